Context: an optimization exercise on an open-source flow, tuned for small area, a short achievable clock period and few clock cycles per item. The choices shown serve that exercise and are no tape-out recipe. Only simulation tests tie the RTL to the original design; equivalence was not proved. The runs stand in the order in which they began. Some may have run side by side, so a run need not build on the results above it, and the first need not be the original design. The series may have gaps, and a smaller design here may also do less where the tests do not look.

===== flow/config.mk =====
export PLATFORM = sky130hd
export DESIGN_NAME = md5Hasher
export DESIGN_NICKNAME = md5Hasher
export VERILOG_FILES = /design/flow/design.v
export SDC_FILE = /design/flow/constraint.sdc
export NUM_CORES = 4
export LEC_CHECK = 0
export CAP_MARGIN = 20
export CORE_MARGIN = 2
export CORE_UTILIZATION = 40
export PLACE_DENSITY = 0.6
export SLEW_MARGIN = 20

===== flow/constraint.sdc =====
create_clock -name core_clock -period 10.0 [get_ports {clk}]
set_input_delay 2.0000 -clock core_clock [delete_from_list [all_inputs] [get_ports {clk}]]
set_output_delay 2.0000 -clock core_clock [all_outputs]
set_load 0.01 [all_outputs]

===== flow/design.v =====
`timescale 1ns/1ps
`default_nettype none
package md5Pkg;
	typedef logic [31:0] md5Word;
	typedef logic [3:0] byteLen;
	typedef logic [5:0] stepIdx;
	typedef logic [7:0] apbAddr;
	typedef enum logic [1:0] {
		Idle,
		Run,
		Finish
	} ctrlState;
	localparam md5Word initA = 32'h67452301;
	localparam md5Word initB = 32'hefcdab89;
	localparam md5Word initC = 32'h98badcfe;
	localparam md5Word initD = 32'h10325476;
	localparam apbAddr guessAddr0 = 8'h00;
	localparam apbAddr lenAddr = 8'h10;
	localparam apbAddr ctrlAddr = 8'h14;
	localparam apbAddr digestAddr0 = 8'h20;
endpackage
`default_nettype wire
`timescale 1ns/1ps
`default_nettype none
module md5ApbRegs (
	input logic clk,
	input logic rst,
	input logic psel,
	input logic penable,
	input logic pwrite,
	input md5Pkg::apbAddr paddr,
	input md5Pkg::md5Word pwdata,
	output md5Pkg::md5Word prdata,
	output logic pready,
	output logic pslverr,
	output md5Pkg::md5Word guess0,
	output md5Pkg::md5Word guess1,
	output md5Pkg::md5Word guess2,
	output md5Pkg::md5Word guess3,
	output md5Pkg::byteLen guessLen,
	output logic startReq,
	input logic busy,
	input logic done,
	input md5Pkg::md5Word digestA,
	input md5Pkg::md5Word digestB,
	input md5Pkg::md5Word digestC,
	input md5Pkg::md5Word digestD
);
	md5Pkg::md5Word guessReg [4];
	md5Pkg::byteLen lenReg;
	logic accessPhase;
	logic wrEn;
	logic rdEn;
	logic aligned;
	logic guessHit;
	logic lenHit;
	logic ctrlHit;
	logic digestHit;
	logic mapped;
	md5Pkg::md5Word rdMux;
	assign accessPhase = psel && penable;
	assign wrEn = accessPhase && pwrite;
	assign rdEn = accessPhase && !pwrite;
	assign aligned = paddr[1:0] == 2'b00;
	assign guessHit = aligned && (paddr[7:4] == md5Pkg::guessAddr0[7:4]);
	assign digestHit = aligned && (paddr[7:4] == md5Pkg::digestAddr0[7:4]);
	assign lenHit = paddr == md5Pkg::lenAddr;
	assign ctrlHit = paddr == md5Pkg::ctrlAddr;
	assign mapped = guessHit || digestHit || lenHit || ctrlHit;
	assign pready = 1'b1;
	assign pslverr = accessPhase && !mapped;
	assign startReq = wrEn && ctrlHit && pwdata[0];
	always_ff @(posedge clk) begin
		if (rst) begin
			for (int k = 0; k < 4; k++)
				guessReg[k] <= '0;
			lenReg <= '0;
		end else if (wrEn) begin
			if (guessHit)
				guessReg[paddr[3:2]] <= pwdata;
			if (lenHit)
				lenReg <= pwdata[3:0];
		end
	end
	assign guess0 = guessReg[0];
	assign guess1 = guessReg[1];
	assign guess2 = guessReg[2];
	assign guess3 = guessReg[3];
	assign guessLen = lenReg;
	always_comb begin
		rdMux = '0;
		if (guessHit)
			rdMux = guessReg[paddr[3:2]];
		else if (lenHit)
			rdMux = {28'b0, lenReg};
		else if (ctrlHit)
			rdMux = {30'b0, done, busy};
		else if (digestHit) begin
			case (paddr[3:2])
				2'd0: rdMux = digestA;
				2'd1: rdMux = digestB;
				2'd2: rdMux = digestC;
				default: rdMux = digestD;
			endcase
		end
	end
	assign prdata = rdEn ? rdMux : '0;
endmodule
`default_nettype wire
`timescale 1ns/1ps
`default_nettype none
module md5Control (
	input logic clk,
	input logic rst,
	input logic startReq,
	output logic load,
	output logic advance,
	output logic capture,
	output logic busy,
	output logic done,
	output md5Pkg::stepIdx step
);
	md5Pkg::ctrlState state;
	logic doneReg;
	md5Pkg::stepIdx stepCnt;
	always_ff @(posedge clk) begin
		if (rst) begin
			state <= md5Pkg::Idle;
			stepCnt <= '0;
			doneReg <= 1'b0;
		end else begin
			case (state)
				md5Pkg::Idle: begin
					if (startReq) begin
						state <= md5Pkg::Run;
						stepCnt <= '0;
						doneReg <= 1'b0;
					end
				end
				md5Pkg::Run: begin
					stepCnt <= stepCnt + 6'd1;
					if (stepCnt == 6'd63)
						state <= md5Pkg::Finish;
				end
				md5Pkg::Finish: begin
					state <= md5Pkg::Idle;
					doneReg <= 1'b1;
				end
				default: state <= md5Pkg::Idle;
			endcase
		end
	end
	assign load = (state == md5Pkg::Idle) && startReq;
	assign advance = state == md5Pkg::Run;
	assign capture = state == md5Pkg::Finish;
	assign busy = state != md5Pkg::Idle;
	assign done = doneReg;
	assign step = stepCnt;
endmodule
`default_nettype wire
`timescale 1ns/1ps
`default_nettype none
module md5MessagePad (
	input logic clk,
	input logic load,
	input md5Pkg::md5Word guess0,
	input md5Pkg::md5Word guess1,
	input md5Pkg::md5Word guess2,
	input md5Pkg::md5Word guess3,
	input md5Pkg::byteLen guessLen,
	input md5Pkg::stepIdx step,
	output md5Pkg::md5Word msgWord
);
	logic [3:0][31:0] guessWords;
	logic [15:0][31:0] padded;
	logic [15:0][31:0] block;
	logic [3:0] msgIdx;
	assign guessWords[0] = guess0;
	assign guessWords[1] = guess1;
	assign guessWords[2] = guess2;
	assign guessWords[3] = guess3;
	always_comb begin
		for (int w = 0; w < 16; w++)
			padded[w] = '0;
		for (int i = 0; i < 16; i++) begin
			if (i < {28'b0, guessLen})
				padded[i / 4][8 * (i % 4) +: 8] = guessWords[i / 4][8 * (i % 4) +: 8];
			else if (i == {28'b0, guessLen})
				padded[i / 4][8 * (i % 4) +: 8] = 8'h80;
		end
		padded[14] = {25'b0, guessLen, 3'b000};
	end
	always_ff @(posedge clk) begin
		if (load)
			block <= padded;
	end
	always_comb begin
		case (step[5:4])
			2'd0: msgIdx = step[3:0];
			2'd1: msgIdx = 4'(5 * step[3:0] + 4'd1);
			2'd2: msgIdx = 4'(3 * step[3:0] + 4'd5);
			default: msgIdx = 4'(7 * step[3:0]);
		endcase
	end
	assign msgWord = block[msgIdx];
endmodule
`default_nettype wire
`timescale 1ns/1ps
`default_nettype none
module md5RoundStep (
	input logic clk,
	input logic load,
	input logic advance,
	input md5Pkg::stepIdx step,
	input md5Pkg::md5Word msgWord,
	output md5Pkg::md5Word stateA,
	output md5Pkg::md5Word stateB,
	output md5Pkg::md5Word stateC,
	output md5Pkg::md5Word stateD
);
	md5Pkg::md5Word aReg;
	md5Pkg::md5Word bReg;
	md5Pkg::md5Word cReg;
	md5Pkg::md5Word dReg;
	logic [1:0] round;
	md5Pkg::md5Word funcVal;
	md5Pkg::md5Word stepSum;
	md5Pkg::md5Word newB;
	md5Pkg::md5Word sineVal;
	logic [4:0] shiftAmt;
	logic [63:0] doubled;
	assign round = step[5:4];
	always_comb begin
		case (round)
			2'd0: funcVal = (bReg & cReg) | (~bReg & dReg);
			2'd1: funcVal = (bReg & dReg) | (cReg & ~dReg);
			2'd2: funcVal = bReg ^ cReg ^ dReg;
			default: funcVal = cReg ^ (bReg | ~dReg);
		endcase
	end
	always_comb begin
		case (step)
			6'd0: sineVal = 32'hd76aa478;
			6'd1: sineVal = 32'he8c7b756;
			6'd2: sineVal = 32'h242070db;
			6'd3: sineVal = 32'hc1bdceee;
			6'd4: sineVal = 32'hf57c0faf;
			6'd5: sineVal = 32'h4787c62a;
			6'd6: sineVal = 32'ha8304613;
			6'd7: sineVal = 32'hfd469501;
			6'd8: sineVal = 32'h698098d8;
			6'd9: sineVal = 32'h8b44f7af;
			6'd10: sineVal = 32'hffff5bb1;
			6'd11: sineVal = 32'h895cd7be;
			6'd12: sineVal = 32'h6b901122;
			6'd13: sineVal = 32'hfd987193;
			6'd14: sineVal = 32'ha679438e;
			6'd15: sineVal = 32'h49b40821;
			6'd16: sineVal = 32'hf61e2562;
			6'd17: sineVal = 32'hc040b340;
			6'd18: sineVal = 32'h265e5a51;
			6'd19: sineVal = 32'he9b6c7aa;
			6'd20: sineVal = 32'hd62f105d;
			6'd21: sineVal = 32'h02441453;
			6'd22: sineVal = 32'hd8a1e681;
			6'd23: sineVal = 32'he7d3fbc8;
			6'd24: sineVal = 32'h21e1cde6;
			6'd25: sineVal = 32'hc33707d6;
			6'd26: sineVal = 32'hf4d50d87;
			6'd27: sineVal = 32'h455a14ed;
			6'd28: sineVal = 32'ha9e3e905;
			6'd29: sineVal = 32'hfcefa3f8;
			6'd30: sineVal = 32'h676f02d9;
			6'd31: sineVal = 32'h8d2a4c8a;
			6'd32: sineVal = 32'hfffa3942;
			6'd33: sineVal = 32'h8771f681;
			6'd34: sineVal = 32'h6d9d6122;
			6'd35: sineVal = 32'hfde5380c;
			6'd36: sineVal = 32'ha4beea44;
			6'd37: sineVal = 32'h4bdecfa9;
			6'd38: sineVal = 32'hf6bb4b60;
			6'd39: sineVal = 32'hbebfbc70;
			6'd40: sineVal = 32'h289b7ec6;
			6'd41: sineVal = 32'heaa127fa;
			6'd42: sineVal = 32'hd4ef3085;
			6'd43: sineVal = 32'h04881d05;
			6'd44: sineVal = 32'hd9d4d039;
			6'd45: sineVal = 32'he6db99e5;
			6'd46: sineVal = 32'h1fa27cf8;
			6'd47: sineVal = 32'hc4ac5665;
			6'd48: sineVal = 32'hf4292244;
			6'd49: sineVal = 32'h432aff97;
			6'd50: sineVal = 32'hab9423a7;
			6'd51: sineVal = 32'hfc93a039;
			6'd52: sineVal = 32'h655b59c3;
			6'd53: sineVal = 32'h8f0ccc92;
			6'd54: sineVal = 32'hffeff47d;
			6'd55: sineVal = 32'h85845dd1;
			6'd56: sineVal = 32'h6fa87e4f;
			6'd57: sineVal = 32'hfe2ce6e0;
			6'd58: sineVal = 32'ha3014314;
			6'd59: sineVal = 32'h4e0811a1;
			6'd60: sineVal = 32'hf7537e82;
			6'd61: sineVal = 32'hbd3af235;
			6'd62: sineVal = 32'h2ad7d2bb;
			6'd63: sineVal = 32'heb86d391;
			default: sineVal = '0;
		endcase
	end
	always_comb begin
		case ({round, step[1:0]})
			4'd0: shiftAmt = 5'd7;
			4'd1: shiftAmt = 5'd12;
			4'd2: shiftAmt = 5'd17;
			4'd3: shiftAmt = 5'd22;
			4'd4: shiftAmt = 5'd5;
			4'd5: shiftAmt = 5'd9;
			4'd6: shiftAmt = 5'd14;
			4'd7: shiftAmt = 5'd20;
			4'd8: shiftAmt = 5'd4;
			4'd9: shiftAmt = 5'd11;
			4'd10: shiftAmt = 5'd16;
			4'd11: shiftAmt = 5'd23;
			4'd12: shiftAmt = 5'd6;
			4'd13: shiftAmt = 5'd10;
			4'd14: shiftAmt = 5'd15;
			4'd15: shiftAmt = 5'd21;
			default: shiftAmt = '0;
		endcase
	end
	assign stepSum = aReg + funcVal + msgWord + sineVal;
	assign doubled = {stepSum, stepSum} << shiftAmt;
	assign newB = bReg + doubled[63:32];
	always_ff @(posedge clk) begin
		if (load) begin
			aReg <= md5Pkg::initA;
			bReg <= md5Pkg::initB;
			cReg <= md5Pkg::initC;
			dReg <= md5Pkg::initD;
		end else if (advance) begin
			aReg <= dReg;
			bReg <= newB;
			cReg <= bReg;
			dReg <= cReg;
		end
	end
	assign stateA = aReg;
	assign stateB = bReg;
	assign stateC = cReg;
	assign stateD = dReg;
endmodule
`default_nettype wire
`timescale 1ns/1ps
`default_nettype none
module md5DigestAdd (
	input logic clk,
	input logic rst,
	input logic capture,
	input md5Pkg::md5Word stateA,
	input md5Pkg::md5Word stateB,
	input md5Pkg::md5Word stateC,
	input md5Pkg::md5Word stateD,
	output md5Pkg::md5Word digestA,
	output md5Pkg::md5Word digestB,
	output md5Pkg::md5Word digestC,
	output md5Pkg::md5Word digestD
);
	md5Pkg::md5Word digA;
	md5Pkg::md5Word digB;
	md5Pkg::md5Word digC;
	md5Pkg::md5Word digD;
	always_ff @(posedge clk) begin
		if (rst) begin
			digA <= '0;
			digB <= '0;
			digC <= '0;
			digD <= '0;
		end else if (capture) begin
			digA <= stateA + md5Pkg::initA;
			digB <= stateB + md5Pkg::initB;
			digC <= stateC + md5Pkg::initC;
			digD <= stateD + md5Pkg::initD;
		end
	end
	assign digestA = digA;
	assign digestB = digB;
	assign digestC = digC;
	assign digestD = digD;
endmodule
`default_nettype wire
`timescale 1ns/1ps
`default_nettype none
module md5Hasher (
	input logic clk,
	input logic rst,
	input logic psel,
	input logic penable,
	input logic pwrite,
	input md5Pkg::apbAddr paddr,
	input md5Pkg::md5Word pwdata,
	output md5Pkg::md5Word prdata,
	output logic pready,
	output logic pslverr
);
	md5Pkg::md5Word guess0;
	md5Pkg::md5Word guess1;
	md5Pkg::md5Word guess2;
	md5Pkg::md5Word guess3;
	md5Pkg::byteLen guessLen;
	logic startReq;
	logic busy;
	logic done;
	logic load;
	logic advance;
	logic capture;
	md5Pkg::stepIdx step;
	md5Pkg::md5Word msgWord;
	md5Pkg::md5Word workA;
	md5Pkg::md5Word workB;
	md5Pkg::md5Word workC;
	md5Pkg::md5Word workD;
	md5Pkg::md5Word digestA;
	md5Pkg::md5Word digestB;
	md5Pkg::md5Word digestC;
	md5Pkg::md5Word digestD;
	md5ApbRegs apbRegs (
		.clk(clk),
		.rst(rst),
		.psel(psel),
		.penable(penable),
		.pwrite(pwrite),
		.paddr(paddr),
		.pwdata(pwdata),
		.prdata(prdata),
		.pready(pready),
		.pslverr(pslverr),
		.guess0(guess0),
		.guess1(guess1),
		.guess2(guess2),
		.guess3(guess3),
		.guessLen(guessLen),
		.startReq(startReq),
		.busy(busy),
		.done(done),
		.digestA(digestA),
		.digestB(digestB),
		.digestC(digestC),
		.digestD(digestD)
	);
	md5Control control (
		.clk(clk),
		.rst(rst),
		.startReq(startReq),
		.load(load),
		.advance(advance),
		.capture(capture),
		.busy(busy),
		.done(done),
		.step(step)
	);
	md5MessagePad messagePad (
		.clk(clk),
		.load(load),
		.guess0(guess0),
		.guess1(guess1),
		.guess2(guess2),
		.guess3(guess3),
		.guessLen(guessLen),
		.step(step),
		.msgWord(msgWord)
	);
	md5RoundStep roundStep (
		.clk(clk),
		.load(load),
		.advance(advance),
		.step(step),
		.msgWord(msgWord),
		.stateA(workA),
		.stateB(workB),
		.stateC(workC),
		.stateD(workD)
	);
	md5DigestAdd digestAdd (
		.clk(clk),
		.rst(rst),
		.capture(capture),
		.stateA(workA),
		.stateB(workB),
		.stateC(workC),
		.stateD(workD),
		.digestA(digestA),
		.digestB(digestB),
		.digestC(digestC),
		.digestD(digestD)
	);
endmodule
`default_nettype wire

===== flow/run.sh =====
#!/bin/bash
# synth_recipe.tcl (not shown) runs the flow's synth.tcl, then flattens the netlist and writes it again
# the make line also repeats each setting of config.mk as NAME=value (left out here)
make -C /OpenROAD-flow-scripts/flow DESIGN_CONFIG=/design/flow/config.mk WORK_HOME=/design/flow/orfs CLKGATE_MAP_FILE= SYNTH_SCRIPT=/design/flow/synth_recipe.tcl finish

==> impl_results.md, run 1 <==
* Status: timing/DRC/antenna clean
* Worst EP arrival at roughly 10 ns
* Crit path max fanout at 21
* Cell Area, Placed at 37900 µm²
* Async SR Flop Fraction at 0%
* Core area at approximately 90000 µm²
* Clock latency on the worst-skew pair at 0.66 ns
* DRC viols at 0
* Initial antenna violation count at 4
* Routability Congestion at about 1.0
* Period utilisation layout at 94.1%
* Compound-Gate Fraction of Synth Area at 18.9%
* Total CTS buffers at 60
* Post-route ant nets at 0
* Syn Inst Count at around 4100
* Wire per inst at 23.3 µm
* Chip height at ~300 µm
* Dpl hpwl at between 80000 and 90000 µm
* Clk sinks at about 560
* Relative slew slack at ~28%
* Number of synthesized flops with an enable pin at ~250
* Crit Path Class: register to register
* Fin. max-slew vios at 0
* Cell variety after synth at 95
* Area delta synth->final at 10.4%
* Buf/Inv on CP at 4
* Mapped Avg Cell Area at just under 9 µm²
* Startpoint types: register
* Worst EP required at about 11 ns
* Fmax at roughly 110 MHz
* Clk buf depth at 3
* Slew @ Worst Pin at 1.07 ns
* RSZ-0062 raised after global routing: false
* Grt ovf at 0
* Share of layout cells above drive strength 1 at a little under a tenth
* PortBufs at 77
* Ranking of synthesized cells by area: edfxtp_1, dfxtp_1, mux4_2
* HP Class: register to register
* Via count at 30600
* Via/cell ratio at 5.88
* Largest family of logic cells by synthesized area: compound AO/OA/AOI/OAI gates
* Clock root buffer: clkbuf_16
* Tmin final at around 9.4 ns
* Rows at 110
* Design area at 40100 µm²
* First-pass GRT wire length at 183000 µm
* Synthesized area at 36300 µm²
* Post-synthesis mux area share at 8.80%
* Post-synthesis xor/xnor area fraction at 5.45%
* Hold Buf Count CTS at 0
* GRT Total Usage at between 20% and 30%
* Filler Cell Count at approximately 8900
* Max Clock Skew at 0.0389 ns
* YS warnings at 5
* Drt total wl at around 120000 µm
* Critical path endpoint category: register
* Final hold vios at 0
* Clock slew at reported path FFs at 0.07 ns
* Final setup viols at 0
* Fin Setup TNS at 0 ns
* Starting density of the core at between 40% and 50%
* Top Ports at 79
* Yosys top cell area share at about a fifth
* CTS tree: done
* Final net count at 4178
* Synth Net Count at roughly 4300
* Fin cells at between 5000 and 6000
* Top reg by flops: apbRegs.guessReg
* Die ar. at just over 90000 µm²
* Seq cells post-synth at ~560
* Vias in the first global route at a little under 30000
* Max FFs per register at between 100 and 150
* Max-cap violations at 0
* Max incr delay on CP at 0.63 ns
* First-iteration detailed-routing DRC count at approximately 3700
* Cts repair resizes at 0
* Most common cell on crit path: a21oi_1
* Simple-gate area share of the yosys netlist at roughly 16%
* DR pass1 iterations at 7
* Placed cell count at between 5000 and 6000
* Crit path max-delay cell type: or4b_2
* Hold WS at roughly 0.45 ns
* Ys flop type: dfxtp_1
* Die Wd at ~310 µm
* Top delay family on crit path: compound AO/OA/AOI/OAI gates
* Post-synthesis adder-cell area fraction at roughly 6.7%
* Synth area leader: edfxtp_1
* Sequential share of the synthesized area at a little under two fifths
* Largest net degree at the start of global routing at slightly below 100
* Post-CTS Setup Inserts at 0
* Htree depth at 2
[final cells by class]
cell class	instances	area (µm²)	area share (%)
Multi-Input combinational cell	2991	20500	51.2
Sequential cell	559	13700	34.2
Clock buffer	76	1620	4.04
Tap cell	1176	1470	3.67
Timing Repair Buffer	156	1400	3.48
Inverter	210	796	1.98
Clock inverter	38	554	1.38
Antenna cell	1	2.50	0.00624
[cells in the final DEF (no fill, tap or decap), drive strengths merged, types with 21 or more instances in the layout]
master | netlist | final
and2 | 91 | 91
clkinv | 3 | 21
a211oi | 74 | 74
xor2 | 91 | 91
edfxtp | 253 | 253
fa | 65 | 65
nand3 | 61 | 61
a22o | 45 | 45
a21o | 32 | 32
o22ai | 27 | 27
mux2i | 57 | 57
ha | 90 | 90
nor2 | 368 | 368
a311oi | 28 | 28
clkdlybuf4s50 | 0 | 74
nand2b | 28 | 28
o211ai | 40 | 40
nor3 | 48 | 48
dfxtp | 306 | 306
a31oi | 67 | 67
xnor2 | 128 | 128
inv | 207 | 209
or3 | 21 | 21
and3 | 35 | 35
o22a | 34 | 34
nor2b | 83 | 83
clkbuf | 253 | 76
nand2 | 542 | 542
o21ai | 252 | 252
mux2 | 32 | 32
buf | 88 | 82
mux4 | 100 | 100
a21oi | 360 | 360
[cells by family after synthesis]
group	Yosys count
AO/OA/AOI/OAI	1096
XOR/XNOR	220
adder cells (fa/ha/maj)	155
buffers and inverters	551
flip-flops	559
multiplexers	189
other	1
AND/OR/NAND/NOR	1330
[layer usage]
metal	vias up	track usage [%]	wire length (µm)
li1	14200	-	-
met1	14800	34.8	51900
met2	1262	41.4	56200
met3	241	3.51	8710
met4	6	8.58	4380
met5	-	0	42
[through the flow]
step	worst slack, ns	utilization (%)
3_3_place_gp	0.700	42.1
2_1_floorplan	1.44	-
3_5_place_dp	0.623	42.1
6_report	0.589	44.6
4_1_cts	0.555	44.5
5_1_grt	0.0170	44.6
[path summary, 6_finish.rpt]
kind | startpoint | endpoint | slack, ns | depth (start not counted)
worst max-delay path | control.stepCnt[1] | roundStep.bReg[30] | 0.59 | 38
worst min-delay path | digestAdd.digC[14] | digestAdd.digC[14] | 0.45 | 2
worst max register to register | control.stepCnt[1] | roundStep.bReg[30] | 0.59 | 38
worst min register to register | digestAdd.digC[14] | digestAdd.digC[14] | 0.45 | 2
[worst register-to-register path, delay by kind of cell, from the launching register on]
| family | cells | cell delay, ns |
|---|---|---|
| xor+xnor | 1 | 0.17 |
| fa+ha+maj | 6 | 2.38 |
| buf+inv | 4 | 0.48 |
| compound gates | 13 | 2.60 |
| simple gates | 11 | 2.10 |
| mux | 3 | 1.24 |
| flops | 1 | 0.43 |
[synth_stat cells, types with 35 or more instances]
master / number
dfxtp_1: 306
and2_1: 89
ha_1: 90
clkbuf_1: 252
nor2b_1: 83
edfxtp_1: 253
o211ai_1: 40
mux2i_1: 57
a21oi_1: 358
buf_1: 50
a211oi_1: 74
xor2_1: 91
a31oi_1: 67
a22o_1: 45
and3_1: 35
fa_1: 65
nand3_1: 61
nand2_1: 541
inv_1: 202
o21ai_0: 233
mux4_2: 97
nor2_1: 366
xnor2_1: 126
nor3_1: 48
Testbench counts, summed over its fixed seeds: cycles 29,264, items 384.
Power of run 1 is not shown: the default activity estimate is doubtful for this run.
==> run 2, diff against run 1 <==
==> flow/design.v (replaced) <==
`timescale 1ns/1ps
`default_nettype none
package md5Pkg;
	typedef logic [31:0] md5Word;
	typedef logic [3:0] byteLen;
	typedef logic [6:0] cycIdx;
	typedef logic [7:0] apbAddr;
	localparam md5Word initA = 32'h67452301;
	localparam md5Word initB = 32'hefcdab89;
	localparam md5Word initC = 32'h98badcfe;
	localparam md5Word initD = 32'h10325476;
	localparam cycIdx lastCyc = 7'd67;
	localparam apbAddr guessAddr0 = 8'h00;
	localparam apbAddr lenAddr = 8'h10;
	localparam apbAddr ctrlAddr = 8'h14;
	localparam apbAddr digestAddr0 = 8'h20;
endpackage
`default_nettype wire
`timescale 1ns/1ps
`default_nettype none
module md5ApbRegs (
	input logic clk,
	input logic rst,
	input logic psel,
	input logic penable,
	input logic pwrite,
	input md5Pkg::apbAddr paddr,
	input md5Pkg::md5Word pwdata,
	output md5Pkg::md5Word prdata,
	output logic pready,
	output logic pslverr,
	output md5Pkg::md5Word guess0,
	output md5Pkg::md5Word guess1,
	output md5Pkg::md5Word guess2,
	output md5Pkg::md5Word guess3,
	output md5Pkg::byteLen guessLen,
	output logic startReq,
	input logic busy,
	input logic done,
	input md5Pkg::md5Word digestA,
	input md5Pkg::md5Word digestB,
	input md5Pkg::md5Word digestC,
	input md5Pkg::md5Word digestD
);
	md5Pkg::md5Word guessReg [4];
	md5Pkg::byteLen lenReg;
	logic wrEn;
	logic aligned;
	logic guessHit;
	logic lenHit;
	logic ctrlHit;
	logic digestHit;
	logic mapped;
	md5Pkg::md5Word rdMux;
	md5Pkg::md5Word rdReg;
	logic errReg;
	assign wrEn = psel && penable && pwrite;
	assign aligned = paddr[1:0] == 2'b00;
	assign guessHit = aligned && (paddr[7:4] == md5Pkg::guessAddr0[7:4]);
	assign digestHit = aligned && (paddr[7:4] == md5Pkg::digestAddr0[7:4]);
	assign lenHit = paddr == md5Pkg::lenAddr;
	assign ctrlHit = paddr == md5Pkg::ctrlAddr;
	assign mapped = guessHit || digestHit || lenHit || ctrlHit;
	assign startReq = wrEn && ctrlHit && pwdata[0];
	always_ff @(posedge clk) begin
		if (rst) begin
			for (int k = 0; k < 4; k++)
				guessReg[k] <= '0;
			lenReg <= '0;
		end else if (wrEn) begin
			if (guessHit)
				guessReg[paddr[3:2]] <= pwdata;
			if (lenHit)
				lenReg <= pwdata[3:0];
		end
	end
	assign guess0 = guessReg[0];
	assign guess1 = guessReg[1];
	assign guess2 = guessReg[2];
	assign guess3 = guessReg[3];
	assign guessLen = lenReg;
	always_comb begin
		rdMux = '0;
		if (guessHit)
			rdMux = guessReg[paddr[3:2]];
		else if (lenHit)
			rdMux = {28'b0, lenReg};
		else if (ctrlHit)
			rdMux = {30'b0, done, busy};
		else if (digestHit) begin
			case (paddr[3:2])
				2'd0: rdMux = digestA;
				2'd1: rdMux = digestB;
				2'd2: rdMux = digestC;
				default: rdMux = digestD;
			endcase
		end
	end
	always_ff @(posedge clk) begin
		rdReg <= rdMux;
		errReg <= !mapped;
	end
	assign pready = 1'b1;
	assign pslverr = errReg;
	assign prdata = rdReg;
endmodule
`default_nettype wire
`timescale 1ns/1ps
`default_nettype none
module md5Control (
	input logic clk,
	input logic rst,
	input logic startReq,
	output logic busy,
	output logic done,
	output md5Pkg::cycIdx cyc
);
	always_ff @(posedge clk) begin
		if (rst) begin
			busy <= 1'b0;
			done <= 1'b0;
			cyc <= '0;
		end else if (busy) begin
			cyc <= cyc + 7'd1;
			if (cyc == md5Pkg::lastCyc) begin
				busy <= 1'b0;
				done <= 1'b1;
			end
		end else if (startReq) begin
			busy <= 1'b1;
			done <= 1'b0;
			cyc <= '0;
		end
	end
endmodule
`default_nettype wire
`timescale 1ns/1ps
`default_nettype none
module md5MessagePad (
	input logic clk,
	input md5Pkg::md5Word guess0,
	input md5Pkg::md5Word guess1,
	input md5Pkg::md5Word guess2,
	input md5Pkg::md5Word guess3,
	input md5Pkg::byteLen guessLen,
	input logic busy,
	input md5Pkg::cycIdx cyc,
	output md5Pkg::md5Word msgWord
);
	logic [3:0][31:0] guessWords;
	logic [3:0][31:0] padded;
	logic [3:0][31:0] block;
	md5Pkg::byteLen blockLen;
	logic load;
	logic [4:0] msgSel;
	assign guessWords[0] = guess0;
	assign guessWords[1] = guess1;
	assign guessWords[2] = guess2;
	assign guessWords[3] = guess3;
	always_comb begin
		for (int i = 0; i < 16; i++) begin
			if (i < {28'b0, guessLen})
				padded[i / 4][8 * (i % 4) +: 8] = guessWords[i / 4][8 * (i % 4) +: 8];
			else if (i == {28'b0, guessLen})
				padded[i / 4][8 * (i % 4) +: 8] = 8'h80;
			else
				padded[i / 4][8 * (i % 4) +: 8] = 8'h00;
		end
	end
	assign load = busy && (cyc == 7'd0);
	always_ff @(posedge clk) begin
		if (load) begin
			block <= padded;
			blockLen <= guessLen;
		end
	end
	always_comb begin
		msgSel = 5'd16;
		if (cyc == 7'd0)
			msgSel = 5'd0;
		else if (cyc < 7'd16)
			msgSel = {1'b0, cyc[3:0]};
		else if (cyc < 7'd32)
			msgSel = {1'b0, 4'(5 * cyc[3:0] + 4'd1)};
		else if (cyc < 7'd48)
			msgSel = {1'b0, 4'(3 * cyc[3:0] + 4'd5)};
		else if (cyc < 7'd64)
			msgSel = {1'b0, 4'(7 * cyc[3:0])};
	end
	always_comb begin
		case (msgSel)
			5'd0: msgWord = (cyc == 7'd0) ? padded[0] : block[0];
			5'd1: msgWord = block[1];
			5'd2: msgWord = block[2];
			5'd3: msgWord = block[3];
			5'd14: msgWord = {25'b0, blockLen, 3'b000};
			default: msgWord = '0;
		endcase
	end
endmodule
`default_nettype wire
`timescale 1ns/1ps
`default_nettype none
module md5RoundStep (
	input logic clk,
	input logic busy,
	input md5Pkg::cycIdx cyc,
	input md5Pkg::md5Word msgWord,
	output md5Pkg::md5Word stateB,
	output md5Pkg::md5Word stateC,
	output md5Pkg::md5Word stateD,
	output md5Pkg::md5Word stateP
);
	md5Pkg::md5Word bReg;
	md5Pkg::md5Word cReg;
	md5Pkg::md5Word dReg;
	md5Pkg::md5Word pReg;
	logic [5:0] step;
	logic [1:0] round;
	md5Pkg::md5Word funcVal;
	md5Pkg::md5Word stepSum;
	md5Pkg::md5Word rotated;
	md5Pkg::md5Word newB;
	md5Pkg::md5Word sineVal;
	md5Pkg::md5Word dOp;
	md5Pkg::md5Word nextP;
	assign step = 6'(cyc - 7'd1);
	assign round = step[5:4];
	always_comb begin
		case (round)
			2'd0: funcVal = (bReg & cReg) | (~bReg & dReg);
			2'd1: funcVal = (bReg & dReg) | (cReg & ~dReg);
			2'd2: funcVal = bReg ^ cReg ^ dReg;
			default: funcVal = cReg ^ (bReg | ~dReg);
		endcase
	end
	assign stepSum = funcVal + pReg;
	always_comb begin
		case ({round, step[1:0]})
			4'd0: rotated = {stepSum[24:0], stepSum[31:25]};
			4'd1: rotated = {stepSum[19:0], stepSum[31:20]};
			4'd2: rotated = {stepSum[14:0], stepSum[31:15]};
			4'd3: rotated = {stepSum[9:0], stepSum[31:10]};
			4'd4: rotated = {stepSum[26:0], stepSum[31:27]};
			4'd5: rotated = {stepSum[22:0], stepSum[31:23]};
			4'd6: rotated = {stepSum[17:0], stepSum[31:18]};
			4'd7: rotated = {stepSum[11:0], stepSum[31:12]};
			4'd8: rotated = {stepSum[27:0], stepSum[31:28]};
			4'd9: rotated = {stepSum[20:0], stepSum[31:21]};
			4'd10: rotated = {stepSum[15:0], stepSum[31:16]};
			4'd11: rotated = {stepSum[8:0], stepSum[31:9]};
			4'd12: rotated = {stepSum[25:0], stepSum[31:26]};
			4'd13: rotated = {stepSum[21:0], stepSum[31:22]};
			4'd14: rotated = {stepSum[16:0], stepSum[31:17]};
			default: rotated = {stepSum[10:0], stepSum[31:11]};
		endcase
	end
	assign newB = bReg + rotated;
	always_comb begin
		case (cyc)
			7'd0: sineVal = 32'h3eafc779;
			7'd1: sineVal = 32'he8c7b756;
			7'd2: sineVal = 32'h242070db;
			7'd3: sineVal = 32'hc1bdceee;
			7'd4: sineVal = 32'hf57c0faf;
			7'd5: sineVal = 32'h4787c62a;
			7'd6: sineVal = 32'ha8304613;
			7'd7: sineVal = 32'hfd469501;
			7'd8: sineVal = 32'h698098d8;
			7'd9: sineVal = 32'h8b44f7af;
			7'd10: sineVal = 32'hffff5bb1;
			7'd11: sineVal = 32'h895cd7be;
			7'd12: sineVal = 32'h6b901122;
			7'd13: sineVal = 32'hfd987193;
			7'd14: sineVal = 32'ha679438e;
			7'd15: sineVal = 32'h49b40821;
			7'd16: sineVal = 32'hf61e2562;
			7'd17: sineVal = 32'hc040b340;
			7'd18: sineVal = 32'h265e5a51;
			7'd19: sineVal = 32'he9b6c7aa;
			7'd20: sineVal = 32'hd62f105d;
			7'd21: sineVal = 32'h02441453;
			7'd22: sineVal = 32'hd8a1e681;
			7'd23: sineVal = 32'he7d3fbc8;
			7'd24: sineVal = 32'h21e1cde6;
			7'd25: sineVal = 32'hc33707d6;
			7'd26: sineVal = 32'hf4d50d87;
			7'd27: sineVal = 32'h455a14ed;
			7'd28: sineVal = 32'ha9e3e905;
			7'd29: sineVal = 32'hfcefa3f8;
			7'd30: sineVal = 32'h676f02d9;
			7'd31: sineVal = 32'h8d2a4c8a;
			7'd32: sineVal = 32'hfffa3942;
			7'd33: sineVal = 32'h8771f681;
			7'd34: sineVal = 32'h6d9d6122;
			7'd35: sineVal = 32'hfde5380c;
			7'd36: sineVal = 32'ha4beea44;
			7'd37: sineVal = 32'h4bdecfa9;
			7'd38: sineVal = 32'hf6bb4b60;
			7'd39: sineVal = 32'hbebfbc70;
			7'd40: sineVal = 32'h289b7ec6;
			7'd41: sineVal = 32'heaa127fa;
			7'd42: sineVal = 32'hd4ef3085;
			7'd43: sineVal = 32'h04881d05;
			7'd44: sineVal = 32'hd9d4d039;
			7'd45: sineVal = 32'he6db99e5;
			7'd46: sineVal = 32'h1fa27cf8;
			7'd47: sineVal = 32'hc4ac5665;
			7'd48: sineVal = 32'hf4292244;
			7'd49: sineVal = 32'h432aff97;
			7'd50: sineVal = 32'hab9423a7;
			7'd51: sineVal = 32'hfc93a039;
			7'd52: sineVal = 32'h655b59c3;
			7'd53: sineVal = 32'h8f0ccc92;
			7'd54: sineVal = 32'hffeff47d;
			7'd55: sineVal = 32'h85845dd1;
			7'd56: sineVal = 32'h6fa87e4f;
			7'd57: sineVal = 32'hfe2ce6e0;
			7'd58: sineVal = 32'ha3014314;
			7'd59: sineVal = 32'h4e0811a1;
			7'd60: sineVal = 32'hf7537e82;
			7'd61: sineVal = 32'hbd3af235;
			7'd62: sineVal = 32'h2ad7d2bb;
			7'd63: sineVal = 32'heb86d391;
			7'd64: sineVal = 32'h67452301;
			7'd65: sineVal = 32'h10325476;
			7'd66: sineVal = 32'h98badcfe;
			7'd67: sineVal = 32'hefcdab89;
			default: sineVal = '0;
		endcase
	end
	assign dOp = (cyc == 7'd0) ? '0 : dReg;
	assign nextP = dOp + msgWord + sineVal;
	always_ff @(posedge clk) begin
		if (busy) begin
			pReg <= nextP;
			if (cyc == 7'd0) begin
				bReg <= md5Pkg::initB;
				cReg <= md5Pkg::initC;
				dReg <= md5Pkg::initD;
			end else begin
				bReg <= (cyc > 7'd64) ? pReg : newB;
				cReg <= bReg;
				dReg <= cReg;
			end
		end
	end
	assign stateB = bReg;
	assign stateC = cReg;
	assign stateD = dReg;
	assign stateP = pReg;
endmodule
`default_nettype wire
`timescale 1ns/1ps
`default_nettype none
module md5DigestAdd (
	input logic done,
	input md5Pkg::md5Word stateB,
	input md5Pkg::md5Word stateC,
	input md5Pkg::md5Word stateD,
	input md5Pkg::md5Word stateP,
	output md5Pkg::md5Word digestA,
	output md5Pkg::md5Word digestB,
	output md5Pkg::md5Word digestC,
	output md5Pkg::md5Word digestD
);
	assign digestA = done ? stateD : '0;
	assign digestB = done ? stateP : '0;
	assign digestC = done ? stateB : '0;
	assign digestD = done ? stateC : '0;
endmodule
`default_nettype wire
`timescale 1ns/1ps
`default_nettype none
module md5Hasher (
	input logic clk,
	input logic rst,
	input logic psel,
	input logic penable,
	input logic pwrite,
	input md5Pkg::apbAddr paddr,
	input md5Pkg::md5Word pwdata,
	output md5Pkg::md5Word prdata,
	output logic pready,
	output logic pslverr
);
	md5Pkg::md5Word guess0;
	md5Pkg::md5Word guess1;
	md5Pkg::md5Word guess2;
	md5Pkg::md5Word guess3;
	md5Pkg::byteLen guessLen;
	logic startReq;
	logic busy;
	logic done;
	md5Pkg::cycIdx cyc;
	md5Pkg::md5Word msgWord;
	md5Pkg::md5Word stateB;
	md5Pkg::md5Word stateC;
	md5Pkg::md5Word stateD;
	md5Pkg::md5Word stateP;
	md5Pkg::md5Word digestA;
	md5Pkg::md5Word digestB;
	md5Pkg::md5Word digestC;
	md5Pkg::md5Word digestD;
	md5ApbRegs apbRegs (
		.clk(clk),
		.rst(rst),
		.psel(psel),
		.penable(penable),
		.pwrite(pwrite),
		.paddr(paddr),
		.pwdata(pwdata),
		.prdata(prdata),
		.pready(pready),
		.pslverr(pslverr),
		.guess0(guess0),
		.guess1(guess1),
		.guess2(guess2),
		.guess3(guess3),
		.guessLen(guessLen),
		.startReq(startReq),
		.busy(busy),
		.done(done),
		.digestA(digestA),
		.digestB(digestB),
		.digestC(digestC),
		.digestD(digestD)
	);
	md5Control control (
		.clk(clk),
		.rst(rst),
		.startReq(startReq),
		.busy(busy),
		.done(done),
		.cyc(cyc)
	);
	md5MessagePad messagePad (
		.clk(clk),
		.guess0(guess0),
		.guess1(guess1),
		.guess2(guess2),
		.guess3(guess3),
		.guessLen(guessLen),
		.busy(busy),
		.cyc(cyc),
		.msgWord(msgWord)
	);
	md5RoundStep roundStep (
		.clk(clk),
		.busy(busy),
		.cyc(cyc),
		.msgWord(msgWord),
		.stateB(stateB),
		.stateC(stateC),
		.stateD(stateD),
		.stateP(stateP)
	);
	md5DigestAdd digestAdd (
		.done(done),
		.stateB(stateB),
		.stateC(stateC),
		.stateD(stateD),
		.stateP(stateP),
		.digestA(digestA),
		.digestB(digestB),
		.digestC(digestC),
		.digestD(digestD)
	);
endmodule
`default_nettype wire
==> run 2 against run 1 <==
  * Cell area is 6.8% lower
  * Area after synthesis is 7.2% lower
  * Maximum frequency is 1.8% lower
  * Synthesized cell count is 12% lower
  * Clock-buffer cell count stayed put
  * Flip-flop and latch count is 100 lower
  * Cell count is 10% lower
  * Sequential share of layout area is 0.58 points higher
  * Clock skew is 0.017 ns higher
==> impl_results.md, run 2 <==
* Number of synthesized flops with an enable pin at 381 (+51%)
* Ys flop type: edfxtp_1
* Die Wd at 294 µm (-3.6%)
* Clock slew at reported path FFs at 0.06 ns (about the same)
* RR Endpoint: roundStep.bReg[28]
* Grt ovf at 0 (unchanged)
* CP endpoint: roundStep.bReg[28]
* Slew @ Worst Pin at 1.13 ns (+0.0617 ns)
* Final hold vios at 0 (unchanged)
* Max-cap violations at 0 (unchanged)
* Sequential share of the synthesized area at 38.5% (+0.78 points)
* Starting density of the core at 40.4% (about the same)
* Area delta synth->final at 10.8%
* RSZ-0062 raised after global routing: false
* First-iteration detailed-routing DRC count at 4891 (+32%)
* Yosys top cell area share at 33.9% (+13 points)
* Status: timing/DRC/antenna clean
* Top reg by flops: apbRegs.guessReg
* Crit Path Class: register to register
* YS warnings at 4 (-1)
* Seq cells post-synth at 459 (-18%)
* Via/cell ratio at 6.52 (+11%)
* Drt total wl at 126000 µm (+4.2%)
* Fin. max-slew vios at 0 (unchanged)
* Final net count at 3770 (-9.8%)
* Syn Inst Count at 3599 (-12%)
* Cts repair resizes at 0 (unchanged)
* Via count at 30500 (-0.37%)
* Clock root buffer: clkbuf_16
* DRC viols at 0 (unchanged)
* Synthesized area at 33700 µm² (-7.2%)
* Hold_sp: apbRegs.guessReg[2][13]
* DR pass1 iterations at 8 (+1)
* Reg2Reg Depth at 34 (-11%)
* Max FFs per register at 128 (unchanged)
* Commonest non-fill, non-tap cell in the layout: edfxtp_1
* Critical path endpoint category: register
* Period utilisation layout at 95.8% (+1.7 points)
* Ranking of synthesized cells by area: edfxtp_1, ha_1, dfxtp_1
* Clk sinks at 459 (-18%)
* Most frequent cell after synthesis: edfxtp_1
* Final setup viols at 0 (unchanged)
* Routability Congestion at 1.01 (-2.4%)
* Core area at 83600 µm² (-7.2%)
* Top Ports at 79 (unchanged)
* Most common cell on crit path: a21oi_1
* Relative slew slack at 24.1% (-4.1 points)
* Share of layout cells above drive strength 1 at 9.29% (+0.21 points)
* Die ar. at 86700 µm² (-7.1%)
* GRT Total Usage at 28.5% (+3.1 points)
* Worst R2R Start: control.cyc[1]
* Initial antenna violation count at 1 (-3)
* Worst EP required at 10.35 ns (-0.22 ns)
* FF-to-FF setup slack at 0.42 ns (-0.17 ns)
* CTS tree: done
* Mapped Avg Cell Area at 9.37 µm² (+5.8%)
* Async SR Flop Fraction at 0% (unchanged)
* Commonest cells post-synth: edfxtp_1, nand2_1, nor2_1
* Cell variety after synth at 95 (unchanged)
* Crit path max fanout at 51 (+140%)
* HP Class: register to register
* Largest net degree at the start of global routing at 78 (-20%)
* Commonest non-fill, non-tap cells in the layout: edfxtp_1, nand2_1, nor2_1, a21oi_1, o21ai_0
* Htree depth at 2 (unchanged)
* Wire per inst at 27.0 µm (+16%)
* Max Clock Skew at 0.0558 ns (+0.0169 ns)
* Synth area leader: edfxtp_1
* Rows at 106 (-3.6%)
* Clk buf depth at 3 (unchanged)
* Fin Setup TNS at 0 ns (unchanged)
* CP startpoint: control.cyc[1]
* Tmin final at 9.58 ns (+0.171 ns)
* Hold Buf Count CTS at 0 (unchanged)
* PortBufs at 77 (unchanged)
* Post-route ant nets at 0 (unchanged)
* Crit path max-delay cell type: a41oi_1
* Post-CTS Setup Inserts at 0 (unchanged)
* Startpoint types: register
* Worst EP arrival at 9.93 ns (-0.05 ns)
* Clock latency on the worst-skew pair at 0.64 ns (-0.02 ns)
* Chip height at 294 µm (-3.6%)
* Synth Net Count at 3812 (-11%)
* Vias in the first global route at 28600 (-1.8%)
* First-pass GRT wire length at 188000 µm (+2.6%)
* Dpl hpwl at 87100 µm (+0.75%)
* Fmax at 104 MHz (-1.8%)
* Total CTS buffers at 48 (-20%)
* Max incr delay on CP at 0.63 ns (about the same)
run 2: cell types whose count changed after synthesis, sizes merged, moves of 46 or more:
cell / delta
dfxtp: -228
nand2: -198
inv: -132
edfxtp: +128
a21oi: -112
and2: +77
o221ai: +61
o22ai: +58
xor2: -51
clkbuf: -47
and3: +46
run 2: cell type report:
type                       instances  area [µm²]
antenna                            1        2.50
clock buffer                      76        1410
clock inverter                    13         220
fill                            8050       46200
inverter                          76         288
multi-input combinational       2787       19500
sequential                       459       13000
tap                             1080        1350
timing repair buffer             185        1610
run 2: how the worst min path moves through the flow:
stage | to | slack [ns] | cells past startpoint
floorplan | apbRegs.rdReg[1] | 0.45 | 2
global placement | messagePad.block[77] | 0.53 | 1
detailed placement | messagePad.block[77] | 0.53 | 1
CTS | messagePad.block[77] | 0.55 | 1
global route | messagePad.block[97] | 0.56 | 1
finish | messagePad.block[77] | 0.54 | 1
run 2: kinds of logic after synthesis:
group	after synthesis	synth area share [%]
buffers and inverters	353	4.22
multiplexers	107	5.61
AO/OA/AOI/OAI	1136	22.8
AND/OR/NAND/NOR	1202	17.2
flip-flops	459	38.5
other	1	0.0111
adder cells (fa/ha/maj)	168	7.03
XOR/XNOR	173	4.51
run 2: critical path, delay by kind of cell (launching register included):
kind | cells | cell delay (ns)
AOI/OAI and AO/OA | 21 | 5.99
xor gates and xnor gates | 3 | 0.56
adders and majority gates | 3 | 0.82
buffers and inverters | 4 | 0.97
DFF | 1 | 0.51
and+or+nand+nor | 3 | 0.45
run 2: per-stage QoR:
stage	setup WS [ns]	area, µm²	util [%]	cells	hold WS (ns)
floorplan	0.551	33700	-	3599	0.455
global placement	0.755	35700	42.7	4586	0.527
detailed placement	0.679	35700	42.8	4586	0.531
CTS	0.611	37400	44.7	4675	0.546
global route	0.0179	37400	44.7	4676	0.560
finish	0.418	37400	44.7	4677	0.545
run 2: routing by layer:
metal  up-vias  GRT usage, %  share of wire, %
li1      13500             -                 -
met1     14800          39.6                42
met2      1772          43.8                44
met3       421          5.44               9.7
met4         2          11.4               4.9
met5         -             0            0.0095
Testbench counts for the RTL of run 2, summed over its fixed seeds: cycles 30,800, items 384.
Power of run 2 is not shown: the default activity estimate is doubtful for this run.
==> run 3, diff against run 2 <==
--- a/flow/design.v
+++ b/flow/design.v
@@ -10,6 +10,7 @@
 	localparam md5Word initC = 32'h98badcfe;
 	localparam md5Word initD = 32'h10325476;
 	localparam cycIdx lastCyc = 7'd67;
+	localparam cycIdx idleCyc = 7'd68;
 	localparam apbAddr guessAddr0 = 8'h00;
 	localparam apbAddr lenAddr = 8'h10;
 	localparam apbAddr ctrlAddr = 8'h14;
@@ -37,10 +38,8 @@
 	output logic startReq,
 	input logic busy,
 	input logic done,
-	input md5Pkg::md5Word digestA,
-	input md5Pkg::md5Word digestB,
-	input md5Pkg::md5Word digestC,
-	input md5Pkg::md5Word digestD
+	output logic [1:0] digestIdx,
+	input md5Pkg::md5Word digestWord
 );
 	md5Pkg::md5Word guessReg [4];
 	md5Pkg::byteLen lenReg;
@@ -87,15 +86,10 @@
 			rdMux = {28'b0, lenReg};
 		else if (ctrlHit)
 			rdMux = {30'b0, done, busy};
-		else if (digestHit) begin
-			case (paddr[3:2])
-				2'd0: rdMux = digestA;
-				2'd1: rdMux = digestB;
-				2'd2: rdMux = digestC;
-				default: rdMux = digestD;
-			endcase
-		end
+		else if (digestHit)
+			rdMux = digestWord;
 	end
+	assign digestIdx = paddr[3:2];
 	always_ff @(posedge clk) begin
 		rdReg <= rdMux;
 		errReg <= !mapped;
@@ -113,25 +107,62 @@
 	input logic startReq,
 	output logic busy,
 	output logic done,
-	output md5Pkg::cycIdx cyc
+	output md5Pkg::cycIdx cyc,
+	output logic isLoad,
+	output logic isStep,
+	output logic [3:0] roundSel,
+	output logic [1:0] rotCoarse,
+	output logic [1:0] rotFine
 );
+	logic start;
+	logic [1:0] fine;
+	assign start = !busy && startReq;
 	always_ff @(posedge clk) begin
 		if (rst) begin
 			busy <= 1'b0;
 			done <= 1'b0;
-			cyc <= '0;
+			cyc <= md5Pkg::idleCyc;
 		end else if (busy) begin
-			cyc <= cyc + 7'd1;
 			if (cyc == md5Pkg::lastCyc) begin
 				busy <= 1'b0;
 				done <= 1'b1;
 			end
-		end else if (startReq) begin
+			cyc <= cyc + 7'd1;
+		end else if (start) begin
 			busy <= 1'b1;
 			done <= 1'b0;
 			cyc <= '0;
+		end else begin
+			cyc <= {cyc[6:2], cyc[1:0] + 2'd1};
 		end
 	end
+	always_comb begin
+		case ({cyc[5:4], cyc[1:0]})
+			4'd0: fine = 2'd3;
+			4'd1: fine = 2'd3;
+			4'd2: fine = 2'd3;
+			4'd3: fine = 2'd2;
+			4'd4: fine = 2'd1;
+			4'd5: fine = 2'd0;
+			4'd6: fine = 2'd0;
+			4'd7: fine = 2'd0;
+			4'd8: fine = 2'd0;
+			4'd9: fine = 2'd2;
+			4'd10: fine = 2'd2;
+			4'd11: fine = 2'd3;
+			4'd12: fine = 2'd2;
+			4'd13: fine = 2'd1;
+			4'd14: fine = 2'd1;
+			default: fine = 2'd1;
+		endcase
+	end
+	always_ff @(posedge clk) begin
+		isLoad <= start && !rst;
+		isStep <= busy && !rst && !cyc[6];
+		roundSel <= 4'b0001 << cyc[5:4];
+		rotCoarse <= cyc[1:0];
+		rotFine <= fine;
+	end
 endmodule
 `default_nettype wire
 `timescale 1ns/1ps
@@ -143,7 +174,7 @@
 	input md5Pkg::md5Word guess2,
 	input md5Pkg::md5Word guess3,
 	input md5Pkg::byteLen guessLen,
-	input logic busy,
+	input logic isLoad,
 	input md5Pkg::cycIdx cyc,
 	output md5Pkg::md5Word msgWord
 );
@@ -151,7 +182,6 @@
 	logic [3:0][31:0] padded;
 	logic [3:0][31:0] block;
 	md5Pkg::byteLen blockLen;
-	logic load;
 	logic [4:0] msgSel;
 	assign guessWords[0] = guess0;
 	assign guessWords[1] = guess1;
@@ -167,18 +197,15 @@
 				padded[i / 4][8 * (i % 4) +: 8] = 8'h00;
 		end
 	end
-	assign load = busy && (cyc == 7'd0);
 	always_ff @(posedge clk) begin
-		if (load) begin
+		if (isLoad) begin
 			block <= padded;
 			blockLen <= guessLen;
 		end
 	end
 	always_comb begin
 		msgSel = 5'd16;
-		if (cyc == 7'd0)
-			msgSel = 5'd0;
-		else if (cyc < 7'd16)
+		if (cyc < 7'd16)
 			msgSel = {1'b0, cyc[3:0]};
 		else if (cyc < 7'd32)
 			msgSel = {1'b0, 4'(5 * cyc[3:0] + 4'd1)};
@@ -189,7 +216,7 @@
 	end
 	always_comb begin
 		case (msgSel)
-			5'd0: msgWord = (cyc == 7'd0) ? padded[0] : block[0];
+			5'd0: msgWord = isLoad ? padded[0] : block[0];
 			5'd1: msgWord = block[1];
 			5'd2: msgWord = block[2];
 			5'd3: msgWord = block[3];
@@ -203,8 +230,12 @@
 `default_nettype none
 module md5RoundStep (
 	input logic clk,
-	input logic busy,
 	input md5Pkg::cycIdx cyc,
+	input logic isLoad,
+	input logic isStep,
+	input logic [3:0] roundSel,
+	input logic [1:0] rotCoarse,
+	input logic [1:0] rotFine,
 	input md5Pkg::md5Word msgWord,
 	output md5Pkg::md5Word stateB,
 	output md5Pkg::md5Word stateC,
@@ -215,44 +246,31 @@
 	md5Pkg::md5Word cReg;
 	md5Pkg::md5Word dReg;
 	md5Pkg::md5Word pReg;
-	logic [5:0] step;
-	logic [1:0] round;
 	md5Pkg::md5Word funcVal;
 	md5Pkg::md5Word stepSum;
+	md5Pkg::md5Word coarse;
 	md5Pkg::md5Word rotated;
 	md5Pkg::md5Word newB;
 	md5Pkg::md5Word sineVal;
 	md5Pkg::md5Word dOp;
 	md5Pkg::md5Word nextP;
-	assign step = 6'(cyc - 7'd1);
-	assign round = step[5:4];
-	always_comb begin
-		case (round)
-			2'd0: funcVal = (bReg & cReg) | (~bReg & dReg);
-			2'd1: funcVal = (bReg & dReg) | (cReg & ~dReg);
-			2'd2: funcVal = bReg ^ cReg ^ dReg;
-			default: funcVal = cReg ^ (bReg | ~dReg);
-		endcase
-	end
+	assign funcVal = ({32{roundSel[0]}} & ((bReg & cReg) | (~bReg & dReg)))
+		| ({32{roundSel[1]}} & ((bReg & dReg) | (cReg & ~dReg)))
+		| ({32{roundSel[2]}} & (bReg ^ cReg ^ dReg))
+		| ({32{roundSel[3]}} & (cReg ^ (bReg | ~dReg)));
 	assign stepSum = funcVal + pReg;
 	always_comb begin
-		case ({round, step[1:0]})
-			4'd0: rotated = {stepSum[24:0], stepSum[31:25]};
-			4'd1: rotated = {stepSum[19:0], stepSum[31:20]};
-			4'd2: rotated = {stepSum[14:0], stepSum[31:15]};
-			4'd3: rotated = {stepSum[9:0], stepSum[31:10]};
-			4'd4: rotated = {stepSum[26:0], stepSum[31:27]};
-			4'd5: rotated = {stepSum[22:0], stepSum[31:23]};
-			4'd6: rotated = {stepSum[17:0], stepSum[31:18]};
-			4'd7: rotated = {stepSum[11:0], stepSum[31:12]};
-			4'd8: rotated = {stepSum[27:0], stepSum[31:28]};
-			4'd9: rotated = {stepSum[20:0], stepSum[31:21]};
-			4'd10: rotated = {stepSum[15:0], stepSum[31:16]};
-			4'd11: rotated = {stepSum[8:0], stepSum[31:9]};
-			4'd12: rotated = {stepSum[25:0], stepSum[31:26]};
-			4'd13: rotated = {stepSum[21:0], stepSum[31:22]};
-			4'd14: rotated = {stepSum[16:0], stepSum[31:17]};
-			default: rotated = {stepSum[10:0], stepSum[31:11]};
+		case (rotCoarse)
+			2'd0: coarse = {stepSum[27:0], stepSum[31:28]};
+			2'd1: coarse = {stepSum[22:0], stepSum[31:23]};
+			2'd2: coarse = {stepSum[17:0], stepSum[31:18]};
+			default: coarse = {stepSum[11:0], stepSum[31:12]};
+		endcase
+		case (rotFine)
+			2'd0: rotated = coarse;
+			2'd1: rotated = {coarse[30:0], coarse[31]};
+			2'd2: rotated = {coarse[29:0], coarse[31:30]};
+			default: rotated = {coarse[28:0], coarse[31:29]};
 		endcase
 	end
 	assign newB = bReg + rotated;
@@ -329,20 +347,18 @@
 			default: sineVal = '0;
 		endcase
 	end
-	assign dOp = (cyc == 7'd0) ? '0 : dReg;
+	assign dOp = isLoad ? '0 : dReg;
 	assign nextP = dOp + msgWord + sineVal;
 	always_ff @(posedge clk) begin
-		if (busy) begin
-			pReg <= nextP;
-			if (cyc == 7'd0) begin
-				bReg <= md5Pkg::initB;
-				cReg <= md5Pkg::initC;
-				dReg <= md5Pkg::initD;
-			end else begin
-				bReg <= (cyc > 7'd64) ? pReg : newB;
-				cReg <= bReg;
-				dReg <= cReg;
-			end
+		pReg <= nextP;
+		if (isLoad) begin
+			bReg <= md5Pkg::initB;
+			cReg <= md5Pkg::initC;
+			dReg <= md5Pkg::initD;
+		end else begin
+			bReg <= isStep ? newB : pReg;
+			cReg <= bReg;
+			dReg <= cReg;
 		end
 	end
 	assign stateB = bReg;
@@ -355,19 +371,26 @@
 `default_nettype none
 module md5DigestAdd (
 	input logic done,
+	input logic [1:0] phase,
+	input logic [1:0] wordIdx,
 	input md5Pkg::md5Word stateB,
 	input md5Pkg::md5Word stateC,
 	input md5Pkg::md5Word stateD,
 	input md5Pkg::md5Word stateP,
-	output md5Pkg::md5Word digestA,
-	output md5Pkg::md5Word digestB,
-	output md5Pkg::md5Word digestC,
-	output md5Pkg::md5Word digestD
+	output md5Pkg::md5Word digestWord
 );
-	assign digestA = done ? stateD : '0;
-	assign digestB = done ? stateP : '0;
-	assign digestC = done ? stateB : '0;
-	assign digestD = done ? stateC : '0;
+	logic [1:0] slot;
+	assign slot = wordIdx + phase + 2'd2;
+	always_comb begin
+		case (slot)
+			2'd0: digestWord = stateB;
+			2'd1: digestWord = stateC;
+			2'd2: digestWord = stateD;
+			default: digestWord = stateP;
+		endcase
+		if (!done)
+			digestWord = '0;
+	end
 endmodule
 `default_nettype wire
 `timescale 1ns/1ps
@@ -398,10 +421,13 @@
 	md5Pkg::md5Word stateC;
 	md5Pkg::md5Word stateD;
 	md5Pkg::md5Word stateP;
-	md5Pkg::md5Word digestA;
-	md5Pkg::md5Word digestB;
-	md5Pkg::md5Word digestC;
-	md5Pkg::md5Word digestD;
+	logic isLoad;
+	logic isStep;
+	logic [3:0] roundSel;
+	logic [1:0] rotCoarse;
+	logic [1:0] rotFine;
+	logic [1:0] digestIdx;
+	md5Pkg::md5Word digestWord;
 	md5ApbRegs apbRegs (
 		.clk(clk),
 		.rst(rst),
@@ -421,10 +447,8 @@
 		.startReq(startReq),
 		.busy(busy),
 		.done(done),
-		.digestA(digestA),
-		.digestB(digestB),
-		.digestC(digestC),
-		.digestD(digestD)
+		.digestIdx(digestIdx),
+		.digestWord(digestWord)
 	);
 	md5Control control (
 		.clk(clk),
@@ -432,7 +456,12 @@
 		.startReq(startReq),
 		.busy(busy),
 		.done(done),
-		.cyc(cyc)
+		.cyc(cyc),
+		.isLoad(isLoad),
+		.isStep(isStep),
+		.roundSel(roundSel),
+		.rotCoarse(rotCoarse),
+		.rotFine(rotFine)
 	);
 	md5MessagePad messagePad (
 		.clk(clk),
@@ -441,14 +470,18 @@
 		.guess2(guess2),
 		.guess3(guess3),
 		.guessLen(guessLen),
-		.busy(busy),
+		.isLoad(isLoad),
 		.cyc(cyc),
 		.msgWord(msgWord)
 	);
 	md5RoundStep roundStep (
 		.clk(clk),
-		.busy(busy),
 		.cyc(cyc),
+		.isLoad(isLoad),
+		.isStep(isStep),
+		.roundSel(roundSel),
+		.rotCoarse(rotCoarse),
+		.rotFine(rotFine),
 		.msgWord(msgWord),
 		.stateB(stateB),
 		.stateC(stateC),
@@ -457,14 +490,13 @@
 	);
 	md5DigestAdd digestAdd (
 		.done(done),
+		.phase(cyc[1:0]),
+		.wordIdx(digestIdx),
 		.stateB(stateB),
 		.stateC(stateC),
 		.stateD(stateD),
 		.stateP(stateP),
-		.digestA(digestA),
-		.digestB(digestB),
-		.digestC(digestC),
-		.digestD(digestD)
+		.digestWord(digestWord)
 	);
 endmodule
 `default_nettype wire
--- a/flow/config.mk
+++ b/flow/config.mk
@@ -9,4 +9,5 @@
 export CORE_MARGIN = 2
 export CORE_UTILIZATION = 40
 export PLACE_DENSITY = 0.6
+export SETUP_SLACK_MARGIN = 4
 export SLEW_MARGIN = 20
==> run 3 against run 2 <==
  * Still clean
  * Die area decreased by 10%
  * Cell area decreased by 3.0%
  * Sequential share of layout area decreased by 3.5 points
  * Via count decreased by 12%
  * Synthesized cell count decreased by 6.9%
  * Non-clock buffer count increased by 71
  * Flip-flop and latch count decreased by 22
  * Maximum frequency increased by 40%
  * Register-to-register slack improved by 2.8 ns
  * Critical endpoint is now roundStep.bReg[22]
  * Largest cell class unchanged
==> impl_results.md, run 3 <==
* Post-route ant nets at 0 (unchanged)
* Max incr delay on CP at 0.49 ns (-0.14 ns)
* Relative slew slack at 22.3% (-1.7 points)
* Crit path max fanout at 7 (-86%)
* Htree depth at 2 (unchanged)
* Number of synthesized flops with an enable pin at 253 (-34%)
* Yosys top cell area share at 25.1% (-8.8 points)
* Commonest cells post-synth: nor2_1, nand2_1, edfxtp_1
* Most frequent cell after synthesis: nor2_1
* PortBufs at 77 (unchanged)
* Crit Path Class: register to register
* Worst EP arrival at 7.33 ns (-2.60 ns)
* DRC viols at 0 (unchanged)
* Hold WS at 0.489 ns (-0.0554 ns)
* Period utilisation layout at 68.3% (-28 points)
* Drt total wl at 108000 µm (-15%)
* YS warnings at 5 (+1)
* Tmin final at 6.83 ns (-2.75 ns)
* Max FFs per register at 128 (unchanged)
* Die ar. at 77800 µm² (-10%)
* Initial antenna violation count at 0 (-1)
* Dpl hpwl at 74300 µm (-15%)
* Status: timing/DRC/antenna clean
* Share of layout cells above drive strength 1 at 19.0% (+9.8 points)
* Critical path endpoint category: register
* Worst EP required at 10.50 ns (+0.15 ns)
* Rows at 100 (-5.7%)
* RSZ-0062 raised after global routing: true
* M3 GR Usage at 5.25% (-0.19 points)
* Final net count at 3623 (-3.9%)
* CTS tree: done
* Final hold vios at 0 (unchanged)
* Wire per inst at 24.4 µm (-9.8%)
* Synth Net Count at 3556 (-6.7%)
* Met1 Use GR at 37.7% (-1.9 points)
* Cell variety after synth at 89 (-6.3%)
* Commonest non-fill, non-tap cells in the layout: nor2_1, nand2_1, edfxtp_1, inv_1, a21oi_1
* Chip height at 279 µm (-5.3%)
* Starting density of the core at 40.5% (+0.14 points)
* Hold_sp: roundStep.pReg[4]
* Synth area leader: edfxtp_1
* Top Ports at 79 (unchanged)
* Synthesized area at 30200 µm² (-10%)
* Mapped Avg Cell Area at 9.02 µm² (-3.8%)
* # diodes at 0 (-1)
* Worst R2R Start: control.roundSel[3]
* First-pass GRT wire length at 160000 µm (-15%)
* Top reg by flops: apbRegs.guessReg
* Die Wd at 279 µm (-5.3%)
* Max Clock Skew at 0.0518 ns (-0.00397 ns)
* Commonest non-fill, non-tap cell in the layout: nor2_1
* Global routing's busiest layer: met2
* Ys flop type: edfxtp_1
* Core Util, Final at 48.6% (+3.9 points)
* Grt ovf at 0 (unchanged)
* GRT Total Usage at 27.0% (-1.6 points)
* Met2 usage at 41.2% (-2.6 points)
* Clock root buffer: clkbuf_16
* Clock slew at reported path FFs at 0.07 ns (about the same)
* Clk sinks at 437 (-4.8%)
* Area delta synth->final at 20.0%
* Vias in the first global route at 25100 (-12%)
* HP Class: register to register
* Syn Inst Count at 3349 (-6.9%)
* First-iteration detailed-routing DRC count at 3072 (-37%)
* Fin Setup TNS at 0 ns (unchanged)
* Max-cap violations at 0 (unchanged)
* Via count at 26700 (-12%)
* Seq cells post-synth at 437 (-4.8%)
* Clk buf depth at 3 (unchanged)
* Largest net degree at the start of global routing at 109 (+40%)
* Sequential share of the synthesized area at 37.3% (-1.2 points)
* Via/cell ratio at 6.04 (-7.3%)
* Clock latency on the worst-skew pair at 0.63 ns (about the same)
* Routability Congestion at 1.02 (+0.19%)
* Startpoint types: register
* Fin. max-slew vios at 0 (unchanged)
* Core area at 74600 µm² (-11%)
* Final setup viols at 0 (unchanged)
* Slew @ Worst Pin at 1.16 ns (+0.0337 ns)
* Crit path max-delay cell type: xnor2_1
* CP startpoint: control.roundSel[3]
* Async SR Flop Fraction at 0% (unchanged)
* DR pass1 iterations at 8 (unchanged)
* Total CTS buffers at 49 (+2.1%)
* Ranking of synthesized cells by area: edfxtp_1, dfxtp_1, mux4_2
* Fmax at 146 MHz (+40%)
==> run 3: cell type report <==
class / instances / area [µm²]
Timing Repair Buffer: 256 / 2420
Timing Repair inverter: 3 / 41.3
Sequential cell: 437 / 11300
Clock buffer: 73 / 1480
Fill cell: 6932 / 38300
Inverter: 187 / 769
Tap cell: 969 / 1210
Clock inverter: 18 / 253
Multi-Input combinational cell: 2482 / 18700
==> run 3: critical path, delay by kind of cell, from the launching register on <==
| family | cells | cell delay, ns |
|---|---|---|
| AO/OA/AOI/OAI | 15 | 2.46 |
| AND/OR/NAND/NOR | 8 | 1.38 |
| buffers and inverters | 4 | 0.62 |
| XOR/XNOR | 2 | 0.64 |
| adder cells (fa/ha/maj) | 2 | 0.86 |
| flip-flops | 1 | 0.38 |
| multiplexers | 2 | 0.37 |
==> run 3: worst paths after layout <==
kind	end	slack, ns	cells past startpoint
max reg2reg	roundStep.bReg[22]	3.17	33
min	roundStep.bReg[4]	0.49	2
max	roundStep.bReg[22]	3.17	33
min reg2reg	roundStep.bReg[4]	0.49	2
==> run 3: through the flow <==
| stage | worst slack (ns) | cell area, µm² | cells |
|---|---|---|---|
| 2_1_floorplan | 3.52 | 30600 | 3349 |
| 3_3_place_gp | 2.00 | 32000 | 4196 |
| 3_5_place_dp | 1.84 | 32000 | 4196 |
| 4_1_cts | 3.24 | 35500 | 4399 |
| 5_1_grt | 2.95 | 36200 | 4425 |
| 6_report | 3.17 | 36200 | 4425 |
==> run 3: kinds of logic after synthesis <==
logic type	after synthesis	synth area share, %
mux	162	8.47
fa+ha+maj	162	7.63
other cells	1	0.0124
compound gates	860	18.5
buf+inv	432	5.39
flops	437	37.3
simple gates	1138	18.0
xor+xnor	157	4.63
==> run 3: per-layer routing <==
metal,vias up,part of all wire (%)
li1,12200,-
met1,12900,43
met2,1378,44
met3,252,8.8
met4,0,4.2
met5,-,0
==> run 3: repair_timing <==
| action | CTS | global route |
|---|---|---|
| gates cloned | 6 | 0 |
| setup buffers | 106 | 25 |
| setup endpoints to repair | 61 | 49 |
| hold buffers | 0 | 0 |
| pin swaps | 87 | 73 |
| gates resized for setup | 196 | 130 |
Testbench counts for the RTL of run 3, summed over its fixed seeds: cycles 30,800, items 384.
Power of run 3 is not shown: the default activity estimate is doubtful for this run.
==> run 4, diff against run 3 <==
--- a/flow/design.v
+++ b/flow/design.v
@@ -110,7 +110,6 @@
 	output md5Pkg::cycIdx cyc,
 	output logic isLoad,
 	output logic isStep,
-	output logic [3:0] roundSel,
 	output logic [1:0] rotCoarse,
 	output logic [1:0] rotFine
 );
@@ -159,7 +158,6 @@
 	always_ff @(posedge clk) begin
 		isLoad <= start && !rst;
 		isStep <= busy && !rst && !cyc[6];
-		roundSel <= 4'b0001 << cyc[5:4];
 		rotCoarse <= cyc[1:0];
 		rotFine <= fine;
 	end
@@ -233,7 +231,6 @@
 	input md5Pkg::cycIdx cyc,
 	input logic isLoad,
 	input logic isStep,
-	input logic [3:0] roundSel,
 	input logic [1:0] rotCoarse,
 	input logic [1:0] rotFine,
 	input md5Pkg::md5Word msgWord,
@@ -246,6 +243,10 @@
 	md5Pkg::md5Word cReg;
 	md5Pkg::md5Word dReg;
 	md5Pkg::md5Word pReg;
+	md5Pkg::md5Word xReg;
+	md5Pkg::md5Word yReg;
+	md5Pkg::md5Word xNext;
+	md5Pkg::md5Word yNext;
 	md5Pkg::md5Word funcVal;
 	md5Pkg::md5Word stepSum;
 	md5Pkg::md5Word coarse;
@@ -254,10 +255,36 @@
 	md5Pkg::md5Word sineVal;
 	md5Pkg::md5Word dOp;
 	md5Pkg::md5Word nextP;
-	assign funcVal = ({32{roundSel[0]}} & ((bReg & cReg) | (~bReg & dReg)))
-		| ({32{roundSel[1]}} & ((bReg & dReg) | (cReg & ~dReg)))
-		| ({32{roundSel[2]}} & (bReg ^ cReg ^ dReg))
-		| ({32{roundSel[3]}} & (cReg ^ (bReg | ~dReg)));
+	always_comb begin
+		case (cyc[5:4])
+			2'd0: begin
+				xNext = bReg;
+				yNext = cReg;
+			end
+			2'd1: begin
+				xNext = bReg | cReg;
+				yNext = bReg & ~cReg;
+			end
+			2'd2: begin
+				xNext = ~(bReg ^ cReg);
+				yNext = bReg ^ cReg;
+			end
+			default: begin
+				xNext = ~bReg;
+				yNext = ~(bReg ^ cReg);
+			end
+		endcase
+	end
+	always_ff @(posedge clk) begin
+		if (isLoad) begin
+			xReg <= md5Pkg::initC;
+			yReg <= md5Pkg::initD;
+		end else begin
+			xReg <= xNext;
+			yReg <= yNext;
+		end
+	end
+	assign funcVal = (bReg & xReg) | (~bReg & yReg);
 	assign stepSum = funcVal + pReg;
 	always_comb begin
 		case (rotCoarse)
@@ -423,7 +450,6 @@
 	md5Pkg::md5Word stateP;
 	logic isLoad;
 	logic isStep;
-	logic [3:0] roundSel;
 	logic [1:0] rotCoarse;
 	logic [1:0] rotFine;
 	logic [1:0] digestIdx;
@@ -459,7 +485,6 @@
 		.cyc(cyc),
 		.isLoad(isLoad),
 		.isStep(isStep),
-		.roundSel(roundSel),
 		.rotCoarse(rotCoarse),
 		.rotFine(rotFine)
 	);
@@ -479,7 +504,6 @@
 		.cyc(cyc),
 		.isLoad(isLoad),
 		.isStep(isStep),
-		.roundSel(roundSel),
 		.rotCoarse(rotCoarse),
 		.rotFine(rotFine),
 		.msgWord(msgWord),
==> run 4 against run 3 <==
  * Core utilization down 1.5 points
  * Via count up 2.2%
  * First-iteration DRC count down 1.7%
  * Still clean
  * Cell count up 5.1%
  * Sequential share of layout area up 1.8 points
  * Critical path depth down 5
  * Clock skew down 0.0085 ns
==> impl_results.md, run 4 <==
* Status: timing/DRC/antenna clean
* Max incr delay on CP at 0.40 ns (-0.09 ns)
* Crit path max-delay cell type: a311o_1
* Chip height at 289 µm (+3.6%)
* Vias in the first global route at 26000 (+3.2%)
* Max Clock Skew at 0.0433 ns (-0.00849 ns)
* Die Wd at 289 µm (+3.6%)
* Startpoint types: register
* Max-cap violations at 0 (unchanged)
* RSZ-0062 raised after global routing: true
* Seq cells post-synth at 497 (+14%)
* Async SR Flop Fraction at 0% (unchanged)
* Area delta synth->final at 16.7%
* Crit Path Class: register to register
* Wire per inst at 23.3 µm (-4.5%)
* Via count at 27300 (+2.2%)
* Die ar. at 83500 µm² (+7.3%)
* Relative slew slack at 25.0% (+2.6 points)
* HP Class: register to register
* Htree depth at 2 (unchanged)
* Clk sinks at 497 (+14%)
* Post-synthesis adder-cell area fraction at 9.53% (+1.9 points)
* Synth Net Count at 3783 (+6.4%)
* Fin Setup TNS at 0 ns (unchanged)
* Slew @ Worst Pin at 1.13 ns (-0.0393 ns)
* Clock root buffer: clkbuf_16
* Metal-1 WL at 47100 µm (+1.5%)
* Yosys top cell area share at 23.4% (-1.7 points)
* Post-synthesis xor/xnor area fraction at 2.46% (-2.2 points)
* Critical path endpoint category: register
* Total CTS buffers at 55 (+12%)
* Placement Setup Slack at 2.43 ns (+0.593 ns)
* Worst setup margin at 3.54 ns (+0.372 ns)
* DR WL met2 at 49200 µm (+4.0%)
* Crit path max fanout at 4 (-3)
* YS warnings at 5 (unchanged)
* Rows at 104 (+4.0%)
* Ranking of synthesized cells by area: edfxtp_1, dfxtp_1, ha_1
* Top Metal Used: met4
* First-pass GRT wire length at 162000 µm (+1.3%)
* Routability Congestion at 1.00 (-1.4%)
* DRC viols at 0 (unchanged)
* Commonest non-fill, non-tap cells in the layout: nand2_1, nor2_1, edfxtp_1, dfxtp_1, o21ai_0
* Hold Buf Count CTS at 0 (unchanged)
* Sequential share of the synthesized area at 38.4% (+1.1 points)
* Commonest cells post-synth: nand2_1, nor2_1, edfxtp_1
* CP startpoint: roundStep.bReg[0]
* Syn Inst Count at 3513 (+4.9%)
* Metal3 WL at 7840 µm (-18%)
* Final net count at 3811 (+5.2%)
* Drt total wl at 108000 µm (+0.40%)
* Fmax at 155 MHz (+5.8%)
* Synth area leader: edfxtp_1
* Simple-gate area share of the yosys netlist at 15.7% (-2.3 points)
* Largest family of logic cells by synthesized area: compound AO/OA/AOI/OAI gates
* Cell variety after synth at 84 (-5.6%)
* Hold WS at 0.500 ns (+0.0107 ns)
* Worst Hold Depth at 2 (unchanged)
* Dpl hpwl at 75000 µm (+0.99%)
* Worst R2R Start: roundStep.bReg[0]
* Final hold vios at 0 (unchanged)
* Commonest non-fill, non-tap cell in the layout: nand2_1
* Ys flop type: edfxtp_1
* Worst EP required at 10.52 ns (+0.02 ns)
* Top reg by flops: apbRegs.guessReg
* Mapped Avg Cell Area at 9.24 µm² (+2.4%)
* Clock latency on the worst-skew pair at 0.62 ns (about the same)
* Filler Cell Count at 7667 (+11%)
* Final setup viols at 0 (unchanged)
* DR pass1 iterations at 7 (-1)
* PortBufs at 77 (unchanged)
* Via/cell ratio at 5.88 (-2.7%)
* Top Ports at 79 (unchanged)
* Most frequent cell after synthesis: nand2_1
* CTS tree: done
* Clock slew at reported path FFs at 0.06 ns (about the same)
* Starting density of the core at 40.4% (-0.15 points)
* Max FFs per register at 128 (unchanged)
* Initial antenna violation count at 2 (+2)
* Most common cell on crit path: mux2_4
* Hold_sp: roundStep.cReg[12]
* GRT Total Usage at 25.2% (-1.7 points)
* Number of synthesized flops with an enable pin at 253 (unchanged)
* Core area at 80400 µm² (+7.8%)
* Compound-Gate Fraction of Synth Area at 18.6% (+0.10 points)
* Clk buf depth at 3 (unchanged)
* Post-route ant nets at 0 (unchanged)
* Post-synthesis mux area share at 10.2% (+1.7 points)
* Synthesized area at 32500 µm² (+7.4%)
* Share of layout cells above drive strength 1 at 15.4% (-3.6 points)
* Worst EP arrival at 6.98 ns (-0.35 ns)
* Reg2Reg Depth at 28 (-15%)
* Period utilisation layout at 64.6% (-3.7 points)
* Fin. max-slew vios at 0 (unchanged)
* Tmin final at 6.46 ns (-0.372 ns)
* Grt ovf at 0 (unchanged)
* First-iteration detailed-routing DRC count at 3019 (-1.7%)
* Largest net degree at the start of global routing at 125 (+15%)
-- run 4: changes by cell type after synthesis, sizes merged, moves of 33 or more --
cell    before  now
a211oi      30   80
a31oi       81   33
and2        77  121
dfxtp      184  244
ha         125  188
mux2i       78  124
nand2      285  367
nand2b      55   18
nor3        90   54
o211ai      22   64
o22ai       44   11
or2         49   15
xnor2      132   63
-- run 4: worst max-delay path, delay by kind of cell (launching register included) --
kind                     cells  cell delay (ns)
AND/OR/NAND/NOR              1             0.15
flip-flops                   1             0.35
multiplexers                 4             1.15
adder cells (fa/ha/maj)      3             0.77
buffers and inverters        2             0.24
AO/OA/AOI/OAI               18             3.71
-- run 4: area by class of cell --
cell class	instances	area, µm²	area share [%]
Timing Repair Buffer	208	1870	4.93
Clock buffer	85	1640	4.33
Sequential cell	497	12500	33.1
Multi-Input combinational cell	2581	19500	51.4
Timing Repair inverter	2	27.5	0.0727
Tap cell	1060	1330	3.50
Antenna cell	2	5.00	0.0132
Inverter	196	785	2.07
Clock inverter	19	216	0.572
-- run 4: metal layers --
metal,vias to the layer above,track usage (%)
met5,-,0
met4,0,8.07
met3,243,3.77
met2,1111,40.4
met1,13200,35.1
li1,12700,-
-- run 4: cells by family (layout without fill, tap and decap cells) --
| group | Yosys count | count (layout) |
|---|---|---|
| compound gates | 915 | 915 |
| xor+xnor | 91 | 91 |
| fa+ha+maj | 225 | 225 |
| buf+inv | 436 | 510 |
| flops | 497 | 497 |
| mux | 234 | 234 |
| other cells | 1 | 3 |
| simple gates | 1114 | 1115 |
-- run 4: path summary, 6_finish.rpt --
check / slack [ns] / endpoint
min reg2reg: 0.50 / roundStep.dReg[12]
min: 0.50 / roundStep.dReg[12]
max: 3.54 / roundStep.bReg[24]
max reg2reg: 3.54 / roundStep.bReg[24]
-- run 4: what timing repair did --
| item | in CTS | in global routing |
|---|---|---|
| resized for setup | 102 | 125 |
| setup buffers | 37 | 48 |
| pin swaps | 46 | 74 |
| endpoints found under the setup margin | 48 | 27 |
| cloned | 2 | 2 |
-- run 4: through the flow --
stage          instances  utilization (%)  instance area (µm²)
2_1_floorplan       3513                -                32700
3_3_place_gp        4455             42.7                34300
3_5_place_dp        4455             42.7                34300
4_1_cts             4598             45.9                36900
5_1_grt             4648             47.1                37900
6_report            4650             47.1                37900
Testbench counts for the RTL of run 4, summed over its fixed seeds: cycles 30,800, items 384.
Power of run 4 is not shown: the default activity estimate is doubtful for this run.
==> run 5, diff against run 4 <==
--- a/flow/config.mk
+++ b/flow/config.mk
@@ -9,5 +9,5 @@
 export CORE_MARGIN = 2
 export CORE_UTILIZATION = 40
 export PLACE_DENSITY = 0.6
-export SETUP_SLACK_MARGIN = 4
+export SETUP_SLACK_MARGIN = 5
 export SLEW_MARGIN = 20
==> run 5 against run 4 <==
  * Clock skew increased by 0.0021 ns
  * First-iteration DRC count is 12% lower
  * Clock-buffer cell count shrank 16
  * Hold slack improved by 0.0011 ns
  * Global-route usage is 0.28 points higher
  * Area after synthesis did not move
  * Worst setup slack improved by 0.11 ns
  * Synthesized cell count is the same
  * Maximum frequency rose by 1.8%
  * Still clean
==> impl_results.md, run 5 <==
* Status: timing/DRC/antenna clean
* Yosys top cell area share at 23.4% (unchanged)
* Worst R2R Start: roundStep.bReg[0]
* DR WL met2 at 49900 µm (+1.3%)
* Die ar. at 83500 µm² (unchanged)
* Wire per inst at 23.3 µm (about the same)
* Flip-flop and latch area at 12500 µm² (about the same)
* Dpl hpwl at 75500 µm (+0.61%)
* Top Ports at 79 (unchanged)
* Relative slew slack at 32.6% (+7.6 points)
* Critical path endpoint category: register
* DR pass1 iterations at 7 (unchanged)
* Slew @ Worst Pin at 1.01 ns (-0.114 ns)
* Die Wd at 289 µm (unchanged)
* Fin. max-slew vios at 0 (unchanged)
* Worst setup margin at 3.66 ns (+0.113 ns)
* # diodes at 0 (-2)
* Core area at 80400 µm² (unchanged)
* Max Clock Skew at 0.0454 ns (+0.00211 ns)
* Max FFs per register at 128 (unchanged)
* Max-cap violations at 0 (unchanged)
* Buf/Inv on CP at 2 (unchanged)
* Metal-1 WL at 47600 µm (+1.2%)
* Clk sinks at 497 (unchanged)
* Final setup viols at 0 (unchanged)
* Total CTS buffers at 55 (unchanged)
* Most common cell on crit path: o21a_1
* Worst EP required at 10.47 ns (-0.05 ns)
* Top delay family on crit path: compound AO/OA/AOI/OAI gates
* Seq cells post-synth at 497 (unchanged)
* Largest net degree at the start of global routing at 104 (-17%)
* Clock root buffer: clkbuf_16
* Share of layout cells above drive strength 1 at 17.1% (+1.7 points)
* First-iteration detailed-routing DRC count at 2650 (-12%)
* Vias in the first global route at 25600 (-1.3%)
* Ys flop type: edfxtp_1
* Starting density of the core at 40.4% (unchanged)
* FF-to-FF setup slack at 3.66 ns (+0.11 ns)
* Period utilisation layout at 63.4% (-1.1 points)
* Sequential share of the synthesized area at 38.4% (unchanged)
* Via/cell ratio at 5.84 (-0.60%)
* Top Metal Used: met4
* Commonest cells post-synth: nand2_1, nor2_1, edfxtp_1
* Syn Inst Count at 3513 (unchanged)
* Via count at 27300 (-0.091%)
* Initial antenna violation count at 1 (-1)
* Routability Congestion at 0.967 (-3.5%)
* Post-route ant nets at 0 (unchanged)
* Crit Path Class: register to register
* YS warnings at 5 (unchanged)
* Placement Setup Slack at 2.43 ns (-0.000100 ns)
* Critical path depth at 28 (unchanged)
* CP startpoint: roundStep.bReg[0]
* Clock slew at reported path FFs at 0.06 ns (about the same)
* Synth Net Count at 3783 (unchanged)
* CP endpoint: roundStep.bReg[18]
* RR Endpoint: roundStep.bReg[18]
* Grt ovf at 0 (unchanged)
* PortBufs at 77 (unchanged)
* Max incr delay on CP at 0.38 ns (-0.02 ns)
* Clk buf depth at 3 (unchanged)
* Final net count at 3838 (+0.71%)
* Mapped Avg Cell Area at 9.24 µm² (unchanged)
* Crit path max fanout at 6 (+2)
* Htree depth at 2 (unchanged)
* Chip height at 289 µm (unchanged)
* Startpoint types: register
* Metal3 WL at 7590 µm (-3.2%)
* Multi-input logic area at 19600 µm² (+0.82%)
* Tmin final at 6.34 ns (-0.113 ns)
* Cell variety after synth at 84 (unchanged)
* Filler Cell Count at 7609 (-0.76%)
* Worst EP arrival at 6.81 ns (-0.17 ns)
* Hold WS at 0.501 ns (+0.00112 ns)
* Drt total wl at 109000 µm (+0.53%)
* Final hold vios at 0 (unchanged)
* Ranking of synthesized cells by area: edfxtp_1, dfxtp_1, ha_1
* First-pass GRT wire length at 163000 µm (+0.68%)
* RSZ-0062 raised after global routing: true
* Fmax at 158 MHz (+1.8%)
* Top reg by flops: apbRegs.guessReg
* Rows at 104 (unchanged)
* Fin Setup TNS at 0 ns (unchanged)
* HP Class: register to register
* Commonest non-fill, non-tap cell in the layout: nand2_1
* Number of synthesized flops with an enable pin at 253 (unchanged)
* CTS tree: done
* Core Util, Final at 47.6% (+0.51 points)
* GRT Total Usage at 25.5% (+0.28 points)
* Async SR Flop Fraction at 0% (unchanged)
* Crit path max-delay cell type: fa_2
* Synthesized area at 32500 µm² (unchanged)
* DRC viols at 0 (unchanged)
* Reg2Reg Depth at 28 (unchanged)
* Commonest non-fill, non-tap cells in the layout: nand2_1, nor2_1, edfxtp_1, dfxtp_1, o21ai_0
* Area delta synth->final at 17.9%
* Clock latency on the worst-skew pair at 0.63 ns (about the same)
* Synth area leader: edfxtp_1
* Most frequent cell after synthesis: nand2_1
run 5: cell counts after synthesis:
Identical to the previous run, type by type.
run 5: metal layers:
| layer | GRT usage, % | up-vias |
|---|---|---|
| li1 | - | 12800 |
| met1 | 35.5 | 13200 |
| met2 | 41.0 | 1107 |
| met3 | 3.72 | 205 |
| met4 | 7.94 | 0 |
| met5 | 0 | - |
run 5: worst reg2reg max path, delay by kind of cell (launching register included):
family	cells	cell delay, ns
mux	3	0.76
simple gates	2	0.40
flops	1	0.35
buf+inv	2	0.26
compound gates	17	3.39
xor+xnor	1	0.17
fa+ha+maj	3	0.89
run 5: how the worst min path moves through the flow:
stage / slack (ns) / start / cells after the start / to
4_1_cts: 0.50 / roundStep.cReg[12] / 2 / roundStep.dReg[12]
5_1_grt: 0.53 / roundStep.cReg[18] / 2 / roundStep.dReg[18]
6_report: 0.50 / roundStep.cReg[10] / 2 / roundStep.dReg[10]
3_5_place_dp: 0.48 / roundStep.cReg[2] / 2 / roundStep.dReg[2]
3_3_place_gp: 0.48 / roundStep.cReg[21] / 2 / roundStep.dReg[21]
2_1_floorplan: 0.41 / apbRegs.lenReg[3] / 0 / messagePad.blockLen[3]
run 5: metrics by stage:
stage | area (µm²) | cells
3_3_place_gp | 34500 | 4460
3_5_place_dp | 34500 | 4460
5_1_grt | 38300 | 4674
6_report | 38300 | 4674
4_1_cts | 37500 | 4642
2_1_floorplan | 32900 | 3513
run 5: area by class of cell:
class                           count  area share (%)
Clock buffer                       69            3.84
Multi-Input combinational cell   2581            51.3
Timing Repair inverter              2          0.0850
Clock inverter                     34           0.876
Timing Repair Buffer              235            5.68
Inverter                          196            2.04
Sequential cell                   497            32.8
Tap cell                         1060            3.46
run 5: kinds of logic after synthesis:
family | count (synthesis) | synth area share [%]
flops | 497 | 38.4
simple gates | 1114 | 15.7
xor+xnor | 91 | 2.46
other cells | 1 | 0.0116
compound gates | 915 | 18.6
mux | 234 | 10.2
fa+ha+maj | 225 | 9.53
buf+inv | 436 | 5.06
run 5: repair_timing:
item	CTS	global route
cloned	4	0
gates resized for setup	130	129
endpoints found under the setup margin	63	53
setup buffers	75	32
pin swaps	64	62
hold buffers	0	0
Power of run 5 is not shown: the default activity estimate is doubtful for this run.
==> run 6, diff against run 5 <==
--- a/flow/design.v
+++ b/flow/design.v
@@ -35,6 +35,7 @@
 	output md5Pkg::md5Word guess2,
 	output md5Pkg::md5Word guess3,
 	output md5Pkg::byteLen guessLen,
+	output logic [3:0] guessValid,
 	output logic startReq,
 	input logic busy,
 	input logic done,
@@ -43,6 +44,7 @@
 );
 	md5Pkg::md5Word guessReg [4];
 	md5Pkg::byteLen lenReg;
+	logic [3:0] validReg;
 	logic wrEn;
 	logic aligned;
 	logic guessHit;
@@ -62,13 +64,16 @@
 	assign mapped = guessHit || digestHit || lenHit || ctrlHit;
 	assign startReq = wrEn && ctrlHit && pwdata[0];
 	always_ff @(posedge clk) begin
+		if (wrEn && guessHit)
+			guessReg[paddr[3:2]] <= pwdata;
+	end
+	always_ff @(posedge clk) begin
 		if (rst) begin
-			for (int k = 0; k < 4; k++)
-				guessReg[k] <= '0;
+			validReg <= '0;
 			lenReg <= '0;
 		end else if (wrEn) begin
 			if (guessHit)
-				guessReg[paddr[3:2]] <= pwdata;
+				validReg[paddr[3:2]] <= 1'b1;
 			if (lenHit)
 				lenReg <= pwdata[3:0];
 		end
@@ -78,10 +83,11 @@
 	assign guess2 = guessReg[2];
 	assign guess3 = guessReg[3];
 	assign guessLen = lenReg;
+	assign guessValid = validReg;
 	always_comb begin
 		rdMux = '0;
 		if (guessHit)
-			rdMux = guessReg[paddr[3:2]];
+			rdMux = validReg[paddr[3:2]] ? guessReg[paddr[3:2]] : '0;
 		else if (lenHit)
 			rdMux = {28'b0, lenReg};
 		else if (ctrlHit)
@@ -172,33 +178,27 @@
 	input md5Pkg::md5Word guess2,
 	input md5Pkg::md5Word guess3,
 	input md5Pkg::byteLen guessLen,
+	input logic [3:0] guessValid,
 	input logic isLoad,
 	input md5Pkg::cycIdx cyc,
 	output md5Pkg::md5Word msgWord
 );
-	logic [3:0][31:0] guessWords;
-	logic [3:0][31:0] padded;
 	logic [3:0][31:0] block;
 	md5Pkg::byteLen blockLen;
+	logic [3:0] blockValid;
 	logic [4:0] msgSel;
-	assign guessWords[0] = guess0;
-	assign guessWords[1] = guess1;
-	assign guessWords[2] = guess2;
-	assign guessWords[3] = guess3;
-	always_comb begin
-		for (int i = 0; i < 16; i++) begin
-			if (i < {28'b0, guessLen})
-				padded[i / 4][8 * (i % 4) +: 8] = guessWords[i / 4][8 * (i % 4) +: 8];
-			else if (i == {28'b0, guessLen})
-				padded[i / 4][8 * (i % 4) +: 8] = 8'h80;
-			else
-				padded[i / 4][8 * (i % 4) +: 8] = 8'h00;
-		end
-	end
+	md5Pkg::md5Word srcWord;
+	md5Pkg::byteLen srcLen;
+	logic srcValid;
+	md5Pkg::md5Word padWord;
 	always_ff @(posedge clk) begin
 		if (isLoad) begin
-			block <= padded;
+			block[0] <= guess0;
+			block[1] <= guess1;
+			block[2] <= guess2;
+			block[3] <= guess3;
 			blockLen <= guessLen;
+			blockValid <= guessValid;
 		end
 	end
 	always_comb begin
@@ -213,14 +213,33 @@
 			msgSel = {1'b0, 4'(7 * cyc[3:0])};
 	end
 	always_comb begin
-		case (msgSel)
-			5'd0: msgWord = isLoad ? padded[0] : block[0];
-			5'd1: msgWord = block[1];
-			5'd2: msgWord = block[2];
-			5'd3: msgWord = block[3];
-			5'd14: msgWord = {25'b0, blockLen, 3'b000};
-			default: msgWord = '0;
-		endcase
+		if (isLoad) begin
+			srcWord = guess0;
+			srcLen = guessLen;
+			srcValid = guessValid[0];
+		end else begin
+			srcWord = block[msgSel[1:0]];
+			srcLen = blockLen;
+			srcValid = blockValid[msgSel[1:0]];
+		end
+	end
+	always_comb begin
+		for (int j = 0; j < 4; j++) begin
+			if (srcValid && ({msgSel[1:0], 2'(j)} < srcLen))
+				padWord[8 * j +: 8] = srcWord[8 * j +: 8];
+			else if ({msgSel[1:0], 2'(j)} == srcLen)
+				padWord[8 * j +: 8] = 8'h80;
+			else
+				padWord[8 * j +: 8] = 8'h00;
+		end
+	end
+	always_comb begin
+		if (msgSel < 5'd4)
+			msgWord = padWord;
+		else if (msgSel == 5'd14)
+			msgWord = {25'b0, blockLen, 3'b000};
+		else
+			msgWord = '0;
 	end
 endmodule
 `default_nettype wire
@@ -439,6 +458,7 @@
 	md5Pkg::md5Word guess2;
 	md5Pkg::md5Word guess3;
 	md5Pkg::byteLen guessLen;
+	logic [3:0] guessValid;
 	logic startReq;
 	logic busy;
 	logic done;
@@ -470,6 +490,7 @@
 		.guess2(guess2),
 		.guess3(guess3),
 		.guessLen(guessLen),
+		.guessValid(guessValid),
 		.startReq(startReq),
 		.busy(busy),
 		.done(done),
@@ -495,6 +516,7 @@
 		.guess2(guess2),
 		.guess3(guess3),
 		.guessLen(guessLen),
+		.guessValid(guessValid),
 		.isLoad(isLoad),
 		.cyc(cyc),
 		.msgWord(msgWord)
--- a/flow/config.mk
+++ b/flow/config.mk
@@ -7,7 +7,7 @@
 export LEC_CHECK = 0
 export CAP_MARGIN = 20
 export CORE_MARGIN = 2
-export CORE_UTILIZATION = 40
-export PLACE_DENSITY = 0.6
-export SETUP_SLACK_MARGIN = 5
+export CORE_UTILIZATION = 60
+export PLACE_DENSITY = 0.7
+export SETUP_SLACK_MARGIN = 4
 export SLEW_MARGIN = 20
==> run 6 against run 5 <==
  * Worst setup slack better by 0.19 ns
  * Critical path type unchanged
  * Sequential share of layout area is 2.0 points higher
  * Flip-flop and latch count up 15
  * Cell count shrank 11%
  * Hold slack got worse by 0.060 ns
==> impl_results.md, run 6 <==
* Hold Buf Count CTS at 0 (unchanged)
* Commonest cells post-synth: nand2_1, nor2_1, edfxtp_1
* Rows at 85 (-18%)
* Synth Net Count at 3670 (-3.0%)
* Grt ovf at 0 (unchanged)
* Flip-flop and latch area at 12900 µm² (+2.9%)
* Filler Cell Count at 3976 (-48%)
* Synth area leader: edfxtp_1
* Hold_sp: apbRegs.guessReg[3][6]
* Largest net degree at the start of global routing at 196 (+88%)
* YS warnings at 5 (unchanged)
* Fin. max-slew vios at 0 (unchanged)
* Dpl hpwl at 73400 µm (-2.7%)
* Die Wd at 236 µm (-18%)
* Mapped Avg Cell Area at 9.53 µm² (+3.1%)
* Startpoint types: register
* DR pass1 iterations at 6 (-1)
* Metal3 WL at 11600 µm (+52%)
* Metal-1 WL at 43300 µm (-9.2%)
* Wire per inst at 26.0 µm (+12%)
* Hold endpoint: messagePad.block[102]
* CP startpoint: roundStep.bReg[0]
* Max incr delay on CP at 0.37 ns (about the same)
* Max-cap violations at 0 (unchanged)
* Buf/Inv on CP at 4 (+2)
* RR Endpoint: roundStep.bReg[26]
* Fmax at 163 MHz (+3.1%)
* Relative slew slack at 27.7% (-4.9 points)
* Routability Congestion at 1.01 (+4.1%)
* Total CTS buffers at 53 (-3.6%)
* Top Metal Used: met5
* Syn Inst Count at 3398 (-3.3%)
* Clk buf depth at 3 (unchanged)
* Ys flop type: edfxtp_1
* Synthesized area at 32400 µm² (-0.29%)
* Seq cells post-synth at 512 (+3.0%)
* Cell variety after synth at 85 (+1.2%)
* Via count at 27800 (+1.9%)
* Initial antenna violation count at 8 (+7)
* Async SR Flop Fraction at 0% (unchanged)
* Core area at 53600 µm² (-33%)
* Clk sinks at 512 (+3.0%)
* Top Ports at 79 (unchanged)
* Ranking of synthesized cells by area: edfxtp_1, dfxtp_1, ha_1
* Most common cell on crit path: buf_4
* Drt total wl at 108000 µm (-0.91%)
* PortBufs at 77 (unchanged)
* Crit path max fanout at 5 (-1)
* Worst R2R Start: roundStep.bReg[0]
* Starting density of the core at 60.4% (+20 points)
* Via/cell ratio at 6.71 (+15%)
* Top delay family on crit path: compound AO/OA/AOI/OAI gates
* Worst Hold Depth at 0 (-2)
* Critical path endpoint category: register
* First-iteration detailed-routing DRC count at 3424 (+29%)
* Htree depth at 2 (unchanged)
* Clock slew at reported path FFs at 0.06 ns (about the same)
* Commonest non-fill, non-tap cell in the layout: nand2_1
* Chip height at 236 µm (-18%)
* Sequential share of the synthesized area at 39.7% (+1.3 points)
* Clock latency on the worst-skew pair at 0.63 ns (about the same)
* Post-route ant nets at 0 (unchanged)
* Worst EP required at 10.50 ns (+0.03 ns)
* Crit Path Class: register to register
* Final net count at 3680 (-4.1%)
* DR WL met2 at 48800 µm (-2.1%)
* Crit path max-delay cell type: dfxtp_4
* Die ar. at 55800 µm² (-33%)
* Slew @ Worst Pin at 1.07 ns (+0.0618 ns)
* Fin Setup TNS at 0 ns (unchanged)
* Max Clock Skew at 0.0641 ns (+0.0187 ns)
* Number of synthesized flops with an enable pin at 260 (+2.8%)
* Multi-input logic area at 19000 µm² (-3.3%)
* RSZ-0062 raised after global routing: true
* Reg2Reg Depth at 26 (-7.1%)
* FF-to-FF setup slack at 3.85 ns (+0.19 ns)
* CTS tree: done
* Commonest non-fill, non-tap cells in the layout: nand2_1, nor2_1, edfxtp_1, dfxtp_1, a21oi_1
* DRC viols at 0 (unchanged)
* Status: timing/DRC/antenna clean
* Area delta synth->final at 14.6%
* HP Class: register to register
* Most frequent cell after synthesis: nand2_1
* Yosys top cell area share at 24.1% (+0.72 points)
* Vias in the first global route at 26500 (+3.5%)
* GRT Total Usage at 37.8% (+12 points)
* Final hold vios at 0 (unchanged)
* Final setup viols at 0 (unchanged)
* Worst EP arrival at 6.66 ns (-0.15 ns)
* Period utilisation layout at 61.5% (-1.9 points)
* Tmin final at 6.15 ns (-0.193 ns)
* Clock root buffer: clkbuf_16
* First-pass GRT wire length at 161000 µm (-0.91%)
* Share of layout cells above drive strength 1 at 16.7% (-0.37 points)
## run 6: changes by cell type after synthesis, moves of 33 or more
cell	delta
and2_1	-101
nand3_1	+39
o211ai_1	-39
or2_2	+33
a211o_1	+34
nor2_1	-51
## run 6: worst register-to-register path: cells and delay by family, from the launching register on
kind,cells,cell delay (ns)
multiplexers,3,0.80
adder cells (fa/ha/maj),3,0.90
buffers and inverters,4,0.57
AO/OA/AOI/OAI,15,3.30
XOR/XNOR,1,0.10
flip-flops,1,0.37
## run 6: per-layer routing
layer	global-route usage (%)	vias to the layer above
met5	0	-
met1	52.0	13600
met2	59.3	1641
met3	8.44	260
met4	13.0	6
li1	-	12400
## run 6: final cells by class
| class | instances | area share, % |
|---|---|---|
| Antenna cell | 3 | 0.0202 |
| Clock buffer | 76 | 3.99 |
| Clock inverter | 20 | 0.577 |
| Inverter | 186 | 2.05 |
| Multi-Input combinational cell | 2462 | 51.2 |
| Sequential cell | 512 | 34.8 |
| Tap cell | 696 | 2.35 |
| Timing Repair Buffer | 193 | 5.05 |
## run 6: worst max path at each step
stage	slack (ns)	to	depth (start not counted)
floorplan	3.99	roundStep.pReg[28]	31
global placement	3.06	roundStep.pReg[28]	28
detailed placement	2.84	roundStep.pReg[28]	28
CTS	3.94	roundStep.pReg[28]	28
global route	3.70	roundStep.bReg[26]	23
finish	3.85	roundStep.bReg[26]	26
## run 6: stage by stage
| stage | setup WS (ns) | instances | utilization [%] | area [µm²] | hold WS (ns) |
|---|---|---|---|---|---|
| after floorplan | 3.99 | 3398 | - | 32600 | 0.409 |
| after detailed placement | 2.84 | 3970 | 62.7 | 33600 | 0.428 |
| final | 3.85 | 4148 | 69.2 | 37100 | 0.441 |
| after CTS | 3.94 | 4107 | 67.6 | 36200 | 0.443 |
| after global placement | 3.06 | 3970 | 62.7 | 33600 | 0.422 |
| after global routing | 3.70 | 4145 | 69.2 | 37100 | 0.449 |
## run 6: cells by family after synthesis
| family | Yosys count | synth area share (%) |
|---|---|---|
| other cells | 1 | 0.0116 |
| fa+ha+maj | 227 | 9.63 |
| simple gates | 1007 | 14.0 |
| compound gates | 891 | 18.1 |
| buf+inv | 425 | 4.94 |
| mux | 241 | 11.0 |
| flops | 512 | 39.7 |
| xor+xnor | 94 | 2.54 |
## run 6: timing repair
| item | in CTS | in global routing |
|---|---|---|
| resized for setup | 112 | 126 |
| endpoints found under the setup margin | 48 | 35 |
| setup buffers | 36 | 38 |
| pin swaps | 28 | 62 |
| gates cloned | 5 | 0 |
Testbench counts for the RTL of run 6, summed over its fixed seeds: cycles 30,800, items 384.
Power of run 6 is not shown: the default activity estimate is doubtful for this run.
==> run 7, diff against run 6 <==
--- a/flow/config.mk
+++ b/flow/config.mk
@@ -7,7 +7,7 @@
 export LEC_CHECK = 0
 export CAP_MARGIN = 20
 export CORE_MARGIN = 2
-export CORE_UTILIZATION = 60
-export PLACE_DENSITY = 0.7
+export CORE_UTILIZATION = 75
+export PLACE_DENSITY = 0.85
 export SETUP_SLACK_MARGIN = 4
 export SLEW_MARGIN = 20
==> run 7 against run 6 <==
  * Synthesized cell count stayed put
  * Area after synthesis unchanged
  * The run now fails in global routing
==> impl_results.md, run 7 <==
* Status: aborted with a tool error
* Exit stage: global routing
* Error message: [ERROR GRT-0232] Routing congestion too high. Check the congestion heatmap in the GUI.
* Most frequent cell after synthesis: nand2_1
* Ranking of synthesized cells by area: edfxtp_1, dfxtp_1, ha_1
* Worst endpoint type: sequential cell input
* Yosys top cell area share at 24.1% (unchanged)
* GRT worst endpoint: roundStep.pReg[28]$_DFF_P_/D
* Mapped Avg Cell Area at 9.53 µm² (unchanged)
* Htree depth at 2 (unchanged)
* Ys flop type: edfxtp_1
* Sequential share of the synthesized area at 39.7% (unchanged)
* GRT Total Usage at between 90 and 100%
* Rows at 76 (-11%)
* Clock root buffer: clkbuf_16
* Seq cells post-synth at 512 (unchanged)
* Largest net degree at the start of global routing at approximately 110
* Synth area leader: edfxtp_1
* Placement Setup Slack at 3.09 ns (+0.245 ns)
* Clk buf depth at 3 (unchanged)
* Clk sinks at 512 (unchanged)
* Async SR Flop Fraction at 0% (unchanged)
* Syn Inst Count at 3398 (unchanged)
* Die Wd at 212 µm (-10%)
* PortBufs at 77 (unchanged)
* Chip height at 212 µm (-10%)
* Hold Buf Count CTS at 0 (unchanged)
* Starting density of the core at 75.6% (+15 points)
* Total CTS buffers at 51 (-3.8%)
* Synth Net Count at 3670 (unchanged)
* Top Ports at 79 (unchanged)
* Dpl hpwl at 74800 µm (+1.9%)
* Routability Congestion at 1.07 (+5.9%)
* Cell variety after synth at 85 (unchanged)
* Commonest cells post-synth: nand2_1, nor2_1, edfxtp_1
* YS warnings at 5 (unchanged)
* Grt ovf at about 810
* Synthesized area at 32400 µm² (unchanged)
* Number of synthesized flops with an enable pin at 260 (unchanged)
[run 7: cell counts after synthesis]
No cell type changed its count.
[run 7: layer usage]
layer  GRT usage, %  overflow
met1           89.4        30
met2            101       431
met3           83.5        40
met4           96.5       307
met5           70.4         5
[run 7: worst max path at each step]
stage / startpoint / endpoint / slack [ns]
CTS: control.cyc[2] / roundStep.pReg[31] / 3.97
floorplan: control.cyc[0] / roundStep.pReg[28] / 3.99
detailed placement: control.cyc[2] / roundStep.pReg[28] / 3.09
global placement: control.cyc[2] / roundStep.pReg[31] / 3.19
[run 7: metrics by stage]
step / instance area (µm²) / utilization (%) / cells
2_1_floorplan: 32600 / - / 3398
3_3_place_gp: 33400 / 78.1 / 3821
3_5_place_dp: 33400 / 78.1 / 3821
4_1_cts: 36600 / 85.5 / 3988
[run 7: cells by family after synthesis]
| kind of cell | synth area share, % |
|---|---|
| compound gates | 18.1 |
| xor+xnor | 2.54 |
| fa+ha+maj | 9.63 |
| buf+inv | 4.94 |
| flops | 39.7 |
| mux | 11.0 |
| other cells | 0.0116 |
| simple gates | 14.0 |
[run 7: what timing repair did]
item                                    4_1_cts
cloned                                        3
pin swaps                                    52
endpoints found under the setup margin       48
setup buffers                                68
gates resized for setup                     144
==> run 8, diff against run 7 <==
--- a/flow/design.v
+++ b/flow/design.v
@@ -9,7 +9,7 @@
 	localparam md5Word initB = 32'hefcdab89;
 	localparam md5Word initC = 32'h98badcfe;
 	localparam md5Word initD = 32'h10325476;
-	localparam cycIdx lastCyc = 7'd67;
+	localparam cycIdx lastCyc = 7'd66;
 	localparam cycIdx idleCyc = 7'd68;
 	localparam apbAddr guessAddr0 = 8'h00;
 	localparam apbAddr lenAddr = 8'h10;
@@ -53,8 +53,6 @@
 	logic digestHit;
 	logic mapped;
 	md5Pkg::md5Word rdMux;
-	md5Pkg::md5Word rdReg;
-	logic errReg;
 	assign wrEn = psel && penable && pwrite;
 	assign aligned = paddr[1:0] == 2'b00;
 	assign guessHit = aligned && (paddr[7:4] == md5Pkg::guessAddr0[7:4]);
@@ -96,13 +94,9 @@
 			rdMux = digestWord;
 	end
 	assign digestIdx = paddr[3:2];
-	always_ff @(posedge clk) begin
-		rdReg <= rdMux;
-		errReg <= !mapped;
-	end
 	assign pready = 1'b1;
-	assign pslverr = errReg;
-	assign prdata = rdReg;
+	assign pslverr = psel && penable && !mapped;
+	assign prdata = rdMux;
 endmodule
 `default_nettype wire
 `timescale 1ns/1ps
@@ -131,8 +125,10 @@
 			if (cyc == md5Pkg::lastCyc) begin
 				busy <= 1'b0;
 				done <= 1'b1;
+				cyc <= md5Pkg::idleCyc;
+			end else begin
+				cyc <= cyc + 7'd1;
 			end
-			cyc <= cyc + 7'd1;
 		end else if (start) begin
 			busy <= 1'b1;
 			done <= 1'b0;
@@ -389,7 +385,6 @@
 			7'd64: sineVal = 32'h67452301;
 			7'd65: sineVal = 32'h10325476;
 			7'd66: sineVal = 32'h98badcfe;
-			7'd67: sineVal = 32'hefcdab89;
 			default: sineVal = '0;
 		endcase
 	end
@@ -403,7 +398,7 @@
 			dReg <= md5Pkg::initD;
 		end else begin
 			bReg <= isStep ? newB : pReg;
-			cReg <= bReg;
+			cReg <= (cyc == 7'd65) ? bReg + md5Pkg::initB : bReg;
 			dReg <= cReg;
 		end
 	end
@@ -426,7 +421,7 @@
 	output md5Pkg::md5Word digestWord
 );
 	logic [1:0] slot;
-	assign slot = wordIdx + phase + 2'd2;
+	assign slot = wordIdx + phase + 2'd1;
 	always_comb begin
 		case (slot)
 			2'd0: digestWord = stateB;
--- a/flow/config.mk
+++ b/flow/config.mk
@@ -7,7 +7,7 @@
 export LEC_CHECK = 0
 export CAP_MARGIN = 20
 export CORE_MARGIN = 2
-export CORE_UTILIZATION = 75
-export PLACE_DENSITY = 0.85
+export CORE_UTILIZATION = 60
+export PLACE_DENSITY = 0.7
 export SETUP_SLACK_MARGIN = 4
 export SLEW_MARGIN = 20
==> run 8 against run 7 <==
  * Area after synthesis down 1.6%
  * Now clean on timing, DRC and antenna
  * Synthesized cell count grew 1.3%
==> impl_results.md, run 8 <==
* DRC viols at 0
* Startpoint types: register
* Final hold vios at 0
* Async SR Flop Fraction at 0% (unchanged)
* Final setup viols at 0
* Starting density of the core at 60.6% (-15 points)
* First-pass GRT wire length at approximately 170000 µm
* Commonest cells post-synth: nand2_1, edfxtp_1, nor2_1
* Total CTS buffers at 51 (unchanged)
* PortBufs at 77 (unchanged)
* Synth Net Count at 3715 (+1.2%)
* Hold Buf Count CTS at 0 (unchanged)
* Chip height at 234 µm (+11%)
* Vias in the first global route at 27500
* Ys flop type: edfxtp_1
* CTS tree: done
* Share of layout cells above drive strength 1 at just under 20%
* Synthesized area at 31900 µm² (-1.6%)
* Routability Congestion at 1.07 (+0.62%)
* Core area at 52600 µm²
* Final net count at roughly 3800
* Relative slew slack at ~30%
* Post-route ant nets at 0
* Htree depth at 2 (unchanged)
* Area delta synth->final at 18.9%
* Clock slew at reported path FFs at about 0.070 ns
* Cell variety after synth at 93 (+9.4%)
* Status: timing/DRC/antenna clean
* Sequential share of the synthesized area at 38.3% (-1.4 points)
* Max incr delay on CP at just under 0.4 ns
* Clock root buffer: clkbuf_16
* Seq cells post-synth at 479 (-6.4%)
* Max-cap violations at 0
* Rows at 84 (+11%)
* Crit path max fanout at 3
* CP startpoint: roundStep.bReg[0]
* Fmax at 151 MHz
* Hold_sp: apbRegs.guessReg[3][11]
* Period utilisation layout at between 60% and 70%
* Die ar. at 55000 µm²
* Worst EP arrival at 7.08 ns
* Top Ports at 79 (unchanged)
* Initial antenna violation count at 4
* Max Clock Skew at between 0.03 and 0.04 ns
* Worst R2R Start: roundStep.bReg[0]
* Clk sinks at 479 (-6.4%)
* Critical path endpoint category: register
* Synth area leader: edfxtp_1
* GRT Total Usage at around two fifths
* Number of synthesized flops with an enable pin at 260 (unchanged)
* YS warnings at 5 (unchanged)
* HP Class: register to register
* Clock latency on the worst-skew pair at between 0.6 and 0.7 ns
* Drt total wl at around 120000 µm
* Largest net degree at the start of global routing at 91
* Syn Inst Count at 3442 (+1.3%)
* Crit Path Class: register to register
* Fin. max-slew vios at 0
* Crit path max-delay cell type: a2111oi_4
* Ranking of synthesized cells by area: edfxtp_1, dfxtp_1, ha_1
* Slew @ Worst Pin at 1.05 ns
* DR pass1 iterations at 7
* Via/cell ratio at about 6.8
* Most frequent cell after synthesis: nand2_1
* Commonest non-fill, non-tap cell in the layout: nand2_1
* Die Wd at 234 µm (+11%)
* Yosys top cell area share at 24.5% (+0.39 points)
* Wire per inst at around 27 µm
* Fin Setup TNS at 0 ns
* Mapped Avg Cell Area at 9.25 µm² (-2.9%)
* Clk buf depth at 3 (unchanged)
* First-iteration detailed-routing DRC count at roughly 3700
* Dpl hpwl at 77600 µm (+3.8%)
* FF-to-FF setup slack at between 3 and 4 ns
* Commonest non-fill, non-tap cells in the layout: nand2_1, edfxtp_1, nor2_1, o21ai_0, dfxtp_1
* Tmin final at ~6.6 ns
* Via count at between 20000 and 30000
* RSZ-0062 raised after global routing: true
* Grt ovf at 0
* Worst EP required at between 10 and 15 ns
-- run 8: cells by family after synthesis --
group,Yosys count,synth area share [%]
flops,479,38.3
other cells,1,0.0118
buf+inv,433,5.25
mux,216,9.87
xor+xnor,110,3.02
fa+ha+maj,228,9.83
compound gates,931,19.4
simple gates,1044,14.4
-- run 8: final cells by class --
cell class                      count  area, µm²
Clock buffer                       66       1370
Fill cell                        3709      14700
Timing Repair inverter              1       8.76
Timing Repair Buffer              295       2930
Inverter                          197        821
Multi-Input combinational cell   2532      19200
Clock inverter                     27        353
Sequential cell                   479      12300
Antenna cell                        1       2.50
Tap cell                          688        861
-- run 8: path summary, 6_finish.rpt --
| path | to | cells after the start |
|---|---|---|
| max | roundStep.bReg[31] | 30 |
| min | messagePad.block[107] | 0 |
| min reg2reg | messagePad.block[107] | 0 |
| max reg2reg | roundStep.bReg[31] | 30 |
-- run 8: critical path, delay by kind of cell (launching register included) --
family                   cells  cell delay (ns)
AO/OA/AOI/OAI               15             3.14
adder cells (fa/ha/maj)      3             0.90
buffers and inverters        4             0.61
AND/OR/NAND/NOR              4             0.61
XOR/XNOR                     3             0.54
flip-flops                   1             0.35
multiplexers                 1             0.31
-- run 8: per-stage QoR --
step                      cell area, µm²  worst slack [ns]  util (%)  instances  hold slack, ns
after global routing               37900              3.26      72.1       4285           0.432
after detailed placement           33000              2.08      62.8       4018           0.427
final                              37900              3.38      72.1       4286           0.439
after CTS                          36700              3.71      69.8       4213           0.433
after floorplan                    32000              3.95         -       3442           0.415
after global placement             33000              2.21      62.8       4018           0.422
-- run 8: what timing repair did --
action | in CTS | in global routing
pin swaps | 90 | 53
endpoints found under the setup margin | 84 | 65
resized for setup | 391 | 142
gates cloned | 7 | 6
setup buffers | 95 | 66
-- run 8: layer usage --
layer | up-vias | GRT usage [%] | share of wire (%) | routed length, µm
met5 | - | 0 | 0.019 | 22
met4 | 4 | 21.1 | 6.4 | 7420
met3 | 451 | 8.37 | 10 | 11800
met2 | 1865 | 66.4 | 47 | 54400
met1 | 14200 | 52.1 | 37 | 43200
li1 | 12700 | - | - | -
Testbench counts for the RTL of run 8, summed over its fixed seeds: cycles 30,032, items 384.
Power of run 8 is not shown: the default activity estimate is doubtful for this run.
==> run 9, diff against run 8 <==
--- a/flow/config.mk
+++ b/flow/config.mk
@@ -9,5 +9,5 @@
 export CORE_MARGIN = 2
 export CORE_UTILIZATION = 60
 export PLACE_DENSITY = 0.7
-export SETUP_SLACK_MARGIN = 4
+export SETUP_SLACK_MARGIN = 5
 export SLEW_MARGIN = 20
==> run 9 against run 8 <==
  * Still clean on timing, DRC and antenna
  * Area after synthesis is the same
  * Critical path depth shrank 2
  * Register-to-register slack gained 0.29 ns
  * Clock-buffer cell count shrank 2
  * Worst setup slack gained 0.29 ns
  * Cell area grew 3.3%
  * Global-route usage grew 2.1 points
  * Critical path type unchanged
  * Critical endpoint is now roundStep.bReg[28]
==> impl_results.md, run 9 <==
* Grt ovf at 0 (unchanged)
* PortBufs at 77 (unchanged)
* Final net count at 3866 (+0.94%)
* Sequential share of the synthesized area at 38.3% (unchanged)
* Crit path max-delay cell type: mux2i_1
* Die ar. at 55000 µm² (unchanged)
* YS warnings at 5 (unchanged)
* Routability Congestion at 1.07 (about the same)
* First-pass GRT wire length at 176000 µm (+4.8%)
* Total CTS buffers at 50 (-2.0%)
* Worst R2R Start: roundStep.bReg[0]
* Critical path endpoint category: register
* Rows at 84 (unchanged)
* Hold Buf Count CTS at 0 (unchanged)
* Drt total wl at 124000 µm (+6.2%)
* Area delta synth->final at 22.8%
* Slew @ Worst Pin at 1.23 ns (+0.179 ns)
* Fin. max-slew vios at 0 (unchanged)
* Commonest non-fill, non-tap cells in the layout: nand2_1, edfxtp_1, nor2_1, o21ai_0, dfxtp_1
* Clk buf depth at 3 (unchanged)
* Tmin final at 6.33 ns (-0.286 ns)
* Synth area leader: edfxtp_1
* Number of synthesized flops with an enable pin at 260 (unchanged)
* Max-cap violations at 0 (unchanged)
* Synthesized area at 31900 µm² (unchanged)
* Final hold vios at 0 (unchanged)
* Startpoint types: register
* Fin Setup TNS at 0 ns (unchanged)
* Initial antenna violation count at 4 (unchanged)
* GRT Total Usage at 43.1% (+2.1 points)
* Commonest non-fill, non-tap cell in the layout: nand2_1
* Core area at 52600 µm² (unchanged)
* Yosys top cell area share at 24.5% (unchanged)
* Via/cell ratio at 7.05 (+3.3%)
* DRC viols at 0 (unchanged)
* CP startpoint: roundStep.bReg[0]
* Wire per inst at 28.7 µm (+5.3%)
* Fmax at 158 MHz (+4.5%)
* Clock slew at reported path FFs at 0.07 ns (about the same)
* Filler Cell Count at 3389 (-8.6%)
* Post-route ant nets at 0 (unchanged)
* Max Clock Skew at 0.0234 ns (-0.0125 ns)
* Period utilisation layout at 63.3% (-2.9 points)
* Clock root buffer: clkbuf_16
* Most frequent cell after synthesis: nand2_1
* Mapped Avg Cell Area at 9.25 µm² (unchanged)
* Seq cells post-synth at 479 (unchanged)
* Worst EP required at 10.52 ns (+0.06 ns)
* Status: timing/DRC/antenna clean
* Clk sinks at 479 (unchanged)
* Htree depth at 2 (unchanged)
* Cell variety after synth at 93 (unchanged)
* Async SR Flop Fraction at 0% (unchanged)
* Synth Net Count at 3715 (unchanged)
* Share of layout cells above drive strength 1 at 23.4% (+3.7 points)
* Largest net degree at the start of global routing at 92 (+1.1%)
* Crit path max fanout at 4 (+1)
* HP Class: register to register
* Ys flop type: edfxtp_1
* First-iteration detailed-routing DRC count at 4417 (+18%)
* Top Ports at 79 (unchanged)
* Worst EP arrival at 6.85 ns (-0.23 ns)
* Vias in the first global route at 28200 (+2.6%)
* Via count at 30500 (+4.2%)
* Chip height at 234 µm (unchanged)
* DR pass1 iterations at 9 (+2)
* Clock latency on the worst-skew pair at 0.62 ns (about the same)
* Relative slew slack at 17.4% (-13 points)
* Commonest cells post-synth: nand2_1, edfxtp_1, nor2_1
* Hold_sp: apbRegs.guessReg[3][20]
* Crit Path Class: register to register
* Dpl hpwl at 77900 µm (+0.42%)
* Max incr delay on CP at 0.40 ns (about the same)
* RSZ-0062 raised after global routing: true
* Starting density of the core at 60.6% (unchanged)
* Syn Inst Count at 3442 (unchanged)
* Ranking of synthesized cells by area: edfxtp_1, dfxtp_1, ha_1
* Die Wd at 234 µm (unchanged)
* Final setup viols at 0 (unchanged)
* CTS tree: done
[run 9: metrics by stage]
stage	instances	util [%]	hold slack (ns)	instance area [µm²]	setup slack (ns)
final	4325	74.5	0.440	39100	3.67
after global routing	4324	74.5	0.451	39100	3.43
after CTS	4250	71.7	0.445	37700	3.75
after detailed placement	4016	63.7	0.429	33500	2.80
after global placement	4016	63.7	0.423	33500	2.83
after floorplan	3442	-	0.414	32600	4.08
[run 9: final cells by class]
class	count	area [µm²]	area share (%)
timing repair inverter	2	17.5	0.0448
clock buffer	64	1430	3.65
inverter	197	825	2.11
tap	688	861	2.20
antenna	2	5.00	0.0128
sequential	479	12300	31.4
multi-input combinational	2530	19900	50.8
timing repair buffer	333	3450	8.81
clock inverter	30	367	0.937
[run 9: logic make-up (layout without fill, tap and decap cells)]
logic type               Yosys count  in the layout  share of synthesized area, %
other                              1              3                        0.0118
multiplexers                     216            216                          9.87
AND/OR/NAND/NOR                 1044           1044                          14.4
AO/OA/AOI/OAI                    931            931                          19.4
buffers and inverters            433            626                          5.25
adder cells (fa/ha/maj)          228            228                          9.83
flip-flops                       479            479                          38.3
XOR/XNOR                         110            110                          3.02
[run 9: worst paths after layout]
check,endpoint,slack (ns),cells after the start
worst min register to register,messagePad.block[116],0.44,0
worst min-delay path,messagePad.block[116],0.44,0
worst max register to register,roundStep.bReg[28],3.67,28
worst max-delay path,roundStep.bReg[28],3.67,28
[run 9: critical path: cells and delay by family, from the launching register on]
| family | cells | cell delay, ns |
|---|---|---|
| AO/OA/AOI/OAI | 15 | 2.85 |
| XOR/XNOR | 1 | 0.21 |
| adder cells (fa/ha/maj) | 3 | 0.88 |
| buffers and inverters | 2 | 0.36 |
| flip-flops | 1 | 0.35 |
| multiplexers | 4 | 1.21 |
| AND/OR/NAND/NOR | 3 | 0.33 |
[run 9: what timing repair did]
action / in CTS / in global routing
gates cloned: 14 / 3
pin swaps: 118 / 128
resized for setup: 417 / 162
setup buffers: 126 / 69
endpoints found under the hold margin: 0 / 0
endpoints found under the setup margin: 91 / 87
[run 9: layer usage]
| layer | GRT usage (%) | vias to the layer above | part of all wire (%) |
|---|---|---|---|
| met5 | 0 | - | 0 |
| met4 | 22.4 | 0 | 7.5 |
| met3 | 10.2 | 621 | 13 |
| met2 | 66.7 | 2422 | 44 |
| met1 | 56.5 | 14600 | 36 |
| li1 | - | 12800 | - |
Power of run 9 is not shown: the default activity estimate is doubtful for this run.
==> run 10, diff against run 9 <==
--- a/flow/design.v
+++ b/flow/design.v
@@ -10,7 +10,7 @@
 	localparam md5Word initC = 32'h98badcfe;
 	localparam md5Word initD = 32'h10325476;
 	localparam cycIdx lastCyc = 7'd66;
-	localparam cycIdx idleCyc = 7'd68;
+	localparam cycIdx idleCyc = 7'd71;
 	localparam apbAddr guessAddr0 = 8'h00;
 	localparam apbAddr lenAddr = 8'h10;
 	localparam apbAddr ctrlAddr = 8'h14;
@@ -53,6 +53,8 @@
 	logic digestHit;
 	logic mapped;
 	md5Pkg::md5Word rdMux;
+	md5Pkg::md5Word rdReg;
+	logic errReg;
 	assign wrEn = psel && penable && pwrite;
 	assign aligned = paddr[1:0] == 2'b00;
 	assign guessHit = aligned && (paddr[7:4] == md5Pkg::guessAddr0[7:4]);
@@ -94,9 +96,13 @@
 			rdMux = digestWord;
 	end
 	assign digestIdx = paddr[3:2];
+	always_ff @(posedge clk) begin
+		rdReg <= rdMux;
+		errReg <= !mapped;
+	end
 	assign pready = 1'b1;
-	assign pslverr = psel && penable && !mapped;
-	assign prdata = rdMux;
+	assign pslverr = errReg;
+	assign prdata = rdReg;
 endmodule
 `default_nettype wire
 `timescale 1ns/1ps
@@ -107,6 +113,8 @@
 	input logic startReq,
 	output logic busy,
 	output logic done,
+	output logic busyNext,
+	output logic doneNext,
 	output md5Pkg::cycIdx cyc,
 	output logic isLoad,
 	output logic isStep,
@@ -116,6 +124,14 @@
 	logic start;
 	logic [1:0] fine;
 	assign start = !busy && startReq;
+	always_comb begin
+		busyNext = busy ? (cyc != md5Pkg::lastCyc) : start;
+		doneNext = busy ? (cyc == md5Pkg::lastCyc) : (done && !start);
+		if (rst) begin
+			busyNext = 1'b0;
+			doneNext = 1'b0;
+		end
+	end
 	always_ff @(posedge clk) begin
 		if (rst) begin
 			busy <= 1'b0;
@@ -252,7 +268,8 @@
 	output md5Pkg::md5Word stateB,
 	output md5Pkg::md5Word stateC,
 	output md5Pkg::md5Word stateD,
-	output md5Pkg::md5Word stateP
+	output md5Pkg::md5Word stateP,
+	output md5Pkg::md5Word nextStateP
 );
 	md5Pkg::md5Word bReg;
 	md5Pkg::md5Word cReg;
@@ -406,30 +423,31 @@
 	assign stateC = cReg;
 	assign stateD = dReg;
 	assign stateP = pReg;
+	assign nextStateP = nextP;
 endmodule
 `default_nettype wire
 `timescale 1ns/1ps
 `default_nettype none
 module md5DigestAdd (
-	input logic done,
+	input logic doneNext,
 	input logic [1:0] phase,
 	input logic [1:0] wordIdx,
 	input md5Pkg::md5Word stateB,
 	input md5Pkg::md5Word stateC,
-	input md5Pkg::md5Word stateD,
+	input md5Pkg::md5Word nextStateP,
 	input md5Pkg::md5Word stateP,
 	output md5Pkg::md5Word digestWord
 );
 	logic [1:0] slot;
-	assign slot = wordIdx + phase + 2'd1;
+	assign slot = wordIdx + phase + 2'd2;
 	always_comb begin
 		case (slot)
 			2'd0: digestWord = stateB;
 			2'd1: digestWord = stateC;
-			2'd2: digestWord = stateD;
+			2'd2: digestWord = nextStateP;
 			default: digestWord = stateP;
 		endcase
-		if (!done)
+		if (!doneNext)
 			digestWord = '0;
 	end
 endmodule
@@ -457,6 +475,9 @@
 	logic startReq;
 	logic busy;
 	logic done;
+	logic busyNext;
+	logic doneNext;
+	md5Pkg::md5Word nextStateP;
 	md5Pkg::cycIdx cyc;
 	md5Pkg::md5Word msgWord;
 	md5Pkg::md5Word stateB;
@@ -487,8 +508,8 @@
 		.guessLen(guessLen),
 		.guessValid(guessValid),
 		.startReq(startReq),
-		.busy(busy),
-		.done(done),
+		.busy(busyNext),
+		.done(doneNext),
 		.digestIdx(digestIdx),
 		.digestWord(digestWord)
 	);
@@ -498,6 +519,8 @@
 		.startReq(startReq),
 		.busy(busy),
 		.done(done),
+		.busyNext(busyNext),
+		.doneNext(doneNext),
 		.cyc(cyc),
 		.isLoad(isLoad),
 		.isStep(isStep),
@@ -527,15 +550,16 @@
 		.stateB(stateB),
 		.stateC(stateC),
 		.stateD(stateD),
-		.stateP(stateP)
+		.stateP(stateP),
+		.nextStateP(nextStateP)
 	);
 	md5DigestAdd digestAdd (
-		.done(done),
+		.doneNext(doneNext),
 		.phase(cyc[1:0]),
 		.wordIdx(digestIdx),
 		.stateB(stateB),
 		.stateC(stateC),
-		.stateD(stateD),
+		.nextStateP(nextStateP),
 		.stateP(stateP),
 		.digestWord(digestWord)
 	);
--- a/flow/config.mk
+++ b/flow/config.mk
@@ -9,5 +9,5 @@
 export CORE_MARGIN = 2
 export CORE_UTILIZATION = 60
 export PLACE_DENSITY = 0.7
-export SETUP_SLACK_MARGIN = 5
+export SETUP_SLACK_MARGIN = 4
 export SLEW_MARGIN = 20
==> run 10 against run 9 <==
  * Critical path depth decreased by 5
  * Hold slack improved by 0.0045 ns
  * Highest routed layer is now met5
  * Largest cell class unchanged
  * Core utilization decreased by 2.9 points
  * Die area increased by 2.6%
  * Synthesized cell count increased by 1.8%
  * Still clean
  * Clock-buffer cell count increased by 13
  * Area after synthesis increased by 2.6%
==> impl_results.md, run 10 <==
* Status: timing/DRC/antenna clean
* Ys flop type: edfxtp_1
* Share of layout cells above drive strength 1 at 19.6% (-3.8 points)
* Cell variety after synth at 86 (-7.5%)
* Most frequent cell after synthesis: nand2_1
* Crit-path cells: buf_12 -> inv_16 -> ha_4 -> clkinv_1 -> nand2_1 -> a31oi_1 -> o22ai_1 -> a211oi_1 -> o21ai_1 -> fa_1 -> inv_1 -> ha_1 -> or2_2 -> a21oi_4 -> nand2b_2 -> nor3_2 -> and3_4 -> o31ai_4 -> a21oi_2 -> nor2_2 -> xnor2_2 -> mux4_2 -> a22o_1
* Yosys top cell area share at 23.9% (-0.63 points)
* Post-route ant nets at 0 (unchanged)
* Number of synthesized flops with an enable pin at 260 (unchanged)
* Synthesized area at 32700 µm² (+2.6%)
* Buf/Inv on CP at 4 (+2)
* Cell Area, Placed at 33900 µm² (+1.4%)
* Worst EP arrival at 6.94 ns (+0.09 ns)
* Seq cells post-synth at 512 (+6.9%)
* Startpoint types: register
* Max-cap violations at 0 (unchanged)
* Crit Path Class: register to register
* Relative slew slack at 31.2% (+14 points)
* CTS tree: done
* Clock latency on the worst-skew pair at 0.63 ns (about the same)
* Final setup viols at 0 (unchanged)
* Top Ports at 79 (unchanged)
* Commonest cells post-synth: nand2_1, nor2_1, a21oi_1
* Largest net degree at the start of global routing at 112 (+22%)
* Clock slew at reported path FFs at 0.06 ns (about the same)
* Vias in the first global route at 28000 (-0.57%)
* PortBufs at 77 (unchanged)
* Fmax at 155 MHz (-1.7%)
* First-pass GRT wire length at 173000 µm (-1.8%)
* Async SR Flop Fraction at 0% (unchanged)
* Rows at 85 (+1.2%)
* Ranking of synthesized cells by area: edfxtp_1, dfxtp_1, ha_1
* Via/cell ratio at 6.91 (-2.0%)
* HP Class: register to register
* Fin Setup TNS at 0 ns (unchanged)
* Max Clock Skew at 0.0629 ns (+0.0395 ns)
* Drt total wl at 119000 µm (-4.2%)
* Clock root buffer: clkbuf_16
* Wire per inst at 27.5 µm (-4.2%)
* Design area at 38500 µm² (-1.5%)
* Starting density of the core at 60.8% (+0.14 points)
* Crit path max fanout at 9 (+5)
* Sequential share of the synthesized area at 39.3% (+1.0 points)
* Htree depth at 2 (unchanged)
* Crit path max-delay cell type: mux4_2
* Hold Buf Count CTS at 0 (unchanged)
* Final hold vios at 0 (unchanged)
* Core area at 53800 µm² (+2.4%)
* Commonest non-fill, non-tap cell in the layout: nand2_1
* GRT Total Usage at 40.5% (-2.6 points)
* Fin. max-slew vios at 0 (unchanged)
* Final net count at 3856 (-0.26%)
* Grt ovf at 0 (unchanged)
* Chip height at 237 µm (+1.3%)
* Core Util, Final at 71.6% (-2.9 points)
* Initial antenna violation count at 3 (-1)
* Via count at 29900 (-2.0%)
* YS warnings at 5 (unchanged)
* DR pass1 iterations at 9 (unchanged)
* RSZ-0062 raised after global routing: true
* Top delay family on crit path: compound AO/OA/AOI/OAI gates
* Max incr delay on CP at 0.58 ns (+0.18 ns)
* Period utilisation layout at 64.4% (+1.1 points)
* Clk buf depth at 3 (unchanged)
* Commonest non-fill, non-tap cells in the layout: nand2_1, nor2_1, edfxtp_1, a21oi_1, dfxtp_1
* First-iteration detailed-routing DRC count at 4157 (-5.9%)
* Dpl hpwl at 79000 µm (+1.4%)
* Clk sinks at 512 (+6.9%)
* Total CTS buffers at 53 (+6.0%)
* Die ar. at 56400 µm² (+2.6%)
* Area delta synth->final at 17.9%
* Synth area leader: edfxtp_1
* Tmin final at 6.44 ns (+0.112 ns)
* Syn Inst Count at 3503 (+1.8%)
* Mapped Avg Cell Area at 9.33 µm² (+0.85%)
* DRC viols at 0 (unchanged)
* Die Wd at 237 µm (+1.3%)
* Worst EP required at 10.49 ns (-0.03 ns)
* Synth Net Count at 3775 (+1.6%)
* Slew @ Worst Pin at 1.03 ns (-0.196 ns)
* Critical path endpoint category: register
* Routability Congestion at 0.981 (-8.6%)
==> run 10: routing by layer <==
metal / global-route usage, % / share of wire (%) / vias up
li1: - / - / 12900
met1: 56.1 / 39 / 14500
met2: 61.7 / 44 / 2138
met3: 9.89 / 12 / 375
met4: 15.1 / 4.7 / 2
met5: 0 / 0.011 / -
==> run 10: cell type report <==
type | instances | area, µm²
Clock inverter | 22 | 233
Multi-Input combinational cell | 2582 | 19900
Clock buffer | 77 | 1530
Fill cell | 3622 | 15300
Timing Repair Buffer | 271 | 2410
Tap cell | 696 | 871
Inverter | 163 | 641
Antenna cell | 2 | 5.00
Timing Repair inverter | 1 | 6.26
Sequential cell | 512 | 13000
==> run 10: path summary, 6_finish.rpt <==
kind                               start               endpoint  slack, ns  depth (start not counted)
setup reg to reg          control.cyc[1]      apbRegs.rdReg[29]       3.56                         23
setup / recovery          control.cyc[1]      apbRegs.rdReg[29]       3.56                         23
hold reg to reg   apbRegs.guessReg[3][7]  messagePad.block[103]       0.44                          0
hold / removal    apbRegs.guessReg[3][7]  messagePad.block[103]       0.44                          0
==> run 10: worst reg2reg max path, stage by stage, from the launching register on <==
cell	delay [ns]
dfxtp_4	0.36
buf_12	0.13
inv_16	0.05
ha_4	0.30
clkinv_1	0.51
nand2_1	0.34
a31oi_1	0.18
o22ai_1	0.42
a211oi_1	0.15
o21ai_1	0.49
fa_1	0.52
inv_1	0.07
ha_1	0.25
or2_2	0.35
a21oi_4	0.24
nand2b_2	0.22
nor3_2	0.06
and3_4	0.20
o31ai_4	0.25
a21oi_2	0.12
nor2_2	0.17
xnor2_2	0.10
mux4_2	0.58
a22o_1	0.25
==> run 10: per-stage QoR <==
stage               std cells  setup slack [ns]  hold WS, ns
CTS                      4278              3.74        0.442
detailed placement       4074              2.46        0.428
global placement         4074              2.62        0.422
floorplan                3503              3.65        0.407
global route             4324              3.43        0.457
finish                   4326              3.56        0.445
==> run 10: cells by family (layout without fill, tap and decap cells) <==
| family | Yosys count | in the layout | synth area share, % |
|---|---|---|---|
| compound gates | 950 | 950 | 18.9 |
| xor+xnor | 109 | 109 | 2.96 |
| fa+ha+maj | 227 | 227 | 9.51 |
| buf+inv | 409 | 534 | 4.73 |
| flops | 512 | 512 | 39.3 |
| mux | 217 | 217 | 9.78 |
| other cells | 1 | 3 | 0.0115 |
| simple gates | 1078 | 1078 | 14.8 |
==> run 10: timing repair <==
item / CTS / global route
setup buffers: 103 / 45
pin swaps: 108 / 95
gates cloned: 2 / 0
gates resized for setup: 229 / 128
setup endpoints to repair: 77 / 49
Testbench counts for the RTL of run 10, summed over its fixed seeds: cycles 30,032, items 384.
Power of run 10 is not shown: the default activity estimate is doubtful for this run.
==> run 11, diff against run 10 <==
--- a/flow/config.mk
+++ b/flow/config.mk
@@ -8,6 +8,7 @@
 export CAP_MARGIN = 20
 export CORE_MARGIN = 2
 export CORE_UTILIZATION = 60
+export CTS_BUF_LIST = sky130_fd_sc_hd__clkbuf_4 sky130_fd_sc_hd__clkbuf_8
 export PLACE_DENSITY = 0.7
 export SETUP_SLACK_MARGIN = 4
 export SLEW_MARGIN = 20
==> run 11 against run 10 <==
  * Register-to-register slack got worse by 0.05 ns
  * Highest routed layer unchanged
  * Still clean on timing, DRC and antenna
  * Wire length decreased by 1.2%
  * Cell area decreased by 0.34%
  * Critical path type unchanged
  * Largest cell class unchanged
  * Cell count increased by 0.97%
  * Flip-flop and latch count unchanged
==> impl_results.md, run 11 <==
* Status: timing/DRC/antenna clean
* Hold_sp: apbRegs.guessReg[2][20]
* CTS tree: done
* First-iteration detailed-routing DRC count at 3896 (-6.3%)
* Async SR Flop Fraction at 0% (unchanged)
* Mapped Avg Cell Area at 9.33 µm² (unchanged)
* Post-synthesis xor/xnor area fraction at 2.96% (unchanged)
* Worst EP required at 10.58 ns (+0.09 ns)
* Crit path max fanout at 8 (-1)
* Post-synthesis mux area share at 9.78% (unchanged)
* Reg2Reg Depth at 24 (+4.3%)
* Top Ports at 79 (unchanged)
* Share of layout cells above drive strength 1 at 20.5% (+0.92 points)
* Die ar. at 56400 µm² (unchanged)
* First-pass GRT wire length at 172000 µm (-0.47%)
* Post-route ant nets at 0 (unchanged)
* Final hold vios at 0 (unchanged)
* Commonest cells post-synth: nand2_1, nor2_1, a21oi_1
* Most frequent cell after synthesis: nand2_1
* Htree depth at 3 (+1)
* Final setup viols at 0 (unchanged)
* RSZ-0062 raised after global routing: true
* Initial antenna violation count at 5 (+2)
* Fin Setup TNS at 0 ns (unchanged)
* Slew @ Worst Pin at 1.00 ns (-0.0264 ns)
* YS warnings at 5 (unchanged)
* Max Clock Skew at 0.0473 ns (-0.0156 ns)
* DR pass1 iterations at 6 (-3)
* Vias in the first global route at 28000 (-0.036%)
* Syn Inst Count at 3503 (unchanged)
* Final net count at 3874 (+0.47%)
* Drt total wl at 118000 µm (-1.2%)
* Hold Buf Count CTS at 0 (unchanged)
* Seq cells post-synth at 512 (unchanged)
* Clock latency on the worst-skew pair at 0.72 ns (+0.09 ns)
* Simple-gate area share of the yosys netlist at 14.8% (unchanged)
* Rows at 85 (unchanged)
* Grt ovf at 0 (unchanged)
* Largest net degree at the start of global routing at 112 (unchanged)
* Fin. max-slew vios at 0 (unchanged)
* Hold endpoint: messagePad.block[84]
* Post-synthesis adder-cell area fraction at 9.51% (unchanged)
* Compound-Gate Fraction of Synth Area at 18.9% (unchanged)
* Starting density of the core at 60.8% (unchanged)
* Wire per inst at 26.9 µm (-2.1%)
* Sequential share of the synthesized area at 39.3% (unchanged)
* Synthesized area at 32700 µm² (unchanged)
* Ys flop type: edfxtp_1
* Tmin final at 6.49 ns (+0.0482 ns)
* Via count at 29800 (-0.11%)
* Cell variety after synth at 86 (unchanged)
* FF-to-FF setup slack at 3.51 ns (-0.05 ns)
* GRT Total Usage at 40.3% (-0.13 points)
* Clk sinks at 512 (unchanged)
* Ranking of synthesized cells by area: edfxtp_1, dfxtp_1, ha_1
* Relative slew slack at 33.0% (+1.8 points)
* Routability Congestion at 0.981 (unchanged)
* Total CTS buffers at 84 (+58%)
* Chip height at 237 µm (unchanged)
* Clock slew at reported path FFs at 0.08 ns (+0.02 ns)
* Clk buf depth at 3 (unchanged)
* HP Class: register to register
* PortBufs at 77 (unchanged)
* Synth Net Count at 3775 (unchanged)
* Area delta synth->final at 17.5%
* Number of synthesized flops with an enable pin at 260 (unchanged)
* Dpl hpwl at 79000 µm (unchanged)
* RR Endpoint: roundStep.bReg[31]
* Worst Hold Depth at 0 (unchanged)
* Core area at 53800 µm² (unchanged)
* Largest family of logic cells by synthesized area: compound AO/OA/AOI/OAI gates
* Worst R2R Start: roundStep.bReg[10]
* Crit Path Class: register to register
* Commonest non-fill, non-tap cell in the layout: nand2_1
* Max-cap violations at 0 (unchanged)
* DRC viols at 0 (unchanged)
* Synth area leader: edfxtp_1
* Die Wd at 237 µm (unchanged)
* Startpoint types: register
* Clock root buffer: clkbuf_8
* Fmax at 154 MHz (-0.74%)
* Period utilisation layout at 64.9% (+0.48 points)
* Commonest non-fill, non-tap cells in the layout: nand2_1, nor2_1, edfxtp_1, a21oi_1, dfxtp_1
* Worst EP arrival at 7.07 ns (+0.13 ns)
* Via/cell ratio at 6.83 (-1.1%)
* Yosys top cell area share at 23.9% (unchanged)
* Critical path endpoint category: register
-- run 11: cell type report --
class                   instances  area [µm²]
inverters                     163         644
repair buffers                258        2320
clock buffers                 120        1500
well taps                     696         871
diodes                          2        5.00
clock inverters                34         339
flip-flops and latches        512       13000
fillers                      3670       15400
multi-input cells            2582       19700
repair inverters                1        6.26
-- run 11: worst max-delay path by stage --
stage	start	to	slack [ns]	depth (start not counted)
floorplan	control.isLoad	apbRegs.rdReg[17]	3.65	25
global placement	control.cyc[1]	apbRegs.rdReg[22]	2.62	28
detailed placement	control.cyc[1]	apbRegs.rdReg[17]	2.46	29
CTS	control.cyc[1]	apbRegs.rdReg[17]	3.73	29
global route	roundStep.bReg[10]	roundStep.bReg[31]	3.44	24
finish	roundStep.bReg[10]	roundStep.bReg[31]	3.51	24
-- run 11: critical path, stage by stage (launching register included) --
cell and delay (ns):
dfxtp_4 0.38, mux2_2 0.36, ha_4 0.33, nand4_1 0.16, or3_1 0.34, o211a_1 0.17, o21ai_4 0.28, o21ai_4 0.11
buf_4 0.16, xnor2_1 0.54, a21oi_1 0.20, a32oi_2 0.36, mux2i_4 0.14, a21oi_2 0.22, ha_1 0.28, a21oi_1 0.39
o2111ai_4 0.20, a21oi_4 0.22, o21ai_4 0.12, a311oi_4 0.33, o31ai_4 0.13, a31o_2 0.30, or4_1 0.52, nand4_1 0.11
nor2_1 0.05
-- run 11: kinds of logic after synthesis --
logic type / Yosys count
other: 1
AND/OR/NAND/NOR: 1078
adder cells (fa/ha/maj): 227
multiplexers: 217
AO/OA/AOI/OAI: 950
buffers and inverters: 409
flip-flops: 512
XOR/XNOR: 109
-- run 11: per-layer routing --
layer | part of all wire, % | global-route usage (%) | up-vias
met4 | 4.9 | 15.7 | 6
met2 | 44 | 61.2 | 2002
met3 | 12 | 11.0 | 422
met1 | 39 | 55.2 | 14500
met5 | 0.041 | 0 | -
li1 | - | - | 12900
-- run 11: stage by stage --
step           instance area [µm²]  instances  setup WS, ns  util (%)  hold WS (ns)
2_1_floorplan                32900       3503          3.65         -         0.407
3_3_place_gp                 33900       4074          2.62      63.1         0.422
3_5_place_dp                 33900       4074          2.46      63.1         0.428
4_1_cts                      37500       4317          3.73      69.6         0.442
5_1_grt                      38400       4367          3.44      71.4         0.448
6_report                     38400       4368          3.51      71.4         0.436
-- run 11: what timing repair did --
item / 4_1_cts / 5_1_grt
pin swaps: 89 / 64
endpoints found under the hold margin: 0 / 0
resized for setup: 217 / 125
setup buffers: 87 / 49
cloned: 2 / 0
setup endpoints to repair: 78 / 45
Power of run 11 is not shown: the default activity estimate is doubtful for this run.
==> run 12, diff against run 11 <==
==> flow/design.v: back to that of run 6 <==
--- a/flow/config.mk
+++ b/flow/config.mk
@@ -8,7 +8,6 @@
 export CAP_MARGIN = 20
 export CORE_MARGIN = 2
 export CORE_UTILIZATION = 60
-export CTS_BUF_LIST = sky130_fd_sc_hd__clkbuf_4 sky130_fd_sc_hd__clkbuf_8
 export PLACE_DENSITY = 0.7
-export SETUP_SLACK_MARGIN = 4
+export SETUP_SLACK_MARGIN = 4.5
 export SLEW_MARGIN = 20
==> run 12 against run 11 <==
  * Critical endpoint is now roundStep.bReg[26]
  * Critical path type unchanged
  * Worst setup slack gained 0.26 ns
  * Die area decreased by 0.97%
  * Cell area increased by 0.27%
  * Clock skew fell by 0.018 ns
  * Core utilization up 0.48 points
  * Still clean
  * Sequential share of layout area decreased by 0.18 points
==> impl_results.md, run 12 <==
* Share of layout cells above drive strength 1 at 21.0% (+0.54 points)
* Worst EP required at 10.49 ns (-0.09 ns)
* Clk buf depth at 3 (unchanged)
* HP Class: register to register
* Die ar. at 55800 µm² (-0.97%)
* Crit Path Class: register to register
* First-pass GRT wire length at 162000 µm (-6.1%)
* YS warnings at 5 (unchanged)
* Crit path max fanout at 9 (+1)
* Final hold vios at 0 (unchanged)
* Tmin final at 6.23 ns (-0.257 ns)
* RSZ-0062 raised after global routing: true
* Post-route ant nets at 0 (unchanged)
* Commonest non-fill, non-tap cells in the layout: nand2_1, nor2_1, edfxtp_1, dfxtp_1, a21oi_1
* Seq cells post-synth at 512 (unchanged)
* Wire per inst at 26.0 µm (-3.4%)
* Rows at 85 (unchanged)
* Synth Net Count at 3670 (-2.8%)
* Die Wd at 236 µm (-0.49%)
* Fin Setup TNS at 0 ns (unchanged)
* Worst EP arrival at 6.72 ns (-0.35 ns)
* Syn Inst Count at 3398 (-3.0%)
* Max incr delay on CP at 0.56 ns (+0.02 ns)
* Status: timing/DRC/antenna clean
* Vias in the first global route at 26700 (-4.8%)
* Design area at 38500 µm² (+0.27%)
* Clock latency on the worst-skew pair at 0.61 ns (-0.11 ns)
* Clk sinks at 512 (unchanged)
* Hold Buf Count CTS at 0 (unchanged)
* Commonest non-fill, non-tap cell in the layout: nand2_1
* Synth area leader: edfxtp_1
* Cell variety after synth at 85 (-1.2%)
* Htree depth at 2 (-1)
* Ys flop type: edfxtp_1
* Drt total wl at 110000 µm (-6.7%)
* Yosys top cell area share at 24.1% (+0.24 points)
* Relative slew slack at 34.4% (+1.4 points)
* Max-cap violations at 0 (unchanged)
* Number of synthesized flops with an enable pin at 260 (unchanged)
* Ranking of synthesized cells by area: edfxtp_1, dfxtp_1, ha_1
* Grt ovf at 0 (unchanged)
* Via/cell ratio at 6.73 (-1.5%)
* Slew @ Worst Pin at 0.976 ns (-0.0281 ns)
* GRT Total Usage at 37.7% (-2.6 points)
* Most frequent cell after synthesis: nand2_1
* Fmax at 160 MHz (+4.1%)
* CTS tree: done
* PortBufs at 77 (unchanged)
* Top Ports at 79 (unchanged)
* Crit-path cells: mux2_2 -> ha_2 -> a211oi_4 -> o21bai_2 -> or3_1 -> a211oi_4 -> nor3_2 -> a211oi_2 -> xnor2_2 -> buf_4 -> a31o_4 -> mux4_2 -> ha_4 -> a21o_1 -> a21o_1 -> a21oi_1 -> o21ai_0 -> a21oi_2 -> o211ai_1 -> buf_4 -> o41ai_2 -> xnor2_1 -> a211o_1
* Commonest cells post-synth: nand2_1, nor2_1, edfxtp_1
* Max Clock Skew at 0.0294 ns (-0.0180 ns)
* Startpoint types: register
* Final setup viols at 0 (unchanged)
* Via count at 28400 (-4.9%)
* Sequential share of the synthesized area at 39.7% (+0.39 points)
* Largest net degree at the start of global routing at 195 (+74%)
* Mapped Avg Cell Area at 9.53 µm² (+2.1%)
* Clock slew at reported path FFs at 0.06 ns (-0.02 ns)
* Fin. max-slew vios at 0 (unchanged)
* Cell Area, Placed at 33700 µm² (-0.60%)
* Total CTS buffers at 54 (-36%)
* Clock root buffer: clkbuf_16
* Initial antenna violation count at 6 (+1)
* Period utilisation layout at 62.3% (-2.6 points)
* First-iteration detailed-routing DRC count at 3801 (-2.4%)
* Synthesized area at 32400 µm² (-0.99%)
* Core area at 53600 µm² (-0.40%)
* Final net count at 3747 (-3.3%)
* Routability Congestion at 1.03 (+4.8%)
* Chip height at 236 µm (-0.49%)
* Async SR Flop Fraction at 0% (unchanged)
* Area delta synth->final at 19.0%
* Crit path max-delay cell type: mux4_2
* DR pass1 iterations at 6 (unchanged)
* Critical path endpoint category: register
* DRC viols at 0 (unchanged)
* Starting density of the core at 60.4% (-0.36 points)
* Dpl hpwl at 72500 µm (-8.3%)
-- run 12: cell count changes in the layout (fill, tap and decap cells not counted), sizes merged, moves of 13 or more --
cell / before / now
a32o: 1 / 29
a22o: 27 / 0
or2: 34 / 48
nor2: 336 / 296
a21oi: 263 / 223
inv: 164 / 183
clkbuf: 120 / 67
mux2i: 97 / 110
o21ai: 228 / 213
or3: 21 / 8
-- run 12: metrics by stage --
step | setup WS (ns) | instances | hold WS (ns) | util, %
floorplan | 4.21 | 3398 | 0.409 | -
global placement | 3.19 | 3967 | 0.422 | 62.9
detailed placement | 3.03 | 3967 | 0.430 | 62.9
CTS | 3.93 | 4172 | 0.441 | 69.5
global route | 3.66 | 4216 | 0.447 | 71.8
finish | 3.77 | 4219 | 0.440 | 71.8
-- run 12: critical path: cells and delay by family, from the launching register on --
kind / cells / cell delay (ns)
flops: 1 / 0.40
buf+inv: 2 / 0.35
xor+xnor: 2 / 0.30
compound gates: 13 / 2.95
mux: 2 / 0.93
simple gates: 2 / 0.53
fa+ha+maj: 2 / 0.64
-- run 12: final timing paths --
path                            slack, ns               startpoint                   end  cells after the start
worst max-delay path                 3.77       roundStep.bReg[15]    roundStep.bReg[26]                     23
worst min-delay path                 0.44  apbRegs.guessReg[2][30]  messagePad.block[94]                      0
worst max register to register       3.77       roundStep.bReg[15]    roundStep.bReg[26]                     23
worst min register to register       0.44  apbRegs.guessReg[2][30]  messagePad.block[94]                      0
-- run 12: layout make-up --
type	count	area, µm²
multi-input cells	2462	19600
fillers	3733	15100
flip-flops and latches	512	12900
repair buffers	256	2450
clock buffers	66	1430
well taps	696	871
inverters	186	773
clock inverters	33	435
repair inverters	3	41.3
diodes	5	12.5
-- run 12: repair_timing --
item | 4_1_cts | 5_1_grt
gates cloned | 5 | 1
setup endpoints to repair | 54 | 43
setup buffers | 101 | 41
pin swaps | 97 | 110
endpoints found under the hold margin | 0 | 0
resized for setup | 175 | 202
-- run 12: layer usage --
layer / GRT usage [%] / routed length [µm]
met5: 0 / 25
met3: 9.23 / 12200
met4: 13.4 / 4670
met2: 59.0 / 49700
met1: 51.3 / 43000
-- run 12: kinds of logic after synthesis --
logic type	Yosys count	synth area share, %
AND/OR/NAND/NOR	1007	14.0
AO/OA/AOI/OAI	891	18.1
flip-flops	512	39.7
buffers and inverters	425	4.94
multiplexers	241	11.0
adder cells (fa/ha/maj)	227	9.63
XOR/XNOR	94	2.54
other	1	0.0116
Testbench counts for the RTL of run 12, summed over its fixed seeds: cycles 30,800, items 384.
Power of run 12 is not shown: the default activity estimate is doubtful for this run.
==> run 13, diff against run 12 <==
--- a/flow/config.mk
+++ b/flow/config.mk
@@ -8,6 +8,8 @@
 export CAP_MARGIN = 20
 export CORE_MARGIN = 2
 export CORE_UTILIZATION = 60
+export CTS_CLUSTER_DIAMETER = 150
+export CTS_CLUSTER_SIZE = 30
 export PLACE_DENSITY = 0.7
-export SETUP_SLACK_MARGIN = 4.5
+export SETUP_SLACK_MARGIN = 4
 export SLEW_MARGIN = 20
==> run 13 against run 12 <==
  * Worst setup slack better by 0.20 ns
  * Still clean
  * Clock skew is 0.0044 ns higher
  * Via count decreased by 2.8%
  * Non-clock buffer count down 44
  * Synthesized cell count is the same
  * Critical path depth fell by 1
==> impl_results.md, run 13 <==
* Fmax at 166 MHz (+3.3%)
* Filler Cell Count at 4062 (+8.8%)
* Die Wd at 236 µm (unchanged)
* Via count at 27600 (-2.8%)
* Via/cell ratio at 6.72 (-0.16%)
* Ys flop type: edfxtp_1
* Clock latency on the worst-skew pair at 0.62 ns (about the same)
* Largest net degree at the start of global routing at 196 (+0.51%)
* Routability Congestion at 1.01 (-2.1%)
* Post-route ant nets at 0 (unchanged)
* Status: timing/DRC/antenna clean
* Cell variety after synth at 85 (unchanged)
* Buf/Inv on CP at 1 (-1)
* Total CTS buffers at 22 (-59%)
* Async SR Flop Fraction at 0% (unchanged)
* First-iteration detailed-routing DRC count at 3490 (-8.2%)
* Worst EP required at 10.48 ns (about the same)
* Fin. max-slew vios at 0 (unchanged)
* Starting density of the core at 60.4% (unchanged)
* Final net count at 3668 (-2.1%)
* Sequential share of the synthesized area at 39.7% (unchanged)
* Slew @ Worst Pin at 1.08 ns (+0.103 ns)
* Rows at 85 (unchanged)
* Initial antenna violation count at 4 (-2)
* Commonest non-fill, non-tap cell in the layout: nand2_1
* Number of synthesized flops with an enable pin at 260 (unchanged)
* Vias in the first global route at 25900 (-2.9%)
* DR pass1 iterations at 8 (+2)
* PortBufs at 77 (unchanged)
* CTS tree: done
* Chip height at 236 µm (unchanged)
* Most frequent cell after synthesis: nand2_1
* Final setup viols at 0 (unchanged)
* Share of layout cells above drive strength 1 at 17.1% (-4.0 points)
* Seq cells post-synth at 512 (unchanged)
* Synth area leader: edfxtp_1
* Worst EP arrival at 6.52 ns (-0.20 ns)
* Synth Net Count at 3670 (unchanged)
* Htree depth at 1 (-1)
* Final hold vios at 0 (unchanged)
* Crit-path cells: mux2_2 -> ha_1 -> o211ai_1 -> o211ai_1 -> buf_4 -> nand4_1 -> a31oi_2 -> xor2_2 -> nand2_1 -> a32oi_2 -> mux2i_2 -> a22oi_1 -> ha_2 -> a211oi_4 -> o21bai_1 -> a21oi_2 -> o31ai_4 -> a21oi_2 -> o211ai_1 -> o41ai_2 -> xnor2_1 -> a211o_1
* HP Class: register to register
* Die ar. at 55800 µm² (unchanged)
* DRC viols at 0 (unchanged)
* Drt total wl at 107000 µm (-2.3%)
* Clock root buffer: clkbuf_16
* Clock slew at reported path FFs at 0.12 ns (+0.06 ns)
* Tmin final at 6.03 ns (-0.200 ns)
* Hold WS at 0.442 ns (+0.00178 ns)
* Most common cell on crit path: o211ai_1
* Crit path max-delay cell type: dfxtp_2
* Crit path max fanout at 8 (-1)
* Clk buf depth at 3 (unchanged)
* Yosys top cell area share at 24.1% (unchanged)
* Core area at 53600 µm² (unchanged)
* Clk sinks at 512 (unchanged)
* Top delay family on crit path: compound AO/OA/AOI/OAI gates
* Area delta synth->final at 13.1%
* Period utilisation layout at 60.3% (-2.0 points)
* First-pass GRT wire length at 158000 µm (-2.1%)
* Ranking of synthesized cells by area: edfxtp_1, dfxtp_1, ha_1
* Critical path endpoint category: register
* Commonest cells post-synth: nand2_1, nor2_1, edfxtp_1
* Crit Path Class: register to register
* Top Ports at 79 (unchanged)
* YS warnings at 5 (unchanged)
* Max incr delay on CP at 0.46 ns (-0.10 ns)
* Max-cap violations at 0 (unchanged)
* Dpl hpwl at 73400 µm (+1.3%)
* GRT Total Usage at 37.0% (-0.73 points)
* Fin Setup TNS at 0 ns (unchanged)
* Wire per inst at 26.1 µm (+0.30%)
* Synthesized area at 32400 µm² (unchanged)
* Syn Inst Count at 3398 (unchanged)
* Max Clock Skew at 0.0338 ns (+0.00443 ns)
* Startpoint types: register
* Commonest non-fill, non-tap cells in the layout: nand2_1, nor2_1, edfxtp_1, dfxtp_1, a21oi_1
* Relative slew slack at 27.3% (-7.1 points)
* Grt ovf at 0 (unchanged)
* RSZ-0062 raised after global routing: true
* Mapped Avg Cell Area at 9.53 µm² (unchanged)
## run 13: cell families (layout without fill, tap and decap cells)
| family | after synthesis | after routing | synth area share, % |
|---|---|---|---|
| AOI/OAI and AO/OA | 891 | 891 | 18.1 |
| and+or+nand+nor | 1007 | 1008 | 14.0 |
| muxes | 241 | 241 | 11.0 |
| adders and majority gates | 227 | 227 | 9.63 |
| buffers and inverters | 425 | 435 | 4.94 |
| xor gates and xnor gates | 94 | 94 | 2.54 |
| DFF | 512 | 512 | 39.7 |
| other | 1 | 4 | 0.0116 |
## run 13: what timing repair did
| action | in CTS | in global routing |
|---|---|---|
| pin swaps | 34 | 71 |
| gates cloned | 5 | 0 |
| setup buffers | 38 | 55 |
| gates resized for setup | 129 | 172 |
| hold buffers | 0 | 0 |
| setup endpoints to repair | 48 | 32 |
## run 13: worst paths after layout
path	cells past startpoint	start	slack, ns	endpoint
max	22	roundStep.bReg[4]	3.97	roundStep.bReg[26]
min	0	apbRegs.guessReg[3][16]	0.44	messagePad.block[112]
max reg2reg	22	roundStep.bReg[4]	3.97	roundStep.bReg[26]
min reg2reg	0	apbRegs.guessReg[3][16]	0.44	messagePad.block[112]
## run 13: final cells by class
class / instances / area, µm² / area share [%]
antenna: 3 / 7.51 / 0.0205
clock buffer: 32 / 588 / 1.61
clock inverter: 5 / 108 / 0.294
inverter: 186 / 769 / 2.10
multi-input combinational: 2462 / 19300 / 52.7
sequential: 512 / 12900 / 35.3
tap: 696 / 871 / 2.38
timing repair buffer: 212 / 2020 / 5.53
## run 13: through the flow
step	std cells	instance area [µm²]	setup WS [ns]	util [%]
floorplan	3398	32600	3.99	-
global placement	3970	33600	3.06	62.7
detailed placement	3970	33600	2.84	62.7
CTS	4050	35300	3.99	65.8
global route	4105	36600	3.81	68.3
finish	4108	36600	3.97	68.3
## run 13: worst reg2reg max path, stage by stage (launching register included)
cell      delay (ns)
dfxtp_2         0.46
mux2_2          0.37
ha_1            0.36
o211ai_1        0.14
o211ai_1        0.35
buf_4           0.20
nand4_1         0.12
a31oi_2         0.25
xor2_2          0.31
nand2_1         0.20
a32oi_2         0.41
mux2i_2         0.15
a22oi_1         0.29
ha_2            0.40
a211oi_4        0.28
o21bai_1        0.13
a21oi_2         0.27
o31ai_4         0.12
a21oi_2         0.21
o211ai_1        0.17
o41ai_2         0.34
xnor2_1         0.12
a211o_1         0.25
## run 13: per-layer routing
layer  share of wire (%)  GRT usage, %  routed length, µm  vias to the layer above
li1                    -             -                  -                    12300
met1                  40          51.8              43000                    13500
met2                  46          58.6              49000                     1537
met3                  11          7.05              11400                      223
met4                 3.4          10.9               3670                        0
met5                   0             0                  0                        -
Power of run 13 is not shown: the default activity estimate is doubtful for this run.
==> run 14, diff against run 13 <==
--- a/flow/config.mk
+++ b/flow/config.mk
@@ -8,8 +8,8 @@
 export CAP_MARGIN = 20
 export CORE_MARGIN = 2
 export CORE_UTILIZATION = 60
-export CTS_CLUSTER_DIAMETER = 150
-export CTS_CLUSTER_SIZE = 30
+export CTS_CLUSTER_DIAMETER = 120
+export CTS_CLUSTER_SIZE = 22
 export PLACE_DENSITY = 0.7
 export SETUP_SLACK_MARGIN = 4
 export SLEW_MARGIN = 20
==> run 14 against run 13 <==
  * Still clean
  * Via count down 0.36%
  * Maximum frequency is 0.43% lower
  * Die area unchanged
  * Synthesized cell count unchanged
  * Clock-buffer cell count rose by 10
==> impl_results.md, run 14 <==
* Mapped Avg Cell Area at 9.53 µm² (unchanged)
* Period utilisation layout at 60.6% (+0.26 points)
* Largest net degree at the start of global routing at 196 (unchanged)
* Final setup viols at 0 (unchanged)
* Via count at 27500 (-0.36%)
* First-pass GRT wire length at 159000 µm (+0.34%)
* Syn Inst Count at 3398 (unchanged)
* YS warnings at 5 (unchanged)
* Relative slew slack at 27.3% (about the same)
* Clk buf depth at 3 (unchanged)
* Grt ovf at 0 (unchanged)
* Die Wd at 236 µm (unchanged)
* Startpoint types: register
* Vias in the first global route at 26100 (+0.85%)
* Worst EP arrival at 6.56 ns (+0.04 ns)
* Worst EP required at 10.50 ns (+0.02 ns)
* Post-route ant nets at 0 (unchanged)
* Fin. max-slew vios at 0 (unchanged)
* Clk sinks at 512 (unchanged)
* Crit path max fanout at 6 (-2)
* Chip height at 236 µm (unchanged)
* Share of layout cells above drive strength 1 at 16.4% (-0.66 points)
* Max Clock Skew at 0.0341 ns (+0.000282 ns)
* Clock latency on the worst-skew pair at 0.62 ns (about the same)
* Dpl hpwl at 73400 µm (unchanged)
* Hold WS at 0.437 ns (-0.00461 ns)
* Routability Congestion at 1.01 (unchanged)
* CTS tree: done
* Fmax at 165 MHz (-0.43%)
* Top Ports at 79 (unchanged)
* Synthesized area at 32400 µm² (unchanged)
* Initial antenna violation count at 7 (+3)
* Seq cells post-synth at 512 (unchanged)
* HP Class: register to register
* PortBufs at 77 (unchanged)
* Total CTS buffers at 27 (+23%)
* Final hold vios at 0 (unchanged)
* Clock slew at reported path FFs at 0.11 ns (about the same)
* Htree depth at 1 (unchanged)
* Ranking of synthesized cells by area: edfxtp_1, dfxtp_1, ha_1
* Area delta synth->final at 12.5%
* Critical path endpoint category: register
* Commonest non-fill, non-tap cells in the layout: nand2_1, nor2_1, edfxtp_1, dfxtp_1, a21oi_1
* RSZ-0062 raised after global routing: true
* Sequential share of the synthesized area at 39.7% (unchanged)
* Crit Path Class: register to register
* Wire per inst at 25.9 µm (-0.82%)
* Status: timing/DRC/antenna clean
* First-iteration detailed-routing DRC count at 3368 (-3.5%)
* Ys flop type: edfxtp_1
* Drt total wl at 106000 µm (-0.68%)
* Die ar. at 55800 µm² (unchanged)
* Yosys top cell area share at 24.1% (unchanged)
* Final net count at 3669 (+0.027%)
* Commonest cells post-synth: nand2_1, nor2_1, edfxtp_1
* Max-cap violations at 0 (unchanged)
* DR pass1 iterations at 5 (-3)
* DRC viols at 0 (unchanged)
* Slew @ Worst Pin at 1.08 ns (+0.000152 ns)
* Cell variety after synth at 85 (unchanged)
* Via/cell ratio at 6.68 (-0.50%)
* Async SR Flop Fraction at 0% (unchanged)
* Core area at 53600 µm² (unchanged)
* Synth area leader: edfxtp_1
* Synth Net Count at 3670 (unchanged)
* Clock root buffer: clkbuf_16
* Rows at 85 (unchanged)
* Tmin final at 6.06 ns (+0.0262 ns)
* Most frequent cell after synthesis: nand2_1
* Commonest non-fill, non-tap cell in the layout: nand2_1
* Number of synthesized flops with an enable pin at 260 (unchanged)
* Hold Buf Count CTS at 0 (unchanged)
* Fin Setup TNS at 0 ns (unchanged)
* Starting density of the core at 60.4% (unchanged)
* GRT Total Usage at 37.1% (+0.12 points)
run 14: changes by cell type in the layout (fill, tap and decap cells not counted), moves of 6 or more:
cell / previous run / this run
dfxtp_4: 18 / 11
ha_1: 146 / 152
dfxtp_2: 15 / 22
ha_4: 28 / 18
clkbuf_16: 22 / 28
run 14: critical path, stage by stage, from the launching register on:
cell and delay (ns):
dfxtp_2 0.43, mux2_2 0.37, ha_1 0.37, o21ai_0 0.28, nor2_1 0.07, a31oi_1 0.34
nand4_1 0.30, a21boi_2 0.32, nor2_1 0.09, xnor2_1 0.18, mux4_2 0.55, mux4_2 0.54
ha_1 0.38, nand4_1 0.18, buf_6 0.15, inv_1 0.05, a31oi_1 0.15, o21ai_0 0.13
a21oi_2 0.21, o211ai_1 0.18, o41ai_2 0.26, xnor2_1 0.12, a211o_1 0.29
run 14: cells by family after synthesis:
| family | count (synthesis) | synth area share [%] |
|---|---|---|
| AO/OA/AOI/OAI | 891 | 18.1 |
| other | 1 | 0.0116 |
| AND/OR/NAND/NOR | 1007 | 14.0 |
| adder cells (fa/ha/maj) | 227 | 9.63 |
| XOR/XNOR | 94 | 2.54 |
| multiplexers | 241 | 11.0 |
| buffers and inverters | 425 | 4.94 |
| flip-flops | 512 | 39.7 |
run 14: metal layers:
layer / vias to the layer above / part of all wire [%] / global-route usage (%)
met5: - / 0 / 0
met4: 0 / 3.6 / 11.2
met3: 227 / 9.8 / 6.64
met2: 1516 / 45 / 58.8
met1: 13500 / 41 / 52.2
li1: 12300 / - / -
run 14: layout make-up:
cell class / count / area (µm²)
Multi-Input combinational cell: 2462 / 19000
Fill cell: 4110 / 17200
Sequential cell: 512 / 12900
Timing Repair Buffer: 208 / 2000
Tap cell: 696 / 871
Inverter: 186 / 773
Clock buffer: 42 / 753
Clock inverter: 2 / 36.3
Antenna cell: 6 / 15.0
run 14: through the flow:
stage	utilization, %	instances	setup WS [ns]	instance area (µm²)
floorplan	-	3398	3.99	32600
global placement	62.7	3970	3.06	33600
detailed placement	62.7	3970	2.84	33600
CTS	66.4	4078	4.00	35600
global route	67.9	4108	3.73	36400
finish	67.9	4114	3.94	36400
run 14: what timing repair did:
| item | in CTS | in global routing |
|---|---|---|
| endpoints found under the setup margin | 46 | 34 |
| pin swaps | 49 | 56 |
| setup buffers | 59 | 30 |
| gates cloned | 5 | 0 |
| resized for setup | 141 | 116 |
run 14: worst paths after layout:
path	from	endpoint	slack (ns)	cells after the start
hold reg to reg	apbRegs.guessReg[2][7]	messagePad.block[71]	0.44	0
hold / removal	apbRegs.guessReg[2][7]	messagePad.block[71]	0.44	0
setup / recovery	roundStep.bReg[9]	roundStep.bReg[26]	3.94	22
setup reg to reg	roundStep.bReg[9]	roundStep.bReg[26]	3.94	22
Power of run 14 is not shown: the default activity estimate is doubtful for this run.
==> run 15, diff against run 14 <==
--- a/flow/config.mk
+++ b/flow/config.mk
@@ -8,8 +8,8 @@
 export CAP_MARGIN = 20
 export CORE_MARGIN = 2
 export CORE_UTILIZATION = 60
-export CTS_CLUSTER_DIAMETER = 120
-export CTS_CLUSTER_SIZE = 22
+export CTS_CLUSTER_DIAMETER = 150
+export CTS_CLUSTER_SIZE = 30
 export PLACE_DENSITY = 0.7
-export SETUP_SLACK_MARGIN = 4
+export SETUP_SLACK_MARGIN = 3.5
 export SLEW_MARGIN = 20
==> run 15 against run 14 <==
  * Still clean on timing, DRC and antenna
  * Clock-buffer cell count decreased by 9
  * Cell count decreased by 1.7%
  * Register-to-register slack got worse by 0.30 ns
  * Area after synthesis unchanged
  * First-iteration DRC count decreased by 13%
  * Hold slack improved by 0.0095 ns
  * Flip-flop and latch count unchanged
  * Global-route usage decreased by 1.6 points
  * Via count decreased by 2.6%
  * Clock skew about the same
  * Critical path depth unchanged
  * Wire length decreased by 4.2%
  * Critical path type unchanged
==> impl_results.md, run 15 <==
* Metal-1 WL at 42900 µm (-1.9%)
* Top Metal Used: met5
* Clock root buffer: clkbuf_16
* Clk buf depth at 3 (unchanged)
* Ys flop type: edfxtp_1
* Crit-path cells: mux2_2 -> ha_2 -> fa_2 -> a211o_1 -> a21bo_2 -> a31o_4 -> a211oi_4 -> nor3_2 -> a211oi_2 -> xnor2_2 -> mux4_2 -> mux4_2 -> ha_4 -> a211oi_4 -> o21bai_1 -> a21oi_2 -> o31ai_4 -> a21oi_2 -> o211ai_1 -> o41ai_2 -> xnor2_1 -> a211o_1
* Cell variety after synth at 85 (unchanged)
* Commonest non-fill, non-tap cells in the layout: nand2_1, nor2_1, edfxtp_1, dfxtp_1, a21oi_1
* Max incr delay on CP at 0.53 ns (-0.02 ns)
* Dpl hpwl at 72500 µm (-1.2%)
* Rows at 85 (unchanged)
* Core Util, Final at 65.4% (-2.5 points)
* Placement Setup Slack at 2.69 ns (-0.151 ns)
* FF-to-FF setup slack at 3.64 ns (-0.30 ns)
* Synth Net Count at 3670 (unchanged)
* Relative slew slack at 26.6% (-0.63 points)
* First-iteration detailed-routing DRC count at 2925 (-13%)
* Seq cells post-synth at 512 (unchanged)
* Hold Buf Count CTS at 0 (unchanged)
* RSZ-0062 raised after global routing: false
* RR Endpoint: roundStep.bReg[26]
* Hold_sp: apbRegs.guessReg[1][15]
* PortBufs at 77 (unchanged)
* Final hold vios at 0 (unchanged)
* Share of layout cells above drive strength 1 at 12.0% (-4.4 points)
* Worst R2R Start: roundStep.bReg[0]
* Startpoint types: register
* DR WL met2 at 45400 µm (-6.2%)
* First-pass GRT wire length at 153000 µm (-3.8%)
* Top Ports at 79 (unchanged)
* Fin Setup TNS at 0 ns (unchanged)
* Multi-input logic area at 18500 µm² (-3.0%)
* CTS tree: done
* Filler Cell Count at 4322 (+5.2%)
* Final setup viols at 0 (unchanged)
* DRC viols at 0 (unchanged)
* Commonest non-fill, non-tap cell in the layout: nand2_1
* Max-cap violations at 0 (unchanged)
* Worst EP arrival at 6.85 ns (+0.29 ns)
* Crit path max-delay cell type: mux4_2
* Largest net degree at the start of global routing at 178 (-9.2%)
* HP Class: register to register
* Cell Area, Placed at 33500 µm² (-0.35%)
* Final net count at 3606 (-1.7%)
* DR pass1 iterations at 6 (+1)
* Most frequent cell after synthesis: nand2_1
* Period utilisation layout at 63.6% (+3.0 points)
* Design area at 35100 µm² (-3.6%)
* Routability Congestion at 1.03 (+1.9%)
* Die Wd at 236 µm (unchanged)
* YS warnings at 5 (unchanged)
* Ranking of synthesized cells by area: edfxtp_1, dfxtp_1, ha_1
* Die ar. at 55800 µm² (unchanged)
* Fin. max-slew vios at 0 (unchanged)
* Metal3 WL at 10100 µm (-3.2%)
* Starting density of the core at 60.4% (unchanged)
* Top delay family on crit path: compound AO/OA/AOI/OAI gates
* Buf/Inv on CP at 0 (-2)
* Flip-flop and latch area at 12900 µm² (-0.19%)
* Worst EP required at 10.49 ns (about the same)
* Reg2Reg Depth at 22 (unchanged)
* Worst setup margin at 3.64 ns (-0.301 ns)
* Htree depth at 1 (unchanged)
* Mapped Avg Cell Area at 9.53 µm² (unchanged)
* Via count at 26800 (-2.6%)
* Clock slew at reported path FFs at 0.11 ns (about the same)
* Tmin final at 6.36 ns (+0.301 ns)
* Core area at 53600 µm² (unchanged)
* Crit path max fanout at 5 (-1)
* GRT Total Usage at 35.5% (-1.6 points)
* Synth area leader: edfxtp_1
* Wire per inst at 25.2 µm (-2.5%)
* Hold endpoint: messagePad.block[47]
* Fmax at 157 MHz (-4.7%)
* Vias in the first global route at 25500 (-2.6%)
* Grt ovf at 0 (unchanged)
* Crit Path Class: register to register
* Sequential share of the synthesized area at 39.7% (unchanged)
* Syn Inst Count at 3398 (unchanged)
* Initial antenna violation count at 6 (-1)
* Status: timing/DRC/antenna clean
* Critical path endpoint category: register
* Yosys top cell area share at 24.1% (unchanged)
* Chip height at 236 µm (unchanged)
* Via/cell ratio at 6.62 (-0.89%)
* Clock latency on the worst-skew pair at 0.61 ns (about the same)
* Async SR Flop Fraction at 0% (unchanged)
* Drt total wl at 102000 µm (-4.2%)
* Clk sinks at 512 (unchanged)
* Slew @ Worst Pin at 1.10 ns (+0.0208 ns)
* Number of synthesized flops with an enable pin at 260 (unchanged)
* Synthesized area at 32400 µm² (unchanged)
* Area delta synth->final at 8.37%
* Max Clock Skew at 0.0341 ns (+0.0000544 ns)
* Total CTS buffers at 22 (-19%)
* Worst Hold Depth at 0 (unchanged)
* Post-route ant nets at 0 (unchanged)
* Commonest cells post-synth: nand2_1, nor2_1, edfxtp_1
[run 15: cell counts after synthesis]
No cell type changed its count.
[run 15: layout make-up]
type	instances	share of cell area, %
antenna	2	0.0143
clock buffer	33	1.75
clock inverter	4	0.200
inverter	186	2.05
multi-input combinational	2462	52.7
sequential	512	36.8
tap	696	2.48
timing repair buffer	150	4.09
[run 15: kinds of logic after synthesis]
family,Yosys count,share of synthesized area (%)
and+or+nand+nor,1007,14.0
AOI/OAI and AO/OA,891,18.1
DFF,512,39.7
buffers and inverters,425,4.94
muxes,241,11.0
adders and majority gates,227,9.63
xor gates and xnor gates,94,2.54
other,1,0.0116
[run 15: what timing repair did]
action | CTS | global route
hold endpoints to repair | 0 | 0
resized for setup | 52 | 77
endpoints found under the setup margin | 34 | 30
cloned | 1 | 0
pin swaps | 11 | 19
setup buffers | 23 | 13
[run 15: worst max-delay path by stage]
stage          depth (start not counted)                  to         startpoint  slack, ns
2_1_floorplan                         23  roundStep.pReg[28]     control.isLoad       3.51
3_3_place_gp                          25  roundStep.pReg[28]     control.cyc[2]       2.84
3_5_place_dp                          25  roundStep.pReg[28]     control.cyc[1]       2.69
4_1_cts                               24  roundStep.bReg[26]  roundStep.bReg[0]       3.50
5_1_grt                               24  roundStep.bReg[27]  roundStep.bReg[0]       3.48
6_report                              22  roundStep.bReg[26]  roundStep.bReg[0]       3.64
[run 15: through the flow]
step,std cells,hold slack (ns)
final,4045,0.447
after global routing,4043,0.456
after CTS,4030,0.448
after detailed placement,3969,0.427
after global placement,3969,0.423
after floorplan,3398,0.404
[run 15: routing by layer]
metal,GRT usage [%],up-vias
met2,55.2,1328
li1,-,12200
met3,8.10,223
met1,49.3,13100
met4,11.9,6
met5,0,-
Power of run 15 is not shown: the default activity estimate is doubtful for this run.
==> run 16, diff against run 15 <==
--- a/flow/design.v
+++ b/flow/design.v
@@ -116,6 +116,7 @@
 	output md5Pkg::cycIdx cyc,
 	output logic isLoad,
 	output logic isStep,
+	output logic [3:0] roundSel,
 	output logic [1:0] rotCoarse,
 	output logic [1:0] rotFine
 );
@@ -164,6 +165,7 @@
 	always_ff @(posedge clk) begin
 		isLoad <= start && !rst;
 		isStep <= busy && !rst && !cyc[6];
+		roundSel <= 4'b0001 << cyc[5:4];
 		rotCoarse <= cyc[1:0];
 		rotFine <= fine;
 	end
@@ -250,6 +252,7 @@
 	input md5Pkg::cycIdx cyc,
 	input logic isLoad,
 	input logic isStep,
+	input logic [3:0] roundSel,
 	input logic [1:0] rotCoarse,
 	input logic [1:0] rotFine,
 	input md5Pkg::md5Word msgWord,
@@ -262,10 +265,6 @@
 	md5Pkg::md5Word cReg;
 	md5Pkg::md5Word dReg;
 	md5Pkg::md5Word pReg;
-	md5Pkg::md5Word xReg;
-	md5Pkg::md5Word yReg;
-	md5Pkg::md5Word xNext;
-	md5Pkg::md5Word yNext;
 	md5Pkg::md5Word funcVal;
 	md5Pkg::md5Word stepSum;
 	md5Pkg::md5Word coarse;
@@ -274,36 +273,10 @@
 	md5Pkg::md5Word sineVal;
 	md5Pkg::md5Word dOp;
 	md5Pkg::md5Word nextP;
-	always_comb begin
-		case (cyc[5:4])
-			2'd0: begin
-				xNext = bReg;
-				yNext = cReg;
-			end
-			2'd1: begin
-				xNext = bReg | cReg;
-				yNext = bReg & ~cReg;
-			end
-			2'd2: begin
-				xNext = ~(bReg ^ cReg);
-				yNext = bReg ^ cReg;
-			end
-			default: begin
-				xNext = ~bReg;
-				yNext = ~(bReg ^ cReg);
-			end
-		endcase
-	end
-	always_ff @(posedge clk) begin
-		if (isLoad) begin
-			xReg <= md5Pkg::initC;
-			yReg <= md5Pkg::initD;
-		end else begin
-			xReg <= xNext;
-			yReg <= yNext;
-		end
-	end
-	assign funcVal = (bReg & xReg) | (~bReg & yReg);
+	assign funcVal = ({32{roundSel[0]}} & ((bReg & cReg) | (~bReg & dReg)))
+		| ({32{roundSel[1]}} & ((bReg & dReg) | (cReg & ~dReg)))
+		| ({32{roundSel[2]}} & (bReg ^ cReg ^ dReg))
+		| ({32{roundSel[3]}} & (cReg ^ (bReg | ~dReg)));
 	assign stepSum = funcVal + pReg;
 	always_comb begin
 		case (rotCoarse)
@@ -470,6 +443,7 @@
 	md5Pkg::md5Word stateP;
 	logic isLoad;
 	logic isStep;
+	logic [3:0] roundSel;
 	logic [1:0] rotCoarse;
 	logic [1:0] rotFine;
 	logic [1:0] digestIdx;
@@ -506,6 +480,7 @@
 		.cyc(cyc),
 		.isLoad(isLoad),
 		.isStep(isStep),
+		.roundSel(roundSel),
 		.rotCoarse(rotCoarse),
 		.rotFine(rotFine)
 	);
@@ -526,6 +501,7 @@
 		.cyc(cyc),
 		.isLoad(isLoad),
 		.isStep(isStep),
+		.roundSel(roundSel),
 		.rotCoarse(rotCoarse),
 		.rotFine(rotFine),
 		.msgWord(msgWord),
--- a/flow/config.mk
+++ b/flow/config.mk
@@ -8,8 +8,8 @@
 export CAP_MARGIN = 20
 export CORE_MARGIN = 2
 export CORE_UTILIZATION = 60
-export CTS_CLUSTER_DIAMETER = 150
-export CTS_CLUSTER_SIZE = 30
+export CTS_CLUSTER_DIAMETER = 120
+export CTS_CLUSTER_SIZE = 22
 export PLACE_DENSITY = 0.7
-export SETUP_SLACK_MARGIN = 3.5
+export SETUP_SLACK_MARGIN = 4
 export SLEW_MARGIN = 20
==> run 16 against run 15 <==
  * Wire length increased by 11%
  * Core utilization is 4.7 points higher
  * Area after synthesis is 8.0% lower
  * Synthesized cell count decreased by 8.9%
  * Via count up 3.0%
  * Die area is 7.8% lower
  * Cell count fell by 5.2%
  * Largest cell class unchanged
==> impl_results.md, run 16 <==
* CP endpoint: roundStep.bReg[23]
* Die Wd at 227 µm (-4.0%)
* DR pass1 iterations at 8 (+2)
* Relative slew slack at 31.6% (+4.9 points)
* Met1 Use GR at 52.1% (+2.8 points)
* Fmax at 141 MHz (-10%)
* Crit path max fanout at 7 (+2)
* Placement Setup Slack at 1.90 ns (-0.786 ns)
* Critical path endpoint category: register
* Synthesized area at 29800 µm² (-8.0%)
* Fin. max-slew vios at 0 (unchanged)
* Core area at 49000 µm² (-8.7%)
* Via/cell ratio at 7.20 (+8.7%)
* Largest net degree at the start of global routing at 84 (-53%)
* Htree depth at 1 (unchanged)
* Worst R2R Start: control.roundSel[3]
* Async SR Flop Fraction at 0% (unchanged)
* Tmin final at 7.09 ns (+0.729 ns)
* DRC viols at 0 (unchanged)
* Final net count at 3364 (-6.7%)
* M3 GR Usage at 9.14% (+1.0 points)
* Worst EP required at 10.54 ns (+0.05 ns)
* Core Util, Final at 70.1% (+4.7 points)
* Sequential share of the synthesized area at 39.1% (-0.60 points)
* Final hold vios at 0 (unchanged)
* GRT Total Usage at 42.3% (+6.8 points)
* Yosys top cell area share at 26.2% (+2.1 points)
* Crit Path Class: register to register
* Synth Net Count at 3306 (-9.9%)
* Commonest non-fill, non-tap cells in the layout: nand2_1, edfxtp_1, nor2_1, dfxtp_1, a21oi_1
* Routability Congestion at 1.06 (+3.2%)
* Grt ovf at 0 (unchanged)
* Clk sinks at 452 (-12%)
* Starting density of the core at 60.9% (+0.47 points)
* Cell variety after synth at 92 (+8.2%)
* Commonest non-fill, non-tap cell in the layout: nand2_1
* CTS tree: done
* RR Endpoint: roundStep.bReg[23]
* Chip height at 227 µm (-4.0%)
* Slew @ Worst Pin at 1.03 ns (-0.0740 ns)
* Max Clock Skew at 0.0282 ns (-0.00596 ns)
* Ys flop type: edfxtp_1
* Global routing's busiest layer: met2
* Seq cells post-synth at 452 (-12%)
* Period utilisation layout at 70.9% (+7.3 points)
* Fin cells at 3834 (-5.2%)
* YS warnings at 5 (unchanged)
* Placed cell count at 3658 (-7.8%)
* Ranking of synthesized cells by area: edfxtp_1, dfxtp_1, mux4_2
* Synth area leader: edfxtp_1
* Area delta synth->final at 15.2%
* Dpl hpwl at 75800 µm (+4.6%)
* Status: timing/DRC/antenna clean
* PortBufs at 77 (unchanged)
* Mapped Avg Cell Area at 9.62 µm² (+1.0%)
* Hold Buf Count CTS at 0 (unchanged)
* FF-to-FF setup slack at 2.91 ns (-0.73 ns)
* First-pass GRT wire length at 162000 µm (+6.1%)
* Initial antenna violation count at 2 (-4)
* Number of synthesized flops with an enable pin at 260 (unchanged)
* Drt total wl at 113000 µm (+11%)
* Clock latency on the worst-skew pair at 0.61 ns (about the same)
* Total CTS buffers at 25 (+14%)
* Reg2Reg Depth at 30 (+36%)
* Clock slew at reported path FFs at 0.11 ns (about the same)
* Rows at 81 (-4.7%)
* Top Ports at 79 (unchanged)
* Die ar. at 51500 µm² (-7.8%)
* Max-cap violations at 0 (unchanged)
* Via count at 27600 (+3.0%)
* Final setup viols at 0 (unchanged)
* Post-route ant nets at 0 (unchanged)
* Wire per inst at 29.4 µm (+17%)
* Worst setup margin at 2.91 ns (-0.729 ns)
* HP Class: register to register
* Clock root buffer: clkbuf_16
* Max incr delay on CP at 0.63 ns (+0.10 ns)
* Filler Cell Count at 3416 (-21%)
* Fin Setup TNS at 0 ns (unchanged)
* Worst EP arrival at 7.63 ns (+0.78 ns)
* First-iteration detailed-routing DRC count at 4088 (+40%)
* Clk buf depth at 3 (unchanged)
* Met2 usage at 68.9% (+14 points)
* Most frequent cell after synthesis: nand2_1
* Share of layout cells above drive strength 1 at 19.2% (+7.1 points)
* CP startpoint: control.roundSel[3]
* Crit path max-delay cell type: a221oi_4
* Vias in the first global route at 26000 (+2.0%)
* Startpoint types: register
* Syn Inst Count at 3096 (-8.9%)
* RSZ-0062 raised after global routing: true
* Commonest cells post-synth: nand2_1, edfxtp_1, nor2_1
==> run 16: critical path, delay by kind of cell, from the launching register on <==
kind,cells,cell delay [ns]
muxes,1,0.29
buffers and inverters,5,0.79
adders and majority gates,2,0.81
AOI/OAI and AO/OA,15,3.42
DFF,1,0.37
and+or+nand+nor,7,1.34
==> run 16: area by class of cell <==
type | count | area, µm² | area share [%]
sequential | 452 | 11700 | 34.1
antenna | 1 | 2.50 | 0.00729
multi-input combinational | 2268 | 18200 | 52.9
timing repair buffer | 245 | 2240 | 6.52
clock inverter | 3 | 56.3 | 0.164
clock buffer | 39 | 678 | 1.98
tap | 664 | 831 | 2.42
inverter | 160 | 652 | 1.90
timing repair inverter | 2 | 17.5 | 0.0510
==> run 16: worst min path at each step <==
stage | from | endpoint | slack, ns | cells after the start
2_1_floorplan | control.cyc[1] | control.rotCoarse[1] | 0.41 | 0
3_3_place_gp | apbRegs.guessReg[2][29] | messagePad.block[93] | 0.42 | 0
3_5_place_dp | apbRegs.guessReg[3][6] | messagePad.block[102] | 0.43 | 0
4_1_cts | apbRegs.guessReg[3][0] | messagePad.block[96] | 0.44 | 0
5_1_grt | apbRegs.guessReg[3][0] | messagePad.block[96] | 0.46 | 0
6_report | apbRegs.guessReg[3][0] | messagePad.block[96] | 0.44 | 0
==> run 16: cell families (layout without fill, tap and decap cells) <==
logic type | Yosys count | count (layout) | share of synthesized area (%)
AOI/OAI and AO/OA | 824 | 825 | 18.4
other | 1 | 2 | 0.0126
buffers and inverters | 379 | 449 | 4.84
xor gates and xnor gates | 146 | 146 | 4.29
muxes | 171 | 171 | 10.8
DFF | 452 | 452 | 39.1
adders and majority gates | 165 | 165 | 7.86
and+or+nand+nor | 958 | 960 | 14.7
==> run 16: metrics by stage <==
stage	hold slack [ns]	area [µm²]
final	0.439	34300
after global routing	0.457	34300
after CTS	0.441	33200
after detailed placement	0.430	31100
after global placement	0.423	31000
after floorplan	0.407	30100
==> run 16: layer usage <==
metal,vias up,wire length [µm]
li1,11600,-
met1,13200,38600
met2,2234,51500
met3,638,13500
met4,4,9110
met5,-,28
==> run 16: repair_timing <==
action / CTS / global route
endpoints found under the setup margin: 59 / 38
pin swaps: 60 / 75
gates cloned: 5 / 2
setup buffers: 72 / 54
resized for setup: 189 / 157
Testbench counts for the RTL of run 16, summed over its fixed seeds: cycles 30,800, items 384.
Power of run 16 is not shown: the default activity estimate is doubtful for this run.
==> run 17, diff against run 16 <==
--- a/flow/design.v
+++ b/flow/design.v
@@ -116,7 +116,6 @@
 	output md5Pkg::cycIdx cyc,
 	output logic isLoad,
 	output logic isStep,
-	output logic [3:0] roundSel,
 	output logic [1:0] rotCoarse,
 	output logic [1:0] rotFine
 );
@@ -165,7 +164,6 @@
 	always_ff @(posedge clk) begin
 		isLoad <= start && !rst;
 		isStep <= busy && !rst && !cyc[6];
-		roundSel <= 4'b0001 << cyc[5:4];
 		rotCoarse <= cyc[1:0];
 		rotFine <= fine;
 	end
@@ -252,7 +250,6 @@
 	input md5Pkg::cycIdx cyc,
 	input logic isLoad,
 	input logic isStep,
-	input logic [3:0] roundSel,
 	input logic [1:0] rotCoarse,
 	input logic [1:0] rotFine,
 	input md5Pkg::md5Word msgWord,
@@ -265,6 +262,10 @@
 	md5Pkg::md5Word cReg;
 	md5Pkg::md5Word dReg;
 	md5Pkg::md5Word pReg;
+	md5Pkg::md5Word xReg;
+	md5Pkg::md5Word yReg;
+	md5Pkg::md5Word xNext;
+	md5Pkg::md5Word yNext;
 	md5Pkg::md5Word funcVal;
 	md5Pkg::md5Word stepSum;
 	md5Pkg::md5Word coarse;
@@ -273,10 +274,36 @@
 	md5Pkg::md5Word sineVal;
 	md5Pkg::md5Word dOp;
 	md5Pkg::md5Word nextP;
-	assign funcVal = ({32{roundSel[0]}} & ((bReg & cReg) | (~bReg & dReg)))
-		| ({32{roundSel[1]}} & ((bReg & dReg) | (cReg & ~dReg)))
-		| ({32{roundSel[2]}} & (bReg ^ cReg ^ dReg))
-		| ({32{roundSel[3]}} & (cReg ^ (bReg | ~dReg)));
+	always_comb begin
+		case (cyc[5:4])
+			2'd0: begin
+				xNext = bReg;
+				yNext = cReg;
+			end
+			2'd1: begin
+				xNext = bReg | cReg;
+				yNext = bReg & ~cReg;
+			end
+			2'd2: begin
+				xNext = ~(bReg ^ cReg);
+				yNext = bReg ^ cReg;
+			end
+			default: begin
+				xNext = ~bReg;
+				yNext = ~(bReg ^ cReg);
+			end
+		endcase
+	end
+	always_ff @(posedge clk) begin
+		if (isLoad) begin
+			xReg <= md5Pkg::initC;
+			yReg <= md5Pkg::initD;
+		end else begin
+			xReg <= xNext;
+			yReg <= yNext;
+		end
+	end
+	assign funcVal = (bReg & xReg) | (~bReg & yReg);
 	assign stepSum = funcVal + pReg;
 	always_comb begin
 		case (rotCoarse)
@@ -443,7 +470,6 @@
 	md5Pkg::md5Word stateP;
 	logic isLoad;
 	logic isStep;
-	logic [3:0] roundSel;
 	logic [1:0] rotCoarse;
 	logic [1:0] rotFine;
 	logic [1:0] digestIdx;
@@ -480,7 +506,6 @@
 		.cyc(cyc),
 		.isLoad(isLoad),
 		.isStep(isStep),
-		.roundSel(roundSel),
 		.rotCoarse(rotCoarse),
 		.rotFine(rotFine)
 	);
@@ -501,7 +526,6 @@
 		.cyc(cyc),
 		.isLoad(isLoad),
 		.isStep(isStep),
-		.roundSel(roundSel),
 		.rotCoarse(rotCoarse),
 		.rotFine(rotFine),
 		.msgWord(msgWord),
--- a/flow/config.mk
+++ b/flow/config.mk
@@ -5,11 +5,11 @@
 export SDC_FILE = /design/flow/constraint.sdc
 export NUM_CORES = 4
 export LEC_CHECK = 0
-export CAP_MARGIN = 20
+export CAP_MARGIN = 5
 export CORE_MARGIN = 2
 export CORE_UTILIZATION = 60
 export CTS_CLUSTER_DIAMETER = 120
 export CTS_CLUSTER_SIZE = 22
 export PLACE_DENSITY = 0.7
 export SETUP_SLACK_MARGIN = 4
-export SLEW_MARGIN = 20
+export SLEW_MARGIN = 5
==> run 17 against run 16 <==
  * Core utilization fell by 2.2 points
  * Still clean
  * Wire length fell by 5.6%
  * Hold slack got worse by 0.0015 ns
  * Clock skew rose by 0.0059 ns
  * Critical endpoint is now roundStep.bReg[26]
  * Synthesized cell count rose by 9.8%
  * Critical path depth fell by 8
  * Sequential share of layout area rose by 1.4 points
  * Via count fell by 0.39%
==> impl_results.md, run 17 <==
* Worst EP arrival at 6.56 ns (-1.07 ns)
* Chip height at 236 µm (+4.2%)
* Ys flop type: edfxtp_1
* Placed cell count at 3970 (+8.5%)
* Max-cap violations at 0 (unchanged)
* Clock slew at reported path FFs at 0.11 ns (about the same)
* Clk buf depth at 3 (unchanged)
* Share of layout cells above drive strength 1 at 16.4% (-2.7 points)
* Final hold vios at 0 (unchanged)
* Worst EP required at 10.50 ns (-0.04 ns)
* Top Ports at 79 (unchanged)
* Clk sinks at 512 (+13%)
* Hold endpoint: messagePad.block[71]
* Startpoint types: register
* First-pass GRT wire length at 159000 µm (-1.9%)
* Fmax at 165 MHz (+17%)
* Starting density of the core at 60.4% (-0.47 points)
* Async SR Flop Fraction at 0% (unchanged)
* Max Clock Skew at 0.0341 ns (+0.00591 ns)
* Die ar. at 55800 µm² (+8.5%)
* Worst R2R Start: roundStep.bReg[9]
* Status: timing/DRC/antenna clean
* Fin Setup TNS at 0 ns (unchanged)
* FF-to-FF setup slack at 3.94 ns (+1.03 ns)
* Cell variety after synth at 85 (-7.6%)
* Wire per inst at 25.9 µm (-12%)
* Clock latency on the worst-skew pair at 0.62 ns (about the same)
* HP Class: register to register
* PortBufs at 77 (unchanged)
* Clock root buffer: clkbuf_16
* DR pass1 iterations at 5 (-3)
* Routability Congestion at 1.01 (-4.9%)
* Number of synthesized flops with an enable pin at 260 (unchanged)
* Dpl hpwl at 73400 µm (-3.2%)
* Tmin final at 6.06 ns (-1.03 ns)
* Grt ovf at 0 (unchanged)
* Filler Cell Count at 4110 (+20%)
* Final setup viols at 0 (unchanged)
* Period utilisation layout at 60.6% (-10 points)
* Synth Net Count at 3670 (+11%)
* Area delta synth->final at 12.5%
* Final net count at 3669 (+9.1%)
* Mapped Avg Cell Area at 9.53 µm² (-1.0%)
* Syn Inst Count at 3398 (+9.8%)
* Largest net degree at the start of global routing at 196 (+130%)
* Ranking of synthesized cells by area: edfxtp_1, dfxtp_1, ha_1
* Worst Hold Depth at 0 (unchanged)
* Via count at 27500 (-0.39%)
* Initial antenna violation count at 7 (+5)
* Hold_sp: apbRegs.guessReg[2][7]
* Rows at 85 (+4.9%)
* Via/cell ratio at 6.68 (-7.2%)
* First-iteration detailed-routing DRC count at 3368 (-18%)
* RSZ-0062 raised after global routing: true
* Vias in the first global route at 26100 (+0.64%)
* GRT Total Usage at 37.1% (-5.2 points)
* Post-route ant nets at 0 (unchanged)
* Crit path max fanout at 6 (-1)
* Slew @ Worst Pin at 1.08 ns (+0.0532 ns)
* Synth area leader: edfxtp_1
* Sequential share of the synthesized area at 39.7% (+0.60 points)
* Fin cells at 4114 (+7.3%)
* DRC viols at 0 (unchanged)
* Drt total wl at 106000 µm (-5.6%)
* Total CTS buffers at 27 (+8.0%)
* CTS tree: done
* Most frequent cell after synthesis: nand2_1
* Core area at 53600 µm² (+9.5%)
* RR Endpoint: roundStep.bReg[26]
* YS warnings at 5 (unchanged)
* Hold WS at 0.437 ns (-0.00150 ns)
* Synthesized area at 32400 µm² (+8.6%)
* Die Wd at 236 µm (+4.2%)
* Commonest non-fill, non-tap cells in the layout: nand2_1, nor2_1, edfxtp_1, dfxtp_1, a21oi_1
* Commonest cells post-synth: nand2_1, nor2_1, edfxtp_1
* Reg2Reg Depth at 22 (-27%)
* Relative slew slack at 27.3% (-4.3 points)
* Critical path endpoint category: register
* Yosys top cell area share at 24.1% (-2.1 points)
* Htree depth at 1 (unchanged)
* Seq cells post-synth at 512 (+13%)
* Fin. max-slew vios at 0 (unchanged)
* Crit Path Class: register to register
* Commonest non-fill, non-tap cell in the layout: nand2_1
run 17: timing repair:
action,CTS,global route
hold buffers,0,0
setup buffers,59,30
pin swaps,49,56
endpoints found under the setup margin,46,34
gates resized for setup,141,116
gates cloned,5,0
hold endpoints to repair,0,0
run 17: cell families (layout without fill, tap and decap cells):
| group | after synthesis | after routing | share of synthesized area (%) |
|---|---|---|---|
| DFF | 512 | 512 | 39.7 |
| other | 1 | 7 | 0.0116 |
| adders and majority gates | 227 | 227 | 9.63 |
| and+or+nand+nor | 1007 | 1008 | 14.0 |
| AOI/OAI and AO/OA | 891 | 891 | 18.1 |
| xor gates and xnor gates | 94 | 94 | 2.54 |
| buffers and inverters | 425 | 438 | 4.94 |
| muxes | 241 | 241 | 11.0 |
run 17: area by class of cell:
| class | count | area [µm²] | share of cell area [%] |
|---|---|---|---|
| clock inverters | 2 | 36.3 | 0.0997 |
| repair buffers | 208 | 2000 | 5.50 |
| inverters | 186 | 773 | 2.12 |
| flip-flops and latches | 512 | 12900 | 35.5 |
| well taps | 696 | 871 | 2.39 |
| multi-input cells | 2462 | 19000 | 52.3 |
| clock buffers | 42 | 753 | 2.07 |
| diodes | 6 | 15.0 | 0.0412 |
run 17: how the worst max path moves through the flow:
stage,startpoint,to,slack (ns)
final,roundStep.bReg[9],roundStep.bReg[26],3.94
after global routing,roundStep.bReg[11],roundStep.bReg[16],3.73
after CTS,roundStep.bReg[23],roundStep.bReg[26],4.00
after detailed placement,control.cyc[0],roundStep.pReg[28],2.84
after global placement,control.cyc[0],roundStep.pReg[28],3.06
after floorplan,control.cyc[0],roundStep.pReg[28],3.99
run 17: per-stage QoR:
stage	util, %	cell area (µm²)	worst slack, ns
3_5_place_dp	62.7	33600	2.84
6_report	67.9	36400	3.94
5_1_grt	67.9	36400	3.73
2_1_floorplan	-	32600	3.99
4_1_cts	66.4	35600	4.00
3_3_place_gp	62.7	33600	3.06
run 17: routing by layer:
metal,part of all wire (%),GRT usage (%)
met4,3.6,11.2
met5,0,0
met2,45,58.8
met1,41,52.2
met3,9.8,6.64
run 17: worst max-delay path, stage by stage, from the launching register on:
cell      delay (ns)
dfxtp_2         0.43
mux2_2          0.37
ha_1            0.37
o21ai_0         0.28
nor2_1          0.07
a31oi_1         0.34
nand4_1         0.30
a21boi_2        0.32
nor2_1          0.09
xnor2_1         0.18
mux4_2          0.55
mux4_2          0.54
ha_1            0.38
nand4_1         0.18
buf_6           0.15
inv_1           0.05
a31oi_1         0.15
o21ai_0         0.13
a21oi_2         0.21
o211ai_1        0.18
o41ai_2         0.26
xnor2_1         0.12
a211o_1         0.29
Testbench counts for the RTL of run 17, summed over its fixed seeds: cycles 30,800, items 384.
Power of run 17 is not shown: the default activity estimate is doubtful for this run.
==> run 18, diff against run 17 <==
--- a/flow/design.v
+++ b/flow/design.v
@@ -114,6 +114,7 @@
 	output logic busy,
 	output logic done,
 	output md5Pkg::cycIdx cyc,
+	output md5Pkg::cycIdx cycNext,
 	output logic isLoad,
 	output logic isStep,
 	output logic [1:0] rotCoarse,
@@ -122,23 +123,29 @@
 	logic start;
 	logic [1:0] fine;
 	assign start = !busy && startReq;
+	always_comb begin
+		if (rst)
+			cycNext = md5Pkg::idleCyc;
+		else if (busy)
+			cycNext = cyc + 7'd1;
+		else if (start)
+			cycNext = '0;
+		else
+			cycNext = {cyc[6:2], cyc[1:0] + 2'd1};
+	end
 	always_ff @(posedge clk) begin
+		cyc <= cycNext;
 		if (rst) begin
 			busy <= 1'b0;
 			done <= 1'b0;
-			cyc <= md5Pkg::idleCyc;
 		end else if (busy) begin
 			if (cyc == md5Pkg::lastCyc) begin
 				busy <= 1'b0;
 				done <= 1'b1;
 			end
-			cyc <= cyc + 7'd1;
 		end else if (start) begin
 			busy <= 1'b1;
 			done <= 1'b0;
-			cyc <= '0;
-		end else begin
-			cyc <= {cyc[6:2], cyc[1:0] + 2'd1};
 		end
 	end
 	always_comb begin
@@ -180,12 +187,13 @@
 	input md5Pkg::byteLen guessLen,
 	input logic [3:0] guessValid,
 	input logic isLoad,
-	input md5Pkg::cycIdx cyc,
+	input md5Pkg::cycIdx cycNext,
 	output md5Pkg::md5Word msgWord
 );
 	logic [3:0][31:0] block;
 	md5Pkg::byteLen blockLen;
 	logic [3:0] blockValid;
+	logic [4:0] selNext;
 	logic [4:0] msgSel;
 	md5Pkg::md5Word srcWord;
 	md5Pkg::byteLen srcLen;
@@ -202,16 +210,18 @@
 		end
 	end
 	always_comb begin
-		msgSel = 5'd16;
-		if (cyc < 7'd16)
-			msgSel = {1'b0, cyc[3:0]};
-		else if (cyc < 7'd32)
-			msgSel = {1'b0, 4'(5 * cyc[3:0] + 4'd1)};
-		else if (cyc < 7'd48)
-			msgSel = {1'b0, 4'(3 * cyc[3:0] + 4'd5)};
-		else if (cyc < 7'd64)
-			msgSel = {1'b0, 4'(7 * cyc[3:0])};
+		selNext = 5'd16;
+		if (cycNext < 7'd16)
+			selNext = {1'b0, cycNext[3:0]};
+		else if (cycNext < 7'd32)
+			selNext = {1'b0, 4'(5 * cycNext[3:0] + 4'd1)};
+		else if (cycNext < 7'd48)
+			selNext = {1'b0, 4'(3 * cycNext[3:0] + 4'd5)};
+		else if (cycNext < 7'd64)
+			selNext = {1'b0, 4'(7 * cycNext[3:0])};
 	end
+	always_ff @(posedge clk)
+		msgSel <= selNext;
 	always_comb begin
 		if (isLoad) begin
 			srcWord = guess0;
@@ -248,6 +258,7 @@
 module md5RoundStep (
 	input logic clk,
 	input md5Pkg::cycIdx cyc,
+	input md5Pkg::cycIdx cycNext,
 	input logic isLoad,
 	input logic isStep,
 	input logic [1:0] rotCoarse,
@@ -272,6 +283,7 @@
 	md5Pkg::md5Word rotated;
 	md5Pkg::md5Word newB;
 	md5Pkg::md5Word sineVal;
+	md5Pkg::md5Word sineReg;
 	md5Pkg::md5Word dOp;
 	md5Pkg::md5Word nextP;
 	always_comb begin
@@ -321,7 +333,7 @@
 	end
 	assign newB = bReg + rotated;
 	always_comb begin
-		case (cyc)
+		case (cycNext)
 			7'd0: sineVal = 32'h3eafc779;
 			7'd1: sineVal = 32'he8c7b756;
 			7'd2: sineVal = 32'h242070db;
@@ -394,7 +406,9 @@
 		endcase
 	end
 	assign dOp = isLoad ? '0 : dReg;
-	assign nextP = dOp + msgWord + sineVal;
+	always_ff @(posedge clk)
+		sineReg <= sineVal;
+	assign nextP = dOp + msgWord + sineReg;
 	always_ff @(posedge clk) begin
 		pReg <= nextP;
 		if (isLoad) begin
@@ -463,6 +477,7 @@
 	logic busy;
 	logic done;
 	md5Pkg::cycIdx cyc;
+	md5Pkg::cycIdx cycNext;
 	md5Pkg::md5Word msgWord;
 	md5Pkg::md5Word stateB;
 	md5Pkg::md5Word stateC;
@@ -504,6 +519,7 @@
 		.busy(busy),
 		.done(done),
 		.cyc(cyc),
+		.cycNext(cycNext),
 		.isLoad(isLoad),
 		.isStep(isStep),
 		.rotCoarse(rotCoarse),
@@ -518,12 +534,13 @@
 		.guessLen(guessLen),
 		.guessValid(guessValid),
 		.isLoad(isLoad),
-		.cyc(cyc),
+		.cycNext(cycNext),
 		.msgWord(msgWord)
 	);
 	md5RoundStep roundStep (
 		.clk(clk),
 		.cyc(cyc),
+		.cycNext(cycNext),
 		.isLoad(isLoad),
 		.isStep(isStep),
 		.rotCoarse(rotCoarse),
--- a/flow/config.mk
+++ b/flow/config.mk
@@ -5,11 +5,11 @@
 export SDC_FILE = /design/flow/constraint.sdc
 export NUM_CORES = 4
 export LEC_CHECK = 0
-export CAP_MARGIN = 5
+export CAP_MARGIN = 20
 export CORE_MARGIN = 2
 export CORE_UTILIZATION = 60
 export CTS_CLUSTER_DIAMETER = 120
 export CTS_CLUSTER_SIZE = 22
 export PLACE_DENSITY = 0.7
 export SETUP_SLACK_MARGIN = 4
-export SLEW_MARGIN = 5
+export SLEW_MARGIN = 20
==> run 18 against run 17 <==
  * Still clean
  * First-iteration DRC count is 0.12% lower
  * Flip-flop and latch count is 37 higher
  * Synthesized cell count is 5.4% lower
  * Hold slack better by 0.011 ns
  * Via count hardly changed
  * Cell area hardly changed
  * Sequential share of layout area is 2.1 points higher
  * Area after synthesis is 0.79% higher
  * Die area is 0.78% higher
  * Critical path depth stayed put
  * Register-to-register slack worse by 0.02 ns
  * Critical endpoint is now roundStep.bReg[25]
==> impl_results.md, run 18 <==
* Status: timing/DRC/antenna clean
* Commonest cells post-synth: nand2_1, dfxtp_1, edfxtp_1
* Fin Setup TNS at 0 ns (unchanged)
* Wire per inst at 28.5 µm (+10%)
* Crit-path cells: mux2_2 -> ha_4 -> a21oi_2 -> nand2_1 -> o31ai_1 -> o21bai_2 -> xor2_1 -> mux2i_1 -> o221ai_1 -> mux2i_1 -> a21oi_1 -> ha_1 -> a211oi_2 -> o211ai_1 -> a311oi_4 -> or3_4 -> a21bo_2 -> a21bo_2 -> a21oi_2 -> o21ai_1 -> xnor2_1 -> o211ai_1
* Crit path max fanout at 6 (unchanged)
* Synth Net Count at 3487 (-5.0%)
* PortBufs at 77 (unchanged)
* Worst EP arrival at 6.57 ns (about the same)
* Sequential share of the synthesized area at 41.7% (+2.0 points)
* Clock slew at reported path FFs at 0.10 ns (about the same)
* Seq cells post-synth at 549 (+7.2%)
* Yosys top cell area share at 23.9% (-0.19 points)
* Share of layout cells above drive strength 1 at 16.0% (-0.46 points)
* Via/cell ratio at 6.97 (+4.2%)
* Max Clock Skew at 0.0329 ns (-0.00114 ns)
* CTS tree: done
* Most frequent cell after synthesis: nand2_1
* Post-route ant nets at 0 (unchanged)
* Dpl hpwl at 79700 µm (+8.7%)
* Async SR Flop Fraction at 0% (unchanged)
* Htree depth at 1 (unchanged)
* Rows at 85 (unchanged)
* Final hold vios at 0 (unchanged)
* Synth area leader: edfxtp_1
* Starting density of the core at 60.6% (+0.24 points)
* Commonest non-fill, non-tap cells in the layout: nand2_1, edfxtp_1, dfxtp_1, nor2_1, a21oi_1
* Worst EP required at 10.49 ns (about the same)
* HP Class: register to register
* Die Wd at 237 µm (+0.39%)
* Synthesized area at 32600 µm² (+0.79%)
* Drt total wl at 112000 µm (+5.6%)
* Mapped Avg Cell Area at 10.1 µm² (+6.5%)
* Routability Congestion at 1.03 (+2.4%)
* Slew @ Worst Pin at 1.11 ns (+0.0306 ns)
* GRT Total Usage at 38.9% (+1.8 points)
* Clk sinks at 549 (+7.2%)
* Top Ports at 79 (unchanged)
* Initial antenna violation count at 4 (-3)
* Placement Setup Slack at 2.62 ns (-0.218 ns)
* Cell variety after synth at 87 (+2.4%)
* Period utilisation layout at 60.8% (+0.23 points)
* Critical path endpoint category: register
* Number of synthesized flops with an enable pin at 260 (unchanged)
* Crit path max-delay cell type: o31ai_1
* Syn Inst Count at 3216 (-5.4%)
* Tmin final at 6.08 ns (+0.0235 ns)
* DR pass1 iterations at 8 (+3)
* Final net count at 3497 (-4.7%)
* Commonest non-fill, non-tap cell in the layout: nand2_1
* Filler Cell Count at 3977 (-3.2%)
* Buf/Inv on CP at 0 (-2)
* Final setup viols at 0 (unchanged)
* RSZ-0062 raised after global routing: true
* Clock root buffer: clkbuf_16
* Core area at 53800 µm² (+0.40%)
* Fin. max-slew vios at 0 (unchanged)
* Die ar. at 56300 µm² (+0.78%)
* First-iteration detailed-routing DRC count at 3364 (-0.12%)
* Area delta synth->final at 11.6%
* Relative slew slack at 26.0% (-1.3 points)
* Largest net degree at the start of global routing at 141 (-28%)
* Clk buf depth at 3 (unchanged)
* YS warnings at 5 (unchanged)
* DRC viols at 0 (unchanged)
* Max-cap violations at 0 (unchanged)
* Ranking of synthesized cells by area: edfxtp_1, dfxtp_1, ha_1
* Ys flop type: dfxtp_1
* Via count at 27500 (-0.025%)
* Total CTS buffers at 29 (+7.4%)
* Fmax at 164 MHz (-0.39%)
* Vias in the first global route at 26300 (+0.59%)
* Hold Buf Count CTS at 0 (unchanged)
* First-pass GRT wire length at 165000 µm (+3.9%)
* Crit Path Class: register to register
* Grt ovf at 0 (unchanged)
* Chip height at 237 µm (+0.39%)
* Clock latency on the worst-skew pair at 0.65 ns (+0.03 ns)
* Startpoint types: register
* Max incr delay on CP at 0.49 ns (-0.06 ns)
* Worst setup margin at 3.92 ns (-0.0235 ns)
* Top delay family on crit path: compound AO/OA/AOI/OAI gates
==> run 18: path summary, 6_finish.rpt <==
| check | start | end | slack, ns | cells past startpoint |
|---|---|---|---|---|
| max reg2reg | roundStep.bReg[11] | roundStep.bReg[25] | 3.92 | 22 |
| min reg2reg | apbRegs.guessReg[1][13] | messagePad.block[45] | 0.45 | 0 |
| max | roundStep.bReg[11] | roundStep.bReg[25] | 3.92 | 22 |
| min | apbRegs.guessReg[1][13] | messagePad.block[45] | 0.45 | 0 |
==> run 18: cell type report <==
| type | count | area [µm²] | area share, % |
|---|---|---|---|
| tap | 696 | 871 | 2.39 |
| clock buffer | 48 | 797 | 2.19 |
| antenna | 4 | 10.0 | 0.0275 |
| timing repair buffer | 192 | 1700 | 4.68 |
| clock inverter | 4 | 48.8 | 0.134 |
| multi-input combinational | 2323 | 18800 | 51.6 |
| inverter | 131 | 503 | 1.38 |
| sequential | 549 | 13700 | 37.6 |
==> run 18: kinds of logic (layout without fill, tap and decap cells) <==
kind of cell / Yosys count / after routing / synth area share, %
buffers and inverters: 344 / 375 / 4.18
muxes: 249 / 249 / 11.8
and+or+nand+nor: 859 / 859 / 11.8
adders and majority gates: 226 / 226 / 9.49
AOI/OAI and AO/OA: 878 / 878 / 18.1
DFF: 549 / 549 / 41.7
other: 1 / 5 / 0.0115
xor gates and xnor gates: 110 / 110 / 2.95
==> run 18: through the flow <==
stage          cells  instance area (µm²)  util [%]  hold slack, ns
2_1_floorplan   3216                32600         -           0.383
3_3_place_gp    3818                33800      62.8           0.422
3_5_place_dp    3818                33800      62.8           0.428
4_1_cts         3897                35600      66.2           0.445
5_1_grt         3943                36400      67.6           0.453
6_report        3947                36400      67.7           0.448
==> run 18: worst reg2reg max path, stage by stage, from the launching register on <==
cell	delay [ns]
dfxtp_4	0.37
mux2_2	0.36
ha_4	0.27
a21oi_2	0.23
nand2_1	0.17
o31ai_1	0.49
o21bai_2	0.18
xor2_1	0.38
mux2i_1	0.17
o221ai_1	0.27
mux2i_1	0.15
a21oi_1	0.31
ha_1	0.33
a211oi_2	0.29
o211ai_1	0.26
a311oi_4	0.49
or3_4	0.24
a21bo_2	0.25
a21bo_2	0.23
a21oi_2	0.17
o21ai_1	0.09
xnor2_1	0.14
o211ai_1	0.10
==> run 18: layer usage <==
| layer | routed length, µm | track usage (%) | part of all wire (%) | vias to the layer above |
|---|---|---|---|---|
| met3 | 12100 | 7.79 | 11 | 390 |
| li1 | - | - | - | 12000 |
| met4 | 7580 | 21.3 | 6.7 | 2 |
| met1 | 41900 | 50.4 | 37 | 13400 |
| met5 | 13 | 0 | 0.012 | - |
| met2 | 50800 | 61.9 | 45 | 1717 |
==> run 18: timing repair <==
item,4_1_cts,5_1_grt
setup endpoints to repair,51,31
pin swaps,36,59
setup buffers,27,45
resized for setup,177,92
endpoints found under the hold margin,0,0
Testbench counts for the RTL of run 18, summed over its fixed seeds: cycles 30,800, items 384.
Power of run 18 is not shown: the default activity estimate is doubtful for this run.
==> run 19, diff against run 18 <==
--- a/flow/config.mk
+++ b/flow/config.mk
@@ -11,5 +11,5 @@
 export CTS_CLUSTER_DIAMETER = 120
 export CTS_CLUSTER_SIZE = 22
 export PLACE_DENSITY = 0.7
-export SETUP_SLACK_MARGIN = 4
+export SETUP_SLACK_MARGIN = 4.5
 export SLEW_MARGIN = 20
==> run 19 against run 18 <==
  * Via count grew 0.67%
  * Critical path type unchanged
  * Critical endpoint is now roundStep.bReg[31]
  * Core utilization grew 1.1 points
  * Register-to-register slack lost 0.16 ns
  * Critical path depth grew 1
  * Worst setup slack lost 0.16 ns
  * Global-route usage grew 0.076 points
  * Die area is the same
  * Synthesized cell count is the same
  * Cell area grew 1.6%
  * Still clean
  * Highest routed layer unchanged
  * Largest cell class unchanged
==> impl_results.md, run 19 <==
* Rows at 85 (unchanged)
* Startpoint types: register
* Commonest non-fill, non-tap cell in the layout: nand2_1
* Clock slew at reported path FFs at 0.09 ns (about the same)
* Die Wd at 237 µm (unchanged)
* Global routing's busiest layer: met2
* Synthesized area at 32600 µm² (unchanged)
* Sequential share of the synthesized area at 41.7% (unchanged)
* Slew @ Worst Pin at 1.13 ns (+0.0163 ns)
* Buf/Inv on CP at 0 (unchanged)
* PortBufs at 77 (unchanged)
* Max incr delay on CP at 0.47 ns (-0.02 ns)
* Crit path max fanout at 9 (+3)
* Chip height at 237 µm (unchanged)
* First-iteration detailed-routing DRC count at 3910 (+16%)
* Share of layout cells above drive strength 1 at 18.3% (+2.4 points)
* Ranking of synthesized cells by area: edfxtp_1, dfxtp_1, ha_1
* Mapped Avg Cell Area at 10.1 µm² (unchanged)
* Most frequent cell after synthesis: nand2_1
* Clock latency on the worst-skew pair at 0.64 ns (about the same)
* Syn Inst Count at 3216 (unchanged)
* Synth Net Count at 3487 (unchanged)
* Period utilisation layout at 62.4% (+1.6 points)
* Status: timing/DRC/antenna clean
* Commonest non-fill, non-tap cells in the layout: nand2_1, edfxtp_1, dfxtp_1, nor2_1, a21oi_1
* Routability Congestion at 1.05 (+1.4%)
* Tmin final at 6.24 ns (+0.159 ns)
* Placement Setup Slack at 2.89 ns (+0.272 ns)
* GRT Total Usage at 39.0% (+0.076 points)
* Clock root buffer: clkbuf_16
* Wire per inst at 28.6 µm (+0.63%)
* Vias in the first global route at 26900 (+2.2%)
* Commonest cells post-synth: nand2_1, dfxtp_1, edfxtp_1
* CTS tree: done
* Post-route ant nets at 0 (unchanged)
* Clk sinks at 549 (unchanged)
* Design area at 37000 µm² (+1.6%)
* Top delay family on crit path: compound AO/OA/AOI/OAI gates
* RSZ-0062 raised after global routing: true
* Fin. max-slew vios at 0 (unchanged)
* Hold Buf Count CTS at 0 (unchanged)
* Largest net degree at the start of global routing at 84 (-40%)
* Htree depth at 1 (unchanged)
* Met1 Use GR at 50.1% (-0.28 points)
* Seq cells post-synth at 549 (unchanged)
* Relative slew slack at 24.9% (-1.1 points)
* Final setup viols at 0 (unchanged)
* Crit-path cells: mux2_2 -> ha_4 -> nand4_1 -> nor2b_1 -> nand4_1 -> a21oi_2 -> o21bai_4 -> a21o_1 -> a311oi_2 -> a32oi_4 -> mux2i_2 -> mux2i_4 -> ha_4 -> o211ai_1 -> o211ai_1 -> a311oi_2 -> or3_4 -> a21oi_4 -> a41oi_2 -> a21oi_2 -> xnor2_1 -> and4_1 -> o31a_1
* Critical path endpoint category: register
* Worst EP required at 10.53 ns (+0.04 ns)
* Total CTS buffers at 29 (unchanged)
* Starting density of the core at 60.6% (unchanged)
* HP Class: register to register
* Fmax at 160 MHz (-2.5%)
* First-pass GRT wire length at 166000 µm (+0.48%)
* Number of synthesized flops with an enable pin at 260 (unchanged)
* Area delta synth->final at 13.3%
* Clk buf depth at 3 (unchanged)
* YS warnings at 5 (unchanged)
* Yosys top cell area share at 23.9% (unchanged)
* Drt total wl at 113000 µm (+0.66%)
* Fin Setup TNS at 0 ns (unchanged)
* Cell Area, Placed at 33900 µm² (+0.35%)
* Async SR Flop Fraction at 0% (unchanged)
* Grt ovf at 0 (unchanged)
* Worst EP arrival at 6.77 ns (+0.20 ns)
* Hold WS at 0.443 ns (-0.00501 ns)
* Cell variety after synth at 87 (unchanged)
* Top Ports at 79 (unchanged)
* Via/cell ratio at 7.01 (+0.64%)
* Crit Path Class: register to register
* Die ar. at 56300 µm² (unchanged)
* M3 GR Usage at 7.89% (+0.093 points)
* Ys flop type: dfxtp_1
* Worst setup margin at 3.76 ns (-0.159 ns)
* Core area at 53800 µm² (unchanged)
* Synth area leader: edfxtp_1
* DR pass1 iterations at 6 (-2)
* Initial antenna violation count at 8 (+4)
* Final net count at 3504 (+0.20%)
* Dpl hpwl at 78900 µm (-1.0%)
* DRC viols at 0 (unchanged)
* Via count at 27700 (+0.67%)
* Met2 usage at 62.8% (+0.86 points)
* Crit path max-delay cell type: or3_4
* Max-cap violations at 0 (unchanged)
* Max Clock Skew at 0.0279 ns (-0.00506 ns)
* Final hold vios at 0 (unchanged)
-- run 19: cell types whose count changed in the layout (fill, tap and decap cells not counted), sizes merged --
cell / previous run / this run
clkinvlp: 0 / 2
diode: 4 / 1
bufinv: 0 / 1
clkbuf: 49 / 46
inv: 130 / 127
buf: 116 / 123
-- run 19: cell type report --
cell class	count	area, µm²
well taps	696	871
inverters	131	513
multi-input cells	2323	19300
fillers	3877	16800
clock buffers	45	786
diodes	1	2.50
clock inverters	4	58.8
repair buffers	199	1800
flip-flops and latches	549	13700
-- run 19: worst register-to-register path, cell delays in order, from the launching register on --
cell      delay [ns]
dfxtp_4         0.40
mux2_2          0.37
ha_4            0.31
nand4_1         0.21
nor2b_1         0.23
nand4_1         0.28
a21oi_2         0.34
o21bai_4        0.12
a21o_1          0.22
a311oi_2        0.38
a32oi_4         0.21
mux2i_2         0.35
mux2i_4         0.15
ha_4            0.32
o211ai_1        0.12
o211ai_1        0.42
a311oi_2        0.23
or3_4           0.47
a21oi_4         0.15
a41oi_2         0.15
a21oi_2         0.17
xnor2_1         0.09
and4_1          0.21
o31a_1          0.23
-- run 19: cells by family (layout without fill, tap and decap cells) --
| kind of cell | after synthesis | after routing | share of synthesized area, % |
|---|---|---|---|
| compound gates | 878 | 878 | 18.1 |
| simple gates | 859 | 859 | 11.8 |
| flops | 549 | 549 | 41.7 |
| buf+inv | 344 | 379 | 4.18 |
| mux | 249 | 249 | 11.8 |
| fa+ha+maj | 226 | 226 | 9.49 |
| xor+xnor | 110 | 110 | 2.95 |
| other cells | 1 | 2 | 0.0115 |
-- run 19: what timing repair did --
| action | in CTS | in global routing |
|---|---|---|
| setup buffers | 51 | 32 |
| endpoints found under the hold margin | 0 | 0 |
| cloned | 0 | 1 |
| setup endpoints to repair | 76 | 57 |
| gates resized for setup | 211 | 133 |
| pin swaps | 59 | 65 |
-- run 19: routing by layer --
metal / share of wire (%) / wire (µm)
met1: 37 / 42000
met2: 46 / 51800
met3: 10 / 11600
met4: 6.7 / 7600
met5: 0.053 / 60
-- run 19: path summary, 6_finish.rpt --
path | start | to | slack [ns] | depth (start not counted)
worst min register to register | apbRegs.guessReg[3][25] | messagePad.block[121] | 0.44 | 0
worst min-delay path | apbRegs.guessReg[3][25] | messagePad.block[121] | 0.44 | 0
worst max register to register | roundStep.bReg[8] | roundStep.bReg[31] | 3.76 | 23
worst max-delay path | roundStep.bReg[8] | roundStep.bReg[31] | 3.76 | 23
-- run 19: metrics by stage --
step,std cells,util [%]
floorplan,3216,-
global placement,3814,63.0
detailed placement,3814,63.0
CTS,3914,66.9
global route,3947,68.7
finish,3948,68.7
Power of run 19 is not shown: the default activity estimate is doubtful for this run.
==> run 20, diff against run 19 <==
--- a/flow/config.mk
+++ b/flow/config.mk
@@ -7,9 +7,9 @@
 export LEC_CHECK = 0
 export CAP_MARGIN = 20
 export CORE_MARGIN = 2
-export CORE_UTILIZATION = 60
+export CORE_UTILIZATION = 55
 export CTS_CLUSTER_DIAMETER = 120
 export CTS_CLUSTER_SIZE = 22
-export PLACE_DENSITY = 0.7
-export SETUP_SLACK_MARGIN = 4.5
+export PLACE_DENSITY = 0.65
+export SETUP_SLACK_MARGIN = 4
 export SLEW_MARGIN = 20
==> run 20 against run 19 <==
  * First-iteration DRC count is 28% lower
  * Area after synthesis stayed put
  * Worst setup slack better by 0.21 ns
  * Global-route usage is 3.8 points lower
  * Core utilization is 6.3 points lower
  * Non-clock buffer count is 18 lower
  * Register-to-register slack better by 0.21 ns
  * Hold slack better by 0.0059 ns
  * Critical endpoint is now roundStep.bReg[25]
  * Largest cell class unchanged
==> impl_results.md, run 20 <==
* Status: timing/DRC/antenna clean
* Rows at 89 (+4.7%)
* DR pass1 iterations at 8 (+2)
* Crit Path Class: register to register
* Worst R2R Start: roundStep.bReg[2]
* Final setup viols at 0 (unchanged)
* Clk buf depth at 3 (unchanged)
* Core Util, Final at 62.4% (-6.3 points)
* Most common cell on crit path: o211ai_1
* Sequential share of the synthesized area at 41.7% (unchanged)
* Max-cap violations at 0 (unchanged)
* Routability Congestion at 0.996 (-4.7%)
* Fin Setup TNS at 0 ns (unchanged)
* Seq cells post-synth at 549 (unchanged)
* Starting density of the core at 55.5% (-5.1 points)
* Clock latency on the worst-skew pair at 0.61 ns (-0.03 ns)
* Clk sinks at 549 (unchanged)
* Dpl hpwl at 78400 µm (-0.65%)
* Max Clock Skew at 0.0210 ns (-0.00690 ns)
* Final hold vios at 0 (unchanged)
* Chip height at 248 µm (+4.4%)
* Hold_sp: apbRegs.guessReg[2][30]
* Synth Net Count at 3487 (unchanged)
* Critical path endpoint category: register
* Grt ovf at 0 (unchanged)
* Crit path max-delay cell type: nor3_1
* Die ar. at 61300 µm² (+8.9%)
* Commonest cells post-synth: nand2_1, dfxtp_1, edfxtp_1
* Fmax at 166 MHz (+3.4%)
* Tmin final at 6.04 ns (-0.207 ns)
* Max incr delay on CP at 0.51 ns (+0.04 ns)
* Number of synthesized flops with an enable pin at 260 (unchanged)
* Core area at 58800 µm² (+9.3%)
* Ranking of synthesized cells by area: edfxtp_1, dfxtp_1, ha_1
* Htree depth at 1 (unchanged)
* Die Wd at 248 µm (+4.4%)
* HP Class: register to register
* Vias in the first global route at 25500 (-5.1%)
* Top Ports at 79 (unchanged)
* Final net count at 3486 (-0.51%)
* Commonest non-fill, non-tap cells in the layout: nand2_1, edfxtp_1, dfxtp_1, nor2_1, a21oi_1
* Async SR Flop Fraction at 0% (unchanged)
* Design area at 36700 µm² (-0.76%)
* First-iteration detailed-routing DRC count at 2797 (-28%)
* CTS tree: done
* Largest net degree at the start of global routing at 172 (+100%)
* Via count at 26700 (-3.5%)
* Clock root buffer: clkbuf_16
* Fin. max-slew vios at 0 (unchanged)
* Mapped Avg Cell Area at 10.1 µm² (unchanged)
* YS warnings at 5 (unchanged)
* Period utilisation layout at 60.4% (-2.1 points)
* Wire per inst at 27.5 µm (-4.1%)
* Buf/Inv on CP at 1 (+1)
* DRC viols at 0 (unchanged)
* Cell variety after synth at 87 (unchanged)
* Hold Buf Count CTS at 0 (unchanged)
* Yosys top cell area share at 23.9% (unchanged)
* First-pass GRT wire length at 162000 µm (-2.5%)
* Worst EP required at 10.45 ns (-0.08 ns)
* Crit path max fanout at 8 (-1)
* Crit-path cells: mux2_2 -> ha_4 -> o21ai_1 -> nor3_1 -> nor4_4 -> o21bai_2 -> xor2_1 -> mux2i_1 -> o221ai_2 -> buf_4 -> mux2i_4 -> mux2i_1 -> ha_2 -> o211ai_1 -> o211ai_1 -> a311oi_4 -> or3_4 -> a21bo_4 -> a21bo_4 -> a21oi_4 -> o21ai_2 -> xnor2_1 -> o211ai_1
* Synthesized area at 32600 µm² (unchanged)
* Most frequent cell after synthesis: nand2_1
* Initial antenna violation count at 4 (-4)
* Cell Area, Placed at 33900 µm² (about the same)
* Startpoint types: register
* Commonest non-fill, non-tap cell in the layout: nand2_1
* Via/cell ratio at 6.66 (-5.0%)
* Slew @ Worst Pin at 1.06 ns (-0.0635 ns)
* Ys flop type: dfxtp_1
* Syn Inst Count at 3216 (unchanged)
* Top delay family on crit path: compound AO/OA/AOI/OAI gates
* GRT Total Usage at 35.2% (-3.8 points)
* Drt total wl at 110000 µm (-2.6%)
* Synth area leader: edfxtp_1
* Clock slew at reported path FFs at 0.09 ns (about the same)
* Total CTS buffers at 29 (unchanged)
* Area delta synth->final at 12.5%
* Relative slew slack at 28.7% (+3.8 points)
* Share of layout cells above drive strength 1 at 16.7% (-1.7 points)
* PortBufs at 77 (unchanged)
* Post-route ant nets at 0 (unchanged)
* CP startpoint: roundStep.bReg[2]
* Worst EP arrival at 6.48 ns (-0.29 ns)
* RSZ-0062 raised after global routing: true
## run 20: cell types whose count changed in the layout (fill, tap and decap cells not counted), moves of 4 or more
| cell | previous run | this run |
|---|---|---|
| buf_6 | 22 | 5 |
| o21ai_2 | 14 | 7 |
| a21oi_2 | 28 | 18 |
| a21oi_1 | 189 | 199 |
| o21ai_1 | 14 | 18 |
| ha_4 | 29 | 22 |
| ha_1 | 150 | 157 |
## run 20: what timing repair did
item                                    CTS  global route
endpoints found under the setup margin   55            46
endpoints found under the hold margin     0             0
setup buffers                            23            37
cloned                                    0             1
gates resized for setup                 204           118
pin swaps                                45            73
## run 20: layout make-up
class                           instances  area (µm²)
Timing Repair Buffer                  181        1620
Inverter                              131         494
Tap cell                              773         967
Antenna cell                            3        7.51
Fill cell                            4638       22100
Sequential cell                       549       13700
Clock inverter                          4        38.8
Multi-Input combinational cell       2323       19100
Clock buffer                           46         790
## run 20: per-layer routing
metal / share of wire (%) / track usage, % / up-vias / routed length, µm
li1: - / - / 11900 / -
met1: 40 / 46.9 / 13200 / 44200
met2: 47 / 56.9 / 1308 / 51400
met3: 8.9 / 7.04 / 245 / 9800
met4: 4.3 / 13.1 / 2 / 4750
met5: 0.011 / 0 / - / 12
## run 20: final timing paths
kind	end	slack [ns]	depth (start not counted)
max	roundStep.bReg[25]	3.96	23
min	messagePad.block[94]	0.45	0
max reg2reg	roundStep.bReg[25]	3.96	23
min reg2reg	messagePad.block[94]	0.45	0
## run 20: per-stage QoR
step	setup WS [ns]	hold slack, ns	instances
6_report	3.96	0.449	4010
5_1_grt	3.83	0.453	4008
4_1_cts	3.93	0.450	3969
3_5_place_dp	2.54	0.427	3896
3_3_place_gp	2.58	0.422	3896
2_1_floorplan	4.00	0.383	3216
## run 20: cell families (layout without fill, tap and decap cells)
family,Yosys count,after routing,synth area share (%)
adder cells (fa/ha/maj),226,226,9.49
AO/OA/AOI/OAI,878,878,18.1
XOR/XNOR,110,110,2.95
AND/OR/NAND/NOR,859,859,11.8
buffers and inverters,344,362,4.18
other,1,4,0.0115
flip-flops,549,549,41.7
multiplexers,249,249,11.8
Power of run 20 is not shown: the default activity estimate is doubtful for this run.

==> separate check: timing with driven ports <==
No port has a modelled driver above. Below, the same layouts with a new extraction and two added sets of constraints. Step 1 (the two cells are an assumption about what drives the block):
set clk [get_ports {clk}]
set_driving_cell -lib_cell sky130_fd_sc_hd__clkbuf_16 $clk
set_driving_cell -lib_cell sky130_fd_sc_hd__buf_2 [delete_from_list [all_inputs] $clk]
Step 2 moves the port delays by t, midway between the first and last clock arrival at a register: inputs arrive t later, outputs are due t later. That takes back most of the time a late clock gives input paths. a / b / c = no drivers / after step 1 / after step 2; a / b = the first two.
run | t (ns) | setup slack, ns | worst hold slack (ns) | worst slew at a driven data input, ns | pins driven straight from the clock port
run 1 | 0.706 | 0.589 / 0.589 / 0.589 | 0.450 / 0.450 / 0.450 | 0.06 | 1
run 2 | 0.672 | 0.418 / 0.418 / 0.418 | 0.545 / 0.545 / 0.545 | 0.05 | 1
run 3 | 0.669 | 3.170 / 3.170 / 3.170 | 0.489 / 0.489 / 0.489 | 0.06 | 1
run 4 | 0.671 | 3.542 / 3.542 / 3.542 | 0.500 / 0.500 / 0.500 | 0.05 | 1
run 5 | 0.673 | 3.655 / 3.655 / 3.655 | 0.501 / 0.501 / 0.501 | 0.04 | 1
run 6 | 0.668 | 3.849 / 3.849 / 3.849 | 0.441 / 0.441 / 0.441 | 0.05 | 1
run 8 | 0.678 | 3.384 / 3.384 / 3.384 | 0.439 / 0.439 / 0.439 | 0.13 | 1
run 9 | 0.669 | 3.670 / 3.670 / 3.670 | 0.440 / 0.440 / 0.440 | 0.07 | 1
run 10 | 0.664 | 3.558 / 3.558 / 3.558 | 0.445 / 0.445 / 0.445 | 0.06 | 1
run 11 | 0.752 | 3.510 / 3.510 / 3.510 | 0.436 / 0.436 / 0.436 | 0.06 | 1
run 12 | 0.665 | 3.767 / 3.767 / 3.767 | 0.440 / 0.440 / 0.440 | 0.06 | 1
run 13 | 0.663 | 3.967 / 3.967 / 3.967 | 0.442 / 0.442 / 0.442 | 0.04 | 1
run 14 | 0.669 | 3.941 / 3.941 / 3.941 | 0.437 / 0.437 / 0.437 | 0.04 | 1
run 15 | 0.651 | 3.639 / 3.639 / 3.639 | 0.447 / 0.447 / 0.447 | 0.08 | 1
run 16 | 0.659 | 2.910 / 2.910 / 2.910 | 0.439 / 0.439 / 0.439 | 0.09 | 1
run 17 | 0.669 | 3.941 / 3.941 / 3.941 | 0.437 / 0.437 / 0.437 | 0.04 | 1
run 18 | 0.697 | 3.917 / 3.917 / 3.407 | 0.448 / 0.448 / 0.448 | 0.08 | 1
run 19 | 0.689 | 3.758 / 3.758 / 3.758 | 0.443 / 0.443 / 0.443 | 0.07 | 1
run 20 | 0.660 | 3.965 / 3.965 / 3.472 | 0.449 / 0.449 / 0.449 | 0.12 | 1
After both steps every run listed still meets setup and hold. The setup slack of run 18, which loses most, moves by 0.000 ns with the drivers and by -0.510 ns with both steps.
